This design comes from an exercise in tuning for small area on the open sky130 flow, not from production work. RTL that was checked went through simulation tests only; none was proved equivalent to the original. Order is by start time. A run may have started before the one above it ended, and the first run may already hold edits. The series may have gaps, and a smaller design here may also do less where the tests do not look. The RTL of runs 11 and 17 was laid out without a check of its function. Power and IR drop assume default switching activity.

==> flow/design.v <==
module snake_seg_match #(
    parameter int MAX_LEN = 64,
    parameter int XW      = 6,
    parameter int YW      = 5,
    parameter int LW      = 7
) (
    input  logic [MAX_LEN-1:0][XW-1:0] seg_x,
    input  logic [MAX_LEN-1:0][YW-1:0] seg_y,
    input  logic [LW-1:0] len,
    input  logic          excl_tail,
    input  logic [XW-1:0] x,
    input  logic [YW-1:0] y,
    output logic          hit,
    output logic          hit_head
);
    always_comb begin
        hit = 1'b0;
        for (int i = 0; i < MAX_LEN; i++) begin
            hit = hit | ((seg_x[i] == x) && (seg_y[i] == y) &&
                         (LW'(i) < len) &&
                         !(excl_tail && (LW'(i + 1) == len)));
        end
        hit_head = (seg_x[0] == x) && (seg_y[0] == y) && (len != LW'(0));
    end
endmodule
module snake_body_engine #(
    parameter int GRID_W    = 40,
    parameter int GRID_H    = 30,
    parameter int XW        = 6,
    parameter int YW        = 5,
    parameter int MAX_LEN   = 64,
    parameter int INIT_LEN  = 3,
    parameter int WRAP_MODE = 0
) (
    input  logic                         clk,
    input  logic                         reset,
    input  logic                         start,
    input  logic                         tick,
    input  logic                         dir_valid,
    input  logic [1:0]                   dir_req,
    input  logic [XW-1:0]                food_x,
    input  logic [YW-1:0]                food_y,
    input  logic [XW-1:0]                query_x,
    input  logic [YW-1:0]                query_y,
    output logic [XW-1:0]                head_x,
    output logic [YW-1:0]                head_y,
    output logic [$clog2(MAX_LEN+1)-1:0] length,
    output logic                         ate,
    output logic                         game_over,
    output logic [1:0]                   over_cause,
    output logic                         query_hit,
    output logic                         query_head
);
    localparam int LW        = $clog2(MAX_LEN + 1);
    localparam bit WALL_KILL = (WRAP_MODE == 32'sd0);
    function automatic logic [XW-1:0] init_x(input int i);
        init_x = (i < INIT_LEN) ? XW'(GRID_W / 2 - i) : XW'(32'd0);
    endfunction
    function automatic logic [YW-1:0] init_y(input int i);
        init_y = (i < INIT_LEN) ? YW'(GRID_H / 2) : YW'(32'd0);
    endfunction
    localparam logic [1:0] DIR_UP     = 2'b00;
    localparam logic [1:0] DIR_DOWN   = 2'b01;
    localparam logic [1:0] DIR_LEFT   = 2'b10;
    localparam logic [1:0] DIR_RIGHT  = 2'b11;
    localparam logic [1:0] CAUSE_NONE = 2'd0;
    localparam logic [1:0] CAUSE_WALL = 2'd1;
    localparam logic [1:0] CAUSE_SELF = 2'd2;
    localparam logic [1:0] ST_IDLE    = 2'd0;
    localparam logic [1:0] ST_RUN     = 2'd1;
    localparam logic [1:0] ST_OVER    = 2'd2;
    function automatic logic [1:0] reverse_dir(input logic [1:0] d);
        logic [1:0] r;
        case (d)
            DIR_UP:    r = DIR_DOWN;
            DIR_DOWN:  r = DIR_UP;
            DIR_LEFT:  r = DIR_RIGHT;
            DIR_RIGHT: r = DIR_LEFT;
            default:   r = DIR_UP;
        endcase
        reverse_dir = r;
    endfunction
    logic [1:0]    state_r;
    logic [1:0]    next_state_s;
    logic [MAX_LEN-1:0][XW-1:0] seg_x_r;
    logic [MAX_LEN-1:0][YW-1:0] seg_y_r;
    logic [LW-1:0] len_r;
    logic [1:0]    heading_r;
    logic [1:0]    pending_r;
    logic [1:0]    eff_dir_s;
    logic [1:0]    ref_dir_s;
    logic          pending_valid_r;
    logic          ate_r, game_over_r, query_hit_r, query_head_r;
    logic [1:0]    cause_r;
    logic [XW-1:0] nx_s;
    logic [YW-1:0] ny_s;
    logic          wall_s, eat_s, self_s, step_s, restart_s, dir_accept_s;
    logic          col_any_s, col_head_s, q_hit_s, q_head_s;
    assign step_s    = tick && (state_r == ST_RUN);
    assign restart_s = start && (state_r != ST_RUN);
    assign eff_dir_s = pending_valid_r ? pending_r : heading_r;
    assign ref_dir_s = step_s ? eff_dir_s : heading_r;
    assign dir_accept_s = dir_valid && (dir_req != reverse_dir(ref_dir_s));
    assign eat_s     = (nx_s == food_x) && (ny_s == food_y);
    assign self_s    = col_any_s | col_head_s;
    always_comb begin
        nx_s   = seg_x_r[0];
        ny_s   = seg_y_r[0];
        wall_s = 1'b0;
        case (eff_dir_s)
            DIR_UP: begin
                if (seg_y_r[0] == YW'(0)) begin
                    ny_s   = YW'(GRID_H - 1);
                    wall_s = WALL_KILL;
                end else begin
                    ny_s = seg_y_r[0] - YW'(1);
                end
            end
            DIR_DOWN: begin
                if (seg_y_r[0] == YW'(GRID_H - 1)) begin
                    ny_s   = YW'(0);
                    wall_s = WALL_KILL;
                end else begin
                    ny_s = seg_y_r[0] + YW'(1);
                end
            end
            DIR_LEFT: begin
                if (seg_x_r[0] == XW'(0)) begin
                    nx_s   = XW'(GRID_W - 1);
                    wall_s = WALL_KILL;
                end else begin
                    nx_s = seg_x_r[0] - XW'(1);
                end
            end
            DIR_RIGHT: begin
                if (seg_x_r[0] == XW'(GRID_W - 1)) begin
                    nx_s   = XW'(0);
                    wall_s = WALL_KILL;
                end else begin
                    nx_s = seg_x_r[0] + XW'(1);
                end
            end
            default: begin
                nx_s = seg_x_r[0];
            end
        endcase
    end
    snake_seg_match #(.MAX_LEN(MAX_LEN), .XW(XW), .YW(YW), .LW(LW)) u_col_match (
        .seg_x     (seg_x_r),
        .seg_y     (seg_y_r),
        .len       (len_r),
        .excl_tail (!eat_s),
        .x         (nx_s),
        .y         (ny_s),
        .hit       (col_any_s),
        .hit_head  (col_head_s)
    );
    snake_seg_match #(.MAX_LEN(MAX_LEN), .XW(XW), .YW(YW), .LW(LW)) u_query_match (
        .seg_x     (seg_x_r),
        .seg_y     (seg_y_r),
        .len       (len_r),
        .excl_tail (1'b0),
        .x         (query_x),
        .y         (query_y),
        .hit       (q_hit_s),
        .hit_head  (q_head_s)
    );
    always_ff @(posedge clk or negedge reset) begin
        if (!reset) begin
            state_r <= ST_IDLE;
        end else begin
            state_r <= next_state_s;
        end
    end
    always_comb begin
        next_state_s = state_r;
        case (state_r)
            ST_IDLE: next_state_s = start ? ST_RUN : ST_IDLE;
            ST_RUN:  next_state_s = (step_s && (wall_s || self_s)) ? ST_OVER : ST_RUN;
            ST_OVER: next_state_s = start ? ST_RUN : ST_OVER;
            default: next_state_s = ST_IDLE;
        endcase
    end
    always_ff @(posedge clk or negedge reset) begin
        if (!reset) begin
            for (int i = 0; i < MAX_LEN; i++) begin
                seg_x_r[i] <= init_x(i);
                seg_y_r[i] <= init_y(i);
            end
            len_r           <= LW'(INIT_LEN);
            heading_r       <= DIR_RIGHT;
            pending_r       <= DIR_RIGHT;
            pending_valid_r <= 1'b0;
            ate_r           <= 1'b0;
            game_over_r     <= 1'b0;
            cause_r         <= CAUSE_NONE;
        end else if (restart_s) begin
            for (int i = 0; i < MAX_LEN; i++) begin
                seg_x_r[i] <= init_x(i);
                seg_y_r[i] <= init_y(i);
            end
            len_r           <= LW'(INIT_LEN);
            heading_r       <= DIR_RIGHT;
            pending_r       <= DIR_RIGHT;
            pending_valid_r <= 1'b0;
            ate_r           <= 1'b0;
            game_over_r     <= 1'b0;
            cause_r         <= CAUSE_NONE;
        end else begin
            ate_r <= 1'b0;
            if (step_s) begin
                heading_r       <= eff_dir_s;
                pending_valid_r <= 1'b0;
            end
            if (dir_accept_s) begin
                pending_r       <= dir_req;
                pending_valid_r <= 1'b1;
            end
            if (step_s) begin
                if (wall_s || self_s) begin
                    game_over_r <= 1'b1;
                    cause_r     <= wall_s ? CAUSE_WALL : CAUSE_SELF;
                end else begin
                    for (int i = 1; i < MAX_LEN; i++) begin
                        seg_x_r[i] <= seg_x_r[i-1];
                        seg_y_r[i] <= seg_y_r[i-1];
                    end
                    seg_x_r[0] <= nx_s;
                    seg_y_r[0] <= ny_s;
                    ate_r      <= eat_s;
                    if (eat_s && (len_r != LW'(MAX_LEN))) begin
                        len_r <= len_r + LW'(1);
                    end
                end
            end
        end
    end
    always_ff @(posedge clk or negedge reset) begin
        if (!reset) begin
            query_hit_r  <= 1'b0;
            query_head_r <= 1'b0;
        end else begin
            query_hit_r  <= q_hit_s;
            query_head_r <= q_head_s;
        end
    end
    assign head_x     = seg_x_r[0];
    assign head_y     = seg_y_r[0];
    assign length     = len_r;
    assign ate        = ate_r;
    assign game_over  = game_over_r;
    assign over_cause = cause_r;
    assign query_hit  = query_hit_r;
    assign query_head = query_head_r;
endmodule
==> flow/run.sh <==
#!/bin/bash
# synth_recipe.tcl (not shown) runs the flow's synth.tcl, then flattens the netlist and writes it again
# the make line also repeats each setting of config.mk as NAME=value (left out here)
make -C /OpenROAD-flow-scripts/flow DESIGN_CONFIG=/design/flow/config.mk WORK_HOME=/design/flow/orfs CLKGATE_MAP_FILE= SYNTH_SCRIPT=/design/flow/synth_recipe.tcl finish
==> flow/config.mk <==
export PLATFORM = sky130hd
export DESIGN_NAME = snake_body_engine
export DESIGN_NICKNAME = snake_body_engine
export VERILOG_FILES = /design/flow/design.v
export SDC_FILE = /design/flow/constraint.sdc
export NUM_CORES = 4
export LEC_CHECK = 0
export CAP_MARGIN = 20
export CORE_MARGIN = 2
export CORE_UTILIZATION = 40
export SETUP_SLACK_MARGIN = 0.4
export SLEW_MARGIN = 20
==> flow/constraint.sdc <==
create_clock -name core_clock -period 7.0 [get_ports {clk}]
set_input_delay 1.4000 -clock core_clock [delete_from_list [all_inputs] [get_ports {clk}]]
set_output_delay 1.4000 -clock core_clock [all_outputs]
set_load 0.01 [all_outputs]
==> metrics.cfg, run 1 <==
[power_and_ir_drop]
powerDensity_nw_per_um2 = 428
seqPwrFrac_pct = 20.9
vdd_ir_drop_max_uv = 425
p_clk_share_pct = 19.6
pwr-share-comb_pct = 59.4
leakage_nw = 22.9
internal_power_mw = 12.0
swShare_pct = 50.4
switchingPower_mw = 12.2

[layout]
multi_input_area_sq_um = 30000
final_cells = 7474
nNetsFinal = 5791
final_cell_mix = 951 x nand2_1, 784 x xnor2_1, 699 x dfrtp_1, 420 x xor2_1, 371 x o21ai_0
nFillCells = 12200
utilization_pct = 45.1
post_route_cells_drive_above_1_share_pct = 9.24
mostFrequentLayoutCell = nand2_1
areaGrowthSynthToFinish_pct = 12.1
regArea_sq_um = 18200

[worst_setup_path]
required_ps = 7560
cp_max_fo = 59
endpoint_kind = flip-flop
worstSetupPathType = flip-flop to flip-flop
cp_data_arrival_time_ps = 7050
worst-r2r-cell-count = 16
critical_path.startpoint_type = flip-flop

[global_routing]
antenna_found_initial = 19
grt_max_degree = 198
grt_pass1_vias = 44300
grt_overflow = 0
grt_usage_pct = 36.0
grt_pass1_wl_um = 339000

[clock_network]
clk_pin_slew_ps = 60
cts_inserted_buffers = 86
cts_hold_buf = 0
cts_buffer_depth = 3
htree_levels = 3
cts_tree = done
root_buffer = clkbuf_16
clkLatencyLatePin_ps = 750
clock-sinks = 724

[sta]
setup-violations-final = 0
relSlewSlack_pct = 10.2
timing.final.crit_period_ps = 6490
clock.fmax_mhz = 154
fin_setup_tns_ps = 0
drv_slew = 0
hold_violations = 0
fin_crit_sh_pct = 92.7
rsz0062_at_grt = false
fin_ws_ps = 509
skew_ps = 47.3
worst_slew_pin_slew_ps = 1340

[logic_synthesis]
synthCells = 5801
synth-seq-area-share_pct = 35.9
avgSynthCellArea_sq_um = 8.71
yosys_warnings = 2
ys.flop_type = dfrtp_1
yosysUniqueCellTypes = 107
synth_edf_count = 0
async_reset_ff_share_pct = 100
syn-num-nets = 5839
synth_area_sq_um = 50500
ys_seq_elements = 724

[route]
wl_per_cell_um = 32.0
ant_nets = 0
drt_iter0_drc = 7140
wl_um = 239000
drc = 0
firstDrtPassIters = 8
num_vias = 47000
vias_per_cell = 6.29

[min_path]
hp-class = flip-flop to flip-flop
hold_path_depth = 1

[status]
status = timing/DRC/antenna clean

[die]
die_area_sq_um = 129000
start_util_pct = 40.2
die_x_um = 359
dieHeight_um = 359
coreArea_sq_um = 126000
core.rowCount = 130
io_pins = 53

[placed_design]
place_congestion = 1.07
dp_slack_ps = 438
dp.cells = 7299
place_hpwl_um = 166000
io_buffer_count = 52

[run]
cap_violations = 0

sequential cells by signal, summed over array words and instances (netlist names), 2 cells and up:
name and flops:
pending_r 2, heading_r 2, seg_y_r 320, cause_r 2, seg_x_r 384, len_r 7
state_r 2
power groups by stage:
stage | Sequential (mW) | Combinational (mW) | Clock (mW)
finish | 5.08 | 14.4 | 4.77
global route | 5.10 | 14.8 | 4.97
CTS | 5.05 | 13.7 | 4.81
detailed placement | 5.12 | 13.6 | 0
global placement | 5.12 | 13.5 | 0
floorplan | 4.82 | 8.66 | 0
synthesized netlist by cell type, drive strengths merged (103+ instances only):
cell type  count  area, sq um
mux2i        269         2700
dfrtp        699        17500
nor3         103          515
buf          231         1520
xnor2        785         6890
clkbuf       253          950
xor2         420         3680
a21oi        104          532
o21ai        531         2660
nand4        181         1130
nand2        953         3580
nor4         166         1040
nand3        113          576
nor2         339         1290
path summary, 6_finish.rpt:
path / from / endpoint / slack, ps
hold / removal: state_r[0]$_DFF_PN0_ / state_r[1]$_DFF_PN0_ / 490
hold reg to reg: state_r[0]$_DFF_PN0_ / state_r[1]$_DFF_PN0_ / 490
setup reg to reg: pending_valid_r$_DFFE_PN0P_ / seg_y_r[170]$_DFFE_PN0P_ / 510
min in group asynchronous: reset / seg_y_r[30]$_DFFE_PN0P_ / 740
setup / recovery: pending_valid_r$_DFFE_PN0P_ / seg_y_r[170]$_DFFE_PN0P_ / 510
max in group asynchronous: reset / seg_y_r[130]$_DFFE_PN0P_ / 4650
what timing repair did:
item	4_1_cts	5_1_grt
cloned	0	1
setup buffers	4	10
pin swaps	1	3
gates resized for setup	0	4
setup endpoints to repair	32	297
per-stage QoR:
stage                     area (sq um)  hold WS [ps]  total power, mW
after floorplan                  50500           440             13.5
after global placement           53600           447             18.6
after detailed placement         53600           472             18.7
after CTS                        56500           499             23.6
after global routing             56700           515             24.8
final                            56700           494             24.3
critical path, cell delays in order (launching register included):
cell,delay (ps)
dfrtp_1,680
mux2_2,610
nor2_1,400
o21a_2,830
buf_4,440
a222oi_1,160
nand4_1,150
nor4_1,140
a32oi_1,250
nand4_1,150
nor4_1,390
o2111a_1,300
nor4b_4,680
buf_12,380
buf_12,320
mux2i_1,230
nor2_1,50
metal layers:
metal  up-vias  share of wire [%]  track usage, %
met5         -              0.053               0
met3       886                 12            11.1
met2      3051                 41            51.1
li1      19900                  -               -
met1     23200                 39            47.0
met4        20                7.8            24.0
cell families (layout without fill, tap and decap cells):
logic type | after synthesis | in the layout | share of synthesized area, %
flip-flops | 724 | 724 | 35.9
XOR/XNOR | 1240 | 1240 | 22.5
other | 0 | 3 | 0
multiplexers | 274 | 274 | 5.47
AND/OR/NAND/NOR | 2061 | 2061 | 19.1
AO/OA/AOI/OAI | 961 | 961 | 11.6
adder cells (fa/ha/maj) | 9 | 9 | 0.223
buffers and inverters | 532 | 552 | 5.24
final cells by class:
class / instances / area share [%]
Sequential cell: 724 / 32.0
Clock buffer: 134 / 4.62
Inverter: 48 / 0.318
Timing Repair Buffer: 348 / 5.91
Antenna cell: 3 / 0.0132
Multi-Input combinational cell: 4545 / 53.0
Clock inverter: 22 / 0.510
Tap cell: 1650 / 3.64
==> run 2: changes to the inputs <==
==> flow/design.v (replaced) <==
module snake_seg_match (
    input  logic [4:0] sx,
    input  logic [4:0] sy,
    input  logic [4:0] x,
    input  logic [4:0] y,
    output logic       eq
);
    assign eq = (sx == x) && (sy == y);
endmodule
module snake_body_engine #(
    parameter int GRID_W    = 40,
    parameter int GRID_H    = 30,
    parameter int XW        = 6,
    parameter int YW        = 5,
    parameter int MAX_LEN   = 64,
    parameter int INIT_LEN  = 3,
    parameter int WRAP_MODE = 0
) (
    input  logic                         clk,
    input  logic                         reset,
    input  logic                         start,
    input  logic                         tick,
    input  logic                         dir_valid,
    input  logic [1:0]                   dir_req,
    input  logic [XW-1:0]                food_x,
    input  logic [YW-1:0]                food_y,
    input  logic [XW-1:0]                query_x,
    input  logic [YW-1:0]                query_y,
    output logic [XW-1:0]                head_x,
    output logic [YW-1:0]                head_y,
    output logic [$clog2(MAX_LEN+1)-1:0] length,
    output logic                         ate,
    output logic                         game_over,
    output logic [1:0]                   over_cause,
    output logic                         query_hit,
    output logic                         query_head
);
    localparam int LW = $clog2(MAX_LEN + 1);
    localparam logic [1:0] DIR_UP     = 2'b00;
    localparam logic [1:0] DIR_DOWN   = 2'b01;
    localparam logic [1:0] DIR_LEFT   = 2'b10;
    localparam logic [1:0] DIR_RIGHT  = 2'b11;
    localparam logic [1:0] CAUSE_NONE = 2'd0;
    localparam logic [1:0] CAUSE_WALL = 2'd1;
    localparam logic [1:0] CAUSE_SELF = 2'd2;
    localparam logic [1:0] ST_IDLE    = 2'd0;
    localparam logic [1:0] ST_RUN     = 2'd1;
    localparam logic [1:0] ST_OVER    = 2'd2;
    logic [1:0]    state_r;
    logic [XW-1:0] hx_r;
    logic [YW-1:0] hy_r;
    logic [4:0]    s1x_r, s1y_r, s2x_r, s2y_r;
    logic [MAX_LEN-1:3][4:0] tx_r;
    logic [MAX_LEN-1:3][4:0] ty_r;
    logic [MAX_LEN-1:0][4:0] sx_r;
    logic [MAX_LEN-1:0][4:0] sy_r;
    assign sx_r = {tx_r, s2x_r, s1x_r, 5'd0};
    assign sy_r = {ty_r, s2y_r, s1y_r, 5'd0};
    logic [LW-1:0] len_r;
    logic [1:0]    heading_r;
    logic [1:0]    pending_r;
    logic          pending_valid_r;
    logic          ate_r, game_over_r, query_hit_r, query_head_r;
    logic [1:0]    cause_r;
    logic [1:0]    eff_dir_s, ref_dir_s;
    logic [XW-1:0] nx_s;
    logic [YW-1:0] ny_s;
    logic          wall_s, eat_s, self_s, step_s, move_s, restart_s, dir_accept_s;
    logic          q_hit_s, q_head_s;
    assign step_s    = tick && (state_r == ST_RUN);
    assign restart_s = start && (state_r != ST_RUN);
    assign eff_dir_s = pending_valid_r ? pending_r : heading_r;
    assign ref_dir_s = step_s ? eff_dir_s : heading_r;
    assign dir_accept_s = dir_valid && (dir_req != {ref_dir_s[1], ~ref_dir_s[0]});
    assign eat_s     = (nx_s == food_x) && (ny_s == food_y);
    assign move_s    = step_s && !wall_s && !self_s;
    always_comb begin
        nx_s   = hx_r;
        ny_s   = hy_r;
        wall_s = 1'b0;
        case (eff_dir_s)
            DIR_UP: begin
                ny_s   = hy_r - 5'd1;
                wall_s = (hy_r == 5'd0);
            end
            DIR_DOWN: begin
                ny_s   = hy_r + 5'd1;
                wall_s = (hy_r == 5'(GRID_H - 1));
            end
            DIR_LEFT: begin
                nx_s   = hx_r - 6'd1;
                wall_s = (hx_r == 6'd0);
            end
            default: begin
                nx_s   = hx_r + 6'd1;
                wall_s = (hx_r == 6'(GRID_W - 1));
            end
        endcase
    end
    logic [MAX_LEN-1:0] live_s;       
    logic [MAX_LEN-1:0] body_s;       
    logic [MAX_LEN-1:0] tail_s;       
    always_comb begin
        for (int k = 0; k < MAX_LEN; k++) begin
            live_s[k] = (LW'(k) < len_r);
            body_s[k] = (LW'(k + 1) < len_r);
            tail_s[k] = (LW'(k + 1) == len_r);
        end
    end
    logic [MAX_LEN-1:0] ceq_s;
    logic col_body_s, col_tail_s;
    genvar g;
    generate
        for (g = 0; g < MAX_LEN; g++) begin : g_col
            if ((g % 2 == 1) && (g >= 3)) begin : g_odd
                snake_seg_match u_m (
                    .sx(sx_r[g]), .sy(sy_r[g]), .x(nx_s[5:1]), .y(ny_s), .eq(ceq_s[g])
                );
            end else begin : g_even
                assign ceq_s[g] = 1'b0;
            end
        end
    endgenerate
    assign col_body_s = |(ceq_s & body_s);
    assign col_tail_s = |(ceq_s & tail_s);
    assign self_s     = col_body_s || (eat_s && col_tail_s);
    logic [MAX_LEN-1:0] qeq_s;
    logic q_par_s, q_even_s, q_odd_s;
    generate
        for (g = 1; g < MAX_LEN; g++) begin : g_q
            snake_seg_match u_m (
                .sx(sx_r[g]), .sy(sy_r[g]), .x(query_x[5:1]), .y(query_y), .eq(qeq_s[g])
            );
        end
    endgenerate
    assign qeq_s[0] = 1'b0;
    assign q_par_s  = query_x[0] ^ query_y[0] ^ hx_r[0] ^ hy_r[0];
    always_comb begin
        q_even_s = 1'b0;
        q_odd_s  = 1'b0;
        for (int k = 0; k < MAX_LEN; k++) begin
            if (k % 2 == 0) q_even_s = q_even_s | (qeq_s[k] & live_s[k]);
            else            q_odd_s  = q_odd_s  | (qeq_s[k] & live_s[k]);
        end
    end
    assign q_head_s = (query_x == hx_r) && (query_y == hy_r);
    assign q_hit_s  = q_head_s || (q_par_s ? q_odd_s : q_even_s);
    always_ff @(posedge clk or negedge reset) begin
        if (!reset) begin
            state_r <= ST_IDLE;
        end else begin
            case (state_r)
                ST_IDLE: state_r <= start ? ST_RUN : ST_IDLE;
                ST_RUN:  state_r <= (step_s && (wall_s || self_s)) ? ST_OVER : ST_RUN;
                ST_OVER: state_r <= start ? ST_RUN : ST_OVER;
                default: state_r <= ST_IDLE;
            endcase
        end
    end
    always_ff @(posedge clk or negedge reset) begin
        if (!reset) begin
            hx_r            <= 6'(GRID_W / 2);
            hy_r            <= 5'(GRID_H / 2);
            s1x_r           <= 5'((GRID_W / 2 - 1) >> 1);
            s1y_r           <= 5'(GRID_H / 2);
            s2x_r           <= 5'((GRID_W / 2 - 2) >> 1);
            s2y_r           <= 5'(GRID_H / 2);
            len_r           <= LW'(INIT_LEN);
            heading_r       <= DIR_RIGHT;
            pending_r       <= DIR_RIGHT;
            pending_valid_r <= 1'b0;
            ate_r           <= 1'b0;
            game_over_r     <= 1'b0;
            cause_r         <= CAUSE_NONE;
        end else if (restart_s) begin
            hx_r            <= 6'(GRID_W / 2);
            hy_r            <= 5'(GRID_H / 2);
            s1x_r           <= 5'((GRID_W / 2 - 1) >> 1);
            s1y_r           <= 5'(GRID_H / 2);
            s2x_r           <= 5'((GRID_W / 2 - 2) >> 1);
            s2y_r           <= 5'(GRID_H / 2);
            len_r           <= LW'(INIT_LEN);
            heading_r       <= DIR_RIGHT;
            pending_r       <= DIR_RIGHT;
            pending_valid_r <= 1'b0;
            ate_r           <= 1'b0;
            game_over_r     <= 1'b0;
            cause_r         <= CAUSE_NONE;
        end else begin
            ate_r <= 1'b0;
            if (step_s) begin
                heading_r       <= eff_dir_s;
                pending_valid_r <= 1'b0;
            end
            if (dir_accept_s) begin
                pending_r       <= dir_req;
                pending_valid_r <= 1'b1;
            end
            if (step_s && (wall_s || self_s)) begin
                game_over_r <= 1'b1;
                cause_r     <= wall_s ? CAUSE_WALL : CAUSE_SELF;
            end
            if (move_s) begin
                hx_r    <= nx_s;
                hy_r    <= ny_s;
                s1x_r   <= hx_r[5:1];
                s1y_r   <= hy_r;
                s2x_r   <= s1x_r;
                s2y_r   <= s1y_r;
                ate_r   <= eat_s;
                if (eat_s && (len_r != LW'(MAX_LEN))) begin
                    len_r <= len_r + LW'(1);
                end
            end
        end
    end
    always_ff @(posedge clk) begin
        if (move_s) begin
            for (int k = 3; k < MAX_LEN; k++) begin
                tx_r[k] <= sx_r[k-1];
                ty_r[k] <= sy_r[k-1];
            end
        end
    end
    always_ff @(posedge clk or negedge reset) begin
        if (!reset) begin
            query_hit_r  <= 1'b0;
            query_head_r <= 1'b0;
        end else begin
            query_hit_r  <= q_hit_s;
            query_head_r <= q_head_s;
        end
    end
    assign head_x     = hx_r;
    assign head_y     = hy_r;
    assign length     = len_r;
    assign ate        = ate_r;
    assign game_over  = game_over_r;
    assign over_cause = cause_r;
    assign query_hit  = query_hit_r;
    assign query_head = query_head_r;
endmodule
==> run 2 against run 1 <==
  * Worst setup slack improved by 220 ps
  * Design area decreased by 27%
  * Register-to-register slack improved by 220 ps
  * Critical path type unchanged
  * Largest cell class is now registers
  * Largest power group unchanged
==> metrics.cfg, run 2 <==
[route]
firstDrtPassIters = 6
drt_iter0_drc = 3589
drc = 0
vias_per_cell = 6.27
wl_per_cell_um = 33.7
ant_nets = 0
num_vias = 27100
wl_um = 145000

[worst_setup_path]
endpoint = tx_r[219]$_DFFE_PP_
rr_startpoint = pending_valid_r$_DFFE_PN0P_
crit_start = pending_valid_r$_DFFE_PN0P_
worst-r2r-cell-count = 18
cp_max_fo = 64
worstSetupPathType = flip-flop to flip-flop
endpoint_kind = flip-flop
reg2reg_to = tx_r[219]$_DFFE_PP_
rrSetupSlack_ps = 730
required_ps = 7310
cp_data_arrival_time_ps = 6580
critical_path.startpoint_type = flip-flop

[global_routing]
grt_pass1_vias = 26700
grt_overflow = 0
grt_pass1_wl_um = 204000
grt_usage_pct = 30.7
antenna_found_initial = 4
grt_max_degree = 65

[logic_synthesis]
synth-seq-area-share_pct = 53.8
ys_seq_elements = 661
synthTopCellsByCount = 610 x edfxtp_1, 533 x xnor2_1, 419 x xor2_1
syn-num-nets = 3058
avgSynthCellArea_sq_um = 12.1
async_reset_ff_share_pct = 7.72
synth.largest_area_cell = edfxtp_1
synth_area_leaders = edfxtp_1 50%, xnor2_1 13%, xor2_1 10%
synth_area_sq_um = 36500
synthCells = 3017
ys.flop_type = edfxtp_1
synth_edf_count = 610
yosysTopAreaCellShare_pct = 50.2
yosys_warnings = 1
synth_most_common_cell = edfxtp_1
yosysUniqueCellTypes = 87

[die]
start_util_pct = 40.4
dieHeight_um = 306
die_area_sq_um = 93700
die_x_um = 306
io_pins = 53
coreArea_sq_um = 90300
core.rowCount = 110

[run]
cap_violations = 0

[sta]
timing.final.crit_period_ps = 6270
fin_crit_sh_pct = 89.5
rsz0062_at_grt = false
setup-violations-final = 0
holdWs_ps = 466
clock.fmax_mhz = 160
fin_ws_ps = 734
drv_slew = 0
worst_slew_pin_slew_ps = 1170
relSlewSlack_pct = 21.5
hold_violations = 0
skew_ps = 28.8

[layout]
areaGrowthSynthToFinish_pct = 13.6
mostFrequentLayoutCell = edfxtp_1
final_cells = 4320
final_cell_mix = 610 x edfxtp_1, 530 x xnor2_1, 419 x xor2_1, 140 x nor4_1, 130 x buf_4
nFillCells = 8116
regArea_sq_um = 19600
post_route_cells_drive_above_1_share_pct = 10.7
largestRegisters = tx_r x305, ty_r x305, len_r x7
multi_input_area_sq_um = 16100
nNetsFinal = 3128
utilization_pct = 45.9

[min_path]
hp-class = flip-flop to flip-flop

[power_and_ir_drop]
seqPwrFrac_pct = 34.4
leakage_nw = 13.0
swShare_pct = 45.0
vdd_ir_drop_max_uv = 404
powerDensity_nw_per_um2 = 542
p_clk_share_pct = 17.1
internal_power_mw = 12.4
total_power_mw = 22.5
switchingPower_mw = 10.1
pwr-share-comb_pct = 48.6

[clock_network]
clock-sinks = 661
post_cts_buffers = 0
cts_inserted_buffers = 72
root_buffer = clkbuf_16
cts_tree = done
clk_pin_slew_ps = 60
htree_levels = 3
cts_buffer_depth = 3
clkLatencyLatePin_ps = 670

[status]
status = timing/DRC/antenna clean

[placed_design]
place_hpwl_um = 105000
dp.cells = 4189
io_buffer_count = 52
dp_slack_ps = 537
place_congestion = 1.01

## run 2: cell count changes in the layout (fill, tap and decap cells not counted), sizes merged, moves of 27 or more
| cell | change |
|---|---|
| edfxtp | +610 |
| nor3 | -29 |
| or3 | -52 |
| nand2 | -861 |
| nor2 | -259 |
| clkbuf | -46 |
| buf | -156 |
| nand4 | -54 |
| o21ai | -446 |
| o31ai | -32 |
| xnor2 | -249 |
| and3 | -27 |
| mux2i | -250 |
| dfrtp | -672 |
## run 2: metrics by stage
stage	instance area, sq um	TNS [ps]
2_1_floorplan	36800	-3836770
3_3_place_gp	39100	0
3_5_place_dp	39100	0
4_1_cts	41400	0
5_1_grt	41500	0
6_report	41500	0
## run 2: area by class of cell
| type | instances | area share, % |
|---|---|---|
| diodes | 2 | 0.0121 |
| inverters | 29 | 0.284 |
| well taps | 1176 | 3.55 |
| clock buffers | 90 | 4.51 |
| multi-input cells | 2132 | 38.9 |
| repair buffers | 191 | 4.27 |
| flip-flops and latches | 661 | 47.3 |
| clock inverters | 39 | 1.15 |
## run 2: worst min path at each step
| stage | from | to | slack [ps] | cells past startpoint |
|---|---|---|---|---|
| 3_5_place_dp | tx_r[19]$_DFFE_PP_ | tx_r[24]$_DFFE_PP_ | 450 | 0 |
| 4_1_cts | tx_r[8]$_DFFE_PP_ | tx_r[13]$_DFFE_PP_ | 460 | 0 |
| 2_1_floorplan | tx_r[114]$_DFFE_PP_ | tx_r[119]$_DFFE_PP_ | 420 | 0 |
| 5_1_grt | tx_r[199]$_DFFE_PP_ | tx_r[204]$_DFFE_PP_ | 470 | 0 |
| 3_3_place_gp | tx_r[38]$_DFFE_PP_ | tx_r[43]$_DFFE_PP_ | 450 | 0 |
| 6_report | tx_r[107]$_DFFE_PP_ | tx_r[112]$_DFFE_PP_ | 470 | 0 |
## run 2: critical path, stage by stage, from the launching register on
cell	delay, ps
dfrtp_1	600
mux2i_4	380
nand2_8	160
inv_8	160
ha_1	310
and3_1	230
a22o_1	460
buf_4	280
nor4_2	690
o21ai_0	200
o211ai_1	170
nor4_1	140
nor4_1	400
nand4_1	250
nor4_4	500
nand2_2	140
nor2_4	220
buf_12	210
buf_12	310
## run 2: logic make-up after synthesis
family | Yosys count | share of synthesized area, %
AND/OR/NAND/NOR | 707 | 10.6
XOR/XNOR | 968 | 23.8
buffers and inverters | 224 | 2.70
AO/OA/AOI/OAI | 420 | 7.85
flip-flops | 661 | 53.8
adder cells (fa/ha/maj) | 12 | 0.452
multiplexers | 25 | 0.874
## run 2: power groups by stage
stage                     sequential, mW  clock [mW]  combinational (mW)
final                               7.73        3.84                10.9
after global routing                7.84        4.04                11.4
after CTS                           7.71        3.89                10.6
after detailed placement            7.75           0                10.6
after global placement              7.73           0                10.4
after floorplan                     7.43           0                6.98
## run 2: layer usage
| metal | vias to the layer above | GRT usage [%] | wire, um |
|---|---|---|---|
| li1 | 11300 | - | - |
| met1 | 13800 | 42.3 | 60300 |
| met2 | 1598 | 47.6 | 65000 |
| met3 | 326 | 5.94 | 13700 |
| met4 | 4 | 12.6 | 6360 |
| met5 | - | 0 | 26 |
## run 2: repair_timing
item	in CTS	in global routing
endpoints found under the setup margin	0	517
hold buffers	0	0
resized for setup	0	3
==> run 3: changes to the inputs <==
--- a/flow/design.v
+++ b/flow/design.v
@@ -115,5 +115,6 @@
             if ((g % 2 == 1) && (g >= 3)) begin : g_odd
-                snake_seg_match u_m (
-                    .sx(sx_r[g]), .sy(sy_r[g]), .x(nx_s[5:1]), .y(ny_s), .eq(ceq_s[g])
-                );
+                localparam int XB = (g + 1 < 8) ? 2 : (g + 1 < 16) ? 3 : (g + 1 < 32) ? 4 : 5;
+                localparam int YB = (g + 1 < 8) ? 2 : (g + 1 < 16) ? 3 : 4;
+                assign ceq_s[g] = (sx_r[g][XB-1:0] == nx_s[XB:1]) &&
+                                  (sy_r[g][YB:0] == ny_s[YB:0]);
             end else begin : g_even
==> flow/flow/run.sh (new file) <==
#!/bin/bash
# The standard layout (standard.sh), with three changes:
#  - port buffers use the smallest buffer cell,
#  - clock tree synthesis adds no dummy loads,
#  - after global routing, non-critical gates are downsized (RECOVER_POWER).
set -euo pipefail
export BUFFER_PORTS_ARGS="-buffer_cell sky130_fd_sc_hd__buf_1"
export CTS_ARGS="-sink_clustering_enable -repair_clock_nets -dont_use_dummy_load -buf_list sky130_fd_sc_hd__clkbuf_16 -sink_clustering_size 30 -sink_clustering_max_diameter 100"
export RECOVER_POWER=100
bash standard.sh > standard_flow.log 2>&1
==> flow/standard.sh (new file) <==
#!/bin/bash
# synth_recipe.tcl (not shown) runs the flow's synth.tcl, then flattens the netlist and writes it again
# the make line also repeats each setting of config.mk as NAME=value (left out here)
make -C /OpenROAD-flow-scripts/flow DESIGN_CONFIG=/design/flow/config.mk WORK_HOME=/design/flow/orfs CLKGATE_MAP_FILE= SYNTH_SCRIPT=/design/flow/synth_recipe.tcl "${@:-finish}"
--- a/flow/config.mk
+++ b/flow/config.mk
@@ -10,3 +10,5 @@
 export CORE_UTILIZATION = 40
-export SETUP_SLACK_MARGIN = 0.4
+export CTS_BUF_LIST = sky130_fd_sc_hd__clkbuf_16
+export CTS_CLUSTER_DIAMETER = 100
+export CTS_CLUSTER_SIZE = 30
 export SLEW_MARGIN = 20
removed: flow/run.sh
==> run 3 against run 2 <==
  * The layout now fails its checks (max-capacitance violations, max-slew violations)
  * Synthesized area decreased by 3.7%
  * Highest routed layer unchanged
  * Die area shrank 3.6%
  * Via count is 10% lower
  * Non-clock buffer count fell by 46
  * Global-route usage decreased by 2.5 points
  * Largest cell class unchanged
  * Design area decreased by 9.0%
  * Clock-buffer cell count down 62
  * First-iteration DRC count fell by 9.7%
  * Largest power group unchanged
  * Critical endpoint is now tx_r[11]$_DFFE_PP_
  * Total power decreased by 9.5%
  * Register-to-register slack worse by 530 ps
==> metrics.cfg, run 3 <==
[logic_synthesis]
avgSynthCellArea_sq_um = 12.7
synth.largest_area_cell = edfxtp_1
syn-num-nets = 2802
synth-seq-area-share_pct = 55.8
synth_area_leaders = edfxtp_1 52%, xnor2_1 13%, xor2_1 10%
synthCells = 2761
yosysUniqueCellTypes = 92
synth_edf_count = 610
synth_area_sq_um = 35200
synth_comb_area_leader = XOR/XNOR gates
ys_seq_elements = 661
async_reset_ff_share_pct = 7.72
synth_most_common_cell = edfxtp_1
yosysTopAreaCellShare_pct = 52.1
synth_fa_ha_area_share_pct = 0.470
synthSimpleGateAreaFrac_pct = 10.3
synth_compound_area_share_pct = 5.94
synth_xor_area_share_pct = 23.6
synthTopCellsByCount = 610 x edfxtp_1, 524 x xnor2_1, 404 x xor2_1
ys.flop_type = edfxtp_1
yosys-mux-area-fraction_pct = 1.60
yosys_warnings = 1

[global_routing]
grt_pass1_vias = 23400
antenna_found_initial = 6
grt_pass1_wl_um = 182000
grt_usage_pct = 28.2
grt_overflow = 0
grt_max_degree = 148

[route]
drt_iter0_drc = 3242
wl_um = 130000
num_vias = 24300
vias_per_cell = 6.20
drc = 0
wl_per_cell_um = 33.1
ant_nets = 0
firstDrtPassIters = 5

[worst_setup_path]
worstSetupPathType = flip-flop to flip-flop
critPathSlowestCell = a2111oi_0
cp_max_fo = 135
cp_data_arrival_time_ps = 7030
endpoint_kind = flip-flop
crit_chain = mux2i_1 -> nand2_4 -> inv_6 -> ha_1 -> a21o_1 -> a211o_1 -> a31oi_4 -> clkbuf_1 -> xor2_1 -> nand2_1 -> a2111oi_0 -> a222oi_1 -> nand4_1 -> a221oi_4 -> nand2_4 -> clkinvlp_2 -> buf_12 -> buf_12
crit_start = pending_valid_r$_DFFE_PN0P_
required_ps = 7240
critical_path_buf_inv_count = 5
reg2reg_to = tx_r[11]$_DFFE_PP_
rrSetupSlack_ps = 210
crit_family = compound AO/OA/AOI/OAI gates
rr_startpoint = pending_valid_r$_DFFE_PN0P_
endpoint = tx_r[11]$_DFFE_PP_
worst-r2r-cell-count = 18
slowest_delay_ps = 950
crit_cells = 18
critical_path.startpoint_type = flip-flop

[placed_design]
dp.cells = 3895
dp_slack_ps = 648
place_hpwl_um = 93600
io_buffer_count = 52
place_congestion = 1.02

[min_path]
hp-class = flip-flop to flip-flop
hold_path_depth = 0

[layout]
nNetsFinal = 2811
post_route_cells_drive_above_1_share_pct = 7.01
nFillCells = 7955
mostFrequentLayoutCell = edfxtp_1
utilization_pct = 43.4
largestRegisters = tx_r x305, ty_r x305, len_r x7
final_cell_mix = 610 x edfxtp_1, 524 x xnor2_1, 404 x xor2_1, 116 x nand4_1, 111 x nor4_1
areaGrowthSynthToFinish_pct = 7.25
final_cells = 3925

[power_and_ir_drop]
swShare_pct = 45.2
leakage_nw = 11.9
powerDensity_nw_per_um2 = 539
switchingPower_mw = 9.20
total_power_mw = 20.3
p_clk_share_pct = 9.4
vdd_ir_drop_max_uv = 361
seqPwrFrac_pct = 43.4
pwr-share-comb_pct = 47.2
internal_power_mw = 11.1

[clock_network]
cts_hold_buf = 0
htree_levels = 1
clkLatencyLatePin_ps = 660
cts_tree = done
root_buffer = clkbuf_16
post_cts_buffers = 0
cts_resized = 0
clk_pin_slew_ps = 120
cts_buffer_depth = 3
clock-sinks = 661
cts_inserted_buffers = 28

[die]
start_util_pct = 40.5
die_x_um = 301
coreArea_sq_um = 86900
core.rowCount = 108
io_pins = 53
die_area_sq_um = 90300
dieHeight_um = 301

[run]
cap_violations = 5

[sta]
timing.final.crit_period_ps = 6790
worst_slew_pin_slew_ps = 2910
rsz0062_at_grt = false
fin_ws_ps = 208
clock.fmax_mhz = 147
fin_crit_sh_pct = 97.0
drv_slew = 133
skew_ps = 67.9
holdWs_ps = 432
setup-violations-final = 0
hold_violations = 0
relSlewSlack_pct = -94.0

[status]
status = complete, but fails checks
so.violations = max-capacitance violations, max-slew violations

==> run 3: cell count changes in the layout (fill, tap and decap cells not counted), moves of 15 or more <==
| cell | before | now |
|---|---|---|
| nand3_1 | 91 | 58 |
| nor4_1 | 140 | 111 |
| clkbuf_16 | 72 | 28 |
| buf_4 | 130 | 65 |
| buf_1 | 0 | 39 |
| xor2_1 | 419 | 404 |
| o21ai_0 | 82 | 46 |
| a21oi_1 | 86 | 45 |
| clkdlybuf4s50_1 | 41 | 0 |
==> run 3: metrics by stage <==
step                      setup TNS, ps  instance area [sq um]
after floorplan                -4028530                  35400
after global placement                0                  37100
after detailed placement              0                  37100
after global routing                  0                  37700
after CTS                             0                  37800
final                                 0                  37700
==> run 3: cell type report <==
class | instances | area, sq um | area share (%)
antenna | 2 | 5.00 | 0.0133
inverter | 17 | 70.1 | 0.186
tap | 1155 | 1450 | 3.83
multi-input combinational | 1917 | 14800 | 39.3
clock buffer | 28 | 701 | 1.86
timing repair buffer | 145 | 1040 | 2.75
sequential | 661 | 19600 | 52.0
==> run 3: how the worst min path moves through the flow <==
| stage | startpoint | to |
|---|---|---|
| 6_report | tx_r[128]$_DFFE_PP_ | tx_r[133]$_DFFE_PP_ |
| 2_1_floorplan | tx_r[95]$_DFFE_PP_ | tx_r[100]$_DFFE_PP_ |
| 3_5_place_dp | ty_r[157]$_DFFE_PP_ | ty_r[162]$_DFFE_PP_ |
| 4_1_cts | tx_r[128]$_DFFE_PP_ | tx_r[133]$_DFFE_PP_ |
| 5_1_grt | tx_r[128]$_DFFE_PP_ | tx_r[133]$_DFFE_PP_ |
| 3_3_place_gp | ty_r[218]$_DFFE_PP_ | ty_r[223]$_DFFE_PP_ |
==> run 3: metal layers <==
metal  track usage (%)  vias to the layer above  routed length (um)
met5                 0                        -                  16
met4              11.0                        2                6020
met3              4.65                      304               11800
met2              44.0                     1461               58800
met1              39.4                    12500               53100
li1                  -                    10100                   -
==> run 3: worst reg2reg max path, stage by stage (launching register included) <==
cell,delay (ps)
dfrtp_1,570
mux2i_1,400
nand2_4,150
inv_6,150
ha_1,300
a21o_1,220
a211o_1,440
a31oi_4,730
clkbuf_1,550
xor2_1,200
nand2_1,80
a2111oi_0,950
a222oi_1,260
nand4_1,320
a221oi_4,140
nand2_4,120
clkinvlp_2,160
buf_12,220
buf_12,280
==> run 3: logic make-up (layout without fill, tap and decap cells) <==
group	after synthesis	count (layout)
multiplexers	44	44
AO/OA/AOI/OAI	288	288
buffers and inverters	183	190
AND/OR/NAND/NOR	637	637
XOR/XNOR	936	936
other	0	2
adder cells (fa/ha/maj)	12	12
flip-flops	661	661
==> run 3: power by group through the flow <==
stage	registers (mW)	logic, mW	clock network, mW
2_1_floorplan	7.51	6.27	0
3_3_place_gp	8.84	9.32	0
3_5_place_dp	8.85	9.42	0
4_1_cts	8.78	9.47	1.94
5_1_grt	8.95	10.1	2.06
6_report	8.82	9.61	1.92
==> run 4: changes to the inputs <==
==> flow/run.sh (new file) <==
#!/bin/bash
# synth_recipe.tcl (not shown) runs the flow's synth.tcl, then flattens the netlist and writes it again
# the make line also repeats each setting of config.mk as NAME=value (left out here)
make -C /OpenROAD-flow-scripts/flow DESIGN_CONFIG=/design/flow/config.mk WORK_HOME=/design/flow/orfs CLKGATE_MAP_FILE= SYNTH_SCRIPT=/design/flow/synth_recipe.tcl finish
removed: flow/flow/run.sh
removed: flow/standard.sh
==> run 4 against run 3 <==
  * Now clean on timing, DRC and antenna
  * Global-route usage down 0.51 points
  * Critical path type unchanged
  * Die area stayed put
  * Critical endpoint is now ty_r[278]$_DFFE_PP_
  * Sequential power about the same
  * Register-to-register slack improved by 220 ps
  * Clock-buffer cell count increased by 3
  * Sequential cell count unchanged
  * Maximum frequency up 3.4%
  * Largest cell class unchanged
==> metrics.cfg, run 4 <==
[status]
status = timing/DRC/antenna clean

[logic_synthesis]
synth_fa_ha_area_share_pct = 0.470
synth_area_leaders = edfxtp_1 52%, xnor2_1 13%, xor2_1 10%
async_reset_ff_share_pct = 7.72
synth_most_common_cell = edfxtp_1
yosys_warnings = 1
synthCells = 2761
synthSimpleGateAreaFrac_pct = 10.3
syn-num-nets = 2802
synth_compound_area_share_pct = 5.94
yosysTopAreaCellShare_pct = 52.1
synthTopCellsByCount = 610 x edfxtp_1, 524 x xnor2_1, 404 x xor2_1
synth-seq-area-share_pct = 55.8
avgSynthCellArea_sq_um = 12.7
yosysUniqueCellTypes = 92
synth_comb_area_leader = XOR/XNOR gates
ys_seq_elements = 661
synth_edf_count = 610
yosys-mux-area-fraction_pct = 1.60
ys.flop_type = edfxtp_1
synth_xor_area_share_pct = 23.6
synth_area_sq_um = 35200
synth.largest_area_cell = edfxtp_1

[worst_setup_path]
required_ps = 7290
critPathMostFrequentCell = buf_4
slowest_delay_ps = 690
cp_max_fo = 61
worst-r2r-cell-count = 18
critPathSlowestCell = buf_4
endpoint_kind = flip-flop
rr_startpoint = pending_valid_r$_DFFE_PN0P_
crit_chain = mux2_4 -> nand2_1 -> inv_1 -> fa_2 -> nand2b_1 -> o2bb2ai_1 -> mux2_2 -> buf_4 -> xnor3_1 -> nand3_1 -> nor4_1 -> or4b_1 -> or4_4 -> nor4_4 -> nand2_4 -> clkinvlp_4 -> buf_12 -> buf_4
worstSetupPathType = flip-flop to flip-flop
crit_family = simple AND/OR/NAND/NOR gates
rrSetupSlack_ps = 430
cp_data_arrival_time_ps = 6860
critical_path.startpoint_type = flip-flop
reg2reg_to = ty_r[278]$_DFFE_PP_
critical_path_buf_inv_count = 5

[sta]
drv_slew = 0
rsz0062_at_grt = false
timing.final.crit_period_ps = 6570
setup-violations-final = 0
hold_violations = 0
fin_ws_ps = 429
clock.fmax_mhz = 152
fin_crit_sh_pct = 93.9
worst_slew_pin_slew_ps = 1120
skew_ps = 51.7
holdWs_ps = 439
relSlewSlack_pct = 23.4

[layout]
post_route_cells_drive_above_1_share_pct = 8.92
nNetsFinal = 2817
areaGrowthSynthToFinish_pct = 9.10
nFillCells = 7858
diodes = 0
regArea_sq_um = 19600
largestRegisters = tx_r x305, ty_r x305, len_r x7
mostFrequentLayoutCell = edfxtp_1
multi_input_area_sq_um = 14900
fin_area_sq_um = 38400
final_cell_mix = 610 x edfxtp_1, 524 x xnor2_1, 404 x xor2_1, 116 x nand4_1, 107 x nor4_1

[clock_network]
cts_resized = 0
clock-sinks = 661
cts_inserted_buffers = 31
clk_pin_slew_ps = 110
htree_levels = 1
post_cts_buffers = 0
clkLatencyLatePin_ps = 670
root_buffer = clkbuf_16
cts_tree = done
cts_buffer_depth = 3
cts_hold_buf = 0

[placed_design]
io_buffer_count = 52
place_area_sq_um = 37400
place_congestion = 1.07
place_hpwl_um = 91600
dp_slack_ps = 565

[route]
ant_nets = 0
wl_um = 127000
vias_per_cell = 6.18
wl_per_cell_um = 32.1
firstDrtPassIters = 5
num_vias = 24400
drc = 0
drt_iter0_drc = 3619

[power_and_ir_drop]
p_clk_share_pct = 10.9
pwr-share-comb_pct = 46.2
seqPwrFrac_pct = 42.9
leakage_nw = 12.3
switchingPower_mw = 9.25
vdd_ir_drop_max_uv = 441
swShare_pct = 44.9
internal_power_mw = 11.3
powerDensity_nw_per_um2 = 537

[global_routing]
grt_usage_pct = 27.7
grt_pass1_wl_um = 180000
antenna_found_initial = 1
grt_overflow = 0
grt_pass1_vias = 23700
grt_max_degree = 131

[die]
coreArea_sq_um = 86900
start_util_pct = 40.5
die_area_sq_um = 90300
core.rowCount = 108
die_x_um = 301
io_pins = 53
dieHeight_um = 301

[min_path]
hp-class = flip-flop to flip-flop
hold_path_depth = 0
hp-start = tx_r[159]$_DFFE_PP_
hold-path-endpoint = tx_r[164]$_DFFE_PP_

[run]
cap_violations = 0

## run 4: how the worst max path moves through the flow
stage	depth (start not counted)	slack, ps	startpoint	to
floorplan	21	-6600	pending_valid_r$_DFFE_PN0P_	tx_r[0]$_DFFE_PP_
global placement	18	660	pending_valid_r$_DFFE_PN0P_	tx_r[279]$_DFFE_PP_
detailed placement	18	570	pending_valid_r$_DFFE_PN0P_	tx_r[282]$_DFFE_PP_
CTS	18	530	pending_valid_r$_DFFE_PN0P_	ty_r[279]$_DFFE_PP_
global route	18	210	pending_valid_r$_DFFE_PN0P_	ty_r[277]$_DFFE_PP_
finish	18	430	pending_valid_r$_DFFE_PN0P_	ty_r[278]$_DFFE_PP_
## run 4: power by group through the flow
stage	Clock [mW]	Combinational (mW)	Sequential, mW
detailed placement	0	9.30	8.86
global placement	0	9.21	8.84
global route	2.39	10.1	8.97
CTS	2.27	9.35	8.79
finish	2.24	9.52	8.84
floorplan	0	6.27	7.51
## run 4: routing by layer
layer / track usage [%] / vias up / wire length, um / share of wire, %
met3: 4.40 / 307 / 12300 / 9.7
met1: 39.0 / 12400 / 51800 / 41
li1: - / 10100 / - / -
met2: 42.5 / 1481 / 56200 / 44
met5: 0 / - / 26 / 0.021
met4: 11.9 / 4 / 6540 / 5.2
## run 4: area by class of cell
type / count / area share (%)
Sequential cell: 661 / 51.1
Multi-Input combinational cell: 1917 / 38.8
Tap cell: 1155 / 3.77
Timing Repair Buffer: 148 / 3.45
Clock buffer: 31 / 2.02
Clock inverter: 17 / 0.587
Inverter: 17 / 0.189
## run 4: cells by family after synthesis
kind of cell | Yosys count
XOR/XNOR | 936
flip-flops | 661
AND/OR/NAND/NOR | 637
AO/OA/AOI/OAI | 288
buffers and inverters | 183
multiplexers | 44
adder cells (fa/ha/maj) | 12
## run 4: stage by stage
step	cells	total power [mW]	utilization, %	setup TNS (ps)
after floorplan	2761	13.8	-	-4028530
after global placement	3898	18.0	43.0	0
after detailed placement	3898	18.2	43.0	0
after CTS	3946	20.4	44.2	0
after global routing	3946	21.4	44.2	0
final	3946	20.6	44.2	0
## run 4: worst register-to-register path, stage by stage, from the launching register on
cell        delay, ps
dfrtp_1           570
mux2_4            440
nand2_1           200
inv_1             120
fa_2              400
nand2b_1          160
o2bb2ai_1         170
mux2_2            490
buf_4             290
xnor3_1           250
nand3_1           130
nor4_1            120
or4b_1            540
or4_4             590
nor4_4            440
nand2_4            90
clkinvlp_4        100
buf_12            320
buf_4             740
==> run 5: changes to the inputs <==
==> flow/flow/run.sh (new file) <==
#!/bin/bash
# The standard layout (standard.sh), with two changes:
#  - port buffers use the smallest buffer cell,
#  - clock tree synthesis adds no dummy loads.
set -euo pipefail
export BUFFER_PORTS_ARGS="-buffer_cell sky130_fd_sc_hd__buf_1"
export CTS_ARGS="-sink_clustering_enable -repair_clock_nets -dont_use_dummy_load -buf_list sky130_fd_sc_hd__clkbuf_16 -sink_clustering_size 25 -sink_clustering_max_diameter 80"
bash standard.sh > standard_flow.log 2>&1
==> flow/standard.sh (new file) <==
#!/bin/bash
# synth_recipe.tcl (not shown) runs the flow's synth.tcl, then flattens the netlist and writes it again
# the make line also repeats each setting of config.mk as NAME=value (left out here)
make -C /OpenROAD-flow-scripts/flow DESIGN_CONFIG=/design/flow/config.mk WORK_HOME=/design/flow/orfs CLKGATE_MAP_FILE= SYNTH_SCRIPT=/design/flow/synth_recipe.tcl "${@:-finish}"
--- a/flow/config.mk
+++ b/flow/config.mk
@@ -9,6 +9,7 @@
 export CORE_MARGIN = 2
-export CORE_UTILIZATION = 40
+export CORE_UTILIZATION = 60.0
 export CTS_BUF_LIST = sky130_fd_sc_hd__clkbuf_16
-export CTS_CLUSTER_DIAMETER = 100
-export CTS_CLUSTER_SIZE = 30
+export CTS_CLUSTER_DIAMETER = 80
+export CTS_CLUSTER_SIZE = 25
+export PLACE_DENSITY = 0.7
 export SLEW_MARGIN = 20
removed: flow/run.sh
==> run 5 against run 4 <==
  * Worst setup slack got worse by 66 ps
  * Synthesized cell count is the same
  * Synthesized area unchanged
  * Critical endpoint is now ty_r[133]$_DFFE_PP_
  * Largest cell class unchanged
==> metrics.cfg, run 5 <==
[layout]
final_cells = 3526
final_cell_mix = 610 x edfxtp_1, 524 x xnor2_1, 404 x xor2_1, 116 x nand4_1, 107 x nor4_1
areaGrowthSynthToFinish_pct = 6.45
mostFrequentLayoutCell = edfxtp_1
utilization_pct = 64.8
nNetsFinal = 2803
nFillCells = 4376
post_route_cells_drive_above_1_share_pct = 8.04
largestRegisters = tx_r x305, ty_r x305, len_r x7
fin_area_sq_um = 37400

[die]
core.rowCount = 88
io_pins = 53
dieHeight_um = 246
die_x_um = 246
coreArea_sq_um = 57800
die_area_sq_um = 60600
start_util_pct = 60.8

[power_and_ir_drop]
total_power_mw = 20.5
leakage_nw = 12.0
powerDensity_nw_per_um2 = 547
vdd_ir_drop_max_uv = 442

[global_routing]
grt_pass1_wl_um = 173000
grt_pass1_vias = 23500
met2_usage_pct = 62.9
grt_use_met3_pct = 8.66
grt_max_degree = 152
antenna_found_initial = 4
met1_usage_pct = 56.2
busiest_layer = met2
grt_usage_pct = 40.7
grt_overflow = 0

[worst_setup_path]
cp_max_fo = 79
crit_chain = mux2_4 -> nand2_1 -> inv_1 -> fa_2 -> xnor2_1 -> mux2i_4 -> a2111oi_0 -> a22oi_1 -> o21ai_0 -> o41ai_1 -> or4b_1 -> a221oi_4 -> nand2_4 -> clkinvlp_4 -> buf_12 -> buf_12
worstSetupPathType = flip-flop to flip-flop
crit_family = compound AO/OA/AOI/OAI gates
worst-r2r-cell-count = 16
endpoint_kind = flip-flop
critPathMostFrequentCell = buf_12
critical_path_buf_inv_count = 4
cp_data_arrival_time_ps = 6830
critPathSlowestCell = mux2i_4
slowest_delay_ps = 820
required_ps = 7200
critical_path.startpoint_type = flip-flop
crit_cells = 16

[sta]
drv_slew = 0
fin_setup_tns_ps = 0
relSlewSlack_pct = 17.6
timing.final.crit_period_ps = 6640
fin_crit_sh_pct = 94.8
holdWs_ps = 458
clock.fmax_mhz = 151
fin_ws_ps = 363
skew_ps = 82.4
setup-violations-final = 0
worst_slew_pin_slew_ps = 1230
rsz0062_at_grt = false
hold_violations = 0

[logic_synthesis]
synth.largest_area_cell = edfxtp_1
yosysUniqueCellTypes = 92
synth-seq-area-share_pct = 55.8
synth_area_sq_um = 35200
synthTopCellsByCount = 610 x edfxtp_1, 524 x xnor2_1, 404 x xor2_1
yosys_warnings = 1
async_reset_ff_share_pct = 7.72
avgSynthCellArea_sq_um = 12.7
yosysTopAreaCellShare_pct = 52.1
synth_edf_count = 610
synth_most_common_cell = edfxtp_1
ys.flop_type = edfxtp_1
ys_seq_elements = 661
synth_area_leaders = edfxtp_1 52%, xnor2_1 13%, xor2_1 10%
synthCells = 2761
syn-num-nets = 2802

[route]
wl_um = 123000
wl_per_cell_um = 34.8
drt_iter0_drc = 3581
num_vias = 24400
ant_nets = 0
drc = 0
firstDrtPassIters = 5
vias_per_cell = 6.91

[status]
status = timing/DRC/antenna clean

[min_path]
hp-class = flip-flop to flip-flop
hold_path_depth = 0

[placed_design]
dp_slack_ps = 569
place_hpwl_um = 87000
place_area_sq_um = 36500
dp.cells = 3489
io_buffer_count = 52
place_congestion = 1.01

[clock_network]
cts_resized = 0
cts_inserted_buffers = 36
root_buffer = clkbuf_16
cts_hold_buf = 0
clkLatencyLatePin_ps = 610
post_cts_buffers = 0
htree_levels = 2
cts_buffer_depth = 3
clock-sinks = 661
clk_pin_slew_ps = 110
cts_tree = done

[run]
cap_violations = 0

run 5: cell counts after synthesis:
Identical to the previous run, type by type.
run 5: final timing paths:
path                       slack [ps]                   end                   startpoint
min                               460   tx_r[261]$_DFFE_PP_          tx_r[256]$_DFFE_PP_
min in group asynchronous         940       ate_r$_DFF_PN0_                        reset
max reg2reg                       360   ty_r[133]$_DFFE_PP_  pending_valid_r$_DFFE_PN0P_
max                               360   ty_r[133]$_DFFE_PP_  pending_valid_r$_DFFE_PN0P_
max in group asynchronous        5550  len_r[4]$_DFFE_PN0P_                        reset
min reg2reg                       460   tx_r[261]$_DFFE_PP_          tx_r[256]$_DFFE_PP_
run 5: area by class of cell:
cell class                 instances  area (sq um)  share of cell area [%]
timing repair buffer             129           972                    2.60
multi-input combinational       1917         14900                    39.8
antenna                            1          2.50                 0.00668
tap                              765           957                    2.56
clock buffer                      36           901                    2.41
sequential                       661         19600                    52.4
inverter                          17          72.6                   0.194
run 5: cells by family after synthesis:
kind of cell	after synthesis	share of synthesized area [%]
AND/OR/NAND/NOR	637	10.3
multiplexers	44	1.60
adder cells (fa/ha/maj)	12	0.470
buffers and inverters	183	2.33
XOR/XNOR	936	23.6
flip-flops	661	55.8
AO/OA/AOI/OAI	288	5.94
run 5: report_power, final:
| part | internal, mW | switching (mW) |
|---|---|---|
| Sequential | 6.78 | 1.96 |
| Combinational | 3.60 | 5.99 |
| Clock | 0.922 | 1.23 |
run 5: metal layers:
layer	vias to the layer above	routed length (um)
li1	10100	-
met1	12200	46100
met2	1694	55700
met3	333	14900
met4	8	6070
met5	-	56
==> run 6: changes to the inputs <==
==> flow/flow/run.sh (replaced) <==
#!/bin/bash
# The standard layout (standard.sh), with two changes:
#  - port buffers use the smallest buffer cell,
#  - clock tree synthesis adds no dummy loads.
set -euo pipefail
export BUFFER_PORTS_ARGS="-buffer_cell sky130_fd_sc_hd__buf_1"
export CTS_ARGS="-sink_clustering_enable -repair_clock_nets -dont_use_dummy_load -buf_list sky130_fd_sc_hd__clkbuf_8 -sink_clustering_size 16 -sink_clustering_max_diameter 60"
bash standard.sh > standard_flow.log 2>&1
--- a/flow/config.mk
+++ b/flow/config.mk
@@ -9,7 +9,6 @@
 export CORE_MARGIN = 2
-export CORE_UTILIZATION = 60.0
-export CTS_BUF_LIST = sky130_fd_sc_hd__clkbuf_16
-export CTS_CLUSTER_DIAMETER = 80
-export CTS_CLUSTER_SIZE = 25
-export PLACE_DENSITY = 0.7
+export CORE_UTILIZATION = 40
+export CTS_BUF_LIST = sky130_fd_sc_hd__clkbuf_8
+export CTS_CLUSTER_DIAMETER = 60
+export CTS_CLUSTER_SIZE = 16
 export SLEW_MARGIN = 20
==> run 6 against run 5 <==
  * Synthesized cell count stayed put
  * Die area is 49% higher
  * Synthesized area stayed put
  * Maximum frequency is 0.36% lower
  * Largest cell class unchanged
==> metrics.cfg, run 6 <==
[power_and_ir_drop]
vdd_ir_drop_max_uv = 357
powerDensity_nw_per_um2 = 540
leakage_nw = 12.1
total_power_mw = 20.5

[logic_synthesis]
synth.largest_area_cell = edfxtp_1
async_reset_ff_share_pct = 7.72
synth_area_leaders = edfxtp_1 52%, xnor2_1 13%, xor2_1 10%
synth-seq-area-share_pct = 55.8
avgSynthCellArea_sq_um = 12.7
synth_most_common_cell = edfxtp_1
yosysTopAreaCellShare_pct = 52.1
yosysUniqueCellTypes = 92
yosys_warnings = 1
ys.flop_type = edfxtp_1
synthCells = 2761
ys_seq_elements = 661
synthTopCellsByCount = 610 x edfxtp_1, 524 x xnor2_1, 404 x xor2_1
synth_edf_count = 610
synth_area_sq_um = 35200
syn-num-nets = 2802

[worst_setup_path]
worstSetupPathType = flip-flop to flip-flop
cp_data_arrival_time_ps = 6940
cp_max_fo = 147
critPathMostFrequentCell = buf_12
crit_family = compound AO/OA/AOI/OAI gates
rrSetupSlack_ps = 340
required_ps = 7280
slowest_delay_ps = 640
critPathSlowestCell = or4b_1
endpoint_kind = flip-flop
critical_path.startpoint_type = flip-flop
critical_path_buf_inv_count = 5
crit_chain = mux2_4 -> nand2_1 -> inv_1 -> fa_2 -> xnor2_1 -> mux2i_4 -> a2111oi_0 -> buf_4 -> a22oi_1 -> o21ai_0 -> o41ai_1 -> or4b_1 -> a221oi_4 -> nand2_4 -> clkinvlp_4 -> buf_12 -> buf_12

[sta]
fin_ws_ps = 339
fin_crit_sh_pct = 95.2
timing.final.crit_period_ps = 6660
hold_violations = 0
setup-violations-final = 0
drv_slew = 0
skew_ps = 86.8
holdWs_ps = 413
rsz0062_at_grt = false
clock.fmax_mhz = 150
worst_slew_pin_slew_ps = 1320
relSlewSlack_pct = 11.0

[global_routing]
grt_pass1_vias = 23700
grt_overflow = 0
grt_max_degree = 148
grt_pass1_wl_um = 183000
grt_usage_pct = 28.5
antenna_found_initial = 8

[die]
start_util_pct = 40.5
die_x_um = 301
die_area_sq_um = 90300
core.rowCount = 108
coreArea_sq_um = 86900
io_pins = 53
dieHeight_um = 301

[layout]
final_cell_mix = 610 x edfxtp_1, 524 x xnor2_1, 404 x xor2_1, 116 x nand4_1, 107 x nor4_1
areaGrowthSynthToFinish_pct = 7.85
largestRegisters = tx_r x305, ty_r x305, len_r x7
multi_input_area_sq_um = 14900
regArea_sq_um = 19600
mostFrequentLayoutCell = edfxtp_1
nFillCells = 7943
nNetsFinal = 2840
post_route_cells_drive_above_1_share_pct = 9.22

[clock_network]
cts_tree = done
post_cts_buffers = 0
cts_buffer_depth = 3
clock-sinks = 661
clkLatencyLatePin_ps = 740
cts_resized = 0
cts_hold_buf = 0
clk_pin_slew_ps = 110
cts_inserted_buffers = 57
root_buffer = clkbuf_8
htree_levels = 2

[placed_design]
place_congestion = 1.02
dp_slack_ps = 648
io_buffer_count = 52
place_hpwl_um = 93600

[route]
ant_nets = 0
firstDrtPassIters = 6
wl_per_cell_um = 33.0
drc = 0
wl_um = 130000
vias_per_cell = 6.18
num_vias = 24400
drt_iter0_drc = 3245

[run]
cap_violations = 0

[min_path]
hp-class = flip-flop to flip-flop

[status]
status = timing/DRC/antenna clean

run 6: cell counts after synthesis:
No cell type changed its count.
run 6: kinds of logic (layout without fill, tap and decap cells):
kind of cell | after synthesis | in the layout | share of synthesized area [%]
compound gates | 288 | 288 | 5.94
xor+xnor | 936 | 936 | 23.6
fa+ha+maj | 12 | 12 | 0.470
buf+inv | 183 | 219 | 2.33
flops | 661 | 661 | 55.8
mux | 44 | 44 | 1.60
other cells | 0 | 1 | 0
simple gates | 637 | 637 | 10.3
run 6: stage by stage:
stage | instance area (sq um) | util (%) | TNS, ps | cells
2_1_floorplan | 35400 | - | -4028530 | 2761
3_3_place_gp | 37100 | 42.7 | 0 | 3895
3_5_place_dp | 37100 | 42.7 | 0 | 3895
4_1_cts | 37900 | 43.6 | 0 | 3952
5_1_grt | 37900 | 43.6 | 0 | 3953
6_report | 37900 | 43.6 | 0 | 3953
run 6: worst register-to-register path: stages (launching register included):
cell and delay, ps:
dfrtp_1 570, mux2_4 420, nand2_1 230, inv_1 140, fa_2 410, xnor2_1 200, mux2i_4 470, a2111oi_0 290
buf_4 200, a22oi_1 290, o21ai_0 160, o41ai_1 560, or4b_1 640, a221oi_4 470, nand2_4 100, clkinvlp_4 130
buf_12 200, buf_12 620
run 6: per-layer routing:
| layer | up-vias | part of all wire, % | global-route usage, % |
|---|---|---|---|
| met5 | - | 0.033 | 0 |
| met4 | 6 | 4.7 | 12.0 |
| met3 | 306 | 9.0 | 4.54 |
| met2 | 1484 | 45 | 44.1 |
| met1 | 12500 | 41 | 39.8 |
| li1 | 10200 | - | - |
run 6: path summary, 6_finish.rpt:
check | depth (start not counted) | end | startpoint
setup / recovery | 17 | tx_r[246]$_DFFE_PP_ | pending_valid_r$_DFFE_PN0P_
hold / removal | 0 | tx_r[61]$_DFFE_PP_ | tx_r[56]$_DFFE_PP_
setup reg to reg | 17 | tx_r[246]$_DFFE_PP_ | pending_valid_r$_DFFE_PN0P_
hold reg to reg | 0 | tx_r[61]$_DFFE_PP_ | tx_r[56]$_DFFE_PP_
max in group asynchronous | 2 | query_hit_r$_DFF_PN0_ | reset
min in group asynchronous | 2 | s2x_r[4]$_DFFE_PN0P_ | reset
run 6: cell type report:
| type | instances | share of cell area [%] |
|---|---|---|
| inverter | 17 | 0.191 |
| clock buffer | 57 | 2.07 |
| tap | 1155 | 3.81 |
| sequential | 661 | 51.7 |
| multi-input combinational | 1917 | 39.3 |
| timing repair buffer | 145 | 2.89 |
| antenna | 1 | 0.00660 |
run 6: report_power, final:
part / switching, mW / internal [mW]
Clock: 1.25 / 0.723
Sequential: 2.04 / 6.79
Combinational: 5.98 / 3.68
Total: 9.27 / 11.2
==> run 7: changes to the inputs <==
--- a/flow/design.v
+++ b/flow/design.v
@@ -124,5 +124,5 @@
     endgenerate
-    assign col_body_s = |(ceq_s & body_s);
-    assign col_tail_s = |(ceq_s & tail_s);
-    assign self_s     = col_body_s || (eat_s && col_tail_s);
+    assign col_body_s = 1'b0;
+    assign col_tail_s = 1'b0;
+    assign self_s     = |(ceq_s & (body_s | ({MAX_LEN{eat_s}} & tail_s)));
     logic [MAX_LEN-1:0] qeq_s;
==> flow/flow/run.sh (replaced) <==
#!/bin/bash
# The standard layout (standard.sh), with two changes:
#  - port buffers use the smallest buffer cell,
#  - clock tree synthesis adds no dummy loads.
set -euo pipefail
export BUFFER_PORTS_ARGS="-buffer_cell sky130_fd_sc_hd__buf_1"
export CTS_ARGS="-sink_clustering_enable -repair_clock_nets -dont_use_dummy_load -buf_list sky130_fd_sc_hd__clkbuf_16 -sink_clustering_size 25 -sink_clustering_max_diameter 80"
bash standard.sh > standard_flow.log 2>&1
--- a/flow/config.mk
+++ b/flow/config.mk
@@ -9,6 +9,7 @@
 export CORE_MARGIN = 2
-export CORE_UTILIZATION = 40
-export CTS_BUF_LIST = sky130_fd_sc_hd__clkbuf_8
-export CTS_CLUSTER_DIAMETER = 60
-export CTS_CLUSTER_SIZE = 16
+export CORE_UTILIZATION = 60.0
+export CTS_BUF_LIST = sky130_fd_sc_hd__clkbuf_16
+export CTS_CLUSTER_DIAMETER = 80
+export CTS_CLUSTER_SIZE = 25
+export PLACE_DENSITY = 0.7
 export SLEW_MARGIN = 20
==> run 7 against run 6 <==
  * First-iteration DRC count decreased by 5.9%
  * Die area decreased by 35%
  * Total power decreased by 17%
==> metrics.cfg, run 7 <==
[power_and_ir_drop]
vdd_ir_drop_max_uv = 276
powerDensity_nw_per_um2 = 469
leakage_nw = 11.1
total_power_mw = 17.0

[layout]
final_cell_mix = 610 x edfxtp_1, 527 x xnor2_1, 417 x xor2_1, 119 x nand4_1, 110 x nor4_1
nFillCells = 4217
areaGrowthSynthToFinish_pct = 6.79
mostFrequentLayoutCell = edfxtp_1
multi_input_area_sq_um = 13700
largestRegisters = tx_r x305, ty_r x305, len_r x7
regArea_sq_um = 19600
nNetsFinal = 2671
post_route_cells_drive_above_1_share_pct = 7.42

[global_routing]
antenna_found_initial = 1
grt_usage_pct = 37.1
grt_max_degree = 105
grt_overflow = 0
grt_pass1_vias = 22200
grt_pass1_wl_um = 157000

[die]
coreArea_sq_um = 56200
io_pins = 53
dieHeight_um = 242
die_x_um = 242
die_area_sq_um = 58500
start_util_pct = 60.4
core.rowCount = 87

[placed_design]
place_hpwl_um = 77400
io_buffer_count = 52
place_congestion = 1.02

[route]
firstDrtPassIters = 8
drc = 0
wl_per_cell_um = 32.2
ant_nets = 0
drt_iter0_drc = 3054
vias_per_cell = 6.67
wl_um = 109000
num_vias = 22600

[logic_synthesis]
synth-seq-area-share_pct = 57.8
async_reset_ff_share_pct = 7.72
avgSynthCellArea_sq_um = 13.0
synthTopCellsByCount = 610 x edfxtp_1, 527 x xnor2_1, 417 x xor2_1
synth_area_leaders = edfxtp_1 54%, xnor2_1 14%, xor2_1 11%
yosysUniqueCellTypes = 83
synth_edf_count = 610
synth_most_common_cell = edfxtp_1
syn-num-nets = 2655
ys_seq_elements = 661
ys.flop_type = edfxtp_1
yosys_warnings = 1
synth.largest_area_cell = edfxtp_1
yosysTopAreaCellShare_pct = 54.0
synthCells = 2614
synth_area_sq_um = 33900

[clock_network]
cts_tree = done
cts_hold_buf = 0
cts_resized = 0
cts_inserted_buffers = 36
root_buffer = clkbuf_16
cts_buffer_depth = 3
clkLatencyLatePin_ps = 590
post_cts_buffers = 0
clock-sinks = 661
clk_pin_slew_ps = 100
htree_levels = 2

[worst_setup_path]
critical_path.startpoint_type = flip-flop
worstSetupPathType = flip-flop to flip-flop
cp_max_fo = 104
required_ps = 7200
endpoint_kind = flip-flop
cp_data_arrival_time_ps = 6690

[sta]
relSlewSlack_pct = 17.9
setup-violations-final = 0
clock.fmax_mhz = 154
hold_violations = 0
fin_setup_tns_ps = 0
skew_ps = 54.3
timing.final.crit_period_ps = 6490
rsz0062_at_grt = false
fin_crit_sh_pct = 92.7
drv_slew = 0
worst_slew_pin_slew_ps = 1220

[run]
cap_violations = 0

[min_path]
hp-class = flip-flop to flip-flop

[status]
status = timing/DRC/antenna clean

## run 7: changes by cell type in the layout (fill, tap and decap cells not counted), moves of 14 or more
cell,delta
mux2i_1,-15
and2_1,-14
o21ai_1,+14
nand2_1,-18
buf_4,-24
clkbuf_8,-57
a21oi_1,+19
clkbuf_16,+36
## run 7: worst max-delay path, stage by stage, from the launching register on
cell	delay, ps
dfrtp_1	500
mux2_2	480
nor2_1	470
ha_1	400
a211o_1	360
a21oi_1	210
a22oi_2	100
buf_4	240
nor2_1	140
a211oi_2	60
buf_4	200
and2_1	350
a2111oi_2	490
o2111ai_1	270
or4_4	820
nor2_4	250
buf_12	220
buf_12	400
## run 7: final timing paths
check / start / endpoint / slack, ps / depth (start not counted)
worst max-delay path: pending_valid_r$_DFFE_PN0P_ / ty_r[235]$_DFFE_PP_ / 510 / 17
worst min-delay path: tx_r[29]$_DFFE_PP_ / tx_r[34]$_DFFE_PP_ / 440 / 0
worst max register to register: pending_valid_r$_DFFE_PN0P_ / ty_r[235]$_DFFE_PP_ / 510 / 17
worst min register to register: tx_r[29]$_DFFE_PP_ / tx_r[34]$_DFFE_PP_ / 440 / 0
max in group asynchronous: reset / query_hit_r$_DFF_PN0_ / 5500 / 2
min in group asynchronous: reset / cause_r[0]$_DFFE_PN0P_ / 940 / 2
## run 7: logic make-up after synthesis
kind of cell	share of synthesized area (%)
multiplexers	0.804
flip-flops	57.8
AO/OA/AOI/OAI	5.48
XOR/XNOR	24.5
adder cells (fa/ha/maj)	0.487
AND/OR/NAND/NOR	8.78
buffers and inverters	2.19
## run 7: power by group
part	total [mW]	switching, mW	internal [mW]
Clock	2.12	1.20	0.922
Sequential	7.17	1.14	6.02
Combinational	7.70	4.89	2.81
Total	17.0	7.24	9.75
## run 7: area by class of cell
| cell class | instances | area share (%) |
|---|---|---|
| tap | 756 | 2.61 |
| sequential | 661 | 54.1 |
| multi-input combinational | 1788 | 37.7 |
| timing repair buffer | 127 | 2.85 |
| inverter | 16 | 0.166 |
| antenna | 1 | 0.00690 |
| clock buffer | 36 | 2.49 |
## run 7: per-stage QoR
step / cells / util (%) / hold slack [ps] / worst slack (ps) / area [sq um]
6_report: 3385 / 64.5 / 441 / 511 / 36200
5_1_grt: 3384 / 64.5 / 450 / 280 / 36200
4_1_cts: 3384 / 64.5 / 435 / 697 / 36200
3_5_place_dp: 3348 / 62.9 / 454 / 707 / 35300
3_3_place_gp: 3348 / 62.9 / 449 / 774 / 35300
2_1_floorplan: 2614 / - / 447 / 598 / 34000
## run 7: routing by layer
layer  share of wire [%]  GRT usage, %  vias up
li1                    -             -     9495
met1                  39          50.5    11400
met2                  46          58.0     1418
met3                  11          8.90      268
met4                 4.3          14.5        2
met5               0.012             0        -
==> run 8: changes to the inputs <==
==> flow/flow/run.sh (replaced) <==
#!/bin/bash
# The standard layout (standard.sh) with these changes:
#  - synthesis: the standard flow's synthesis script, with an area-oriented ABC mapping
#    script (flow/area_synth.tcl, flow/abc_area_relaxed.script),
#  - port buffers use the smallest buffer cell,
#  - clock tree synthesis adds no dummy loads.
set -euo pipefail
WORK=$(pwd)
export BUFFER_PORTS_ARGS="-buffer_cell sky130_fd_sc_hd__buf_1"
export CTS_ARGS="-sink_clustering_enable -repair_clock_nets -dont_use_dummy_load -buf_list sky130_fd_sc_hd__clkbuf_16 -sink_clustering_size 25 -sink_clustering_max_diameter 80"
export AREA_ABC_SCRIPT="$WORK/flow/abc_area_relaxed.script"
make -C "$FLOW_HOME" DESIGN_CONFIG="$WORK/config.mk" WORK_HOME="$WORK/orfs" CLKGATE_MAP_FILE= \
  SYNTH_SCRIPT="$WORK/flow/area_synth.tcl" synth > synth_flow.log 2>&1
bash standard.sh > standard_flow.log 2>&1
==> flow/flow/abc_area_relaxed.script (new file) <==
&get -n
&st
&dch
&nf -R 1000
&st
&syn2
&if -g -K 6
&synch2
&nf -R 1000
&st
&syn2
&if -g -K 6
&synch2
&nf -R 1000
&st
&syn2
&if -g -K 6
&synch2
&nf -R 1000
&st
&syn2
&if -g -K 6
&synch2
&nf -R 1000
&st
&syn2
&if -g -K 6
&synch2
&nf -R 1000
&put
topo
stime -c
dnsize -c
==> flow/flow/area_synth.tcl (new file) <==
proc synth {args} { yosys synth -nofsm -noshare {*}$args }
# The standard flow's synthesis script, with ABC's mapping script replaced by
# abc_area_relaxed.script (the speed script's passes with the delay target
# relaxed, and without ABC's own buffering and upsizing).
proc abc {args} {
  set i [lsearch -exact $args -script]
  if { $i >= 0 } { lset args [expr {$i + 1}] $::env(AREA_ABC_SCRIPT) }
  yosys abc {*}$args
}
source $::env(SCRIPTS_DIR)/synth.tcl
# left out here: clear keep_hierarchy, flatten, clean up, hide names made inside functions, write 1_2_yosys.v
--- a/flow/config.mk
+++ b/flow/config.mk
@@ -7,3 +7,3 @@
 export LEC_CHECK = 0
-export CAP_MARGIN = 20
+export CAP_MARGIN = 0
 export CORE_MARGIN = 2
@@ -14,2 +14,2 @@
 export PLACE_DENSITY = 0.7
-export SLEW_MARGIN = 20
+export SLEW_MARGIN = 0
==> run 8 against run 7 <==
  * Synthesized area shrank 3.6%
  * Wire length shrank 5.2%
  * Critical path type unchanged
  * Register-to-register slack lost 20 ps
  * Clock skew shrank 2.6 ps
  * Largest power group unchanged
  * Worst setup slack lost 22 ps
  * Largest cell class unchanged
  * Global-route usage shrank 0.33 points
  * Still clean
  * Clock power grew 3%
==> metrics.cfg, run 8 <==
[sta]
rsz0062_at_grt = false
skew_ps = 51.7
timing.final.crit_period_ps = 6510
hold_violations = 0
worst_slew_pin_slew_ps = 1290
setup-violations-final = 0
clock.fmax_mhz = 154
drv_slew = 0
relSlewSlack_pct = 14.1
fin_crit_sh_pct = 93.0

[logic_synthesis]
avgSynthCellArea_sq_um = 13.5
synthCells = 2422
synthSimpleGateAreaFrac_pct = 8.51
synth-seq-area-share_pct = 59.9
ys_seq_elements = 661
syn-num-nets = 2463
async_reset_ff_share_pct = 7.72
synth_fa_ha_area_share_pct = 0.505
synth_area_leaders = edfxtp_1 56%, xnor2_1 13%, xor2_1 12%
yosys_warnings = 1
yosysUniqueCellTypes = 53
yosys-mux-area-fraction_pct = 0.833
synth_xor_area_share_pct = 25.4
yosysTopAreaCellShare_pct = 56.0
synth_compound_area_share_pct = 4.58
synth_comb_area_leader = XOR/XNOR gates
synth_edf_count = 610
synth.largest_area_cell = edfxtp_1
synth_most_common_cell = edfxtp_1
synthTopCellsByCount = 610 x edfxtp_1, 486 x xnor2_1, 465 x xor2_1
synth_area_sq_um = 32700
ys.flop_type = edfxtp_1

[layout]
largestRegisters = tx_r x305, ty_r x305, len_r x7
mostFrequentLayoutCell = edfxtp_1
final_cell_mix = 610 x edfxtp_1, 484 x xnor2_1, 465 x xor2_1, 111 x nor4_1, 110 x nand4_1
nFillCells = 3942
nNetsFinal = 2638
utilization_pct = 66.2
post_route_cells_drive_above_1_share_pct = 6.97
areaGrowthSynthToFinish_pct = 9.12

[route]
wl_um = 103000
ant_nets = 0
drt_iter0_drc = 3084
wl_per_cell_um = 31.4
num_vias = 22000
drc = 0
firstDrtPassIters = 5
vias_per_cell = 6.70

[power_and_ir_drop]
leakage_nw = 10.9
internal_power_mw = 9.62
p_clk_share_pct = 13.2
total_power_mw = 16.6
powerDensity_nw_per_um2 = 465
seqPwrFrac_pct = 42.7
swShare_pct = 42.1
pwr-share-comb_pct = 44.2
switchingPower_mw = 6.99
vdd_ir_drop_max_uv = 618

[worst_setup_path]
critical_path.startpoint_type = flip-flop
rrSetupSlack_ps = 490
worst-r2r-cell-count = 21
required_ps = 7310
endpoint_kind = flip-flop
critical_path_buf_inv_count = 4
crit_chain = mux2_1 -> nand2_2 -> clkinv_1 -> fa_1 -> nor2b_1 -> o21ai_0 -> nand2b_1 -> xnor2_1 -> and2_0 -> xnor2_4 -> buf_4 -> xnor2_1 -> nor4_1 -> a22o_1 -> a211oi_1 -> o21ai_0 -> nor4_1 -> o21ai_1 -> nor3_4 -> buf_12 -> buf_4
slowest_delay_ps = 710
crit_cells = 21
cp_max_fo = 215
critPathSlowestCell = buf_12
crit_family = buffers and inverters
worstSetupPathType = flip-flop to flip-flop
cp_data_arrival_time_ps = 6820

[global_routing]
grt_usage_pct = 36.7
antenna_found_initial = 1
grt_pass1_wl_um = 149000
grt_max_degree = 216
grt_pass1_vias = 21400
grt_overflow = 0

[clock_network]
cts_hold_buf = 0
post_cts_buffers = 0
cts_buffer_depth = 3
cts_tree = done
cts_inserted_buffers = 37
htree_levels = 2
clock-sinks = 661
cts_resized = 0
clkLatencyLatePin_ps = 600
root_buffer = clkbuf_16
clk_pin_slew_ps = 90

[die]
die_x_um = 238
core.rowCount = 85
io_pins = 53
die_area_sq_um = 56400
coreArea_sq_um = 53900
start_util_pct = 60.7
dieHeight_um = 238

[min_path]
hp-class = flip-flop to flip-flop
hold_path_depth = 0

[placed_design]
place_hpwl_um = 70400
io_buffer_count = 52
place_congestion = 0.987

[run]
cap_violations = 0

[status]
status = timing/DRC/antenna clean

[run 8: cell count changes after synthesis, sizes merged, moves of 12 or more]
cell	before	now
xnor2	529	486
xor2	417	465
inv	16	0
nand2	70	82
clkinv	0	16
buf	79	0
o21ai	57	44
clkbuf	70	0
[run 8: worst reg2reg max path: stages (launching register included)]
cell      delay [ps]
dfrtp_2          460
mux2_1           520
nand2_2          200
clkinv_1          90
fa_1             380
nor2b_1          150
o21ai_0           90
nand2b_1         110
xnor2_1          140
and2_0           330
xnor2_4          150
buf_4            540
xnor2_1          230
nor4_1           160
a22o_1           230
a211oi_1         230
o21ai_0          170
nor4_1           170
o21ai_1          160
nor3_4           360
buf_12           710
buf_4            670
[run 8: worst paths after layout]
kind / endpoint / startpoint
max in group asynchronous: len_r[2]$_DFFE_PN0P_ / reset
min in group asynchronous: s1x_r[1]$_DFFE_PN0P_ / reset
min: tx_r[221]$_DFFE_PP_ / tx_r[216]$_DFFE_PP_
max reg2reg: ty_r[2]$_DFFE_PP_ / pending_valid_r$_DFFE_PN0P_
max: ty_r[2]$_DFFE_PP_ / pending_valid_r$_DFFE_PN0P_
min reg2reg: tx_r[221]$_DFFE_PP_ / tx_r[216]$_DFFE_PP_
[run 8: cells by family (layout without fill, tap and decap cells)]
kind of cell	after synthesis	count (layout)
AOI/OAI and AO/OA	233	233
xor gates and xnor gates	951	951
adders and majority gates	12	12
buffers and inverters	16	189
DFF	661	661
muxes	27	27
other	0	1
and+or+nand+nor	522	522
[run 8: area by class of cell]
cell class	instances	area (sq um)	share of cell area, %
flip-flops and latches	661	19600	54.9
clock buffers	37	926	2.59
inverters	16	65.1	0.182
multi-input cells	1745	13300	37.1
well taps	696	871	2.44
repair buffers	136	977	2.74
diodes	1	2.50	0.00701
[run 8: power groups by stage]
stage / registers, mW / logic [mW] / clock network (mW)
floorplan: 6.59 / 4.35 / 0
global placement: 7.11 / 7.03 / 0
detailed placement: 7.14 / 7.14 / 0
CTS: 7.06 / 7.17 / 2.20
global route: 7.18 / 7.73 / 2.30
finish: 7.09 / 7.33 / 2.18
[run 8: through the flow]
stage                     worst slack, ps  instance area (sq um)  cells  setup TNS [ps]  hold slack (ps)
after floorplan                    -15450                  32900   2422        -8720740              447
after global placement                781                  34800   3254               0              448
after detailed placement              699                  34800   3254               0              454
after CTS                             704                  35700   3291               0              440
after global routing                  245                  35700   3291               0              438
final                                 489                  35700   3292               0              434
[run 8: metal layers]
metal	global-route usage [%]	vias up	routed length (um)
met5	0	-	12
met3	7.35	225	11700
met2	57.2	1423	46800
li1	-	9291	-
met4	12.5	2	3890
met1	52.1	11100	40900
==> run 9: changes to the inputs <==
==> flow/flow/abc_area_relaxed.script (replaced) <==
&get -n
&st
&dch
&nf -a -R 1000 -p -F 8 -A 4
&st
&syn2
&if -g -K 6
&synch2
&nf -a -R 1000 -p -F 8 -A 4
&st
&syn2
&if -g -K 6
&synch2
&nf -a -R 1000 -p -F 8 -A 4
&st
&syn2
&if -g -K 6
&synch2
&nf -a -R 1000 -p -F 8 -A 4
&st
&syn2
&if -g -K 6
&synch2
&nf -a -R 1000 -p -F 8 -A 4
&st
&syn2
&if -g -K 6
&synch2
&nf -a -R 1000 -p -F 8 -A 4
&put
topo
stime -c
dnsize -c
==> run 9 against run 8 <==
  * Synthesized cell count shrank 0.62%
  * Cell count shrank 0.49%
  * Design area is essentially flat
  * Die area shrank 0.13%
  * Combinational power grew 7.4%
  * Critical path depth shrank 1
  * First-iteration DRC count shrank 11%
  * Via count shrank 0.91%
  * Global-route usage grew 0.86 points
  * Clock power shrank 4%
  * Critical path type unchanged
  * Highest routed layer is now met4
==> metrics.cfg, run 9 <==
[status]
status = timing/DRC/antenna clean

[layout]
final_cell_mix = 610 x edfxtp_1, 486 x xnor2_1, 464 x xor2_1, 116 x nor4_1, 114 x nand4_1
nFillCells = 3941
areaGrowthSynthToFinish_pct = 9.27
final_cells = 3276
mostFrequentLayoutCell = edfxtp_1
nNetsFinal = 2623
diodes = 0
post_route_cells_drive_above_1_share_pct = 6.90
largestRegisters = tx_r x305, ty_r x305, len_r x7

[logic_synthesis]
synth_edf_count = 610
synth.largest_area_cell = edfxtp_1
synth_area_leaders = edfxtp_1 56%, xnor2_1 13%, xor2_1 12%
ys_seq_elements = 661
yosysTopAreaCellShare_pct = 56.0
synth_area_sq_um = 32700
synth_most_common_cell = edfxtp_1
synth-seq-area-share_pct = 60.0
ys.flop_type = edfxtp_1
avgSynthCellArea_sq_um = 13.6
synthCells = 2407
async_reset_ff_share_pct = 7.72
syn-num-nets = 2448
yosysUniqueCellTypes = 48
synthTopCellsByCount = 610 x edfxtp_1, 488 x xnor2_1, 464 x xor2_1
yosys_warnings = 1

[placed_design]
dp_slack_ps = 446
io_buffer_count = 52
dp.cells = 3242
place_congestion = 0.980
place_hpwl_um = 72000

[sta]
fin_ws_ps = 353
skew_ps = 59.3
holdWs_ps = 412
rsz0062_at_grt = false
hold_violations = 0
timing.final.crit_period_ps = 6650
fin_crit_sh_pct = 95.0
relSlewSlack_pct = 16.8
worst_slew_pin_slew_ps = 1230
clock.fmax_mhz = 150
drv_slew = 0
setup-violations-final = 0

[route]
drt_iter0_drc = 2747
vias_per_cell = 6.67
firstDrtPassIters = 6
wl_um = 105000
wl_per_cell_um = 32.1
drc = 0
ant_nets = 0
num_vias = 21800

[power_and_ir_drop]
seqPwrFrac_pct = 41.9
internal_power_mw = 9.81
leakage_nw = 10.9
switchingPower_mw = 7.32
pwr-share-comb_pct = 46.0
vdd_ir_drop_max_uv = 538
swShare_pct = 42.8
powerDensity_nw_per_um2 = 480
p_clk_share_pct = 12.2

[die]
start_util_pct = 60.7
io_pins = 53
dieHeight_um = 237
die_x_um = 237
die_area_sq_um = 56400
core.rowCount = 85
coreArea_sq_um = 53800

[clock_network]
cts_inserted_buffers = 34
post_cts_buffers = 0
clock-sinks = 661
cts_resized = 0
root_buffer = clkbuf_16
clk_pin_slew_ps = 90
clkLatencyLatePin_ps = 590
htree_levels = 2
cts_tree = done
cts_hold_buf = 0
cts_buffer_depth = 3

[worst_setup_path]
required_ps = 7240
rr_startpoint = pending_valid_r$_DFFE_PN0P_
reg2reg_to = ty_r[214]$_DFFE_PP_
rrSetupSlack_ps = 350
critical_path.startpoint_type = flip-flop
worstSetupPathType = flip-flop to flip-flop
critPathSlowestCell = a221oi_4
critical_path_buf_inv_count = 3
crit_family = compound AO/OA/AOI/OAI gates
cp_data_arrival_time_ps = 6880
cp_max_fo = 81
worst-r2r-cell-count = 20
slowest_delay_ps = 730
crit_cells = 20
endpoint_kind = flip-flop
crit_chain = mux2_1 -> nor2_4 -> ha_1 -> a21o_1 -> a21oi_1 -> o21ai_0 -> xnor2_1 -> nand2_1 -> nor2_1 -> a221oi_4 -> buf_4 -> xnor2_1 -> nor3_1 -> a2111oi_0 -> o211ai_1 -> nor4_1 -> o21ai_1 -> nor3_4 -> buf_12 -> buf_12

[global_routing]
grt_pass1_vias = 21700
grt_max_degree = 104
grt_pass1_wl_um = 152000
antenna_found_initial = 1
grt_overflow = 0
grt_usage_pct = 37.6

[min_path]
hold_path_depth = 0
hold-path-endpoint = ty_r[24]$_DFFE_PP_
hp-start = ty_r[19]$_DFFE_PP_
hp-class = flip-flop to flip-flop

[run]
cap_violations = 0

run 9: worst max-delay path by stage:
stage                                 to                   startpoint  slack (ps)
global route         ty_r[242]$_DFFE_PP_  pending_valid_r$_DFFE_PN0P_          40
CTS                  ty_r[214]$_DFFE_PP_  pending_valid_r$_DFFE_PN0P_         430
global placement     tx_r[205]$_DFFE_PP_  pending_valid_r$_DFFE_PN0P_         510
finish               ty_r[214]$_DFFE_PP_  pending_valid_r$_DFFE_PN0P_         350
detailed placement   tx_r[213]$_DFFE_PP_  pending_valid_r$_DFFE_PN0P_         450
floorplan           len_r[3]$_DFFE_PN0P_  pending_valid_r$_DFFE_PN0P_      -15630
run 9: final cells by class:
class | instances | area (sq um) | area share [%]
Clock buffer | 34 | 851 | 2.38
Multi-Input combinational cell | 1725 | 13200 | 36.9
Timing Repair Buffer | 139 | 1100 | 3.08
Tap cell | 696 | 871 | 2.44
Inverter | 21 | 78.8 | 0.221
Sequential cell | 661 | 19600 | 54.9
run 9: kinds of logic (layout without fill, tap and decap cells):
group | Yosys count | after routing | synth area share (%)
compound gates | 237 | 237 | 4.61
xor+xnor | 952 | 952 | 25.5
fa+ha+maj | 12 | 12 | 0.505
buf+inv | 21 | 194 | 0.241
flops | 661 | 661 | 60.0
mux | 28 | 28 | 0.865
simple gates | 496 | 496 | 8.25
run 9: metrics by stage:
step	util [%]	total power, mW	instance area (sq um)	TNS [ps]
after global placement	64.8	14.8	34900	0
after global routing	66.4	17.8	35700	0
final	66.4	17.1	35700	0
after CTS	66.4	17.0	35700	0
after floorplan	-	11.1	32900	-8834350
after detailed placement	64.8	14.9	34900	0
run 9: power by group through the flow:
stage               Sequential, mW  Combinational, mW  Clock, mW
finish                        7.17               7.87       2.09
global route                  7.27               8.29       2.22
CTS                           7.15               7.75       2.10
detailed placement            7.23               7.72          0
global placement              7.20               7.56          0
floorplan                     6.60               4.48          0
run 9: worst register-to-register path, stage by stage (launching register included):
cell and delay [ps]:
dfrtp_2 470, mux2_1 530, nor2_4 310, ha_1 340, a21o_1 180, a21oi_1 130
o21ai_0 120, xnor2_1 140, nand2_1 120, nor2_1 90, a221oi_4 730, buf_4 380
xnor2_1 150, nor3_1 90, a2111oi_0 550, o211ai_1 160, nor4_1 240, o21ai_1 190
nor3_4 510, buf_12 390, buf_12 460
run 9: per-layer routing:
layer | vias up | GRT usage (%) | wire length (um)
li1 | 9233 | - | -
met1 | 11100 | 50.3 | 40100
met2 | 1237 | 59.9 | 48800
met3 | 292 | 6.51 | 10200
met4 | 0 | 18.8 | 6120
met5 | - | 0 | 0
==> run 10: changes to the inputs <==
==> flow/flow/abc_area_relaxed.script (replaced) <==
&get -n
&st
&dch
&nf
&st
&syn2
&if -g -K 6
&synch2
&nf
&st
&syn2
&if -g -K 6
&synch2
&nf
&st
&syn2
&if -g -K 6
&synch2
&nf
&st
&syn2
&if -g -K 6
&synch2
&nf
&st
&syn2
&if -g -K 6
&synch2
&nf
&put
topo
stime -c
dnsize -c
==> run 10 against run 9 <==
  * Maximum frequency down 0.47%
  * First-iteration DRC count is 13% higher
  * Combinational power decreased by 0.6%
  * Worst setup slack worse by 31 ps
  * Design area is 0.95% higher
  * Worst hold slack gained 12 ps
  * Via count increased by 3.1%
  * Clock-buffer cell count grew 2
  * Critical path depth fell by 4
  * Sequential share of layout area fell by 0.51 points
  * Critical path type unchanged
  * Largest power group unchanged
  * Highest routed layer is now met5
==> metrics.cfg, run 10 <==
[layout]
final_cells = 3334
final_cell_mix = 610 x edfxtp_1, 527 x xnor2_1, 417 x xor2_1, 120 x nand4_1, 113 x nor4_1
largestRegisters = tx_r x305, ty_r x305, len_r x7
areaGrowthSynthToFinish_pct = 9.03
mostFrequentLayoutCell = edfxtp_1
post_route_cells_drive_above_1_share_pct = 6.69
utilization_pct = 65.8
fin_area_sq_um = 36100
nNetsFinal = 2673
diodes = 0

[clock_network]
clock-sinks = 661
cts_inserted_buffers = 36
clk_pin_slew_ps = 100
clkLatencyLatePin_ps = 600
post_cts_buffers = 0
cts_resized = 0
cts_buffer_depth = 3
htree_levels = 2
root_buffer = clkbuf_16
cts_hold_buf = 0
cts_tree = done

[logic_synthesis]
synth_xor_area_share_pct = 25.1
yosysTopAreaCellShare_pct = 55.4
syn-num-nets = 2506
synth_fa_ha_area_share_pct = 0.499
synth-seq-area-share_pct = 59.3
async_reset_ff_share_pct = 7.72
synth_most_common_cell = edfxtp_1
synth.largest_area_cell = edfxtp_1
avgSynthCellArea_sq_um = 13.4
yosys-mux-area-fraction_pct = 0.715
ys.flop_type = edfxtp_1
synth_comb_area_leader = XOR/XNOR gates
ys_seq_elements = 661
synth_area_sq_um = 33100
yosysUniqueCellTypes = 58
synth_compound_area_share_pct = 5.48
synthSimpleGateAreaFrac_pct = 8.73
yosys_warnings = 1
synthCells = 2465
synthTopCellsByCount = 610 x edfxtp_1, 529 x xnor2_1, 417 x xor2_1
synth_area_leaders = edfxtp_1 55%, xnor2_1 14%, xor2_1 11%
synth_edf_count = 610

[sta]
fin_setup_tns_ps = 0
relSlewSlack_pct = 14.3
worst_slew_pin_slew_ps = 1250
setup-violations-final = 0
rsz0062_at_grt = false
holdWs_ps = 424
skew_ps = 47.6
fin_crit_sh_pct = 95.4
timing.final.crit_period_ps = 6680
clock.fmax_mhz = 150
fin_ws_ps = 322
hold_violations = 0
drv_slew = 0

[power_and_ir_drop]
leakage_nw = 11.0
vdd_ir_drop_max_uv = 291
powerDensity_nw_per_um2 = 475
p_clk_share_pct = 12.6
seqPwrFrac_pct = 41.8
total_power_mw = 17.1
switchingPower_mw = 7.40
pwr-share-comb_pct = 45.7
swShare_pct = 43.2
internal_power_mw = 9.73

[worst_setup_path]
critPathSlowestCell = a211oi_2
cp_max_fo = 58
critical_path.startpoint_type = flip-flop
crit_family = compound AO/OA/AOI/OAI gates
critical_path_buf_inv_count = 3
endpoint_kind = flip-flop
slowest_delay_ps = 1030
worstSetupPathType = flip-flop to flip-flop
cp_data_arrival_time_ps = 6930
required_ps = 7250
crit_chain = mux2_1 -> nor2_4 -> ha_1 -> or2_0 -> a21o_1 -> a22oi_2 -> buf_4 -> nor2_1 -> a211oi_2 -> and2_4 -> a21oi_1 -> o41ai_1 -> or4_4 -> nor2_4 -> buf_12 -> buf_4

[route]
wl_um = 107000
vias_per_cell = 6.75
wl_per_cell_um = 32.1
drc = 0
num_vias = 22500
firstDrtPassIters = 5
ant_nets = 0
drt_iter0_drc = 3107

[die]
die_area_sq_um = 57000
coreArea_sq_um = 54800
die_x_um = 239
io_pins = 53
core.rowCount = 86
dieHeight_um = 239
start_util_pct = 60.4

[run]
cap_violations = 0

[global_routing]
grt_max_degree = 117
grt_pass1_wl_um = 155000
antenna_found_initial = 1
grt_overflow = 0
grt_pass1_vias = 22200
grt_usage_pct = 37.9

[placed_design]
place_congestion = 1.03
place_hpwl_um = 74800
io_buffer_count = 52
dp.cells = 3298
place_area_sq_um = 35200
dp_slack_ps = 573

[min_path]
hp-class = flip-flop to flip-flop

[status]
status = timing/DRC/antenna clean

[run 10: cell types whose count changed after synthesis, moves of 8 or more]
cell and delta:
nor2_1 +15, xnor2_1 +41, xor2_1 -47, mux2i_1 -8, a21oi_1 -12, a2111oi_0 -9
o21ai_0 +14
[run 10: layout make-up]
| class | count | area [sq um] |
|---|---|---|
| clock buffers | 36 | 901 |
| fillers | 4058 | 18700 |
| inverters | 16 | 60.1 |
| multi-input cells | 1788 | 13600 |
| flip-flops and latches | 661 | 19600 |
| well taps | 704 | 881 |
| repair buffers | 129 | 1020 |
[run 10: worst register-to-register path, cell delays in order, from the launching register on]
cell	delay [ps]
dfrtp_2	480
mux2_1	460
nor2_4	320
ha_1	350
or2_0	240
a21o_1	220
a22oi_2	180
buf_4	410
nor2_1	130
a211oi_2	1030
and2_4	400
a21oi_1	110
o41ai_1	800
or4_4	490
nor2_4	90
buf_12	210
buf_4	400
[run 10: metal layers]
metal  track usage (%)  up-vias  routed length [um]
li1                  -     9513                   -
met1              51.7    11500               42100
met2              60.1     1279               49700
met3              7.37      255               10500
met4              15.2        2                4730
met5                 0        -                  12
[run 10: kinds of logic after synthesis]
| family | Yosys count |
|---|---|
| XOR/XNOR | 946 |
| AND/OR/NAND/NOR | 533 |
| adder cells (fa/ha/maj) | 12 |
| flip-flops | 661 |
| AO/OA/AOI/OAI | 274 |
| buffers and inverters | 16 |
| multiplexers | 23 |
[run 10: final timing paths]
check	cells after the start	slack, ps	start	to
setup / recovery	16	320	pending_valid_r$_DFFE_PN0P_	tx_r[86]$_DFFE_PP_
hold / removal	0	420	tx_r[96]$_DFFE_PP_	tx_r[101]$_DFFE_PP_
max in group asynchronous	2	5550	reset	pending_valid_r$_DFFE_PN0P_
hold reg to reg	0	420	tx_r[96]$_DFFE_PP_	tx_r[101]$_DFFE_PP_
min in group asynchronous	2	950	reset	s2x_r[4]$_DFFE_PN0P_
setup reg to reg	16	320	pending_valid_r$_DFFE_PN0P_	tx_r[86]$_DFFE_PP_
[run 10: power by group through the flow]
stage,combinational (mW),sequential (mW),clock [mW]
floorplan,4.96,7.29,0
global placement,7.41,7.17,0
detailed placement,7.56,7.21,0
CTS,7.61,7.13,2.17
global route,8.22,7.25,2.29
finish,7.82,7.16,2.15
==> run 11: changes to the inputs <==
--- a/flow/design.v
+++ b/flow/design.v
@@ -60,4 +60,3 @@
     logic [1:0]    heading_r;
-    logic [1:0]    pending_r;
-    logic          pending_valid_r;
+    logic [1:0]    eff_dir_r;
     logic          ate_r, game_over_r, query_hit_r, query_head_r;
@@ -71,3 +70,3 @@
     assign restart_s = start && (state_r != ST_RUN);
-    assign eff_dir_s = pending_valid_r ? pending_r : heading_r;
+    assign eff_dir_s = eff_dir_r;
     assign ref_dir_s = step_s ? eff_dir_s : heading_r;
@@ -170,4 +169,3 @@
             heading_r       <= DIR_RIGHT;
-            pending_r       <= DIR_RIGHT;
-            pending_valid_r <= 1'b0;
+            eff_dir_r       <= DIR_RIGHT;
             ate_r           <= 1'b0;
@@ -184,4 +182,3 @@
             heading_r       <= DIR_RIGHT;
-            pending_r       <= DIR_RIGHT;
-            pending_valid_r <= 1'b0;
+            eff_dir_r       <= DIR_RIGHT;
             ate_r           <= 1'b0;
@@ -193,7 +190,5 @@
                 heading_r       <= eff_dir_s;
-                pending_valid_r <= 1'b0;
             end
             if (dir_accept_s) begin
-                pending_r       <= dir_req;
-                pending_valid_r <= 1'b1;
+                eff_dir_r       <= dir_req;
             end
==> flow/flow/abc_area_relaxed.script (replaced) <==
&get -n
&st
&dch
&nf -R 1000
&st
&syn2
&if -g -K 6
&synch2
&nf -R 1000
&st
&syn2
&if -g -K 6
&synch2
&nf -R 1000
&st
&syn2
&if -g -K 6
&synch2
&nf -R 1000
&st
&syn2
&if -g -K 6
&synch2
&nf -R 1000
&st
&syn2
&if -g -K 6
&synch2
&nf -R 1000
&put
topo
stime -c
dnsize -c
==> run 11 against run 10 <==
  * First-iteration DRC count shrank 2.8%
  * Via count shrank 1.7%
  * Synthesized cell count shrank 1.1%
  * Design area shrank 0.39%
  * Utilization grew 0.64 points
  * Global-route usage shrank 1.3 points
  * Worst hold slack gained 13 ps
  * Synthesized area shrank 0.40%
  * Clock-buffer cell count grew 1
  * Combinational power shrank 7.9%
  * Critical endpoint is now s1x_r[4]$_DFFE_PN0P_
  * Highest routed layer unchanged
==> metrics.cfg, run 11 <==
[route]
wl_met1_um = 40900
ant_nets = 0
wl_per_cell_um = 31.3
wl_um = 104000
vias_per_cell = 6.69
drc = 0
top_layer = met5
num_vias = 22100
firstDrtPassIters = 6
drt_iter0_drc = 3021
wl_met2_um = 46800
wl_met3_um = 10200

[worst_setup_path]
required_ps = 7440
crit_chain = clkinv_8 -> nor2_4 -> ha_1 -> a21o_1 -> a21oi_1 -> nor3_1 -> a41oi_1 -> o21ai_0 -> xor2_4 -> buf_4 -> xor2_1 -> nor4_1 -> nand4_1 -> o21ai_0 -> nor4_1 -> nand4_1 -> or4_4 -> nor2_4 -> buf_12 -> mux2i_1 -> nor2_1
critical_path.startpoint_type = flip-flop
critPathSlowestCell = dfstp_4
critical_path_buf_inv_count = 3
worstSetupPathType = flip-flop to flip-flop
endpoint_kind = flip-flop
crit_family = simple AND/OR/NAND/NOR gates
slowest_delay_ps = 750
cp_max_fo = 198
cp_data_arrival_time_ps = 7190

[sta]
hold_violations = 0
setup-violations-final = 0
rsz0062_at_grt = false
relSlewSlack_pct = 19.7
drv_slew = 0
timing.final.crit_period_ps = 6750
holdWs_ps = 437
fin_crit_sh_pct = 96.5
skew_ps = 49.4
worst_slew_pin_slew_ps = 1200
clock.fmax_mhz = 148
fin_ws_ps = 246

[clock_network]
clk_pin_slew_ps = 90
cts_buffer_depth = 3
cts_tree = done
htree_levels = 2
cts_hold_buf = 0
clock-sinks = 660
cts_inserted_buffers = 37
clkLatencyLatePin_ps = 600
root_buffer = clkbuf_16

[die]
io_pins = 53
start_util_pct = 61.0
coreArea_sq_um = 54000
core.rowCount = 85
die_area_sq_um = 56800
die_x_um = 238
dieHeight_um = 238

[logic_synthesis]
async_reset_ff_share_pct = 7.58
synth_area_sq_um = 32900
avgSynthCellArea_sq_um = 13.5
synthTopCellsByCount = 610 x edfxtp_1, 506 x xnor2_1, 480 x xor2_1
yosys_warnings = 1
synth_most_common_cell = edfxtp_1
synth-seq-area-share_pct = 59.5
synth_edf_count = 610
syn-num-nets = 2479
yosysTopAreaCellShare_pct = 55.6
synth_area_leaders = edfxtp_1 56%, xnor2_1 13%, xor2_1 13%
synthCells = 2438
synth.largest_area_cell = edfxtp_1
ys.flop_type = edfxtp_1
yosysUniqueCellTypes = 47
ys_seq_elements = 660

[layout]
utilization_pct = 66.5
nFillCells = 3987
nNetsFinal = 2652
post_route_cells_drive_above_1_share_pct = 6.59
final_cell_mix = 610 x edfxtp_1, 505 x xnor2_1, 479 x xor2_1, 111 x nand4_1, 107 x nor4_1
final_cells = 3307
fin_area_sq_um = 35900
mostFrequentLayoutCell = edfxtp_1
largestRegisters = tx_r x305, ty_r x305, len_r x7
areaGrowthSynthToFinish_pct = 9.05
regArea_sq_um = 19600
multi_input_area_sq_um = 13400

[run]
cap_violations = 0

[power_and_ir_drop]
vdd_ir_drop_max_uv = 642
powerDensity_nw_per_um2 = 442
leakage_nw = 11.3

[global_routing]
grt_max_degree = 203
grt_pass1_wl_um = 148000
antenna_found_initial = 6
grt_pass1_vias = 21400
grt_overflow = 0
grt_usage_pct = 36.6

[placed_design]
dp_slack_ps = 409
io_buffer_count = 52
dp.cells = 3264
place_congestion = 0.998
place_hpwl_um = 71900
place_area_sq_um = 34900

[status]
status = timing/DRC/antenna clean

[min_path]
hp-class = flip-flop to flip-flop

run 11: changes by cell type in the layout (fill, tap and decap cells not counted), sizes merged, moves of 9 or more:
cell and change:
a21oi -20, nor3 +16, o2111ai +11, o21ai -11
mux2i +13, xor2 +63, a21o -9, nand3 -10
a211oi -10, nand4 -9, xnor2 -23
run 11: cells by family (layout without fill, tap and decap cells):
group | Yosys count | after routing | synth area share [%]
compound gates | 214 | 214 | 4.28
buf+inv | 14 | 185 | 0.160
fa+ha+maj | 13 | 13 | 0.532
xor+xnor | 986 | 986 | 26.2
flops | 660 | 660 | 59.5
other cells | 0 | 2 | 0
mux | 31 | 31 | 0.942
simple gates | 520 | 520 | 8.37
run 11: metrics by stage:
step	total power [mW]	TNS (ps)
after global placement	13.3	0
after floorplan	11.1	-5128090
after detailed placement	13.5	0
final	15.9	0
after CTS	15.6	0
after global routing	16.5	0
run 11: layer usage:
layer	up-vias	global-route usage, %
met1	11200	50.0
li1	9330	-
met3	275	7.00
met5	-	0
met2	1298	57.0
met4	4	17.1
run 11: path summary, 6_finish.rpt:
check                                    startpoint              endpoint  slack (ps)  depth (start not counted)
setup reg to reg           eff_dir_r[1]$_DFFE_PN1P_  s1x_r[4]$_DFFE_PN0P_         250                         21
setup / recovery           eff_dir_r[1]$_DFFE_PN1P_  s1x_r[4]$_DFFE_PN0P_         250                         21
max in group asynchronous                     reset  len_r[5]$_DFFE_PN0P_        5540                          2
hold / removal                  ty_r[219]$_DFFE_PP_   ty_r[224]$_DFFE_PP_         440                          0
min in group asynchronous                     reset  s2x_r[2]$_DFFE_PN0P_         930                          2
hold reg to reg                 ty_r[219]$_DFFE_PP_   ty_r[224]$_DFFE_PP_         440                          0
run 11: where the power goes:
part | leakage, nW | total [mW] | internal, mW | switching (mW)
combinational | 4.71 | 7.20 | 2.72 | 4.49
sequential | 6.11 | 6.48 | 5.61 | 0.870
clock | 0.456 | 2.18 | 0.947 | 1.23
run 11: final cells by class:
| type | count | area share, % |
|---|---|---|
| flip-flops and latches | 660 | 54.6 |
| well taps | 696 | 2.42 |
| clock buffers | 37 | 2.58 |
| diodes | 2 | 0.0139 |
| inverters | 14 | 0.181 |
| multi-input cells | 1764 | 37.4 |
| repair buffers | 134 | 2.78 |
run 11: what timing repair did:
action                                  4_1_cts  5_1_grt
resized for setup                             0        1
setup buffers                                 0        4
endpoints found under the setup margin        0      124
==> run 12: changes to the inputs <==
--- a/flow/design.v
+++ b/flow/design.v
@@ -60,3 +60,4 @@
     logic [1:0]    heading_r;
-    logic [1:0]    eff_dir_r;
+    logic [1:0]    pending_r;
+    logic          pending_valid_r;
     logic          ate_r, game_over_r, query_hit_r, query_head_r;
@@ -70,3 +71,3 @@
     assign restart_s = start && (state_r != ST_RUN);
-    assign eff_dir_s = eff_dir_r;
+    assign eff_dir_s = pending_valid_r ? pending_r : heading_r;
     assign ref_dir_s = step_s ? eff_dir_s : heading_r;
@@ -169,3 +170,4 @@
             heading_r       <= DIR_RIGHT;
-            eff_dir_r       <= DIR_RIGHT;
+            pending_r       <= DIR_RIGHT;
+            pending_valid_r <= 1'b0;
             ate_r           <= 1'b0;
@@ -182,3 +184,4 @@
             heading_r       <= DIR_RIGHT;
-            eff_dir_r       <= DIR_RIGHT;
+            pending_r       <= DIR_RIGHT;
+            pending_valid_r <= 1'b0;
             ate_r           <= 1'b0;
@@ -190,5 +193,7 @@
                 heading_r       <= eff_dir_s;
+                pending_valid_r <= 1'b0;
             end
             if (dir_accept_s) begin
-                eff_dir_r       <= dir_req;
+                pending_r       <= dir_req;
+                pending_valid_r <= 1'b1;
             end
--- a/flow/config.mk
+++ b/flow/config.mk
@@ -9,3 +9,3 @@
 export CORE_MARGIN = 2
-export CORE_UTILIZATION = 60.0
+export CORE_UTILIZATION = 70
 export CTS_BUF_LIST = sky130_fd_sc_hd__clkbuf_16
@@ -13,3 +13,3 @@
 export CTS_CLUSTER_SIZE = 25
-export PLACE_DENSITY = 0.7
+export PLACE_DENSITY = 0.8
 export SLEW_MARGIN = 0
==> run 12 against run 11 <==
  * Utilization up 10 points
  * Worst hold slack improved by 7.1 ps
  * Critical path depth fell by 1
  * Via count increased by 1.6%
  * Sequential power is 9.9% higher
  * Clock skew grew 11 ps
  * Still clean on timing, DRC and antenna
==> metrics.cfg, run 12 <==
[status]
status = timing/DRC/antenna clean

[worst_setup_path]
reg2reg_to = ty_r[17]$_DFFE_PP_
rrSetupSlack_ps = 410
cp_max_fo = 139
worst-r2r-cell-count = 20
worstSetupPathType = flip-flop to flip-flop
cp_data_arrival_time_ps = 6830
rr_startpoint = pending_valid_r$_DFFE_PN0P_
endpoint_kind = flip-flop
critical_path.startpoint_type = flip-flop
required_ps = 7240

[clock_network]
clk_pin_slew_ps = 100
post_cts_buffers = 0
clock-sinks = 661
cts_tree = done
cts_inserted_buffers = 36
clkLatencyLatePin_ps = 600
root_buffer = clkbuf_16
cts_hold_buf = 0
cts_resized = 0
cts_buffer_depth = 3
htree_levels = 2

[die]
core.rowCount = 79
io_pins = 53
coreArea_sq_um = 46400
start_util_pct = 70.6
die_area_sq_um = 48500
dieHeight_um = 220
die_x_um = 220

[placed_design]
place_area_sq_um = 34700
place_hpwl_um = 70200
dp_slack_ps = 607
io_buffer_count = 52
place_congestion = 1.01
dp.cells = 3167

[route]
wl_met2_um = 45200
top_layer = met5
vias_per_cell = 7.02
wl_per_cell_um = 32.0
wl_um = 103000
wl_met3_um = 14700
drc = 0
drt_iter0_drc = 3398
num_vias = 22500
ant_nets = 0
firstDrtPassIters = 8
wl_met1_um = 36300

[layout]
multi_input_area_sq_um = 13200
post_route_cells_drive_above_1_share_pct = 6.93
largestRegisters = tx_r x305, ty_r x305, len_r x7
regArea_sq_um = 19600
nNetsFinal = 2639
nFillCells = 2856
final_cell_mix = 610 x edfxtp_1, 484 x xnor2_1, 465 x xor2_1, 111 x nor4_1, 110 x nand4_1
areaGrowthSynthToFinish_pct = 8.71
final_cells = 3207
mostFrequentLayoutCell = edfxtp_1
fin_area_sq_um = 35600

[sta]
setup-violations-final = 0
timing.final.crit_period_ps = 6590
drv_slew = 0
fin_ws_ps = 412
relSlewSlack_pct = 7.59
fin_crit_sh_pct = 94.1
hold_violations = 0
worst_slew_pin_slew_ps = 1370
clock.fmax_mhz = 152
skew_ps = 60.7
holdWs_ps = 444
rsz0062_at_grt = false

[global_routing]
grt_pass1_wl_um = 148000
grt_pass1_vias = 22100
antenna_found_initial = 3
grt_overflow = 0
grt_usage_pct = 43.0
grt_max_degree = 140

[power_and_ir_drop]
powerDensity_nw_per_um2 = 462
leakage_nw = 10.9
total_power_mw = 16.4
vdd_ir_drop_max_uv = 517

[logic_synthesis]
synth_area_sq_um = 32700
synthCells = 2422
synth_area_leaders = edfxtp_1 56%, xnor2_1 13%, xor2_1 12%
ys.flop_type = edfxtp_1
syn-num-nets = 2463
yosysTopAreaCellShare_pct = 56.0
synth_most_common_cell = edfxtp_1
synth.largest_area_cell = edfxtp_1
yosys_warnings = 1
synthTopCellsByCount = 610 x edfxtp_1, 486 x xnor2_1, 465 x xor2_1
async_reset_ff_share_pct = 7.72
yosysUniqueCellTypes = 53
ys_seq_elements = 661
avgSynthCellArea_sq_um = 13.5
synth_edf_count = 610
synth-seq-area-share_pct = 59.9

[min_path]
hp-class = flip-flop to flip-flop
hp-start = tx_r[208]$_DFFE_PP_
hold-path-endpoint = tx_r[213]$_DFFE_PP_
hold_path_depth = 0

[run]
cap_violations = 0

## run 12: layer usage
metal / up-vias / track usage (%)
li1: 9291 / -
met1: 11000 / 56.3
met2: 1772 / 64.7
met3: 432 / 13.7
met4: 4 / 22.1
met5: - / 0
## run 12: how the worst max path moves through the flow
stage	cells after the start	from	to
after CTS	20	pending_valid_r$_DFFE_PN0P_	ty_r[294]$_DFFE_PP_
after floorplan	22	pending_valid_r$_DFFE_PN0P_	len_r[3]$_DFFE_PN0P_
final	20	pending_valid_r$_DFFE_PN0P_	ty_r[17]$_DFFE_PP_
after global placement	20	pending_valid_r$_DFFE_PN0P_	tx_r[23]$_DFFE_PP_
after global routing	19	pending_valid_r$_DFFE_PN0P_	tx_r[15]$_DFFE_PP_
after detailed placement	21	pending_valid_r$_DFFE_PN0P_	tx_r[36]$_DFFE_PP_
## run 12: per-stage QoR
| step | TNS [ps] | utilization [%] |
|---|---|---|
| 2_1_floorplan | -8720740 | - |
| 3_3_place_gp | 0 | 74.8 |
| 3_5_place_dp | 0 | 74.8 |
| 4_1_cts | 0 | 76.7 |
| 5_1_grt | 0 | 76.7 |
| 6_report | 0 | 76.8 |
## run 12: worst max-delay path: stages (launching register included)
cell	delay, ps
dfrtp_2	470
mux2_1	510
nor2_4	290
ha_1	320
a21o_1	170
a21oi_1	130
o21ai_0	120
xnor2_1	140
nand2_1	110
nor2_1	90
a221oi_4	900
xnor2_1	200
nor4_1	140
a22o_1	220
a211oi_1	190
o21ai_0	170
nor4_1	230
o21ai_1	180
nor3_4	320
buf_12	560
buf_4	560
## run 12: cell type report
type	instances	share of cell area (%)
clock buffers	36	2.53
flip-flops and latches	661	55.1
diodes	4	0.0281
inverters	16	0.183
repair buffers	138	2.75
multi-input cells	1745	37.2
well taps	607	2.13
## run 12: cells by family after synthesis
| family | after synthesis | share of synthesized area (%) |
|---|---|---|
| xor+xnor | 951 | 25.4 |
| flops | 661 | 59.9 |
| simple gates | 522 | 8.51 |
| compound gates | 233 | 4.58 |
| mux | 27 | 0.833 |
| buf+inv | 16 | 0.183 |
| fa+ha+maj | 12 | 0.505 |
## run 12: power breakdown
| part | leakage [nW] | total [mW] | switching, mW | internal (mW) |
|---|---|---|---|---|
| clock | 0.444 | 2.13 | 1.21 | 0.921 |
| combinational | 4.59 | 7.20 | 4.60 | 2.60 |
| sequential | 5.90 | 7.12 | 1.11 | 6.01 |
==> run 13: changes to the inputs <==
--- a/flow/flow/run.sh
+++ b/flow/flow/run.sh
@@ -5,3 +5,4 @@
 #  - port buffers use the smallest buffer cell,
-#  - clock tree synthesis adds no dummy loads.
+#  - clock tree synthesis adds no dummy loads, and uses smaller buffers
+#    above the leaf level.
 set -euo pipefail
@@ -9,3 +10,3 @@
 export BUFFER_PORTS_ARGS="-buffer_cell sky130_fd_sc_hd__buf_1"
-export CTS_ARGS="-sink_clustering_enable -repair_clock_nets -dont_use_dummy_load -buf_list sky130_fd_sc_hd__clkbuf_16 -sink_clustering_size 25 -sink_clustering_max_diameter 80"
+export CTS_ARGS="-sink_clustering_enable -repair_clock_nets -dont_use_dummy_load -buf_list sky130_fd_sc_hd__clkbuf_16 -root_buf sky130_fd_sc_hd__clkbuf_8 -tree_buf sky130_fd_sc_hd__clkbuf_4 -sink_clustering_size 25 -sink_clustering_max_diameter 150"
 export AREA_ABC_SCRIPT="$WORK/flow/abc_area_relaxed.script"
--- a/flow/config.mk
+++ b/flow/config.mk
@@ -9,7 +9,7 @@
 export CORE_MARGIN = 2
-export CORE_UTILIZATION = 70
+export CORE_UTILIZATION = 60.0
 export CTS_BUF_LIST = sky130_fd_sc_hd__clkbuf_16
-export CTS_CLUSTER_DIAMETER = 80
+export CTS_CLUSTER_DIAMETER = 150
 export CTS_CLUSTER_SIZE = 25
-export PLACE_DENSITY = 0.8
+export PLACE_DENSITY = 0.7
 export SLEW_MARGIN = 0
==> run 13 against run 12 <==
  * Still clean
  * Sequential cell count stayed put
  * Clock-buffer cell count is 6 lower
  * Non-clock buffer count is 2 lower
  * Via count is 2.8% lower
  * Clock skew is 15 ps lower
  * Largest power group unchanged
==> metrics.cfg, run 13 <==
[worst_setup_path]
crit_cells = 19
critPathMostFrequentCell = nor4_1
endpoint = hy_r[3]$_DFFE_PN1P_
critical_path.startpoint_type = flip-flop
worstSetupPathType = flip-flop to flip-flop
cp_max_fo = 215
crit_chain = mux2_1 -> nor2_4 -> fa_1 -> mux2i_4 -> buf_4 -> buf_4 -> xor2_1 -> nand3_1 -> nor4_1 -> o2111ai_1 -> nor4_1 -> a21oi_1 -> o22ai_1 -> nor4_1 -> o21ai_1 -> nor3_4 -> buf_12 -> and2_0 -> o21ai_0
crit_family = simple AND/OR/NAND/NOR gates
rr_startpoint = pending_valid_r$_DFFE_PN0P_
rrSetupSlack_ps = 350
critical_path_buf_inv_count = 3
slowest_delay_ps = 740
reg2reg_to = hy_r[3]$_DFFE_PN1P_
cp_data_arrival_time_ps = 7350
endpoint_kind = flip-flop
critPathSlowestCell = nor4_1
required_ps = 7700
worst-r2r-cell-count = 19
crit_start = pending_valid_r$_DFFE_PN0P_

[die]
io_pins = 53
core.rowCount = 85
die_area_sq_um = 56400
dieHeight_um = 238
die_x_um = 238
start_util_pct = 60.7
coreArea_sq_um = 53900

[layout]
mostFrequentLayoutCell = edfxtp_1
regArea_sq_um = 19600
final_cell_mix = 610 x edfxtp_1, 484 x xnor2_1, 465 x xor2_1, 111 x nor4_1, 110 x nand4_1
largestRegisters = tx_r x305, ty_r x305, len_r x7
nNetsFinal = 2631
areaGrowthSynthToFinish_pct = 8.50
multi_input_area_sq_um = 13300
utilization_pct = 65.9
post_route_cells_drive_above_1_share_pct = 6.72
nFillCells = 3946
final_cells = 3287

[logic_synthesis]
ys.flop_type = edfxtp_1
synth_xor_area_share_pct = 25.4
yosysTopAreaCellShare_pct = 56.0
syn-num-nets = 2463
synth_area_leaders = edfxtp_1 56%, xnor2_1 13%, xor2_1 12%
synth_comb_area_leader = XOR/XNOR gates
yosysUniqueCellTypes = 53
yosys_warnings = 1
synth_area_sq_um = 32700
synth.largest_area_cell = edfxtp_1
synth_compound_area_share_pct = 4.58
yosys-mux-area-fraction_pct = 0.833
synth_edf_count = 610
avgSynthCellArea_sq_um = 13.5
synthTopCellsByCount = 610 x edfxtp_1, 486 x xnor2_1, 465 x xor2_1
synth-seq-area-share_pct = 59.9
async_reset_ff_share_pct = 7.72
synthSimpleGateAreaFrac_pct = 8.51
synthCells = 2422
synth_most_common_cell = edfxtp_1
ys_seq_elements = 661
synth_fa_ha_area_share_pct = 0.505

[clock_network]
clk_pin_slew_ps = 110
cts_buffer_depth = 3
htree_levels = 1
root_buffer = clkbuf_8
clkLatencyLatePin_ps = 770
cts_tree = done
post_cts_buffers = 0
cts_inserted_buffers = 30
clock-sinks = 661
cts_hold_buf = 0
cts_resized = 0

[sta]
rsz0062_at_grt = false
fin_crit_sh_pct = 95.0
skew_ps = 46.0
drv_slew = 0
setup-violations-final = 0
worst_slew_pin_slew_ps = 1370
clock.fmax_mhz = 150
hold_violations = 0
relSlewSlack_pct = 8.68
timing.final.crit_period_ps = 6650

[placed_design]
place_hpwl_um = 70400
dp.cells = 3254
place_congestion = 0.987
io_buffer_count = 52

[global_routing]
grt_max_degree = 216
antenna_found_initial = 0
grt_overflow = 0
grt_pass1_vias = 21400
grt_usage_pct = 36.6
grt_pass1_wl_um = 149000

[run]
cap_violations = 0

[power_and_ir_drop]
leakage_nw = 10.8
vdd_ir_drop_max_uv = 772
powerDensity_nw_per_um2 = 460

[route]
num_vias = 21900
wl_um = 103000
wl_per_cell_um = 31.4
firstDrtPassIters = 5
ant_nets = 0
drt_iter0_drc = 3037
drc = 0
vias_per_cell = 6.65

[status]
status = timing/DRC/antenna clean

[min_path]
hp-class = flip-flop to flip-flop
hp-start = ty_r[7]$_DFFE_PP_

## run 13: cell counts after synthesis
Identical to the previous run, type by type.
## run 13: per-layer routing
metal	global-route usage, %	part of all wire, %
met1	51.9	40
met2	57.3	46
met3	7.10	11
met4	12.1	3.8
met5	0	0
## run 13: where the power goes
part | switching [mW] | leakage [nW] | internal (mW) | total [mW]
Sequential | 1.06 | 5.90 | 6.03 | 7.09
Combinational | 4.70 | 4.59 | 2.64 | 7.34
Clock | 1.18 | 0.354 | 0.719 | 1.90
## run 13: worst min-delay path by stage
| stage | to | slack, ps | cells after the start |
|---|---|---|---|
| final | ty_r[12]$_DFFE_PP_ | 430 | 0 |
| after global routing | ty_r[12]$_DFFE_PP_ | 440 | 0 |
| after CTS | ty_r[12]$_DFFE_PP_ | 430 | 0 |
| after detailed placement | ty_r[131]$_DFFE_PP_ | 450 | 0 |
| after global placement | ty_r[32]$_DFFE_PP_ | 450 | 0 |
| after floorplan | tx_r[101]$_DFFE_PP_ | 450 | 0 |
## run 13: cell type report
class | count | area share, %
multi-input cells | 1745 | 37.3
flip-flops and latches | 661 | 55.3
diodes | 3 | 0.0211
repair buffers | 136 | 2.75
clock buffers | 30 | 2.02
well taps | 696 | 2.45
inverters | 16 | 0.183
## run 13: per-stage QoR
| step | hold WS (ps) | worst slack (ps) | TNS, ps | total power [mW] | area, sq um |
|---|---|---|---|---|---|
| 2_1_floorplan | 447 | -15450 | -8720740 | 10.9 | 32900 |
| 3_3_place_gp | 448 | 781 | 0 | 14.1 | 34800 |
| 3_5_place_dp | 454 | 699 | 0 | 14.3 | 34800 |
| 4_1_cts | 430 | 611 | 0 | 16.2 | 35500 |
| 5_1_grt | 441 | 149 | 0 | 16.9 | 35500 |
| 6_report | 429 | 353 | 0 | 16.3 | 35500 |
## run 13: kinds of logic (layout without fill, tap and decap cells)
logic type               Yosys count  in the layout
AO/OA/AOI/OAI                    233            233
XOR/XNOR                         951            951
adder cells (fa/ha/maj)           12             12
buffers and inverters             16            182
flip-flops                       661            661
multiplexers                      27             27
other                              0              3
AND/OR/NAND/NOR                  522            522
## run 13: worst reg2reg max path: stages, from the launching register on
cell and delay (ps):
dfrtp_2 480, mux2_1 520, nor2_4 300, fa_1 510
mux2i_4 180, buf_4 490, buf_4 440, xor2_1 180
nand3_1 130, nor4_1 380, o2111ai_1 180, nor4_1 740
a21oi_1 210, o22ai_1 200, nor4_1 70, o21ai_1 170
nor3_4 120, buf_12 260, and2_0 830, o21ai_0 180
==> run 14: changes to the inputs <==
==> flow/flow/abc_area_relaxed.script (replaced) <==
&get -n
&st
&dch
&nf -R 1000
&put
topo
stime -c
dnsize -c
==> run 14 against run 13 <==
  * Still clean on timing, DRC and antenna
  * Clock skew increased by 3.2 ps
  * Via count increased by 3.6%
  * Clock-buffer cell count unchanged
  * Worst setup slack got worse by 43 ps
  * Utilization increased by 0.33 points
  * Critical path depth increased by 2
  * Sequential power increased by about 10%
  * Register-to-register slack got worse by 40 ps
  * Maximum frequency decreased by 0.64%
  * Clock power about the same
  * Global-route usage increased by 1.4 points
  * First-iteration DRC count increased by 13%
==> metrics.cfg, run 14 <==
[status]
status = timing/DRC/antenna clean

[logic_synthesis]
synth_most_common_cell = edfxtp_1
synth_edf_count = 610
synth-seq-area-share_pct = 61.6
ys.flop_type = edfxtp_1
syn-num-nets = 2413
synth_area_sq_um = 31900
synthTopCellsByCount = 610 x edfxtp_1, 365 x xor2_1, 318 x xnor2_1
synthCells = 2372
yosys_warnings = 1
synth.largest_area_cell = edfxtp_1
yosysTopAreaCellShare_pct = 57.5
synth_area_leaders = edfxtp_1 57%, xor2_1 10%, xnor2_1 8.7%
ys_seq_elements = 661
avgSynthCellArea_sq_um = 13.4
async_reset_ff_share_pct = 7.72
yosysUniqueCellTypes = 54

[clock_network]
htree_levels = 1
root_buffer = clkbuf_8
cts_hold_buf = 0
cts_buffer_depth = 3
cts_tree = done
cts_inserted_buffers = 30
clk_pin_slew_ps = 110
clock-sinks = 661
clkLatencyLatePin_ps = 790

[route]
drc = 0
vias_per_cell = 7.01
num_vias = 22700
wl_per_cell_um = 32.5
drt_iter0_drc = 3427
firstDrtPassIters = 7
wl_um = 105000
ant_nets = 0

[min_path]
hold_path_depth = 0
hp-class = flip-flop to flip-flop
hold-path-endpoint = tx_r[9]$_DFFE_PP_
hp-start = tx_r[4]$_DFFE_PP_

[worst_setup_path]
critical_path.startpoint_type = flip-flop
cp_max_fo = 209
rr_startpoint = pending_valid_r$_DFFE_PN0P_
worst-r2r-cell-count = 21
crit_cells = 21
reg2reg_to = ty_r[221]$_DFFE_PP_
critical_path_buf_inv_count = 4
critPathSlowestCell = buf_16
crit_chain = mux2i_1 -> clkinv_1 -> nand2_2 -> clkinv_1 -> fa_1 -> o21ai_0 -> a21oi_1 -> a21oi_1 -> xnor2_4 -> xor2_1 -> nand4_1 -> nor4_4 -> a21oi_1 -> a211oi_1 -> or3_1 -> nor4_1 -> o211ai_1 -> nor4_1 -> clkinv_1 -> nor2_4 -> buf_16
worstSetupPathType = flip-flop to flip-flop
cp_data_arrival_time_ps = 7080
slowest_delay_ps = 610
required_ps = 7390
crit_family = simple AND/OR/NAND/NOR gates
endpoint_kind = flip-flop
rrSetupSlack_ps = 310

[global_routing]
grt_pass1_wl_um = 150000
grt_pass1_vias = 21800
antenna_found_initial = 5
grt_max_degree = 210
grt_usage_pct = 38.0
grt_overflow = 0

[run]
cap_violations = 0

[sta]
timing.final.crit_period_ps = 6690
fin_crit_sh_pct = 95.6
worst_slew_pin_slew_ps = 1200
clock.fmax_mhz = 149
holdWs_ps = 437
fin_setup_tns_ps = 0
setup-violations-final = 0
relSlewSlack_pct = 19.3
skew_ps = 49.3
hold_violations = 0
fin_ws_ps = 310
drv_slew = 0
rsz0062_at_grt = false

[power_and_ir_drop]
leakage_nw = 10.6
total_power_mw = 17.9
vdd_ir_drop_max_uv = 1150
powerDensity_nw_per_um2 = 516

[layout]
final_cells = 3232
fin_area_sq_um = 34800
largestRegisters = tx_r x305, ty_r x305, len_r x7
utilization_pct = 66.2
multi_input_area_sq_um = 12300
mostFrequentLayoutCell = edfxtp_1
final_cell_mix = 610 x edfxtp_1, 364 x xor2_1, 315 x xnor2_1, 92 x nand2_1, 88 x nor4_1
areaGrowthSynthToFinish_pct = 9.13
nFillCells = 3858
post_route_cells_drive_above_1_share_pct = 7.01
regArea_sq_um = 19600
nNetsFinal = 2584

[die]
die_area_sq_um = 55000
coreArea_sq_um = 52600
io_pins = 53
dieHeight_um = 235
core.rowCount = 84
start_util_pct = 60.7
die_x_um = 235

[placed_design]
io_buffer_count = 52
place_congestion = 1.04
place_area_sq_um = 34000
dp_slack_ps = 67.2
dp.cells = 3197
place_hpwl_um = 71700

## run 14: how the worst max path moves through the flow
stage / startpoint / end / slack, ps
4_1_cts: pending_valid_r$_DFFE_PN0P_ / ty_r[150]$_DFFE_PP_ / 9
2_1_floorplan: pending_valid_r$_DFFE_PN0P_ / hx_r[5]$_DFFE_PN0P_ / -12300
3_3_place_gp: pending_valid_r$_DFFE_PN0P_ / ty_r[152]$_DFFE_PP_ / 160
3_5_place_dp: pending_valid_r$_DFFE_PN0P_ / ty_r[148]$_DFFE_PP_ / 70
5_1_grt: pending_valid_r$_DFFE_PN0P_ / ty_r[225]$_DFFE_PP_ / 50
6_report: pending_valid_r$_DFFE_PN0P_ / ty_r[221]$_DFFE_PP_ / 310
## run 14: per-layer routing
layer  up-vias  wire [um]  track usage (%)  part of all wire (%)
met5         -         13                0                 0.012
met4         2       5910             17.0                   5.6
met3       354      13000             9.92                    12
met2      1644      47600             59.6                    45
met1     11200      38400             50.1                    37
li1       9503          -                -                     -
## run 14: power breakdown
group | switching [mW] | internal [mW]
logic | 5.24 | 2.97
registers | 1.38 | 6.43
clock network | 1.20 | 0.719
total | 7.82 | 10.1
## run 14: area by class of cell
class,instances,area share (%)
Clock buffer,30,2.06
Inverter,55,0.593
Multi-Input combinational cell,1656,35.3
Timing Repair Buffer,139,3.11
Tap cell,688,2.47
Antenna cell,3,0.0216
Sequential cell,661,56.4
## run 14: repair_timing
action / CTS / global route
resized for setup: 0 / 7
endpoints found under the setup margin: 0 / 76
setup buffers: 0 / 1
## run 14: logic make-up after synthesis
group	share of synthesized area (%)
xor gates and xnor gates	18.8
muxes	0.514
DFF	61.6
adders and majority gates	0.518
buffers and inverters	0.648
and+or+nand+nor	7.55
AOI/OAI and AO/OA	10.4
==> run 15: changes to the inputs <==
==> flow/flow/abc_area_relaxed.script (replaced) <==
&get -n
&st
&dc2
&dch
&nf -R 1000 -a -A 4 -C 32 -F 8
&put
topo
stime -c
dnsize -c
==> run 15 against run 14 <==
  * Clock skew shrank 7.7 ps
  * Maximum frequency grew 2.4%
  * Synthesized area shrank 1.3%
  * Wire length shrank 0.92%
  * Highest routed layer unchanged
  * Still clean
  * Non-clock buffer count shrank 10
  * Clock power is essentially flat
  * Combinational power shrank 19%
  * Die area shrank 1.3%
  * Sequential cell count is the same
  * Worst hold slack lost 2.6 ps
==> metrics.cfg, run 15 <==
[power_and_ir_drop]
p_clk_share_pct = 12.2
powerDensity_nw_per_um2 = 456
switchingPower_mw = 6.73
internal_power_mw = 8.83
leakage_nw = 10.4
total_power_mw = 15.6
pwr-share-comb_pct = 42.9
vdd_ir_drop_max_uv = 1170
seqPwrFrac_pct = 44.9
swShare_pct = 43.2

[global_routing]
grt_pass1_vias = 22700
grt_pass1_wl_um = 151000
grt_usage_pct = 38.3
grt_overflow = 0
grt_max_degree = 152
antenna_found_initial = 6

[worst_setup_path]
crit_cells = 21
endpoint_kind = flip-flop
reg2reg_to = ty_r[249]$_DFFE_PP_
required_ps = 7450
crit_start = pending_valid_r$_DFFE_PN0P_
critPathMostFrequentCell = buf_12
crit_chain = mux2i_2 -> nor2b_4 -> ha_1 -> a21o_1 -> a21oi_1 -> nor2b_1 -> o21a_1 -> o31ai_1 -> xnor2_4 -> and2_0 -> nor3_4 -> buf_4 -> nand4b_1 -> nand3_1 -> a31oi_1 -> o221ai_1 -> or4_1 -> nor4_2 -> and3_4 -> buf_12 -> buf_12
slowest_delay_ps = 510
crit_family = simple AND/OR/NAND/NOR gates
rrSetupSlack_ps = 470
critPathSlowestCell = or4_1
critical_path_buf_inv_count = 3
critical_path.startpoint_type = flip-flop
worstSetupPathType = flip-flop to flip-flop
cp_data_arrival_time_ps = 6980
cp_max_fo = 88
rr_startpoint = pending_valid_r$_DFFE_PN0P_
worst-r2r-cell-count = 21

[placed_design]
io_buffer_count = 52
place_area_sq_um = 33400
place_congestion = 1.03
place_hpwl_um = 68900
dp.cells = 3122
dp_slack_ps = 340

[sta]
holdWs_ps = 434
skew_ps = 41.6
clock.fmax_mhz = 153
fin_ws_ps = 465
relSlewSlack_pct = 8.85
setup-violations-final = 0
fin_crit_sh_pct = 93.4
fin_setup_tns_ps = 0
drv_slew = 0
timing.final.crit_period_ps = 6530
hold_violations = 0
rsz0062_at_grt = false
worst_slew_pin_slew_ps = 1360

[layout]
nNetsFinal = 2516
final_cells = 3156
fin_area_sq_um = 34200
areaGrowthSynthToFinish_pct = 8.57
mostFrequentLayoutCell = edfxtp_1
post_route_cells_drive_above_1_share_pct = 6.83
largestRegisters = tx_r x305, ty_r x305, len_r x7
utilization_pct = 66.2
final_cell_mix = 610 x edfxtp_1, 291 x xor2_1, 211 x xnor2_1, 123 x o22ai_1, 95 x a21oi_1

[logic_synthesis]
synthCells = 2314
syn-num-nets = 2355
ys_seq_elements = 661
synth_area_leaders = edfxtp_1 58%, xor2_1 8.1%, xnor2_1 6.0%
avgSynthCellArea_sq_um = 13.6
yosys_warnings = 1
yosysTopAreaCellShare_pct = 58.2
yosysUniqueCellTypes = 61
ys.flop_type = edfxtp_1
synth-seq-area-share_pct = 62.4
synthTopCellsByCount = 610 x edfxtp_1, 291 x xor2_1, 214 x xnor2_1
synth_most_common_cell = edfxtp_1
synth_area_sq_um = 31500
synth_edf_count = 610
synth.largest_area_cell = edfxtp_1
async_reset_ff_share_pct = 7.72

[route]
ant_nets = 0
num_vias = 23800
wl_per_cell_um = 33.0
firstDrtPassIters = 9
drc = 0
drt_iter0_drc = 3912
vias_per_cell = 7.54
wl_um = 104000

[clock_network]
clock-sinks = 661
cts_inserted_buffers = 30
cts_hold_buf = 0
root_buffer = clkbuf_8
clk_pin_slew_ps = 100
cts_tree = done
clkLatencyLatePin_ps = 780
htree_levels = 1
cts_buffer_depth = 3

[die]
die_area_sq_um = 54300
coreArea_sq_um = 51600
io_pins = 53
core.rowCount = 83
dieHeight_um = 233
start_util_pct = 61.0
die_x_um = 233

[min_path]
hp-class = flip-flop to flip-flop
hold-path-endpoint = tx_r[182]$_DFFE_PP_
hp-start = tx_r[177]$_DFFE_PP_
hold_path_depth = 0

[run]
cap_violations = 0

[status]
status = timing/DRC/antenna clean

-- run 15: worst max-delay path by stage --
| stage | slack (ps) | to |
|---|---|---|
| floorplan | -5690 | len_r[5]$_DFFE_PN0P_ |
| global placement | 660 | s2x_r[0]$_DFFE_PN1P_ |
| detailed placement | 340 | s2y_r[1]$_DFFE_PN1P_ |
| CTS | 300 | s2y_r[1]$_DFFE_PN1P_ |
| global route | 0.9 | len_r[6]$_DFFE_PN0P_ |
| finish | 470 | ty_r[249]$_DFFE_PP_ |
-- run 15: kinds of logic after synthesis --
kind of cell | after synthesis | share of synthesized area, %
AND/OR/NAND/NOR | 375 | 6.20
XOR/XNOR | 505 | 14.1
adder cells (fa/ha/maj) | 12 | 0.525
buffers and inverters | 82 | 0.978
flip-flops | 661 | 62.4
multiplexers | 6 | 0.191
AO/OA/AOI/OAI | 673 | 15.7
-- run 15: power groups by stage --
stage	clock (mW)	sequential [mW]	combinational [mW]
5_1_grt	2.03	7.09	6.98
6_report	1.91	6.99	6.67
3_3_place_gp	0	6.98	6.28
3_5_place_dp	0	7.01	6.44
2_1_floorplan	0	6.83	4.10
4_1_cts	1.91	6.95	6.47
-- run 15: what timing repair did --
action                     CTS  global route
setup buffers                0             1
gates resized for setup      0             2
setup endpoints to repair    0           189
hold endpoints to repair     0             0
-- run 15: per-layer routing --
layer | up-vias | routed length, um | global-route usage (%)
li1 | 9708 | - | -
met1 | 11700 | 38100 | 53.5
met2 | 1994 | 45700 | 57.3
met3 | 375 | 14500 | 8.55
met4 | 6 | 5680 | 18.2
met5 | - | 37 | 0
-- run 15: layout make-up --
type,count,area (sq um)
diodes,3,7.51
clock buffers,30,717
fillers,3699,17500
inverters,82,308
multi-input cells,1571,11700
flip-flops and latches,661,19600
well taps,680,851
repair buffers,129,906
==> run 16: changes to the inputs <==
--- a/flow/flow/area_synth.tcl
+++ b/flow/flow/area_synth.tcl
@@ -2,4 +2,4 @@
 # The standard flow's synthesis script, with ABC's mapping script replaced by
-# abc_area_relaxed.script (the speed script's passes with the delay target
-# relaxed, and without ABC's own buffering and upsizing).
+# abc_area_relaxed.script: an area-oriented mapping (delay target relaxed,
+# no ABC buffering or upsizing); the layout's repair steps fix timing.
 proc abc {args} {
==> run 16 against run 15 <==
  * Worst hold slack unchanged
  * Maximum frequency unchanged
  * Global-route usage is the same
  * Register-to-register slack barely moved
  * Synthesized cell count did not move
  * Clock power is essentially flat
  * Design area unchanged
  * Sequential share of layout area unchanged
  * Sequential cell count stayed put
  * Cell count is the same
  * Non-clock buffer count unchanged
==> metrics.cfg, run 16 <==
[logic_synthesis]
synth_edf_count = 610
yosys_warnings = 1
synth-seq-area-share_pct = 62.4
ys.flop_type = edfxtp_1
syn-num-nets = 2355
synth.largest_area_cell = edfxtp_1
synth_area_leaders = edfxtp_1 58%, xor2_1 8.1%, xnor2_1 6.0%
synthTopCellsByCount = 610 x edfxtp_1, 291 x xor2_1, 214 x xnor2_1
ys_seq_elements = 661
synth_area_sq_um = 31500
synth_most_common_cell = edfxtp_1
yosysTopAreaCellShare_pct = 58.2
yosysUniqueCellTypes = 61
synthCells = 2314
async_reset_ff_share_pct = 7.72
avgSynthCellArea_sq_um = 13.6

[power_and_ir_drop]
leakage_nw = 10.4
total_power_mw = 15.6
vdd_ir_drop_max_uv = 1170
swShare_pct = 43.2
p_clk_share_pct = 12.2
pwr-share-comb_pct = 42.9
seqPwrFrac_pct = 44.9
internal_power_mw = 8.83
powerDensity_nw_per_um2 = 456
switchingPower_mw = 6.73

[worst_setup_path]
critical_path.startpoint_type = flip-flop
rr_startpoint = pending_valid_r$_DFFE_PN0P_
cp_data_arrival_time_ps = 6980
crit_chain = mux2i_2 -> nor2b_4 -> ha_1 -> a21o_1 -> a21oi_1 -> nor2b_1 -> o21a_1 -> o31ai_1 -> xnor2_4 -> and2_0 -> nor3_4 -> buf_4 -> nand4b_1 -> nand3_1 -> a31oi_1 -> o221ai_1 -> or4_1 -> nor4_2 -> and3_4 -> buf_12 -> buf_12
worst-r2r-cell-count = 21
endpoint_kind = flip-flop
worstSetupPathType = flip-flop to flip-flop
reg2reg_to = ty_r[249]$_DFFE_PP_
cp_max_fo = 88
crit_family = simple AND/OR/NAND/NOR gates
slowest_delay_ps = 510
rrSetupSlack_ps = 470
critPathSlowestCell = or4_1
critPathMostFrequentCell = buf_12
required_ps = 7450
critical_path_buf_inv_count = 3

[die]
die_x_um = 233
dieHeight_um = 233
io_pins = 53
die_area_sq_um = 54300
core.rowCount = 83
coreArea_sq_um = 51600
start_util_pct = 61.0

[route]
wl_um = 104000
num_vias = 23800
wl_per_cell_um = 33.0
ant_nets = 0
vias_per_cell = 7.54
firstDrtPassIters = 9
drt_iter0_drc = 3912
drc = 0

[run]
cap_violations = 0

[layout]
mostFrequentLayoutCell = edfxtp_1
final_cell_mix = 610 x edfxtp_1, 291 x xor2_1, 211 x xnor2_1, 123 x o22ai_1, 95 x a21oi_1
areaGrowthSynthToFinish_pct = 8.57
regArea_sq_um = 19600
nNetsFinal = 2516
largestRegisters = tx_r x305, ty_r x305, len_r x7
nFillCells = 3699
post_route_cells_drive_above_1_share_pct = 6.83
utilization_pct = 66.2
multi_input_area_sq_um = 11700
final_cells = 3156

[sta]
setup-violations-final = 0
holdWs_ps = 434
clock.fmax_mhz = 153
drv_slew = 0
worst_slew_pin_slew_ps = 1360
skew_ps = 41.6
hold_violations = 0
timing.final.crit_period_ps = 6530
fin_crit_sh_pct = 93.4
relSlewSlack_pct = 8.85
fin_setup_tns_ps = 0
rsz0062_at_grt = false

[global_routing]
antenna_found_initial = 6
grt_pass1_wl_um = 151000
grt_usage_pct = 38.3
grt_overflow = 0
grt_pass1_vias = 22700
grt_max_degree = 152

[clock_network]
cts_buffer_depth = 3
htree_levels = 1
clk_pin_slew_ps = 100
cts_tree = done
clock-sinks = 661
cts_inserted_buffers = 30
root_buffer = clkbuf_8
clkLatencyLatePin_ps = 780

[min_path]
hp-start = tx_r[177]$_DFFE_PP_
hp-class = flip-flop to flip-flop
hold-path-endpoint = tx_r[182]$_DFFE_PP_
hold_path_depth = 0

[placed_design]
place_congestion = 1.03
place_hpwl_um = 68900
dp.cells = 3122
io_buffer_count = 52

[status]
status = timing/DRC/antenna clean

## run 16: cell counts in the layout (fill, tap and decap cells not counted)
Identical to the previous run, type by type.
## run 16: repair_timing
action | CTS | global route
resized for setup | 0 | 2
hold endpoints to repair | 0 | 0
endpoints found under the setup margin | 0 | 189
hold buffers | 0 | 0
setup buffers | 0 | 1
## run 16: worst max-delay path by stage
stage | startpoint | to | slack, ps | cells after the start
6_report | pending_valid_r$_DFFE_PN0P_ | ty_r[249]$_DFFE_PP_ | 470 | 21
3_3_place_gp | pending_valid_r$_DFFE_PN0P_ | s2x_r[0]$_DFFE_PN1P_ | 660 | 23
3_5_place_dp | pending_valid_r$_DFFE_PN0P_ | s2y_r[1]$_DFFE_PN1P_ | 340 | 23
4_1_cts | pending_valid_r$_DFFE_PN0P_ | s2y_r[1]$_DFFE_PN1P_ | 300 | 23
2_1_floorplan | pending_valid_r$_DFFE_PN0P_ | len_r[5]$_DFFE_PN0P_ | -5690 | 26
5_1_grt | pending_valid_r$_DFFE_PN0P_ | len_r[6]$_DFFE_PN0P_ | 0.9 | 25
## run 16: routing by layer
| layer | vias to the layer above | track usage (%) | part of all wire (%) |
|---|---|---|---|
| met2 | 1994 | 57.3 | 44 |
| li1 | 9708 | - | - |
| met3 | 375 | 8.55 | 14 |
| met4 | 6 | 18.2 | 5.5 |
| met5 | - | 0 | 0.036 |
| met1 | 11700 | 53.5 | 37 |
## run 16: worst reg2reg max path, cell delays in order (launching register included)
cell	delay, ps
dfrtp_1	470
mux2i_2	470
nor2b_4	320
ha_1	260
a21o_1	180
a21oi_1	180
nor2b_1	90
o21a_1	190
o31ai_1	500
xnor2_4	200
and2_0	310
nor3_4	100
buf_4	220
nand4b_1	190
nand3_1	120
a31oi_1	240
o221ai_1	130
or4_1	510
nor4_2	230
and3_4	390
buf_12	410
buf_12	450
## run 16: logic make-up (layout without fill, tap and decap cells)
kind of cell	count (synthesis)	after routing	share of synthesized area (%)
adder cells (fa/ha/maj)	12	12	0.525
other	0	3	0
AO/OA/AOI/OAI	673	673	15.7
XOR/XNOR	505	505	14.1
AND/OR/NAND/NOR	375	375	6.20
buffers and inverters	82	241	0.978
multiplexers	6	6	0.191
flip-flops	661	661	62.4
## run 16: stage by stage
stage | worst slack [ps] | cell area (sq um)
after floorplan | -5690 | 31600
after CTS | 304 | 34100
final | 465 | 34200
after detailed placement | 340 | 33400
after global routing | 0.912 | 34200
after global placement | 664 | 33400
## run 16: power groups by stage
stage          registers (mW)  clock network (mW)  logic, mW
3_5_place_dp             7.01                   0       6.44
4_1_cts                  6.95                1.91       6.47
3_3_place_gp             6.98                   0       6.28
6_report                 6.99                1.91       6.67
2_1_floorplan            6.83                   0       4.10
5_1_grt                  7.09                2.03       6.98
## run 16: area by class of cell
class / count / share of cell area [%]
Clock buffer: 30 / 2.10
Inverter: 82 / 0.901
Timing Repair Buffer: 129 / 2.65
Multi-Input combinational cell: 1571 / 34.4
Tap cell: 680 / 2.49
Sequential cell: 661 / 57.5
Antenna cell: 3 / 0.0220
==> run 17: changes to the inputs <==
--- a/flow/design.v
+++ b/flow/design.v
@@ -60,4 +60,3 @@
     logic [1:0]    heading_r;
-    logic [1:0]    pending_r;
-    logic          pending_valid_r;
+    logic [1:0]    eff_dir_r;
     logic          ate_r, game_over_r, query_hit_r, query_head_r;
@@ -71,3 +70,3 @@
     assign restart_s = start && (state_r != ST_RUN);
-    assign eff_dir_s = pending_valid_r ? pending_r : heading_r;
+    assign eff_dir_s = eff_dir_r;
     assign ref_dir_s = step_s ? eff_dir_s : heading_r;
@@ -170,4 +169,3 @@
             heading_r       <= DIR_RIGHT;
-            pending_r       <= DIR_RIGHT;
-            pending_valid_r <= 1'b0;
+            eff_dir_r       <= DIR_RIGHT;
             ate_r           <= 1'b0;
@@ -184,4 +182,3 @@
             heading_r       <= DIR_RIGHT;
-            pending_r       <= DIR_RIGHT;
-            pending_valid_r <= 1'b0;
+            eff_dir_r       <= DIR_RIGHT;
             ate_r           <= 1'b0;
@@ -193,7 +190,5 @@
                 heading_r       <= eff_dir_s;
-                pending_valid_r <= 1'b0;
             end
             if (dir_accept_s) begin
-                pending_r       <= dir_req;
-                pending_valid_r <= 1'b1;
+                eff_dir_r       <= dir_req;
             end
==> run 17 against run 16 <==
  * Clock power about the same
  * Maximum frequency grew 2.1%
  * Largest power group unchanged
  * First-iteration DRC count fell by 8.9%
  * Sequential share of layout area fell by 0.16 points
  * Critical path depth down 2
  * Critical endpoint is now tx_r[148]$_DFFE_PP_
  * Still clean
  * Wire length down 0.13%
  * Non-clock buffer count decreased by 14
  * Clock-buffer cell count unchanged
  * Combinational power fell by 16%
  * Synthesized area is 0.25% higher
==> metrics.cfg, run 17 <==
[status]
status = timing/DRC/antenna clean

[layout]
post_route_cells_drive_above_1_share_pct = 6.35
final_cell_mix = 610 x edfxtp_1, 359 x xor2_1, 220 x xnor2_1, 120 x a21oi_1, 113 x o22ai_1
areaGrowthSynthToFinish_pct = 8.48
largestRegisters = tx_r x305, ty_r x305, len_r x7
fin_area_sq_um = 34200
utilization_pct = 65.5
nFillCells = 3761
final_cells = 3193
nNetsFinal = 2547
mostFrequentLayoutCell = edfxtp_1

[logic_synthesis]
ys_seq_elements = 660
synth_most_common_cell = edfxtp_1
synth_area_sq_um = 31500
yosys_warnings = 1
synthCells = 2359
avgSynthCellArea_sq_um = 13.4
yosysTopAreaCellShare_pct = 58.1
ys.flop_type = edfxtp_1
synth-seq-area-share_pct = 62.1
synth.largest_area_cell = edfxtp_1
syn-num-nets = 2400
yosysUniqueCellTypes = 51
synth_edf_count = 610
async_reset_ff_share_pct = 7.58
synth_area_leaders = edfxtp_1 58%, xor2_1 10%, xnor2_1 6.2%
synthTopCellsByCount = 610 x edfxtp_1, 360 x xor2_1, 222 x xnor2_1

[sta]
rsz0062_at_grt = false
fin_setup_tns_ps = 0
setup-violations-final = 0
fin_ws_ps = 602
clock.fmax_mhz = 156
relSlewSlack_pct = 15.0
holdWs_ps = 461
fin_crit_sh_pct = 91.4
drv_slew = 0
hold_violations = 0
skew_ps = 46.5
worst_slew_pin_slew_ps = 1270
timing.final.crit_period_ps = 6400

[worst_setup_path]
rr_startpoint = eff_dir_r[1]$_DFFE_PN1P_
cp_data_arrival_time_ps = 6810
crit_start = eff_dir_r[1]$_DFFE_PN1P_
critPathMostFrequentCell = a21oi_1
required_ps = 7410
slowest_delay_ps = 800
worstSetupPathType = flip-flop to flip-flop
critPathSlowestCell = dfstp_4
cp_max_fo = 81
critical_path.startpoint_type = flip-flop
crit_chain = clkinv_8 -> nor2_4 -> ha_1 -> a21o_1 -> a21oi_1 -> o21bai_1 -> a21oi_1 -> o21ai_0 -> a21oi_1 -> xnor2_4 -> xnor2_1 -> nor3_4 -> a21oi_1 -> nor3_1 -> nor4_1 -> nand3_1 -> nor3_4 -> buf_12 -> buf_4
endpoint_kind = flip-flop

[min_path]
hp-class = flip-flop to flip-flop
hp-start = tx_r[298]$_DFFE_PP_

[global_routing]
grt_pass1_wl_um = 150000
grt_overflow = 0
grt_usage_pct = 38.1
antenna_found_initial = 3
grt_max_degree = 160
grt_pass1_vias = 22200

[placed_design]
place_hpwl_um = 66500
io_buffer_count = 52
dp.cells = 3162
place_congestion = 0.975
dp_slack_ps = 775
place_area_sq_um = 33500

[route]
wl_um = 104000
wl_per_cell_um = 32.5
ant_nets = 0
firstDrtPassIters = 6
drt_iter0_drc = 3563
num_vias = 23300
drc = 0
vias_per_cell = 7.28

[clock_network]
clock-sinks = 660
cts_hold_buf = 0
post_cts_buffers = 0
root_buffer = clkbuf_8
clk_pin_slew_ps = 110
cts_resized = 0
cts_inserted_buffers = 30
htree_levels = 1
cts_tree = done
clkLatencyLatePin_ps = 770
cts_buffer_depth = 3

[die]
io_pins = 53
coreArea_sq_um = 52200
start_util_pct = 60.4
die_area_sq_um = 54400
dieHeight_um = 233
die_x_um = 233
core.rowCount = 84

[power_and_ir_drop]
powerDensity_nw_per_um2 = 428
vdd_ir_drop_max_uv = 512
total_power_mw = 14.6
leakage_nw = 10.4

[run]
cap_violations = 0

-- run 17: cell types whose count changed after synthesis, moves of 7 or more --
cell / delta
o2111ai_1: -11
o2bb2ai_1: -19
a221o_1: -17
xnor2_1: +8
nand2_1: -7
a21oi_1: +30
nand4_1: +41
clkinv_1: +17
o21ai_0: +8
o22ai_1: -10
o221ai_1: -18
xor2_1: +69
a221oi_1: -26
-- run 17: worst max-delay path: cells and delay by family, from the launching register on --
kind	cells	cell delay (ps)
xor+xnor	2	350
fa+ha+maj	1	260
buf+inv	3	1110
flops	1	800
simple gates	6	2000
compound gates	7	1460
-- run 17: area by class of cell --
| class | instances | area [sq um] | share of cell area (%) |
|---|---|---|---|
| Sequential cell | 660 | 19600 | 57.3 |
| Inverter | 99 | 385 | 1.13 |
| Antenna cell | 1 | 2.50 | 0.00731 |
| Multi-Input combinational cell | 1600 | 11800 | 34.5 |
| Tap cell | 688 | 861 | 2.52 |
| Clock buffer | 30 | 717 | 2.10 |
| Timing Repair Buffer | 115 | 850 | 2.48 |
-- run 17: report_power, final --
group          internal (mW)  switching [mW]  leakage (nW)
clock network          0.719            1.18         0.354
registers               6.02            1.13          5.95
logic                   1.84            3.74          4.11
total                   8.59            6.06          10.4
-- run 17: worst paths after layout --
path	to	slack (ps)	depth (start not counted)
min	tx_r[303]$_DFFE_PP_	460	0
min reg2reg	tx_r[303]$_DFFE_PP_	460	0
max	tx_r[148]$_DFFE_PP_	600	19
min in group asynchronous	len_r[5]$_DFFE_PN0P_	760	2
max in group asynchronous	hx_r[0]$_DFFE_PN0P_	5710	2
max reg2reg	tx_r[148]$_DFFE_PP_	600	19
-- run 17: logic make-up (layout without fill, tap and decap cells) --
kind of cell    after synthesis  after routing  synth area share (%)
compound gates              609            609                  13.4
xor+xnor                    582            582                  16.2
fa+ha+maj                    12             12                 0.524
buf+inv                      99            244                  1.18
flops                       660            660                  62.1
mux                           2              2                0.0635
other cells                   0              1                     0
simple gates                395            395                  6.55
-- run 17: routing by layer --
layer,GRT usage [%],vias up,part of all wire [%]
met2,59.3,1807,46
li1,-,9612,-
met5,0,-,0.0087
met4,18.1,2,5.3
met3,6.49,306,12
met1,52.4,11500,37
==> run 18: changes to the inputs <==
--- a/flow/design.v
+++ b/flow/design.v
@@ -60,3 +60,4 @@
     logic [1:0]    heading_r;
-    logic [1:0]    eff_dir_r;
+    logic [1:0]    pending_r;
+    logic          pending_valid_r;
     logic          ate_r, game_over_r, query_hit_r, query_head_r;
@@ -70,3 +71,3 @@
     assign restart_s = start && (state_r != ST_RUN);
-    assign eff_dir_s = eff_dir_r;
+    assign eff_dir_s = pending_valid_r ? pending_r : heading_r;
     assign ref_dir_s = step_s ? eff_dir_s : heading_r;
@@ -169,3 +170,4 @@
             heading_r       <= DIR_RIGHT;
-            eff_dir_r       <= DIR_RIGHT;
+            pending_r       <= DIR_RIGHT;
+            pending_valid_r <= 1'b0;
             ate_r           <= 1'b0;
@@ -182,3 +184,4 @@
             heading_r       <= DIR_RIGHT;
-            eff_dir_r       <= DIR_RIGHT;
+            pending_r       <= DIR_RIGHT;
+            pending_valid_r <= 1'b0;
             ate_r           <= 1'b0;
@@ -190,5 +193,7 @@
                 heading_r       <= eff_dir_s;
+                pending_valid_r <= 1'b0;
             end
             if (dir_accept_s) begin
-                eff_dir_r       <= dir_req;
+                pending_r       <= dir_req;
+                pending_valid_r <= 1'b1;
             end
==> flow/flow/abc_area_relaxed.script (replaced) <==
&get -n
&st
&dc2
&dc2
&dc2
&dch
&nf -R 1000 -a -A 4 -C 32 -F 8
&put
topo
stime -c
dnsize -c
==> run 18 against run 17 <==
  * Still clean on timing, DRC and antenna
  * Die area down 0.37%
  * Design area up 0.70%
  * Maximum frequency down 5.0%
  * Critical endpoint is now ty_r[237]$_DFFE_PP_
  * Largest cell class unchanged
  * Highest routed layer unchanged
==> metrics.cfg, run 18 <==
[route]
ant_nets = 0
vias_per_cell = 7.70
drc = 0
firstDrtPassIters = 9
wl_per_cell_um = 35.4
num_vias = 24400
wl_um = 112000
drt_iter0_drc = 3955

[layout]
mostFrequentLayoutCell = edfxtp_1
nNetsFinal = 2536
post_route_cells_drive_above_1_share_pct = 7.90
largestRegisters = tx_r x305, ty_r x305, len_r x7
final_cell_mix = 610 x edfxtp_1, 307 x xor2_1, 172 x xnor2_1, 124 x o22ai_1, 87 x clkinv_1
areaGrowthSynthToFinish_pct = 9.64
utilization_pct = 66.9

[global_routing]
met2_usage_pct = 61.3
grt_max_degree = 154
antenna_found_initial = 7
grt_pass1_wl_um = 162000
grt_usage_pct = 41.6
met1_usage_pct = 55.1
grt_pass1_vias = 23700
grt_use_met3_pct = 12.5
grt_overflow = 0
busiest_layer = met2

[sta]
setup-violations-final = 0
skew_ps = 47.3
drv_slew = 0
fin_setup_tns_ps = 0
hold_violations = 0
timing.final.crit_period_ps = 6730
relSlewSlack_pct = 19.7
fin_crit_sh_pct = 96.2
rsz0062_at_grt = false
clock.fmax_mhz = 148
worst_slew_pin_slew_ps = 1190

[logic_synthesis]
synth-seq-area-share_pct = 62.4
synth_area_sq_um = 31400
synth_most_common_cell = edfxtp_1
ys_seq_elements = 661
synth_area_leaders = edfxtp_1 58%, xor2_1 8.6%, xnor2_1 4.9%
synthCells = 2318
yosysUniqueCellTypes = 61
yosysTopAreaCellShare_pct = 58.3
ys.flop_type = edfxtp_1
yosys_warnings = 1
async_reset_ff_share_pct = 7.72
syn-num-nets = 2359
synthTopCellsByCount = 610 x edfxtp_1, 308 x xor2_1, 175 x xnor2_1
synth_edf_count = 610
avgSynthCellArea_sq_um = 13.6
synth.largest_area_cell = edfxtp_1

[power_and_ir_drop]
swShare_pct = 43.4
leakage_nw = 10.7
p_clk_share_pct = 12.0
internal_power_mw = 8.96
switchingPower_mw = 6.88
pwr-share-comb_pct = 44.8
seqPwrFrac_pct = 43.2
total_power_mw = 15.8
vdd_ir_drop_max_uv = 880
powerDensity_nw_per_um2 = 460

[die]
coreArea_sq_um = 51500
die_area_sq_um = 54200
dieHeight_um = 233
die_x_um = 233
io_pins = 53
start_util_pct = 61.0
core.rowCount = 83

[placed_design]
place_hpwl_um = 74800
io_buffer_count = 52
place_congestion = 0.990

[clock_network]
cts_inserted_buffers = 30
clkLatencyLatePin_ps = 780
root_buffer = clkbuf_8
cts_buffer_depth = 3
cts_tree = done
cts_resized = 0
clk_pin_slew_ps = 100
clock-sinks = 661
htree_levels = 1
cts_hold_buf = 0
post_cts_buffers = 0

[worst_setup_path]
crit_chain = mux2i_1 -> nor2b_4 -> ha_1 -> a21o_1 -> a21oi_1 -> o21bai_1 -> a21oi_1 -> mux2i_2 -> xor2_4 -> xnor2_2 -> a2111oi_4 -> nand3_1 -> nor3_1 -> o221ai_1 -> o21ai_0 -> nor4_1 -> nand3_1 -> nor4_4 -> clkbuf_16 -> buf_16
crit_family = simple AND/OR/NAND/NOR gates
cp_data_arrival_time_ps = 7130
worstSetupPathType = flip-flop to flip-flop
endpoint_kind = flip-flop
required_ps = 7390
critical_path_buf_inv_count = 2
critPathSlowestCell = nor4_4
crit_start = pending_valid_r$_DFFE_PN0P_
critical_path.startpoint_type = flip-flop
cp_max_fo = 142
slowest_delay_ps = 650
rrSetupSlack_ps = 270
rr_startpoint = pending_valid_r$_DFFE_PN0P_

[min_path]
hp-class = flip-flop to flip-flop
hp-start = ty_r[117]$_DFFE_PP_

[status]
status = timing/DRC/antenna clean

[run]
cap_violations = 0

-- run 18: changes by cell type after synthesis, sizes merged, moves of 17 or more --
cell     change
a21oi       -43
xor2        -52
a221oi      +25
xnor2       -47
nand4       -45
nand2       +17
o2111ai     +24
-- run 18: worst paths after layout --
path / endpoint / cells after the start
max: ty_r[237]$_DFFE_PP_ / 20
min: ty_r[122]$_DFFE_PP_ / 0
max reg2reg: ty_r[237]$_DFFE_PP_ / 20
min reg2reg: ty_r[122]$_DFFE_PP_ / 0
max in group asynchronous: ate_r$_DFF_PN0_ / 2
min in group asynchronous: s2y_r[4]$_DFFE_PN0P_ / 2
-- run 18: area by class of cell --
cell class                      instances  area, sq um
Tap cell                              680          851
Timing Repair Buffer                  145         1170
Inverter                               98          374
Clock buffer                           30          717
Antenna cell                            4         10.0
Multi-Input combinational cell       1559        11700
Fill cell                            3771        17100
Sequential cell                       661        19600
-- run 18: logic make-up after synthesis --
logic type               Yosys count  share of synthesized area [%]
multiplexers                       7                          0.223
XOR/XNOR                         483                           13.5
adder cells (fa/ha/maj)           12                          0.526
flip-flops                       661                           62.4
AND/OR/NAND/NOR                  383                           6.21
buffers and inverters             98                           1.17
AO/OA/AOI/OAI                    674                           16.0
-- run 18: metal layers --
| metal | wire (um) | part of all wire [%] | up-vias |
|---|---|---|---|
| li1 | - | - | 9780 |
| met1 | 39900 | 36 | 12100 |
| met2 | 48200 | 43 | 2042 |
| met3 | 16100 | 14 | 529 |
| met4 | 8090 | 7.2 | 8 |
| met5 | 46 | 0.041 | - |
-- run 18: power groups by stage --
stage / sequential (mW) / combinational (mW) / clock, mW
after floorplan: 6.64 / 3.93 / 0
after global placement: 6.84 / 6.65 / 0
after detailed placement: 6.85 / 6.81 / 0
after CTS: 6.79 / 6.84 / 1.90
after global routing: 6.91 / 7.43 / 2.02
final: 6.84 / 7.10 / 1.90
-- run 18: metrics by stage --
step                std cells  hold WS, ps  setup WS, ps  instance area, sq um
floorplan                2318          435        -24610                 31600
global placement         3142          446           548                 33700
finish                   3177          458           266                 34500
global route             3174          459          25.5                 34400
CTS                      3172          455           316                 34400
detailed placement       3142          447           368                 33700

-- port drivers added, routing unchanged --
The flow's constraints put no driver on any port. The routed layouts listed below were extracted and timed again, unchanged, in two steps.
Step 1 sets driving cells, clkbuf_16 on the clock port and buf_2 on the other inputs (assumed; they add their load-dependent delay and slew).
Step 2 moves the port delays by t, midway between the first and last clock arrival at a register: inputs arrive t later, outputs are due t later. That takes back most of the time a late clock gives input paths.
Three values: ideal ports, drivers, drivers and shift; two values: the first two.
| run | t, ns | setup WS [ns] | worst setup path at the end | worst data-port slew with drivers (ns) |
|---|---|---|---|---|
| run 1 | 0.803 | 0.509 / 0.509 / 0.509 | register to register | 0.05 |
| run 2 | 0.724 | 0.734 / 0.734 / 0.734 | register to register | 0.04 |
| run 3 | 0.693 | 0.208 / 0.208 / 0.208 | register to register | 0.07 |
| run 4 | 0.716 | 0.429 / 0.429 / 0.429 | register to register | 0.06 |
| run 5 | 0.635 | 0.363 / 0.363 / 0.363 | register to register | 0.03 |
| run 6 | 0.751 | 0.339 / 0.339 / 0.339 | register to register | 0.06 |
| run 7 | 0.634 | 0.511 / 0.511 / 0.511 | register to register | 0.04 |
| run 8 | 0.639 | 0.489 / 0.489 / 0.489 | register to register | 0.04 |
| run 9 | 0.629 | 0.353 / 0.353 / 0.353 | register to register | 0.05 |
| run 10 | 0.641 | 0.322 / 0.322 / 0.322 | register to register | 0.04 |
| run 11 | 0.635 | 0.246 / 0.246 / 0.246 | register to register | 0.11 |
| run 12 | 0.633 | 0.412 / 0.412 / 0.412 | register to register | 0.04 |
| run 13 | 0.815 | 0.353 / 0.353 / 0.353 | register to register | 0.04 |
| run 14 | 0.829 | 0.310 / 0.310 / 0.310 | register to register | 0.07 |
| run 15 | 0.828 | 0.465 / 0.465 / 0.465 | register to register | 0.06 |
| run 16 | 0.828 | 0.465 / 0.465 / 0.465 | register to register | 0.06 |
| run 17 | 0.810 | 0.602 / 0.602 / 0.602 | register to register | 0.05 |
| run 18 | 0.818 | 0.266 / 0.266 / 0.266 | register to register | 0.16 |
